This is an optimization exercise on Yosys and OpenROAD, whose aim is small area, a short achievable clock period and few clock cycles per item, not a production implementation. In this exercise RTL edits were held to simulation tests only and were not proved equivalent to the original. Runs are listed by start time; runs that overlapped did not see each other's results, and the first one shown may already differ from the original design. Some runs may be left out. An edit can pass the tests and still lose a function that they never use. Power figures rest on the tool's default switching activity, not on a simulated workload.

`flow/design.v`:
```
package cssc_pkg;
   localparam int ArgW  = 20;
   localparam int OutW  = 13;
   localparam int FracW = 14;
   localparam int HueW  = 17;
   localparam logic [OutW-1:0] OneQ12  = 13'd4096;
   localparam logic [OutW-1:0] HalfQ12 = 13'd2048;
   localparam logic signed [ArgW-1:0] PctClip  = 20'sd25603;
   localparam logic signed [ArgW-1:0] ByteClip = 20'sd65287;
   localparam logic signed [ArgW-1:0] RawClip  = 20'sd255;
   localparam logic [22:0] PctBias  = 23'd12;
   localparam logic [22:0] ByteBias = 23'd127;
   localparam logic [23:0] PctRecip  = 24'd10737419;
   localparam logic [23:0] ByteRecip = 24'd1052689;
   localparam int RecipShift = 28;
   localparam logic [20:0] HueBias    = 21'd552960;
   localparam logic [14:0] BlockRecip = 15'd23302;
   localparam int BlockShift = 21;
   localparam logic [10:0] BlockDeg   = 11'd90;
   localparam logic [HueW-1:0] Sixth     = 17'd15360;
   localparam logic [HueW-1:0] Third     = 17'd30720;
   localparam logic [HueW-1:0] HalfTurn  = 17'd46080;
   localparam logic [HueW-1:0] TwoThirds = 17'd61440;
   localparam logic [25:0] LerpRound    = 26'd7680;
   localparam logic [16:0] FifteenRecip = 17'd69906;
   localparam int FifteenShift = 20;
   typedef enum logic [1:0] {
      SCALE_BYTE,
      SCALE_PCT,
      SCALE_RAW,
      SCALE_ONE
   } scale_type;
   typedef enum logic [1:0] {
      SEG_RISE,
      SEG_HIGH,
      SEG_FALL,
      SEG_LOW
   } seg_type;
   typedef struct packed {
      seg_type          seg;
      logic [FracW-1:0] frac;
   } hue_pos_type;
   typedef struct packed {
      logic a;
      logic b;
      logic c;
      logic d;
      logic e;
      logic f;
      logic g;
   } pipe_en_type;
   typedef struct packed {
      logic            hsl;
      logic [OutW-1:0] red;
      logic [OutW-1:0] green;
      logic [OutW-1:0] blue;
      logic [OutW-1:0] alpha;
   } side_type;
endpackage
module cssc_arg_scale (
   input  logic                              clock,
   input  cssc_pkg::pipe_en_type             en,
   input  cssc_pkg::scale_type               scale,
   input  logic signed [cssc_pkg::ArgW-1:0]  value,
   output logic [cssc_pkg::OutW-1:0]         scaled
);
   logic             nonpos;
   logic             sat;
   logic [22:0]      num_wide;
   logic [cssc_pkg::ArgW-1:0]  num;
   logic [23:0]      recip;
   logic [43:0]      prod;
   logic [cssc_pkg::OutW-1:0]  scaled_in;
   logic [cssc_pkg::OutW-1:0]  quot_ff;
   logic [11:0]      raw_ff;
   logic             nonpos_ff;
   logic             sat_ff;
   cssc_pkg::scale_type        scale_ff;
   logic [cssc_pkg::OutW-1:0]  scaled_ff;
   always_comb begin
      nonpos = value[cssc_pkg::ArgW-1] || (value == '0);
      unique case (scale)
         cssc_pkg::SCALE_PCT: begin
            sat      = value > cssc_pkg::PctClip;
            num_wide = {2'b00, value[18:0], 2'b00} + cssc_pkg::PctBias;
         end
         cssc_pkg::SCALE_BYTE: begin
            sat      = value > cssc_pkg::ByteClip;
            num_wide = {value[18:0], 4'b0000} + cssc_pkg::ByteBias;
         end
         cssc_pkg::SCALE_RAW: begin
            sat      = value > cssc_pkg::RawClip;
            num_wide = '0;
         end
         cssc_pkg::SCALE_ONE: begin
            sat      = 1'b1;
            num_wide = '0;
         end
      endcase
      num   = num_wide[cssc_pkg::ArgW-1:0];
      recip = (scale == cssc_pkg::SCALE_PCT) ? cssc_pkg::PctRecip : cssc_pkg::ByteRecip;
      prod  = {24'b0, num} * {20'b0, recip};
   end
   always_comb begin
      priority if (scale_ff == cssc_pkg::SCALE_ONE) scaled_in = cssc_pkg::OneQ12;
      else if (nonpos_ff)                 scaled_in = '0;
      else if (sat_ff)                    scaled_in = cssc_pkg::OneQ12;
      else if (scale_ff == cssc_pkg::SCALE_RAW)     scaled_in = {1'b0, raw_ff};
      else                                scaled_in = quot_ff;
   end
   always_ff @(posedge clock) begin
      if (en.a) begin
         quot_ff   <= prod[cssc_pkg::RecipShift +: cssc_pkg::OutW];
         raw_ff    <= {value[7:0], 4'b0000};
         nonpos_ff <= nonpos;
         sat_ff    <= sat;
         scale_ff  <= scale;
      end
      if (en.b) begin
         scaled_ff <= scaled_in;
      end
   end
   assign scaled = scaled_ff;
endmodule
module cssc_hsl_prep (
   input  logic                              clock,
   input  cssc_pkg::pipe_en_type             en,
   input  logic signed [cssc_pkg::ArgW-1:0]  hue,
   input  logic [cssc_pkg::OutW-1:0]         sat_q12,
   input  logic [cssc_pkg::OutW-1:0]         light_q12,
   output logic [cssc_pkg::OutW-1:0]         p,
   output logic [cssc_pkg::OutW-1:0]         q,
   output logic [cssc_pkg::OutW-1:0]         d,
   output cssc_pkg::hue_pos_type             pos0,
   output cssc_pkg::hue_pos_type             pos1,
   output cssc_pkg::hue_pos_type             pos2
);
   function automatic cssc_pkg::hue_pos_type locate(input logic [cssc_pkg::HueW-1:0] t);
      cssc_pkg::hue_pos_type      r;
      logic [cssc_pkg::HueW-1:0]  fall;
      fall   = cssc_pkg::TwoThirds - t;
      r.frac = '0;
      priority if (t < cssc_pkg::Sixth) begin
         r.seg  = cssc_pkg::SEG_RISE;
         r.frac = t[cssc_pkg::FracW-1:0];
      end else if (t < cssc_pkg::HalfTurn) begin
         r.seg = cssc_pkg::SEG_HIGH;
      end else if (t < cssc_pkg::TwoThirds) begin
         r.seg  = cssc_pkg::SEG_FALL;
         r.frac = fall[cssc_pkg::FracW-1:0];
      end else begin
         r.seg = cssc_pkg::SEG_LOW;
      end
      locate = r;
   endfunction
   logic [20:0]      biased;
   logic [25:0]      bprod;
   logic [10:0]      rem_w;
   logic [cssc_pkg::HueW-1:0]  h_in;
   logic             big;
   logic [13:0]      mfac;
   logic [26:0]      ml;
   logic [26:0]      rnd_w;
   logic [14:0]      rnd;
   logic [14:0]      q_w;
   logic [cssc_pkg::OutW-1:0]  q_in;
   logic [13:0]      p_w;
   logic [cssc_pkg::OutW-1:0]  p_in;
   logic [cssc_pkg::OutW-1:0]  d_in;
   logic [cssc_pkg::HueW-1:0] tch0;
   logic [cssc_pkg::HueW-1:0] tch1;
   logic [cssc_pkg::HueW-1:0] tch2;
   cssc_pkg::hue_pos_type pos0_in;
   cssc_pkg::hue_pos_type pos1_in;
   cssc_pkg::hue_pos_type pos2_in;
   logic [10:0]      blk_ff;
   logic [9:0]       lo_ff;
   logic [3:0]       bq_ff;
   logic [cssc_pkg::HueW-1:0]  h_ff;
   logic [26:0]      ml_ff;
   logic [cssc_pkg::OutW-1:0]  sc_ff;
   logic [cssc_pkg::OutW-1:0]  lc_ff;
   logic [cssc_pkg::HueW-1:0]  hc_ff;
   logic             bigc_ff;
   logic [cssc_pkg::OutW-1:0]  p_ff;
   logic [cssc_pkg::OutW-1:0]  q_ff;
   logic [cssc_pkg::OutW-1:0]  d_ff;
   cssc_pkg::hue_pos_type pos0_ff;
   cssc_pkg::hue_pos_type pos1_ff;
   cssc_pkg::hue_pos_type pos2_ff;
   always_comb begin
      biased = {hue[cssc_pkg::ArgW-1], hue} + cssc_pkg::HueBias;
      bprod  = {15'b0, biased[20:10]} * {11'b0, cssc_pkg::BlockRecip};
   end
   always_comb begin
      rem_w = blk_ff - ({7'b0, bq_ff} * cssc_pkg::BlockDeg);
      h_in  = {rem_w[6:0], lo_ff};
   end
   always_comb begin
      big  = light_q12 >= cssc_pkg::HalfQ12;
      mfac = big ? {1'b0, sat_q12} : ({1'b0, sat_q12} + 14'd4096);
      ml   = {14'b0, light_q12} * {13'b0, mfac};
   end
   always_comb begin
      rnd_w = ml_ff + 27'd2048;
      rnd   = rnd_w[26:12];
      q_w   = bigc_ff ? ({2'b00, lc_ff} + {2'b00, sc_ff} - rnd) : rnd;
      q_in  = q_w[cssc_pkg::OutW-1:0];
      p_w   = {lc_ff, 1'b0} - {1'b0, q_in};
      p_in  = p_w[cssc_pkg::OutW-1:0];
      d_in  = q_in - p_in;
      tch0 = (hc_ff >= cssc_pkg::TwoThirds) ? (hc_ff - cssc_pkg::TwoThirds) : (hc_ff + cssc_pkg::Third);
      tch1 = hc_ff;
      tch2 = (hc_ff < cssc_pkg::Third) ? (hc_ff + cssc_pkg::TwoThirds) : (hc_ff - cssc_pkg::Third);
      pos0_in = locate(tch0);
      pos1_in = locate(tch1);
      pos2_in = locate(tch2);
   end
   always_ff @(posedge clock) begin
      if (en.a) begin
         blk_ff <= biased[20:10];
         lo_ff  <= biased[9:0];
         bq_ff  <= bprod[cssc_pkg::BlockShift +: 4];
      end
      if (en.b) begin
         h_ff <= h_in;
      end
      if (en.c) begin
         ml_ff   <= ml;
         sc_ff   <= sat_q12;
         lc_ff   <= light_q12;
         hc_ff   <= h_ff;
         bigc_ff <= big;
      end
      if (en.d) begin
         p_ff   <= p_in;
         q_ff   <= q_in;
         d_ff   <= d_in;
         pos0_ff <= pos0_in;
         pos1_ff <= pos1_in;
         pos2_ff <= pos2_in;
      end
   end
   assign p   = p_ff;
   assign q   = q_ff;
   assign d   = d_ff;
   assign pos0 = pos0_ff;
   assign pos1 = pos1_ff;
   assign pos2 = pos2_ff;
endmodule
module cssc_hue_lerp (
   input  logic                       clock,
   input  cssc_pkg::pipe_en_type      en,
   input  logic [cssc_pkg::OutW-1:0]  p,
   input  logic [cssc_pkg::OutW-1:0]  q,
   input  logic [cssc_pkg::OutW-1:0]  d,
   input  cssc_pkg::hue_pos_type      pos,
   input  logic                       hsl,
   input  logic [cssc_pkg::OutW-1:0]  rgb,
   output logic [cssc_pkg::OutW-1:0]  value
);
   logic [25:0]      lp;
   logic [32:0]      zp;
   logic [13:0]      sum;
   logic [13:0]      hv;
   logic [cssc_pkg::OutW-1:0]  hv_clamp;
   logic [cssc_pkg::OutW-1:0]  value_in;
   logic [15:0]      y_ff;
   cssc_pkg::seg_type          seg_e_ff;
   logic [cssc_pkg::OutW-1:0]  p_e_ff;
   logic [cssc_pkg::OutW-1:0]  q_e_ff;
   logic [cssc_pkg::OutW-1:0]  z_ff;
   cssc_pkg::seg_type          seg_f_ff;
   logic [cssc_pkg::OutW-1:0]  p_f_ff;
   logic [cssc_pkg::OutW-1:0]  q_f_ff;
   logic [cssc_pkg::OutW-1:0]  value_ff;
   assign lp = ({13'b0, d} * {12'b0, pos.frac}) + cssc_pkg::LerpRound;
   assign zp = {17'b0, y_ff} * {16'b0, cssc_pkg::FifteenRecip};
   always_comb begin
      sum = {1'b0, p_f_ff} + {1'b0, z_ff};
      unique case (seg_f_ff)
         cssc_pkg::SEG_RISE, cssc_pkg::SEG_FALL: hv = sum;
         cssc_pkg::SEG_HIGH:           hv = {1'b0, q_f_ff};
         cssc_pkg::SEG_LOW:            hv = {1'b0, p_f_ff};
      endcase
      hv_clamp = (hv > {1'b0, cssc_pkg::OneQ12}) ? cssc_pkg::OneQ12 : hv[cssc_pkg::OutW-1:0];
      value_in = hsl ? hv_clamp : rgb;
   end
   always_ff @(posedge clock) begin
      if (en.e) begin
         y_ff     <= lp[25:10];
         seg_e_ff <= pos.seg;
         p_e_ff   <= p;
         q_e_ff   <= q;
      end
      if (en.f) begin
         z_ff     <= zp[cssc_pkg::FifteenShift +: cssc_pkg::OutW];
         seg_f_ff <= seg_e_ff;
         p_f_ff   <= p_e_ff;
         q_f_ff   <= q_e_ff;
      end
      if (en.g) begin
         value_ff <= value_in;
      end
   end
   assign value = value_ff;
endmodule
module css_color_function_to_rgba (
   input  logic                              clock,
   input  logic                              reset,
   input  logic                              req_valid,
   output logic                              req_ready,
   input  logic                              req_mode,
   input  logic signed [cssc_pkg::ArgW-1:0]  req_first_value,
   input  logic signed [cssc_pkg::ArgW-1:0]  req_second_value,
   input  logic signed [cssc_pkg::ArgW-1:0]  req_third_value,
   input  logic signed [cssc_pkg::ArgW-1:0]  req_alpha_value,
   input  logic                              req_first_is_percent,
   input  logic                              req_second_is_percent,
   input  logic                              req_third_is_percent,
   input  logic                              req_alpha_is_percent,
   input  logic                              req_alpha_given,
   output logic                              rsp_valid,
   input  logic                              rsp_ready,
   output logic [cssc_pkg::OutW-1:0]         rsp_red_out,
   output logic [cssc_pkg::OutW-1:0]         rsp_green_out,
   output logic [cssc_pkg::OutW-1:0]         rsp_blue_out,
   output logic [cssc_pkg::OutW-1:0]         rsp_alpha_out
);
   localparam int Stages = 7;
   logic [Stages-1:0]  vld_ff;
   logic [Stages-1:0]  adv;
   cssc_pkg::pipe_en_type        en;
   cssc_pkg::scale_type          sc_first;
   cssc_pkg::scale_type          sc_second;
   cssc_pkg::scale_type          sc_third;
   cssc_pkg::scale_type          sc_alpha;
   logic [cssc_pkg::OutW-1:0]    r_q;
   logic [cssc_pkg::OutW-1:0]    g_q;
   logic [cssc_pkg::OutW-1:0]    b_q;
   logic [cssc_pkg::OutW-1:0]    a_q;
   logic               mode_a_ff;
   logic               mode_b_ff;
   cssc_pkg::side_type           side_in;
   cssc_pkg::side_type           side0_ff;
   cssc_pkg::side_type           side1_ff;
   cssc_pkg::side_type           side2_ff;
   cssc_pkg::side_type           side3_ff;
   logic [cssc_pkg::OutW-1:0]    alpha_ff;
   logic [cssc_pkg::OutW-1:0]    hp;
   logic [cssc_pkg::OutW-1:0]    hq;
   logic [cssc_pkg::OutW-1:0]    hd;
   cssc_pkg::hue_pos_type        hpos0;
   cssc_pkg::hue_pos_type        hpos1;
   cssc_pkg::hue_pos_type        hpos2;
   logic [cssc_pkg::OutW-1:0]    chan0;
   logic [cssc_pkg::OutW-1:0]    chan1;
   logic [cssc_pkg::OutW-1:0]    chan2;
   always_comb begin
      adv[Stages-1] = !vld_ff[Stages-1] || rsp_ready;
      for (int k = Stages - 2; k >= 0; k--) begin
         adv[k] = !vld_ff[k] || adv[k+1];
      end
   end
   assign en = {adv[0], adv[1], adv[2], adv[3], adv[4], adv[5], adv[6]};
   assign req_ready = adv[0];
   always_ff @(posedge clock) begin
      if (reset) begin
         vld_ff <= '0;
      end else begin
         for (int k = 0; k < Stages; k++) begin
            if (adv[k]) begin
               vld_ff[k] <= (k == 0) ? req_valid : vld_ff[(k == 0) ? 0 : k - 1];
            end
         end
      end
   end
   always_comb begin
      sc_first  = req_first_is_percent ? cssc_pkg::SCALE_PCT : cssc_pkg::SCALE_BYTE;
      sc_second = (req_mode || req_second_is_percent) ? cssc_pkg::SCALE_PCT : cssc_pkg::SCALE_BYTE;
      sc_third  = (req_mode || req_third_is_percent) ? cssc_pkg::SCALE_PCT : cssc_pkg::SCALE_BYTE;
      priority if (!req_alpha_given)    sc_alpha = cssc_pkg::SCALE_ONE;
      else if (req_alpha_is_percent)    sc_alpha = cssc_pkg::SCALE_PCT;
      else                                 sc_alpha = cssc_pkg::SCALE_RAW;
   end
   cssc_arg_scale u_scale_first (
      .clock  (clock),
      .en     (en),
      .scale  (sc_first),
      .value  (req_first_value),
      .scaled (r_q)
   );
   cssc_arg_scale u_scale_second (
      .clock  (clock),
      .en     (en),
      .scale  (sc_second),
      .value  (req_second_value),
      .scaled (g_q)
   );
   cssc_arg_scale u_scale_third (
      .clock  (clock),
      .en     (en),
      .scale  (sc_third),
      .value  (req_third_value),
      .scaled (b_q)
   );
   cssc_arg_scale u_scale_alpha (
      .clock  (clock),
      .en     (en),
      .scale  (sc_alpha),
      .value  (req_alpha_value),
      .scaled (a_q)
   );
   cssc_hsl_prep u_hsl_prep (
      .clock     (clock),
      .en        (en),
      .hue       (req_first_value),
      .sat_q12   (g_q),
      .light_q12 (b_q),
      .p         (hp),
      .q         (hq),
      .d         (hd),
      .pos0      (hpos0),
      .pos1      (hpos1),
      .pos2      (hpos2)
   );
   assign side_in = {mode_b_ff, r_q, g_q, b_q, a_q};
   always_ff @(posedge clock) begin
      if (en.a) mode_a_ff <= req_mode;
      if (en.b) mode_b_ff <= mode_a_ff;
      if (en.c) side0_ff <= side_in;
      if (en.d) side1_ff <= side0_ff;
      if (en.e) side2_ff <= side1_ff;
      if (en.f) side3_ff <= side2_ff;
      if (en.g) alpha_ff <= side3_ff.alpha;
   end
   cssc_hue_lerp u_lerp_red (
      .clock (clock),
      .en    (en),
      .p     (hp),
      .q     (hq),
      .d     (hd),
      .pos   (hpos0),
      .hsl   (side3_ff.hsl),
      .rgb   (side3_ff.red),
      .value (chan0)
   );
   cssc_hue_lerp u_lerp_green (
      .clock (clock),
      .en    (en),
      .p     (hp),
      .q     (hq),
      .d     (hd),
      .pos   (hpos1),
      .hsl   (side3_ff.hsl),
      .rgb   (side3_ff.green),
      .value (chan1)
   );
   cssc_hue_lerp u_lerp_blue (
      .clock (clock),
      .en    (en),
      .p     (hp),
      .q     (hq),
      .d     (hd),
      .pos   (hpos2),
      .hsl   (side3_ff.hsl),
      .rgb   (side3_ff.blue),
      .value (chan2)
   );
   assign rsp_valid     = vld_ff[Stages-1];
   assign rsp_red_out   = chan0;
   assign rsp_green_out = chan1;
   assign rsp_blue_out  = chan2;
   assign rsp_alpha_out = alpha_ff;
endmodule
```
`flow/run.sh`:
```
#!/bin/bash
# synth_recipe.tcl (not shown) runs the flow's synth.tcl, then flattens the netlist and writes it again
# the make line also repeats each setting of config.mk as NAME=value (left out here)
make -C /OpenROAD-flow-scripts/flow DESIGN_CONFIG=/design/flow/config.mk WORK_HOME=/design/flow/orfs CLKGATE_MAP_FILE= SYNTH_SCRIPT=/design/flow/synth_recipe.tcl finish
```
`flow/config.mk`:
```
export PLATFORM = sky130hd
export DESIGN_NAME = css_color_function_to_rgba
export DESIGN_NICKNAME = css_color_function_to_rgba
export VERILOG_FILES = /design/flow/design.v
export SDC_FILE = /design/flow/constraint.sdc
export NUM_CORES = 4
export LEC_CHECK = 0
export CAP_MARGIN = 20
export CORE_MARGIN = 2
export CORE_UTILIZATION = 40
export SLEW_MARGIN = 20
```
`flow/constraint.sdc`:
```
create_clock -name core_clock -period 11.0 [get_ports {clock}]
set_input_delay 2.2000 -clock core_clock [delete_from_list [all_inputs] [get_ports {clock}]]
set_output_delay 2.2000 -clock core_clock [all_outputs]
set_load 0.01 [all_outputs]
```
==> impl_results.md, run 1 <==
* Run status: no timing/DRC/antenna violations
* Crit-path max FO at 8
* N_diodes at 0
* #FFs+latches synth at 699
* RSZ-0062 raised after global routing: false
* Final net count at between 10000 and 15000
* Max Cap Viol at 0
* DR pass1 iterations at 7
* Final period utilization at 0.932
* Initial antenna violation count at 5
* Number of synthesized flops with an enable pin at 692
* CORE AREA at 238000 µm²
* Reg2reg end: u_lerp_red.y_ff[14]
* Die X at approximately 490 µm
* CTS root buf: clkbuf_16
* Detailed Route Iter0 Violations at 3274
* All-Layer GR Usage at 0.196
* First-pass GRT wire length at roughly 380000 µm
* Setup violators final at 0
* Starting density of the core at 0.403
* CTS tree: done
* H-tree Lvls at 3
* Clock Path Buffers at 3
* Share of layout cells above drive strength 1 at 0.0313
* R2R depth at 21
* Final std cells w/o fill at about 13000
* Final Wtd Congestion at a little over 0.9
* Max_slew headroom at 0.332
* Crit path arrival time at 10.67 ns
* Slowest CP cell: clkdlybuf4s50_1
* CTS Buf Count at 78
* Top_reg_cell synth: edfxtp_1
* Final slew viol count at 0
* Most common cell after layout, fill and taps aside: inv_1
* HP Start: side0_ff[42]
* Final core utilization at 0.438
* CP top delay family: adder cells
* Fin. Hold Viols at 0
* P&R area growth vs syn at 8.61%
* Min-Delay Path Class: reg -> reg
* DPL Wire Length at between 150000 and 200000 µm
* Worst path bufs/invs at 8
* DRC Markers at 0
* Post-synthesis async set-or-reset flop share at 0
* Reg-to-reg slack, setup at approximately 3.9 ns
* Minimum clock period at 10.25 ns
* Area fraction in compound gates after synthesis at 0.0530
* WS Path Type: in -> reg
* Vias at 62600
* Post-Route WL at ~230000 µm
* Yosys cell types at 92
* WHS Path Cells at 0
* Post-Route Skew at 0.0530 ns
* CP Data Required Time at between 10 and 15 ns
* Port bufs at 143
* RR Startpoint: u_hsl_prep.d_ff[4]
* Number of global-route vias before repair at slightly below 70000
* Worst hold slack at 0.390 ns
* Num rows at 179
* Die area at 244000 µm²
* Max Freq at 97.5 MHz
* Die H at 494 µm
* Top Ports at between 100 and 150
* CTS Hold Bufs at 0
* Hold worst-path end: side1_ff[42]
* Antenna violation net count after detailed routing at 0
* Levels on crit path at 32
* DP Worst Slack at -0.00589 ns
* Max incr delay on CP at between 0.6 and 0.7 ns
* Adder-Cell Fraction of Synth Area at 0.503
* Most frequent cells in the layout: inv_1, ha_1, fa_1
* Synth Area per Inst at about 10 µm²
* Largest net degree at the start of global routing at 76
* Sink Count at 699
* Simple-gate share of the synthesized area at 0.0930
* Multiplexer share of the synthesized area at 0.00630
* Startpoint types: input pin
* Post-synthesis sequential area ratio at 0.218
* Vias/cell at 4.96
* # placed instances at 12500
* Total gr overflow at 0
* Fillers at 22500
* Post-Syn Area at 95900 µm²
* Post-CTS Resized at 0
* Post-Syn Instances at 9217
* Final worst slack at 0.745 ns
* Reg clk slew, reported paths at 0.06 ns
* Buffers inserted by post-CTS timing repair at 0
* Critical path endpoint category: register
* Clock Latency Late Sink at roughly 0.7 ns
* Average routed wire per standard cell at 18.5 µm
* Synth warn at 4
* Largest family of logic cells by synthesized area: adder cells
* Xor/xnor cell area share of the yosys netlist at 0.0332
* Slew @ Worst Pin at 0.996 ns
## per-stage QoR
stage | setup TNS, ns | cell area, µm²
floorplan | 0 | 96300
global placement | -0.0121 | 101000
detailed placement | -0.00589 | 101000
CTS | 0 | 104000
global route | 0 | 104000
finish | 0 | 104000
## cell usage after synthesis, types with 8 or more instances
master | n | area [µm²]
fa_1 | 1332 | 26700
o21bai_1 | 17 | 128
mux2i_1 | 51 | 510
and3_1 | 48 | 300
o2111ai_1 | 14 | 123
nand2b_1 | 49 | 307
or3_1 | 17 | 106
o21a_1 | 37 | 278
clkbuf_1 | 207 | 777
xor2_1 | 124 | 1090
or2_2 | 44 | 275
ha_1 | 1722 | 21500
a22oi_1 | 9 | 67.6
nand2_1 | 690 | 2590
o211ai_1 | 19 | 143
nand3_1 | 100 | 500
o31a_1 | 9 | 78.8
edfxtp_1 | 692 | 20800
nor2_1 | 378 | 1420
buf_1 | 8 | 30.0
nor2b_1 | 38 | 238
a21oi_1 | 187 | 936
a211o_1 | 9 | 78.8
nor3_1 | 109 | 546
inv_1 | 2143 | 8040
o21ai_0 | 170 | 851
a21boi_0 | 14 | 105
a21o_1 | 81 | 608
a211oi_1 | 24 | 180
a31oi_1 | 35 | 219
and4_1 | 8 | 70.1
o31ai_1 | 29 | 218
a31o_2 | 11 | 96.3
xnor2_1 | 240 | 2100
nand4_1 | 49 | 307
and2_1 | 300 | 1880
nor4_1 | 20 | 125
o22ai_1 | 41 | 257
## registers in the layout, summed over array words and instances, names as in the netlist, 14 cells and up
signal / cells
u_hsl_prep.ml_ff: 14
side3_ff: 53
u_hsl_prep.pos0_ff: 16
u_hsl_prep.pos2_ff: 16
side0_ff: 53
side1_ff: 53
u_lerp_blue.y_ff: 16
u_lerp_red.y_ff: 16
side2_ff: 53
u_lerp_green.y_ff: 16
u_hsl_prep.h_ff: 17
u_hsl_prep.hc_ff: 17
u_hsl_prep.pos1_ff: 16
## logic make-up after synthesis
kind of cell             Yosys count
AO/OA/AOI/OAI                    782
XOR/XNOR                         364
adder cells (fa/ha/maj)         3054
buffers and inverters           2377
flip-flops                       699
multiplexers                      59
other                              2
AND/OR/NAND/NOR                 1880
## per-layer routing
layer  part of all wire  vias up  routed length (µm)  track usage
li1                   -    29800                   -            -
met1               0.45    31400              105000        0.264
met2               0.50     1161              116000        0.342
met3              0.031      262                7360       0.0163
met4              0.023        2                5450       0.0448
met5           0.000056        -                  13            0
## cell type report
| type | instances | area [µm²] | area share |
|---|---|---|---|
| clock buffer | 87 | 2010 | 0.0193 |
| clock inverter | 57 | 686 | 0.00658 |
| inverter | 2147 | 8070 | 0.0774 |
| multi-input combinational | 6238 | 66400 | 0.637 |
| sequential | 699 | 20900 | 0.201 |
| tap | 3167 | 3960 | 0.0380 |
| timing repair buffer | 234 | 2140 | 0.0205 |
## worst max path at each step
| stage | from | endpoint | slack [ns] |
|---|---|---|---|
| detailed placement | req_third_value[0] | u_scale_third.quot_ff[11] | -0.006 |
| global placement | req_third_value[0] | u_scale_third.quot_ff[11] | -0.01 |
| finish | req_third_value[0] | u_scale_third.quot_ff[11] | 0.75 |
| global route | req_third_value[0] | u_scale_third.quot_ff[11] | 0.15 |
| CTS | req_third_value[0] | u_scale_third.quot_ff[11] | 0.67 |
| floorplan | req_third_value[0] | u_scale_third.quot_ff[9] | 1.47 |
Testbench counts, summed over its fixed seeds: cycles 16,056, items 16,000.
Power of run 1 is not shown: default switching activity piles up to over one toggle a cycle in this logic, so the estimate is an artifact.
==> run 2: changes to the inputs <==
==> flow/design.v (replaced) <==
module css_color_function_to_rgba (
   input  logic               clock,
   input  logic               reset,
   input  logic               req_valid,
   output logic               req_ready,
   input  logic               req_mode,
   input  logic signed [19:0] req_first_value,
   input  logic signed [19:0] req_second_value,
   input  logic signed [19:0] req_third_value,
   input  logic signed [19:0] req_alpha_value,
   input  logic               req_first_is_percent,
   input  logic               req_second_is_percent,
   input  logic               req_third_is_percent,
   input  logic               req_alpha_is_percent,
   input  logic               req_alpha_given,
   output logic               rsp_valid,
   input  logic               rsp_ready,
   output logic [12:0]        rsp_red_out,
   output logic [12:0]        rsp_green_out,
   output logic [12:0]        rsp_blue_out,
   output logic [12:0]        rsp_alpha_out
);
   function automatic [12:0] q12_pct(input logic signed [19:0] v);
      logic [20:0] w;
      logic [30:0] t;
      w = {1'b0, v[14:0], 5'b0} + {3'b0, v[14:0], 3'b0} + {6'b0, v[14:0]};
      t = {w, 10'b0} - {10'b0, w} + 31'd126976;
      if (v[19] || v == 20'sd0)  q12_pct = 13'd0;
      else if (v > 20'sd25603)   q12_pct = 13'd4096;
      else                       q12_pct = t[30:18];
   endfunction
   function automatic [12:0] q12_byte(input logic signed [19:0] v);
      logic [32:0] t;
      t = {17'b0, v[15:0]} + {9'b0, v[15:0], 8'b0} + {1'b0, v[15:0], 16'b0} + 33'd524288;
      if (v[19] || v == 20'sd0)  q12_byte = 13'd0;
      else if (v > 20'sd65287)   q12_byte = 13'd4096;
      else                       q12_byte = t[32:20];
   endfunction
   logic        en;
   logic        v1, v2, v3;
   logic        ov, sv;
   logic        take_o;
   logic [51:0] data3;
   logic [51:0] o_ff, s_ff;
   assign en        = !sv;
   assign req_ready = en;
   assign take_o    = !ov || rsp_ready;
   always_ff @(posedge clock) begin
      if (reset) begin
         v1 <= 1'b0;
         v2 <= 1'b0;
         v3 <= 1'b0;
         ov <= 1'b0;
         sv <= 1'b0;
      end else begin
         if (en) begin
            v1 <= req_valid;
            v2 <= v1;
            v3 <= v2;
         end
         if (take_o) begin
            ov <= sv || v3;
            sv <= 1'b0;
         end else if (en && v3) begin
            sv <= 1'b1;
         end
      end
   end
   always_ff @(posedge clock) begin
      if (take_o) o_ff <= sv ? s_ff : data3;
      if (!take_o && en) s_ff <= data3;
   end
   assign rsp_valid     = ov;
   assign rsp_red_out   = o_ff[51:39];
   assign rsp_green_out = o_ff[38:26];
   assign rsp_blue_out  = o_ff[25:13];
   assign rsp_alpha_out = o_ff[12:0];
   logic [12:0] sc1, sc2, sc3, sca;
   logic [4:0]  a_hi, a_lo;
   logic [6:0]  hi_t;
   logic [7:0]  t_sum;
   logic [6:0]  t;
   logic [2:0]  sec_in;
   logic [3:0]  m_in;
   always_comb begin
      sc1 = req_first_is_percent ? q12_pct(req_first_value) : q12_byte(req_first_value);
      sc2 = (req_mode || req_second_is_percent) ? q12_pct(req_second_value) : q12_byte(req_second_value);
      sc3 = (req_mode || req_third_is_percent) ? q12_pct(req_third_value) : q12_byte(req_third_value);
      if (!req_alpha_given)              sca = 13'd4096;
      else if (req_alpha_is_percent)     sca = q12_pct(req_alpha_value);
      else if (req_alpha_value[19] || req_alpha_value == 20'sd0) sca = 13'd0;
      else if (req_alpha_value > 20'sd255) sca = 13'd4096;
      else                               sca = {1'b0, req_alpha_value[7:0], 4'b0};
   end
   always_comb begin
      a_hi = req_first_value[19:15];
      a_lo = req_first_value[14:10];
      case (a_hi)
         5'd0: hi_t = 7'd0;
         5'd1: hi_t = 7'd32;
         5'd2: hi_t = 7'd64;
         5'd3: hi_t = 7'd6;
         5'd4: hi_t = 7'd38;
         5'd5: hi_t = 7'd70;
         5'd6: hi_t = 7'd12;
         5'd7: hi_t = 7'd44;
         5'd8: hi_t = 7'd76;
         5'd9: hi_t = 7'd18;
         5'd10: hi_t = 7'd50;
         5'd11: hi_t = 7'd82;
         5'd12: hi_t = 7'd24;
         5'd13: hi_t = 7'd56;
         5'd14: hi_t = 7'd88;
         5'd15: hi_t = 7'd30;
         5'd16: hi_t = 7'd28;
         5'd17: hi_t = 7'd60;
         5'd18: hi_t = 7'd2;
         5'd19: hi_t = 7'd34;
         5'd20: hi_t = 7'd66;
         5'd21: hi_t = 7'd8;
         5'd22: hi_t = 7'd40;
         5'd23: hi_t = 7'd72;
         5'd24: hi_t = 7'd14;
         5'd25: hi_t = 7'd46;
         5'd26: hi_t = 7'd78;
         5'd27: hi_t = 7'd20;
         5'd28: hi_t = 7'd52;
         5'd29: hi_t = 7'd84;
         5'd30: hi_t = 7'd26;
         5'd31: hi_t = 7'd58;
         default: hi_t = 7'd0;
      endcase
      t_sum = {1'b0, hi_t} + {3'b0, a_lo};
      t     = (t_sum >= 8'd90) ? 7'(t_sum - 8'd90) : t_sum[6:0];
      case (t)
         7'd0: {sec_in, m_in} = {3'd0, 4'd0};
         7'd1: {sec_in, m_in} = {3'd0, 4'd1};
         7'd2: {sec_in, m_in} = {3'd0, 4'd2};
         7'd3: {sec_in, m_in} = {3'd0, 4'd3};
         7'd4: {sec_in, m_in} = {3'd0, 4'd4};
         7'd5: {sec_in, m_in} = {3'd0, 4'd5};
         7'd6: {sec_in, m_in} = {3'd0, 4'd6};
         7'd7: {sec_in, m_in} = {3'd0, 4'd7};
         7'd8: {sec_in, m_in} = {3'd0, 4'd8};
         7'd9: {sec_in, m_in} = {3'd0, 4'd9};
         7'd10: {sec_in, m_in} = {3'd0, 4'd10};
         7'd11: {sec_in, m_in} = {3'd0, 4'd11};
         7'd12: {sec_in, m_in} = {3'd0, 4'd12};
         7'd13: {sec_in, m_in} = {3'd0, 4'd13};
         7'd14: {sec_in, m_in} = {3'd0, 4'd14};
         7'd15: {sec_in, m_in} = {3'd1, 4'd0};
         7'd16: {sec_in, m_in} = {3'd1, 4'd1};
         7'd17: {sec_in, m_in} = {3'd1, 4'd2};
         7'd18: {sec_in, m_in} = {3'd1, 4'd3};
         7'd19: {sec_in, m_in} = {3'd1, 4'd4};
         7'd20: {sec_in, m_in} = {3'd1, 4'd5};
         7'd21: {sec_in, m_in} = {3'd1, 4'd6};
         7'd22: {sec_in, m_in} = {3'd1, 4'd7};
         7'd23: {sec_in, m_in} = {3'd1, 4'd8};
         7'd24: {sec_in, m_in} = {3'd1, 4'd9};
         7'd25: {sec_in, m_in} = {3'd1, 4'd10};
         7'd26: {sec_in, m_in} = {3'd1, 4'd11};
         7'd27: {sec_in, m_in} = {3'd1, 4'd12};
         7'd28: {sec_in, m_in} = {3'd1, 4'd13};
         7'd29: {sec_in, m_in} = {3'd1, 4'd14};
         7'd30: {sec_in, m_in} = {3'd2, 4'd0};
         7'd31: {sec_in, m_in} = {3'd2, 4'd1};
         7'd32: {sec_in, m_in} = {3'd2, 4'd2};
         7'd33: {sec_in, m_in} = {3'd2, 4'd3};
         7'd34: {sec_in, m_in} = {3'd2, 4'd4};
         7'd35: {sec_in, m_in} = {3'd2, 4'd5};
         7'd36: {sec_in, m_in} = {3'd2, 4'd6};
         7'd37: {sec_in, m_in} = {3'd2, 4'd7};
         7'd38: {sec_in, m_in} = {3'd2, 4'd8};
         7'd39: {sec_in, m_in} = {3'd2, 4'd9};
         7'd40: {sec_in, m_in} = {3'd2, 4'd10};
         7'd41: {sec_in, m_in} = {3'd2, 4'd11};
         7'd42: {sec_in, m_in} = {3'd2, 4'd12};
         7'd43: {sec_in, m_in} = {3'd2, 4'd13};
         7'd44: {sec_in, m_in} = {3'd2, 4'd14};
         7'd45: {sec_in, m_in} = {3'd3, 4'd0};
         7'd46: {sec_in, m_in} = {3'd3, 4'd1};
         7'd47: {sec_in, m_in} = {3'd3, 4'd2};
         7'd48: {sec_in, m_in} = {3'd3, 4'd3};
         7'd49: {sec_in, m_in} = {3'd3, 4'd4};
         7'd50: {sec_in, m_in} = {3'd3, 4'd5};
         7'd51: {sec_in, m_in} = {3'd3, 4'd6};
         7'd52: {sec_in, m_in} = {3'd3, 4'd7};
         7'd53: {sec_in, m_in} = {3'd3, 4'd8};
         7'd54: {sec_in, m_in} = {3'd3, 4'd9};
         7'd55: {sec_in, m_in} = {3'd3, 4'd10};
         7'd56: {sec_in, m_in} = {3'd3, 4'd11};
         7'd57: {sec_in, m_in} = {3'd3, 4'd12};
         7'd58: {sec_in, m_in} = {3'd3, 4'd13};
         7'd59: {sec_in, m_in} = {3'd3, 4'd14};
         7'd60: {sec_in, m_in} = {3'd4, 4'd0};
         7'd61: {sec_in, m_in} = {3'd4, 4'd1};
         7'd62: {sec_in, m_in} = {3'd4, 4'd2};
         7'd63: {sec_in, m_in} = {3'd4, 4'd3};
         7'd64: {sec_in, m_in} = {3'd4, 4'd4};
         7'd65: {sec_in, m_in} = {3'd4, 4'd5};
         7'd66: {sec_in, m_in} = {3'd4, 4'd6};
         7'd67: {sec_in, m_in} = {3'd4, 4'd7};
         7'd68: {sec_in, m_in} = {3'd4, 4'd8};
         7'd69: {sec_in, m_in} = {3'd4, 4'd9};
         7'd70: {sec_in, m_in} = {3'd4, 4'd10};
         7'd71: {sec_in, m_in} = {3'd4, 4'd11};
         7'd72: {sec_in, m_in} = {3'd4, 4'd12};
         7'd73: {sec_in, m_in} = {3'd4, 4'd13};
         7'd74: {sec_in, m_in} = {3'd4, 4'd14};
         7'd75: {sec_in, m_in} = {3'd5, 4'd0};
         7'd76: {sec_in, m_in} = {3'd5, 4'd1};
         7'd77: {sec_in, m_in} = {3'd5, 4'd2};
         7'd78: {sec_in, m_in} = {3'd5, 4'd3};
         7'd79: {sec_in, m_in} = {3'd5, 4'd4};
         7'd80: {sec_in, m_in} = {3'd5, 4'd5};
         7'd81: {sec_in, m_in} = {3'd5, 4'd6};
         7'd82: {sec_in, m_in} = {3'd5, 4'd7};
         7'd83: {sec_in, m_in} = {3'd5, 4'd8};
         7'd84: {sec_in, m_in} = {3'd5, 4'd9};
         7'd85: {sec_in, m_in} = {3'd5, 4'd10};
         7'd86: {sec_in, m_in} = {3'd5, 4'd11};
         7'd87: {sec_in, m_in} = {3'd5, 4'd12};
         7'd88: {sec_in, m_in} = {3'd5, 4'd13};
         7'd89: {sec_in, m_in} = {3'd5, 4'd14};
         default: {sec_in, m_in} = 7'd0;
      endcase
   end
   logic [12:0] a1_ff, g1_ff, b1_ff;
   logic [16:0] x1_ff;
   logic        m1_ff;
   always_ff @(posedge clock) begin
      if (en) begin
         a1_ff <= sca;
         g1_ff <= sc2;
         b1_ff <= sc3;
         x1_ff <= req_mode ? {sec_in, m_in, req_first_value[9:0]} : {4'b0, sc1};
         m1_ff <= req_mode;
      end
   end
   logic        big;
   logic [11:0] lm;
   logic [24:0] sl;
   logic [11:0] e_in;
   always_comb begin
      big  = b1_ff[12] || b1_ff[11];
      lm   = big ? 12'(13'd4096 - b1_ff) : b1_ff[11:0];
      sl   = g1_ff * lm + (big ? 25'd2047 : 25'd2048);
      e_in = sl[23:12];
   end
   logic [12:0] a2_ff, b2_ff, e2_ff;
   logic [16:0] x2_ff;
   logic        m2_ff;
   always_ff @(posedge clock) begin
      if (en) begin
         a2_ff <= a1_ff;
         b2_ff <= b1_ff;
         e2_ff <= m1_ff ? {1'b0, e_in} : g1_ff;
         x2_ff <= x1_ff;
         m2_ff <= m1_ff;
      end
   end
   logic [25:0] ex;
   always_comb begin
      ex = e2_ff[11:0] * x2_ff[13:0] + (x2_ff[14] ? 26'd3839 : 26'd3840);
   end
   logic [12:0] a3_ff, b3_ff, e3_ff;
   logic [16:0] f3_ff;
   logic [2:0]  sec3_ff;
   logic        m3_ff;
   always_ff @(posedge clock) begin
      if (en) begin
         a3_ff   <= a2_ff;
         b3_ff   <= b2_ff;
         e3_ff   <= e2_ff;
         f3_ff   <= m2_ff ? ex[25:9] : x2_ff;
         sec3_ff <= x2_ff[16:14];
         m3_ff   <= m2_ff;
      end
   end
   logic [32:0] rq;
   logic [12:0] rr;
   logic [12:0] hp, hq, mid;
   logic [12:0] r_o, g_o, b_o;
   always_comb begin
      rq  = {16'b0, f3_ff} + {12'b0, f3_ff, 4'b0} + {8'b0, f3_ff, 8'b0} + {4'b0, f3_ff, 12'b0} + 33'd4096;
      rr  = rq[28:16];
      hp  = b3_ff - e3_ff;
      hq  = b3_ff + e3_ff;
      mid = sec3_ff[0] ? (hq - rr) : (hp + rr);
      if (!m3_ff) begin
         r_o = f3_ff[12:0];
         g_o = e3_ff;
         b_o = b3_ff;
      end else begin
         case (sec3_ff)
            3'd0: begin r_o = hq;  g_o = mid; b_o = hp;  end
            3'd1: begin r_o = mid; g_o = hq;  b_o = hp;  end
            3'd2: begin r_o = hp;  g_o = hq;  b_o = mid; end
            3'd3: begin r_o = hp;  g_o = mid; b_o = hq;  end
            3'd4: begin r_o = mid; g_o = hp;  b_o = hq;  end
            default: begin r_o = hq; g_o = hp; b_o = mid; end
         endcase
      end
      data3 = {r_o, g_o, b_o, a3_ff};
   end
endmodule
==> impl_results.md, run 2 <==
* Max incr delay on CP at 0.66 ns (+0.03 ns)
* Post-synth top cells: inv_1, ha_1, nand2_1
* Final worst slack at 2.14 ns (+1.39 ns)
* CTS Buf Count at 35 (-55%)
* Vias/cell at 5.24 (+5.7%)
* Synth area leaders: edfxtp_1, ha_1, fa_1
* Minimum clock period at 8.86 ns (-1.39 ns)
* Setup TNS at 0 ns (unchanged)
* N_diodes at 0 (unchanged)
* Number of global-route vias before repair at 27200 (-60%)
* WL met1 at 40300 µm (-61%)
* Setup violators final at 0 (unchanged)
* Initial antenna violation count at 1 (-4)
* Synth top area share at 0.230 (-0.0482)
* Yosys cell types at 103 (+12%)
* WS Path Type: in -> reg
* Final slew viol count at 0 (unchanged)
* Post-synthesis sequential area ratio at 0.233 (+0.0145)
* CTS root buf: clkbuf_16
* Post-Route WL at 84700 µm (-64%)
* Synth Area per Inst at 9.54 µm² (-8.4%)
* Max_slew headroom at 0.326 (-0.00602)
* Slowest CP cell: clkdlybuf4s50_1
* Synth warn at 1 (-3)
* Min-Delay Path Class: reg -> reg
* Post-Route Skew at 0.0204 ns (-0.0325 ns)
* Num rows at 110 (-39%)
* Final net count at 4828 (-62%)
* Clock Path Buffers at 3 (unchanged)
* Crit path arrival time at 9.20 ns (-1.47 ns)
* Run status: no timing/DRC/antenna violations
* Share of layout cells above drive strength 1 at 0.0549 (+0.0237)
* All-Layer GR Usage at 0.184 (-0.0120)
* Vias at 26800 (-57%)
* Number of synthesized flops with an enable pin at 278 (-60%)
* Critical Path Most Common Cell: a21oi_1
* DR pass1 iterations at 5 (-2)
* First-pass GRT wire length at 141000 µm (-62%)
* Clock Latency Late Sink at 0.55 ns (-0.15 ns)
* Largest registers: o_ff (52), s_ff (52)
* Final period utilization at 0.806 (-0.127)
* RSZ-0062 raised after global routing: false
* Port bufs at 143 (unchanged)
* Die area at 93300 µm² (-62%)
* Buffers inserted by post-CTS timing repair at 0 (unchanged)
* Critical path endpoint category: register
* Die X at 305 µm (-38%)
* DRC Markers at 0 (unchanged)
* DP Worst Slack at 1.69 ns (+1.69 ns)
* Post-Syn Instances at 3810 (-59%)
* Reg clk slew, reported paths at 0.06 ns (about the same)
* Fin. Hold Viols at 0 (unchanged)
* #FFs+latches synth at 283 (-60%)
* Largest area contributor in the netlist: edfxtp_1
* Reg-to-reg slack, setup at 3.38 ns (-0.50 ns)
* CTS tree: done
* Starting density of the core at 0.404 (+0.000654)
* Largest net degree at the start of global routing at 88 (+16%)
* Max layer used: met5
* Slew @ Worst Pin at 1.00 ns (+0.00782 ns)
* Worst hold slack at 0.415 ns (+0.0244 ns)
* CORE AREA at 90000 µm² (-62%)
* Most common cell in the netlist: inv_1
* H-tree Lvls at 2 (-1)
* WL met3 at 3180 µm (-57%)
* Post-synthesis async set-or-reset flop share at 0 (unchanged)
* Total gr overflow at 0 (unchanged)
* DPL Wire Length at 67000 µm (-66%)
* Post-CTS Resized at 0 (unchanged)
* Most common cell after layout, fill and taps aside: inv_1
* Die H at 305 µm (-38%)
* Detailed Route Iter0 Violations at 1434 (-56%)
* Antenna violation net count after detailed routing at 0 (unchanged)
* Max Freq at 113 MHz (+16%)
* Top Ports at 144 (unchanged)
* Average routed wire per standard cell at 16.6 µm (-10%)
* Most frequent cells in the layout: inv_1, ha_1, nand2_1
* Crit-path max FO at 6 (-2)
* Sink Count at 283 (-60%)
* P&R area growth vs syn at 10.6%
* CTS Hold Bufs at 0 (unchanged)
* Met2 WL at 39700 µm (-66%)
* Final Wtd Congestion at 0.872 (-6.6%)
* Startpoint types: input pin
* CP Data Required Time at 11.34 ns (-0.08 ns)
* Max Cap Viol at 0 (unchanged)
* Top_reg_cell synth: edfxtp_1
* Post-Syn Area at 36300 µm² (-62%)
==> run 2: area by class of cell <==
type / instances / area [µm²]
Clock buffer: 38 / 908
Clock inverter: 25 / 258
Fill cell: 8669 / 49800
Inverter: 546 / 2060
Multi-Input combinational cell: 2870 / 25400
Sequential cell: 283 / 8450
Tap cell: 1176 / 1470
Timing Repair Buffer: 169 / 1630
==> run 2: stage by stage <==
stage | cells | instance area (µm²) | utilization
5_1_grt | 5107 | 40200 | 0.446
3_3_place_gp | 5044 | 39000 | 0.434
2_1_floorplan | 3810 | 36300 | -
3_5_place_dp | 5044 | 39000 | 0.434
4_1_cts | 5107 | 40200 | 0.446
6_report | 5107 | 40200 | 0.446
==> run 2: worst max-delay path: cells and delay by family <==
family | cells | cell delay (ns)
AO/OA/AOI/OAI | 18 | 4.18
XOR/XNOR | 2 | 0.31
adder cells (fa/ha/maj) | 4 | 1.43
buffers and inverters | 2 | 0.76
AND/OR/NAND/NOR | 3 | 0.30
==> run 2: cell families after synthesis <==
logic type / after synthesis / synth area share
fa+ha+maj: 834 / 0.351
mux: 93 / 0.0291
buf+inv: 657 / 0.0680
simple gates: 1057 / 0.139
xor+xnor: 236 / 0.0579
compound gates: 650 / 0.123
flops: 283 / 0.233
==> run 2: worst paths after layout <==
kind / startpoint / end / depth (start not counted)
max: req_third_value[2] / b1_ff[12] / 29
min: b2_ff[9] / b3_ff[9] / 0
max reg2reg: f3_ff[7] / o_ff[24] / 25
min reg2reg: b2_ff[9] / b3_ff[9] / 0
==> run 2: layer usage <==
layer,up-vias,GRT usage
met2,492,0.310
met3,86,0.0211
met5,-,0
li1,13200,-
met4,2,0.0352
met1,12900,0.257
Testbench counts for the RTL of run 2, summed over its fixed seeds: cycles 16,032, items 16,000.
Power of run 2 is left out for the same reason.
==> run 3: too many edits to list; what changed since run 2 <==
flow/design.v: 307 -> 1570 lines; modules unchanged: 0
  css_color_function_to_rgba: edited, 307 -> 1570 lines, shown in part
==> module css_color_function_to_rgba, changes in run 3, first 55 of 1493 lines <==
@@ -21,31 +21,16 @@
    output logic [12:0]        rsp_alpha_out
 );
-   function automatic [12:0] q12_pct(input logic signed [19:0] v);
-      logic [20:0] w;
-      logic [30:0] t;
-      w = {1'b0, v[14:0], 5'b0} + {3'b0, v[14:0], 3'b0} + {6'b0, v[14:0]};
-      t = {w, 10'b0} - {10'b0, w} + 31'd126976;
-      if (v[19] || v == 20'sd0)  q12_pct = 13'd0;
-      else if (v > 20'sd25603)   q12_pct = 13'd4096;
-      else                       q12_pct = t[30:18];
-   endfunction
-   function automatic [12:0] q12_byte(input logic signed [19:0] v);
-      logic [32:0] t;
-      t = {17'b0, v[15:0]} + {9'b0, v[15:0], 8'b0} + {1'b0, v[15:0], 16'b0} + 33'd524288;
-      if (v[19] || v == 20'sd0)  q12_byte = 13'd0;
-      else if (v > 20'sd65287)   q12_byte = 13'd4096;
-      else                       q12_byte = t[32:20];
-   endfunction
    logic        en;
-   logic        v1, v2, v3;
-   logic        ov, sv;
+   logic        v0, v1, v2, v3;
+   logic        ov, sv, rdy;
    logic        take_o;
    logic [51:0] data3;
    logic [51:0] o_ff, s_ff;
    assign en        = !sv;
-   assign req_ready = en;
+   assign req_ready = rdy;
    assign take_o    = !ov || rsp_ready;
    always_ff @(posedge clock) begin
       if (reset) begin
+         v0 <= 1'b0;
          v1 <= 1'b0;
          v2 <= 1'b0;
@@ -53,15 +38,19 @@
          ov <= 1'b0;
          sv <= 1'b0;
+         rdy <= 1'b1;
       end else begin
          if (en) begin
-            v1 <= req_valid;
+            v0 <= req_valid;
+            v1 <= v0;
             v2 <= v1;
             v3 <= v2;
          end
          if (take_o) begin
-            ov <= sv || v3;
-            sv <= 1'b0;
+            ov  <= sv || v3;
+            sv  <= 1'b0;
+            rdy <= 1'b1;
          end else if (en && v3) begin
--- a/flow/config.mk
+++ b/flow/config.mk
@@ -9,3 +9,4 @@
 export CORE_MARGIN = 2
 export CORE_UTILIZATION = 40
+export SETUP_SLACK_MARGIN = 5
 export SLEW_MARGIN = 20
==> impl_results.md, run 3 <==
* Final std cells w/o fill at 5853 (+15%)
* DRC Markers at 0 (unchanged)
* CTS root buf: clkbuf_16
* Final net count at 5446 (+13%)
* Min-Delay Path Class: reg -> reg
* Clock Latency Late Sink at 0.60 ns (+0.05 ns)
* Comb pwr share at 0.635
* Sink Count at 375 (+33%)
* Total gr overflow at 0 (unchanged)
* #FFs+latches synth at 375 (+33%)
* Post-Route Skew at 0.0238 ns (+0.00332 ns)
* Number of global-route vias before repair at 30200 (+11%)
* Pwr dens at 234 nW/µm²
* Vias/cell at 5.17 (-1.4%)
* Xor/xnor cell area share of the yosys netlist at 0.0299 (-0.0279)
* Adder-Cell Fraction of Synth Area at 0.349 (-0.00203)
* CORE AREA at 104000 µm² (+15%)
* Setup violators final at 0 (unchanged)
* Synth Area per Inst at 9.80 µm² (+2.7%)
* Starting density of the core at 0.404 (about the same)
* Net Sw Power at 0.00498 W
* DPL Wire Length at 76800 µm (+15%)
* WS Path Type: reg -> reg
* Top_reg_cell synth: edfxtp_1
* Max Freq at 175 MHz (+55%)
* Die H at 327 µm (+7.2%)
* Most frequent cells in the layout: inv_1, ha_1, fa_1
* Setup TNS at 0 ns (unchanged)
* CTS tree: done
* Largest family of logic cells by synthesized area: adder cells
* Int Power at 0.00598 W
* Post-Syn Instances at 4270 (+12%)
* Vias at 30200 (+13%)
* Number of synthesized flops with an enable pin at 368 (+32%)
* Critical path endpoint category: register
* Most common cell after layout, fill and taps aside: inv_1
* Max_slew headroom at 0.298 (-0.0277)
* N_diodes at 0 (unchanged)
* Post-synthesis sequential area ratio at 0.268 (+0.0350)
* HP Start: a2_ff[0]
* R2R depth at 20 (-20%)
* Post-Route WL at 99300 µm (+17%)
* Final core utilization at 0.452 (+0.00582)
* Multiplexer share of the synthesized area at 0.0248 (-0.00424)
* Most common cell in the netlist: inv_1
* Simple-gate share of the synthesized area at 0.125 (-0.0140)
* Crit-path max FO at 8 (+2)
* Minimum clock period at 5.72 ns (-3.14 ns)
* Dpl cell area at 44600 µm² (+14%)
* Startpoint types: register
* All-Layer GR Usage at 0.187 (+0.00242)
* Post-synth top cells: inv_1, ha_1, fa_1
* Reg-to-reg slack, setup at 5.28 ns (+1.90 ns)
* CP Data Required Time at 11.35 ns (about the same)
* Largest area contributor in the netlist: edfxtp_1
* RSZ-0062 raised after global routing: true
* Final Wtd Congestion at 0.881 (+1.1%)
* Num rows at 118 (+7.3%)
* Yosys cell types at 99 (-3.9%)
* Max Cap Viol at 0 (unchanged)
* DR pass1 iterations at 6 (+1)
* Final slew viol count at 0 (unchanged)
* Fin. Hold Viols at 0 (unchanged)
* Slew @ Worst Pin at 1.05 ns (+0.0488 ns)
* Reg clk slew, reported paths at 0.07 ns (about the same)
* Largest registers: o_ff (52), s_ff (52)
* Initial antenna violation count at 2 (+1)
* Reg2reg end: f3_ff[10]
* Detailed Route Iter0 Violations at 1783 (+24%)
* Antenna violation net count after detailed routing at 0 (unchanged)
* Share of layout cells above drive strength 1 at 0.0655 (+0.0106)
* Clock Path Buffers at 3 (unchanged)
* WHS Path Cells at 0 (unchanged)
* Die area at 107000 µm² (+15%)
* Maximum vdd drop at about 230 µV
* Synth area leaders: edfxtp_1, fa_1, ha_1
* CTS Buf Count at 44 (+26%)
* Switching share of power at 0.454
* # placed instances at 5684 (+13%)
* Post-synthesis async set-or-reset flop share at 0 (unchanged)
* Flop pwr share at 0.224
* Clock network power share at 0.141
* Largest net degree at the start of global routing at 146 (+66%)
* Synth top area share at 0.264 (+0.0344)
* Synth warn at 1 (unchanged)
* LEAKAGE at around 21 nW
* Hold worst-path end: a3_ff[0]
* Area fraction in compound gates after synthesis at 0.120 (-0.00283)
* RR Startpoint: e2_ff[2]
* Post-Syn Area at 41800 µm² (+15%)
* Final period utilization at 0.520 (-0.285)
* Port bufs at 143 (unchanged)
* P&R area growth vs syn at 12.1%
* Average routed wire per standard cell at 17.0 µm (+2.3%)
* Crit path arrival time at 6.07 ns (-3.13 ns)
* Top Ports at 144 (unchanged)
* Final instance area at 46900 µm² (+17%)
* H-tree Lvls at 2 (unchanged)
* First-pass GRT wire length at 163000 µm (+15%)
* Die X at 327 µm (+7.2%)
* Run status: no timing/DRC/antenna violations
## run 3: cell count changes in the layout (fill, tap and decap cells not counted), moves of 42 or more
cell / previous run / this run
buf_4: 26 / 100
fa_1: 308 / 415
nand2_1: 368 / 310
and2_1: 119 / 187
xor2_1: 88 / 46
inv_1: 545 / 806
edfxtp_1: 278 / 368
xnor2_1: 145 / 97
## run 3: kinds of logic (layout without fill, tap and decap cells)
logic type,Yosys count,count (layout)
XOR/XNOR,143,143
AND/OR/NAND/NOR,1057,1057
multiplexers,93,93
flip-flops,375,375
AO/OA/AOI/OAI,754,754
buffers and inverters,931,1134
adder cells (fa/ha/maj),917,917
## run 3: through the flow
stage / hold slack [ns] / setup WS [ns] / power [W]
after floorplan: 0.400 / 5.26 / 0.00741
after CTS: 0.419 / 5.02 / 0.0109
final: 0.411 / 5.28 / 0.0110
after global routing: 0.425 / 4.91 / 0.0120
after global placement: 0.402 / 4.61 / 0.00914
after detailed placement: 0.405 / 4.58 / 0.00923
## run 3: what timing repair did
action                     CTS  global route
hold buffers                 0             0
setup buffers               11            78
gates resized for setup      0             5
setup endpoints to repair    1            21
## run 3: power groups by stage
stage / Combinational [W] / Sequential, W / Clock (W)
2_1_floorplan: 0.00514 / 0.00227 / 0
4_1_cts: 0.00670 / 0.00258 / 0.00160
3_5_place_dp: 0.00660 / 0.00263 / 0
3_3_place_gp: 0.00651 / 0.00262 / 0
6_report: 0.00695 / 0.00245 / 0.00155
5_1_grt: 0.00790 / 0.00249 / 0.00164
## run 3: worst max path at each step
| stage | from | end | depth (start not counted) |
|---|---|---|---|
| 6_report | e2_ff[2] | f3_ff[10] | 20 |
| 5_1_grt | x2_ff[4] | f3_ff[15] | 18 |
| 4_1_cts | e2_ff[3] | f3_ff[15] | 18 |
| 3_5_place_dp | req_first_value[16] | r0_v1[14] | 19 |
| 3_3_place_gp | req_first_value[16] | r0_v1[14] | 19 |
| 2_1_floorplan | rsp_ready | s_ff[0] | 2 |
## run 3: area by class of cell
| type | count | area [µm²] |
|---|---|---|
| inverter | 809 | 3050 |
| tap | 1380 | 1730 |
| timing repair buffer | 245 | 2220 |
| multi-input combinational | 2964 | 27100 |
| fill | 10000 | 56800 |
| sequential | 375 | 11200 |
| clock buffer | 55 | 1190 |
| clock inverter | 25 | 348 |
## run 3: per-layer routing
| metal | up-vias | global-route usage | part of all wire |
|---|---|---|---|
| li1 | 14700 | - | - |
| met1 | 14700 | 0.267 | 0.48 |
| met2 | 696 | 0.303 | 0.46 |
| met3 | 146 | 0.0201 | 0.044 |
| met4 | 0 | 0.0467 | 0.023 |
| met5 | - | 0 | 0 |
## run 3: critical path: stages (launching register included)
cell      delay (ns)
edfxtp_1        0.55
buf_4           0.22
and2_1          0.14
fa_1            0.48
inv_1           0.06
fa_1            0.44
fa_1            0.49
inv_1           0.05
fa_1            0.47
inv_1           0.05
fa_1            0.47
inv_1           0.04
ha_1            0.33
a21oi_1         0.27
o21ai_0         0.13
a21oi_1         0.19
nor3b_1         0.29
a21oi_1         0.17
a21oi_1         0.28
xnor2_1         0.09
mux2_2          0.27
Testbench counts for the RTL of run 3, summed over its fixed seeds: cycles 16,040, items 16,000.
==> run 4: too many edits to list; what changed since run 3 <==
flow/design.v: 1570 -> 1458 lines; modules unchanged: 0
  css_color_function_to_rgba: edited, 1570 -> 1458 lines, shown in part
==> module css_color_function_to_rgba as of run 4, first 57 of 1458 lines <==
module css_color_function_to_rgba (
   input  logic               clock,
   input  logic               reset,
   input  logic               req_valid,
   output logic               req_ready,
   input  logic               req_mode,
   input  logic signed [19:0] req_first_value,
   input  logic signed [19:0] req_second_value,
   input  logic signed [19:0] req_third_value,
   input  logic signed [19:0] req_alpha_value,
   input  logic               req_first_is_percent,
   input  logic               req_second_is_percent,
   input  logic               req_third_is_percent,
   input  logic               req_alpha_is_percent,
   input  logic               req_alpha_given,
   output logic               rsp_valid,
   input  logic               rsp_ready,
   output logic [12:0]        rsp_red_out,
   output logic [12:0]        rsp_green_out,
   output logic [12:0]        rsp_blue_out,
   output logic [12:0]        rsp_alpha_out
);
   logic        en;
   logic        v0, v1, v2, v3;
   logic        ov, sv, rdy;
   logic        take_o;
   logic [51:0] data3;
   logic [51:0] o_ff, s_ff;
   assign en        = !sv;
   assign req_ready = rdy;
   assign take_o    = !ov || rsp_ready;
   always_ff @(posedge clock) begin
      if (reset) begin
         v0 <= 1'b0;
         v1 <= 1'b0;
         v2 <= 1'b0;
         v3 <= 1'b0;
         ov <= 1'b0;
         sv <= 1'b0;
         rdy <= 1'b1;
      end else begin
         if (en) begin
            v0 <= req_valid;
            v1 <= v0;
            v2 <= v1;
            v3 <= v2;
         end
         if (take_o) begin
            ov  <= sv || v3;
            sv  <= 1'b0;
            rdy <= 1'b1;
         end else if (en && v3) begin
            sv  <= 1'b1;
            rdy <= 1'b0;
         end
      end
   end
--- a/flow/config.mk
+++ b/flow/config.mk
@@ -8,5 +8,5 @@
 export CAP_MARGIN = 20
 export CORE_MARGIN = 2
-export CORE_UTILIZATION = 40
+export CORE_UTILIZATION = 60
 export SETUP_SLACK_MARGIN = 5
 export SLEW_MARGIN = 20
==> impl_results.md, run 4 <==
* Run status: no timing/DRC/antenna violations
* Setup violators final at 0 (unchanged)
* P&R area growth vs syn at 11.8%
* CTS Hold Bufs at 0 (unchanged)
* Most common cell in the netlist: inv_1
* Dpl cell area at 39900 µm² (-11%)
* Met1 Track Usage GR at 0.369 (+0.102)
* Post-Route Skew at 0.0229 ns (-0.000867 ns)
* Post-synthesis sequential area ratio at 0.296 (+0.0287)
* CP top delay family: adder cells
* Final instance area at 42200 µm² (-9.9%)
* Startpoint types: register
* Final period utilization at 0.518 (-0.00186)
* First-pass GRT wire length at 145000 µm (-11%)
* Share of layout cells above drive strength 1 at 0.0703 (+0.00480)
* Area of the multi-input gates at 23800 µm² (-12%)
* RSZ-0062 raised after global routing: false
* Crit path arrival time at 6.06 ns (about the same)
* GRT busiest layer: met2
* DRC Markers at 0 (unchanged)
* Yosys cell types at 81 (-18%)
* Synth warn at 1 (unchanged)
* Max Cap Viol at 0 (unchanged)
* Synth Area per Inst at 10.1 µm² (+3.1%)
* Final Wtd Congestion at 0.932 (+5.8%)
* Largest net degree at the start of global routing at 184 (+26%)
* Starting density of the core at 0.610 (+0.206)
* Maximum vdd drop at 245 µV (+6.2%)
* Register area at 11200 µm² (unchanged)
* Synth area leaders: edfxtp_1, fa_1, ha_1
* Final core utilization at 0.682 (+0.230)
* Sink Count at 375 (unchanged)
* DR pass1 iterations at 8 (+2)
* Min-Delay Path Class: reg -> reg
* Port bufs at 143 (unchanged)
* Minimum clock period at 5.70 ns (-0.0204 ns)
* All-Layer GR Usage at 0.282 (+0.0949)
* Crit-path cells: and2_1 > fa_1 > inv_1 > fa_1 > fa_1 > inv_1 > fa_1 > inv_1 > fa_1 > inv_1 > ha_1 > a21oi_1 > o21ai_0 > a21oi_1 > o21ai_0 > o21ai_1 > a21oi_1 > o21a_1 > or3_1 > a31o_2
* Number of global-route vias before repair at 28000 (-7.5%)
* LEAKAGE at 19.2 nW (-11%)
* Post-synth top cells: inv_1, fa_1, ha_1
* Vias at 27300 (-9.8%)
* Max Freq at 175 MHz (+0.36%)
* WS Path Type: reg -> reg
* Slowest CP cell: fa_1
* Critical path endpoint category: register
* H-tree Lvls at 2 (unchanged)
* GRT met2 Usage at 0.492 (+0.190)
* Crit-path max FO at 7 (-1)
* Met3 usage at 0.0298 (+0.00969)
* CTS Buf Count at 44 (unchanged)
* Critical Path Most Common Cell: fa_1
* Fillers at 4789 (-52%)
* Post-Syn Instances at 3741 (-12%)
* Vias/cell at 5.71 (+11%)
* DPL Wire Length at 69700 µm (-9.3%)
* Average routed wire per standard cell at 18.8 µm (+11%)
* Number of synthesized flops with an enable pin at 368 (unchanged)
* Pwr Total at 0.0104 W (-5.2%)
* CTS root buf: clkbuf_16
* CP Data Required Time at 11.35 ns (about the same)
* Final net count at 4766 (-12%)
* #FFs+latches synth at 375 (unchanged)
* Antenna violation net count after detailed routing at 0 (unchanged)
* Most common cell after layout, fill and taps aside: inv_1
* Num rows at 91 (-23%)
* Final slew viol count at 0 (unchanged)
* Die area at 65000 µm² (-39%)
* Largest registers: o_ff (52), s_ff (52)
* Max_slew headroom at 0.298 (+0.000387)
* N_diodes at 0 (unchanged)
* Largest area contributor in the netlist: edfxtp_1
* Setup TNS at 0 ns (unchanged)
* Top Ports at 144 (unchanged)
* Top_reg_cell synth: edfxtp_1
* Max incr delay on CP at 0.54 ns (about the same)
* Clock Latency Late Sink at 0.60 ns (about the same)
* Die H at 255 µm (-22%)
* Total gr overflow at 0 (unchanged)
* Pwr dens at 246 nW/µm² (+5.2%)
* Post-Syn Area at 37800 µm² (-9.7%)
* Most frequent cells in the layout: inv_1, fa_1, ha_1
* CORE AREA at 61900 µm² (-40%)
* Reg clk slew, reported paths at 0.07 ns (about the same)
* Slew @ Worst Pin at 1.05 ns (-0.00274 ns)
* Post-Route WL at 89900 µm (-9.4%)
* Worst path bufs/invs at 4 (-1)
* Fin. Hold Viols at 0 (unchanged)
* Initial antenna violation count at 0 (-2)
* Post-synthesis async set-or-reset flop share at 0 (unchanged)
* CTS tree: done
* Die X at 255 µm (-22%)
* Detailed Route Iter0 Violations at 1670 (-6.3%)
* Clock Path Buffers at 3 (unchanged)
* Synth top area share at 0.292 (+0.0283)
run 4: logic make-up (layout without fill, tap and decap cells):
family / Yosys count / in the layout / synth area share
fa+ha+maj: 772 / 772 / 0.333
xor+xnor: 156 / 156 / 0.0362
buf+inv: 768 / 966 / 0.0768
compound gates: 596 / 597 / 0.105
mux: 96 / 96 / 0.0278
simple gates: 978 / 978 / 0.125
flops: 375 / 375 / 0.296
run 4: final timing paths:
kind / start / endpoint / slack, ns / cells after the start
setup reg to reg: e2_ff[0] / f3_ff[10] / 5.30 / 20
hold reg to reg: x1_ff[13] / x2_ff[13] / 0.40 / 0
hold / removal: x1_ff[13] / x2_ff[13] / 0.40 / 0
setup / recovery: e2_ff[0] / f3_ff[10] / 5.30 / 20
run 4: area by class of cell:
class | instances | share of cell area
multi-input cells | 2599 | 0.563
flip-flops and latches | 375 | 0.265
inverters | 644 | 0.0574
repair buffers | 240 | 0.0517
clock buffers | 49 | 0.0265
well taps | 837 | 0.0248
clock inverters | 33 | 0.0118
run 4: report_power, final:
group	switching (W)	internal, W
clock network	0.000615	0.000983
logic	0.00358	0.00277
registers	0.000400	0.00203
run 4: stage by stage:
step,hold slack [ns],cells,setup slack [ns]
final,0.403,4777,5.30
after global placement,0.400,4609,4.85
after floorplan,0.400,3741,5.26
after detailed placement,0.405,4609,4.66
after global routing,0.414,4777,5.00
after CTS,0.400,4691,5.03
run 4: what timing repair did:
| item | CTS | global route |
|---|---|---|
| gates resized for setup | 2 | 8 |
| hold endpoints to repair | 0 | 0 |
| setup buffers | 0 | 85 |
| pin swaps | 0 | 1 |
| cloned | 0 | 1 |
| endpoints found under the setup margin | 2 | 17 |
run 4: routing by layer:
layer | vias to the layer above | wire length (µm) | share of wire
met5 | - | 0 | 0
met4 | 0 | 2640 | 0.029
met3 | 180 | 4330 | 0.048
met2 | 834 | 45000 | 0.50
met1 | 13400 | 38000 | 0.42
li1 | 12900 | - | -
Testbench counts for the RTL of run 4, summed over its fixed seeds: cycles 16,040, items 16,000.
## Run 5: large edit since run 4, in outline
flow/design.v: 1458 -> 1726 lines; modules unchanged: 0
  css_color_function_to_rgba: edited, 1458 -> 1713 lines, shown in part
  cssc_add_hi: new, 13 lines
==> module css_color_function_to_rgba, changes in run 5, first 42 of 1479 lines <==
@@ -65,9 +65,8 @@
    assign rsp_blue_out  = o_ff[25:13];
    assign rsp_alpha_out = o_ff[12:0];
+   logic        pc1, pc2, pc3;
    logic [4:0]  a_hi, a_lo;
    logic [6:0]  hi_t;
    logic [7:0]  t_sum;
-   logic [6:0]  t;
-   logic        pc1, pc2, pc3;
    always_comb begin
       a_hi = req_first_value[19:15];
@@ -109,10 +108,9 @@
       endcase
       t_sum = {1'b0, hi_t} + {3'b0, a_lo};
-      t     = (t_sum >= 8'd90) ? 7'(t_sum - 8'd90) : t_sum[6:0];
-      pc1   = req_first_is_percent;
-      pc2   = req_mode || req_second_is_percent;
-      pc3   = req_mode || req_third_is_percent;
+      pc1 = req_first_is_percent;
+      pc2 = req_mode || req_second_is_percent;
+      pc3 = req_mode || req_third_is_percent;
    end
-   logic [16:0] r0_v1;
+   logic [17:0] r0_v1;
    logic [15:0] r0_v2, r0_v3;
    logic [14:0] r0_va;
@@ -124,5 +122,5 @@
    always_ff @(posedge clock) begin
       if (en) begin
-         r0_v1   <= req_mode ? {t, req_first_value[9:0]} : {1'b0, req_first_value[15:0]};
+         r0_v1   <= req_mode ? {t_sum, req_first_value[9:0]} : {2'b0, req_first_value[15:0]};
          r0_v2   <= req_second_value[15:0];
          r0_v3   <= req_third_value[15:0];
@@ -256,5 +254,6 @@
    wire [19:0] p1_a = {1'b1, p1_108, p1_106, p1_104, p1_102, p1_100, p1_98, p1_96, p1_94, p1_92, p1_90, p1_88, p1_86, p1_84, p1_82, p1_80, p1_78, p1_76, p1_74, p1_39};
    wire [19:0] p1_b = {p1_110, p1_109, p1_107, p1_105, p1_103, p1_101, p1_99, p1_97, p1_95, p1_93, p1_91, p1_89, p1_87, p1_85, p1_83, p1_81, p1_79, p1_77, p1_75, p1_73};
-   wire [19:0] p1 = p1_a + p1_b;
+   wire [19:7] p1;
+   cssc_add_hi #(.W(20), .LO(7)) u_p1 (.a(p1_a), .b(p1_b), .s(p1));
    wire [12:0] p1_q = p1[19:7];
    wire p2_1 = r0_v2[1] ^ ~r0_v2[6];
@@ -370,5 +369,6 @@
==> module cssc_add_hi as of run 5 <==
module cssc_add_hi #(
   parameter int W  = 8,
   parameter int LO = 0,
   parameter logic [W-1:0] C = '0
) (
   input  logic [W-1:0]  a,
   input  logic [W-1:0]  b,
   output logic [W-1:LO] s
);
   logic [W-1:0] sum;
   assign sum = a + b + C;
   assign s   = sum[W-1:LO];
endmodule
removed: flow/run.sh
==> flow/flow/run.sh (new file) <==
#!/bin/bash
set -euo pipefail
bash standard.sh synth > flow_synth.log 2>&1
sed -e 's/SETUP_SLACK_MARGIN=[0-9.]*/SETUP_SLACK_MARGIN=6.5/' standard.sh > standard_tight.sh
grep -q 'SETUP_SLACK_MARGIN=6.5 ' standard_tight.sh
bash standard_tight.sh > flow_layout.log 2>&1
==> flow/standard.sh (new file) <==
#!/bin/bash
# synth_recipe.tcl (not shown) runs the flow's synth.tcl, then flattens the netlist and writes it again
# the make line also repeats each setting of config.mk as NAME=value (left out here)
make -C /OpenROAD-flow-scripts/flow DESIGN_CONFIG=/design/flow/config.mk WORK_HOME=/design/flow/orfs CLKGATE_MAP_FILE= SYNTH_SCRIPT=/design/flow/synth_recipe.tcl "${@:-finish}"
--- a/flow/config.mk
+++ b/flow/config.mk
@@ -8,5 +8,6 @@
 export CAP_MARGIN = 20
 export CORE_MARGIN = 2
-export CORE_UTILIZATION = 60
+export CORE_UTILIZATION = 65
 export SETUP_SLACK_MARGIN = 5
 export SLEW_MARGIN = 20
+export SYNTH_HIERARCHICAL = 1
==> impl_results.md, run 5 <==
* Run status: no timing/DRC/antenna violations
* Final period utilization at 0.410 (-0.108)
* Top Ports at 144 (unchanged)
* Startpoint types: register
* Fin. Hold Viols at 0 (unchanged)
* Antenna violation net count after detailed routing at 0 (unchanged)
* Max Freq at 222 MHz (+26%)
* Minimum clock period at 4.51 ns (-1.19 ns)
* # placed instances at 5256 (+14%)
* CTS tree: done
* CTS root buf: clkbuf_16
* DRC Markers at 0 (unchanged)
* Crit-path cells: fa_1 > inv_1 > fa_1 > inv_1 > fa_1 > ha_4 > a211oi_2 > o21ai_1 > o21ba_4 > a311o_1 > a41oi_2 > xnor2_2 > nor2_2 > buf_6 > clkinvlp_4 > nand2_2 > a21oi_2
* Share of layout cells above drive strength 1 at 0.126 (+0.0552)
* CTS Hold Bufs at 0 (unchanged)
* DPL Wire Length at 74000 µm (+6.2%)
* P&R area growth vs syn at 14.0%
* RSZ-0062 raised after global routing: true
* Post-Syn Instances at 4369 (+17%)
* Die H at 257 µm (+0.98%)
* Max Cap Viol at 0 (unchanged)
* Pwr Total at 0.0118 W (+14%)
* Sink Count at 401 (+6.9%)
* CTS Buf Count at 44 (unchanged)
* First-pass GRT wire length at 162000 µm (+12%)
* Average routed wire per standard cell at 18.3 µm (-2.8%)
* Final std cells w/o fill at 5547 (+16%)
* Pwr dens at 248 nW/µm² (+0.86%)
* Largest net degree at the start of global routing at 182 (-1.1%)
* Synth warn at 7 (+6)
* Synth Area per Inst at 9.56 µm² (-5.4%)
* Final worst slack at 6.49 ns (+1.19 ns)
* Post-Route WL at 102000 µm (+13%)
* Vias at 32600 (+20%)
* Most frequent cells in the layout: nand2_1, inv_1, ha_1
* Port bufs at 143 (unchanged)
* Clock Latency Late Sink at 0.60 ns (about the same)
* Crit-path max FO at 6 (-1)
* Reg-to-reg slack, setup at 6.49 ns (+1.19 ns)
* All-Layer GR Usage at 0.300 (+0.0188)
* Final slew viol count at 0 (unchanged)
* Initial antenna violation count at 0 (unchanged)
* Min-Delay Path Class: reg -> reg
* Reg clk slew, reported paths at 0.06 ns (about the same)
* Crit path arrival time at 4.82 ns (-1.24 ns)
* Final net count at 5320 (+12%)
* Slowest CP cell: fa_1
* Num rows at 92 (+1.1%)
* WS Path Type: reg -> reg
* Critical Path Most Common Cell: fa_1
* Maximum vdd drop at 262 µV (+7.0%)
* Largest registers: o_ff (52), s_ff (52), r0_v1 (18)
* Clock Path Buffers at 3 (unchanged)
* Final Wtd Congestion at 0.936 (+0.46%)
* Detailed Route Iter0 Violations at 2757 (+65%)
* Total gr overflow at 0 (unchanged)
* DP Worst Slack at 5.66 ns (+1.00 ns)
* Setup violators final at 0 (unchanged)
* Max_slew headroom at 0.281 (-0.0174)
* Max incr delay on CP at 0.54 ns (about the same)
* Number of global-route vias before repair at 31400 (+12%)
* Post-Syn Area at 41700 µm² (+10%)
* Most common cell after layout, fill and taps aside: nand2_1
* Die X at 257 µm (+0.98%)
* CORE AREA at 63300 µm² (+2.2%)
* Vias/cell at 5.88 (+3.0%)
* Critical path endpoint category: register
* Fillers at 4594 (-4.1%)
* Die area at 66300 µm² (+2.0%)
* H-tree Lvls at 2 (unchanged)
* CP Data Required Time at 11.31 ns (-0.04 ns)
* Post-Route Skew at 0.0222 ns (-0.000738 ns)
* Setup TNS at 0 ns (unchanged)
* Starting density of the core at 0.659 (+0.0494)
* Slew @ Worst Pin at 1.08 ns (+0.0261 ns)
* LEAKAGE at 20.2 nW (+5.4%)
* DR pass1 iterations at 6 (-2)
run 5: worst paths after layout:
path                                start   endpoint  cells past startpoint
worst max-delay path             r0_v3[4]  lm1_ff[2]                     17
worst min-delay path            b1_ff[11]  b2_ff[11]                      0
worst max register to register   r0_v3[4]  lm1_ff[2]                     17
worst min register to register  b1_ff[11]  b2_ff[11]                      0
run 5: layer usage:
| metal | track usage | part of all wire | wire length [µm] |
|---|---|---|---|
| met1 | 0.408 | 0.44 | 44400 |
| met2 | 0.504 | 0.48 | 48400 |
| met3 | 0.0328 | 0.055 | 5550 |
| met4 | 0.0967 | 0.031 | 3190 |
| met5 | 0 | 0 | 0 |
run 5: critical path: cells and delay by family, from the launching register on:
family / cells / cell delay [ns]
DFF: 1 / 0.48
buffers and inverters: 4 / 0.42
xor gates and xnor gates: 1 / 0.12
adders and majority gates: 4 / 1.78
AOI/OAI and AO/OA: 6 / 1.19
and+or+nand+nor: 2 / 0.22
run 5: power by group:
| group | internal, W | leakage, nW | switching [W] |
|---|---|---|---|
| combinational | 0.00339 | 15.1 | 0.00440 |
| clock | 0.000884 | 0.720 | 0.000632 |
| sequential | 0.00219 | 4.42 | 0.000302 |
run 5: layout make-up:
class,count,area [µm²],share of cell area
multi-input combinational,3433,28300,0.596
inverter,423,1600,0.0337
timing repair inverter,1,7.51,0.000158
tap,846,1060,0.0222
timing repair buffer,360,3120,0.0655
sequential,401,12000,0.252
antenna,1,2.50,0.0000526
clock buffer,54,1170,0.0246
clock inverter,28,315,0.00663
run 5: timing repair:
item,in CTS,in global routing
pin swaps,4,60
gates cloned,1,0
resized for setup,28,143
setup buffers,148,59
endpoints found under the setup margin,60,69
run 5: stage by stage:
step / hold slack (ns) / utilization / cell area [µm²]
after floorplan: 0.400 / - / 41900
after global placement: 0.401 / 0.692 / 43800
after detailed placement: 0.405 / 0.692 / 43800
after CTS: 0.408 / 0.735 / 46500
after global routing: 0.423 / 0.752 / 47600
final: 0.407 / 0.752 / 47600
Testbench counts for the RTL of run 5, summed over its fixed seeds: cycles 16,040, items 16,000.
==> run 6: changes to the inputs <==
--- a/flow/design.v
+++ b/flow/design.v
@@ -647,9 +647,7 @@
    cssc_add_hi #(.W(22), .LO(9)) u_b3 (.a(b3_a), .b(b3_b), .s(b3));
    wire [12:0] b3_q = b3[21:9];
-   wire [19:7] n3;
-   cssc_add_hi #(.W(20), .LO(7), .C(20'h80081)) u_n3 (.a(~p3_a), .b(~p3_b), .s(n3));
    logic [12:0] sc1, sc2, sc3, sca;
    logic        big3;
-   logic [11:0] lm3;
+   logic [11:0] lmx3;
    logic [2:0]  sec_in;
    logic [3:0]  m_in;
@@ -661,7 +659,7 @@
       sc2  = r0_np2 ? 13'd0 : r0_sat2 ? 13'd4096 : r0_pc2 ? p2_q : b2_q;
       sc3  = r0_np3 ? 13'd0 : r0_sat3 ? 13'd4096 : r0_pc3 ? p3_q : b3_q;
+      big3 = !r0_np3 && !r0_sat3 && p3_q[11];
+      lmx3 = (r0_np3 || r0_sat3) ? 12'd0 : (p3_q[11:0] ^ {12{p3_q[11]}});
       sca  = r0_az ? 13'd0 : r0_a1 ? 13'd4096 : r0_apc ? pa_q : {1'b0, r0_va[7:0], 4'b0};
-      big3 = p3_q[12] || p3_q[11];
-      lm3  = (r0_np3 || r0_sat3) ? 12'd0 : big3 ? n3[18:7] : p3_q[11:0];
       t     = (r0_v1[17:10] >= 8'd90) ? 7'(r0_v1[17:10] - 8'd90) : r0_v1[16:10];
       case (t)
@@ -762,6 +760,6 @@
    end
    logic [12:0] a1_ff, g1_ff, b1_ff;
-   logic [11:0] lm1_ff;
-   logic        big1_ff;
+   logic [11:0] lmx1;
+   logic        big1;
    logic [16:0] x1_ff;
    logic        m1_ff;
@@ -771,394 +769,433 @@
          g1_ff   <= sc2;
          b1_ff   <= sc3;
-         lm1_ff  <= lm3;
-         big1_ff <= big3;
+         lmx1    <= lmx3;
+         big1    <= big3;
          x1_ff   <= r0_mode ? {sec_in, hw} : {4'b0, sc1};
          m1_ff   <= r0_mode;
       end
    end
-   wire m1_1 = (g1_ff[8] & lm1_ff[0]) ^ (g1_ff[7] & lm1_ff[1]);
-   wire m1_2 = (g1_ff[8] & lm1_ff[0]) & (g1_ff[7] & lm1_ff[1]);
-   wire m1_5 = (g1_ff[9] & lm1_ff[0]) ^ (g1_ff[8] & lm1_ff[1]);
-   wire m1_3 = m1_5 ^ (g1_ff[7] & lm1_ff[2]);
-   wire m1_4 = m1_5 ? (g1_ff[7] & lm1_ff[2]) : (g1_ff[9] & lm1_ff[0]);
-   wire m1_6 = (g1_ff[6] & lm1_ff[3]) ^ (g1_ff[5] & lm1_ff[4]);
-   wire m1_7 = (g1_ff[6] & lm1_ff[3]) & (g1_ff[5] & lm1_ff[4]);
-   wire m1_10 = (g1_ff[10] & lm1_ff[0]) ^ (g1_ff[9] & lm1_ff[1]);
-   wire m1_8 = m1_10 ^ (g1_ff[8] & lm1_ff[2]);
-   wire m1_9 = m1_10 ? (g1_ff[8] & lm1_ff[2]) : (g1_ff[10] & lm1_ff[0]);
-   wire m1_13 = (g1_ff[7] & lm1_ff[3]) ^ (g1_ff[6] & lm1_ff[4]);
-   wire m1_11 = m1_13 ^ (g1_ff[5] & lm1_ff[5]);
-   wire m1_12 = m1_13 ? (g1_ff[5] & lm1_ff[5]) : (g1_ff[7] & lm1_ff[3]);
-   wire m1_14 = (g1_ff[4] & lm1_ff[6]) ^ (g1_ff[3] & lm1_ff[7]);
-   wire m1_15 = (g1_ff[4] & lm1_ff[6]) & (g1_ff[3] & lm1_ff[7]);
-   wire m1_18 = (g1_ff[11] & lm1_ff[0]) ^ (g1_ff[10] & lm1_ff[1]);
-   wire m1_16 = m1_18 ^ (g1_ff[9] & lm1_ff[2]);
-   wire m1_17 = m1_18 ? (g1_ff[9] & lm1_ff[2]) : (g1_ff[11] & lm1_ff[0]);
-   wire m1_21 = (g1_ff[8] & lm1_ff[3]) ^ (g1_ff[7] & lm1_ff[4]);
-   wire m1_19 = m1_21 ^ (g1_ff[6] & lm1_ff[5]);
-   wire m1_20 = m1_21 ? (g1_ff[6] & lm1_ff[5]) : (g1_ff[8] & lm1_ff[3]);
-   wire m1_24 = (g1_ff[5] & lm1_ff[6]) ^ (g1_ff[4] & lm1_ff[7]);
-   wire m1_22 = m1_24 ^ (g1_ff[3] & lm1_ff[8]);
-   wire m1_23 = m1_24 ? (g1_ff[3] & lm1_ff[8]) : (g1_ff[5] & lm1_ff[6]);
-   wire m1_27 = (g1_ff[12] & lm1_ff[0]) ^ (g1_ff[11] & lm1_ff[1]);
-   wire m1_25 = m1_27 ^ (g1_ff[10] & lm1_ff[2]);
-   wire m1_26 = m1_27 ? (g1_ff[10] & lm1_ff[2]) : (g1_ff[12] & lm1_ff[0]);
-   wire m1_30 = (g1_ff[9] & lm1_ff[3]) ^ (g1_ff[8] & lm1_ff[4]);
-   wire m1_28 = m1_30 ^ (g1_ff[7] & lm1_ff[5]);
-   wire m1_29 = m1_30 ? (g1_ff[7] & lm1_ff[5]) : (g1_ff[9] & lm1_ff[3]);
-   wire m1_33 = (g1_ff[6] & lm1_ff[6]) ^ (g1_ff[5] & lm1_ff[7]);
-   wire m1_31 = m1_33 ^ (g1_ff[4] & lm1_ff[8]);
-   wire m1_32 = m1_33 ? (g1_ff[4] & lm1_ff[8]) : (g1_ff[6] & lm1_ff[6]);
-   wire m1_36 = (g1_ff[12] & lm1_ff[1]) ^ (g1_ff[11] & lm1_ff[2]);
-   wire m1_34 = m1_36 ^ (g1_ff[10] & lm1_ff[3]);
-   wire m1_35 = m1_36 ? (g1_ff[10] & lm1_ff[3]) : (g1_ff[12] & lm1_ff[1]);
-   wire m1_39 = (g1_ff[9] & lm1_ff[4]) ^ (g1_ff[8] & lm1_ff[5]);
-   wire m1_37 = m1_39 ^ (g1_ff[7] & lm1_ff[6]);
-   wire m1_38 = m1_39 ? (g1_ff[7] & lm1_ff[6]) : (g1_ff[9] & lm1_ff[4]);
-   wire m1_40 = (g1_ff[6] & lm1_ff[7]) ^ (g1_ff[5] & lm1_ff[8]);
-   wire m1_41 = (g1_ff[6] & lm1_ff[7]) & (g1_ff[5] & lm1_ff[8]);
-   wire m1_44 = (g1_ff[12] & lm1_ff[2]) ^ (g1_ff[11] & lm1_ff[3]);
-   wire m1_42 = m1_44 ^ (g1_ff[10] & lm1_ff[4]);
-   wire m1_43 = m1_44 ? (g1_ff[10] & lm1_ff[4]) : (g1_ff[12] & lm1_ff[2]);
-   wire m1_47 = (g1_ff[9] & lm1_ff[5]) ^ (g1_ff[8] & lm1_ff[6]);
-   wire m1_45 = m1_47 ^ (g1_ff[7] & lm1_ff[7]);
-   wire m1_46 = m1_47 ? (g1_ff[7] & lm1_ff[7]) : (g1_ff[9] & lm1_ff[5]);
-   wire m1_50 = (g1_ff[12] & lm1_ff[3]) ^ (g1_ff[11] & lm1_ff[4]);
-   wire m1_48 = m1_50 ^ (g1_ff[10] & lm1_ff[5]);
-   wire m1_49 = m1_50 ? (g1_ff[10] & lm1_ff[5]) : (g1_ff[12] & lm1_ff[3]);
-   wire m1_51 = (g1_ff[5] & lm1_ff[0]) ^ (g1_ff[4] & lm1_ff[1]);
-   wire m1_52 = (g1_ff[5] & lm1_ff[0]) & (g1_ff[4] & lm1_ff[1]);
-   wire m1_55 = (g1_ff[6] & lm1_ff[0]) ^ (g1_ff[5] & lm1_ff[1]);
-   wire m1_53 = m1_55 ^ (g1_ff[4] & lm1_ff[2]);
-   wire m1_54 = m1_55 ? (g1_ff[4] & lm1_ff[2]) : (g1_ff[6] & lm1_ff[0]);
-   wire m1_56 = (g1_ff[3] & lm1_ff[3]) ^ (g1_ff[2] & lm1_ff[4]);
-   wire m1_57 = (g1_ff[3] & lm1_ff[3]) & (g1_ff[2] & lm1_ff[4]);
-   wire m1_60 = (g1_ff[7] & lm1_ff[0]) ^ (g1_ff[6] & lm1_ff[1]);
-   wire m1_58 = m1_60 ^ (g1_ff[5] & lm1_ff[2]);
-   wire m1_59 = m1_60 ? (g1_ff[5] & lm1_ff[2]) : (g1_ff[7] & lm1_ff[0]);
-   wire m1_63 = (g1_ff[4] & lm1_ff[3]) ^ (g1_ff[3] & lm1_ff[4]);
-   wire m1_61 = m1_63 ^ (g1_ff[2] & lm1_ff[5]);
-   wire m1_62 = m1_63 ? (g1_ff[2] & lm1_ff[5]) : (g1_ff[4] & lm1_ff[3]);
-   wire m1_64 = (g1_ff[1] & lm1_ff[6]) ^ (g1_ff[0] & lm1_ff[7]);
-   wire m1_65 = (g1_ff[1] & lm1_ff[6]) & (g1_ff[0] & lm1_ff[7]);
-   wire m1_68 = (g1_ff[6] & lm1_ff[2]) ^ (g1_ff[5] & lm1_ff[3]);
-   wire m1_66 = m1_68 ^ (g1_ff[4] & lm1_ff[4]);
-   wire m1_67 = m1_68 ? (g1_ff[4] & lm1_ff[4]) : (g1_ff[6] & lm1_ff[2]);
-   wire m1_71 = (g1_ff[3] & lm1_ff[5]) ^ (g1_ff[2] & lm1_ff[6]);
-   wire m1_69 = m1_71 ^ (g1_ff[1] & lm1_ff[7]);
-   wire m1_70 = m1_71 ? (g1_ff[1] & lm1_ff[7]) : (g1_ff[3] & lm1_ff[5]);
-   wire m1_74 = (g1_ff[0] & lm1_ff[8]) ^ 1'b1;
-   wire m1_72 = m1_74 ^ m1_1;
-   wire m1_73 = m1_74 ? m1_1 : (g1_ff[0] & lm1_ff[8]);
-   wire m1_77 = (g1_ff[4] & lm1_ff[5]) ^ (g1_ff[3] & lm1_ff[6]);
-   wire m1_75 = m1_77 ^ (g1_ff[2] & lm1_ff[7]);
-   wire m1_76 = m1_77 ? (g1_ff[2] & lm1_ff[7]) : (g1_ff[4] & lm1_ff[5]);
-   wire m1_80 = (g1_ff[1] & lm1_ff[8]) ^ (g1_ff[0] & lm1_ff[9]);
-   wire m1_78 = m1_80 ^ 1'b1;
-   wire m1_79 = m1_80 ? 1'b1 : (g1_ff[1] & lm1_ff[8]);
-   wire m1_83 = m1_2 ^ m1_3;
-   wire m1_81 = m1_83 ^ m1_6;
-   wire m1_82 = m1_83 ? m1_6 : m1_2;
-   wire m1_86 = (g1_ff[2] & lm1_ff[8]) ^ (g1_ff[1] & lm1_ff[9]);
-   wire m1_84 = m1_86 ^ (g1_ff[0] & lm1_ff[10]);
-   wire m1_85 = m1_86 ? (g1_ff[0] & lm1_ff[10]) : (g1_ff[2] & lm1_ff[8]);
-   wire m1_89 = 1'b1 ^ m1_4;
-   wire m1_87 = m1_89 ^ m1_7;
-   wire m1_88 = m1_89 ? m1_7 : 1'b1;
-   wire m1_92 = m1_8 ^ m1_11;
-   wire m1_90 = m1_92 ^ m1_14;
-   wire m1_91 = m1_92 ? m1_14 : m1_8;
-   wire m1_95 = (g1_ff[2] & lm1_ff[9]) ^ (g1_ff[1] & lm1_ff[10]);
-   wire m1_93 = m1_95 ^ (g1_ff[0] & lm1_ff[11]);
-   wire m1_94 = m1_95 ? (g1_ff[0] & lm1_ff[11]) : (g1_ff[2] & lm1_ff[9]);
-   wire m1_98 = m1_9 ^ m1_12;
-   wire m1_96 = m1_98 ^ m1_15;
-   wire m1_97 = m1_98 ? m1_15 : m1_9;
-   wire m1_101 = m1_16 ^ m1_19;
-   wire m1_99 = m1_101 ^ m1_22;
-   wire m1_100 = m1_101 ? m1_22 : m1_16;
-   wire m1_104 = (g1_ff[3] & lm1_ff[9]) ^ (g1_ff[2] & lm1_ff[10]);
-   wire m1_102 = m1_104 ^ (g1_ff[1] & lm1_ff[11]);
-   wire m1_103 = m1_104 ? (g1_ff[1] & lm1_ff[11]) : (g1_ff[3] & lm1_ff[9]);
-   wire m1_107 = m1_17 ^ m1_20;
-   wire m1_105 = m1_107 ^ m1_23;
-   wire m1_106 = m1_107 ? m1_23 : m1_17;
-   wire m1_110 = m1_25 ^ m1_28;
-   wire m1_108 = m1_110 ^ m1_31;
-   wire m1_109 = m1_110 ? m1_31 : m1_25;
-   wire m1_113 = (g1_ff[4] & lm1_ff[9]) ^ (g1_ff[3] & lm1_ff[10]);
-   wire m1_111 = m1_113 ^ (g1_ff[2] & lm1_ff[11]);
-   wire m1_112 = m1_113 ? (g1_ff[2] & lm1_ff[11]) : (g1_ff[4] & lm1_ff[9]);
-   wire m1_116 = m1_26 ^ m1_29;
-   wire m1_114 = m1_116 ^ m1_32;
-   wire m1_115 = m1_116 ? m1_32 : m1_26;
-   wire m1_119 = m1_34 ^ m1_37;
-   wire m1_117 = m1_119 ^ m1_40;
-   wire m1_118 = m1_119 ? m1_40 : m1_34;
-   wire m1_122 = (g1_ff[6] & lm1_ff[8]) ^ (g1_ff[5] & lm1_ff[9]);
-   wire m1_120 = m1_122 ^ (g1_ff[4] & lm1_ff[10]);
-   wire m1_121 = m1_122 ? (g1_ff[4] & lm1_ff[10]) : (g1_ff[6] & lm1_ff[8]);
-   wire m1_125 = (g1_ff[3] & lm1_ff[11]) ^ m1_35;
-   wire m1_123 = m1_125 ^ m1_38;
-   wire m1_124 = m1_125 ? m1_38 : (g1_ff[3] & lm1_ff[11]);
-   wire m1_128 = m1_41 ^ m1_42;
-   wire m1_126 = m1_128 ^ m1_45;
-   wire m1_127 = m1_128 ? m1_45 : m1_41;
-   wire m1_131 = (g1_ff[9] & lm1_ff[6]) ^ (g1_ff[8] & lm1_ff[7]);
-   wire m1_129 = m1_131 ^ (g1_ff[7] & lm1_ff[8]);
-   wire m1_130 = m1_131 ? (g1_ff[7] & lm1_ff[8]) : (g1_ff[9] & lm1_ff[6]);
-   wire m1_134 = (g1_ff[6] & lm1_ff[9]) ^ (g1_ff[5] & lm1_ff[10]);
-   wire m1_132 = m1_134 ^ (g1_ff[4] & lm1_ff[11]);
-   wire m1_133 = m1_134 ? (g1_ff[4] & lm1_ff[11]) : (g1_ff[6] & lm1_ff[9]);
-   wire m1_137 = m1_43 ^ m1_46;
+   wire m1_1 = (g1_ff[7] & lmx1[0]) ^ (g1_ff[6] & lmx1[1]);
+   wire m1_2 = (g1_ff[7] & lmx1[0]) & (g1_ff[6] & lmx1[1]);
+   wire m1_5 = (g1_ff[8] & lmx1[0]) ^ (g1_ff[7] & lmx1[1]);
+   wire m1_3 = m1_5 ^ (g1_ff[6] & lmx1[2]);
+   wire m1_4 = m1_5 ? (g1_ff[6] & lmx1[2]) : (g1_ff[8] & lmx1[0]);
+   wire m1_6 = (g1_ff[5] & lmx1[3]) ^ (g1_ff[4] & lmx1[4]);
+   wire m1_7 = (g1_ff[5] & lmx1[3]) & (g1_ff[4] & lmx1[4]);
+   wire m1_10 = (g1_ff[9] & lmx1[0]) ^ (g1_ff[8] & lmx1[1]);
+   wire m1_8 = m1_10 ^ (g1_ff[7] & lmx1[2]);
+   wire m1_9 = m1_10 ? (g1_ff[7] & lmx1[2]) : (g1_ff[9] & lmx1[0]);
+   wire m1_13 = (g1_ff[6] & lmx1[3]) ^ (g1_ff[5] & lmx1[4]);
+   wire m1_11 = m1_13 ^ (g1_ff[4] & lmx1[5]);
+   wire m1_12 = m1_13 ? (g1_ff[4] & lmx1[5]) : (g1_ff[6] & lmx1[3]);
+   wire m1_14 = (g1_ff[3] & lmx1[6]) ^ (g1_ff[2] & lmx1[7]);
+   wire m1_15 = (g1_ff[3] & lmx1[6]) & (g1_ff[2] & lmx1[7]);
+   wire m1_18 = (g1_ff[10] & lmx1[0]) ^ (g1_ff[9] & lmx1[1]);
+   wire m1_16 = m1_18 ^ (g1_ff[8] & lmx1[2]);
+   wire m1_17 = m1_18 ? (g1_ff[8] & lmx1[2]) : (g1_ff[10] & lmx1[0]);
+   wire m1_21 = (g1_ff[7] & lmx1[3]) ^ (g1_ff[6] & lmx1[4]);
+   wire m1_19 = m1_21 ^ (g1_ff[5] & lmx1[5]);
+   wire m1_20 = m1_21 ? (g1_ff[5] & lmx1[5]) : (g1_ff[7] & lmx1[3]);
+   wire m1_24 = (g1_ff[4] & lmx1[6]) ^ (g1_ff[3] & lmx1[7]);
+   wire m1_22 = m1_24 ^ (g1_ff[2] & lmx1[8]);
+   wire m1_23 = m1_24 ? (g1_ff[2] & lmx1[8]) : (g1_ff[4] & lmx1[6]);
+   wire m1_25 = (g1_ff[1] & lmx1[9]) ^ (g1_ff[0] & lmx1[10]);
+   wire m1_26 = (g1_ff[1] & lmx1[9]) & (g1_ff[0] & lmx1[10]);
+   wire m1_29 = (g1_ff[11] & lmx1[0]) ^ (g1_ff[10] & lmx1[1]);
+   wire m1_27 = m1_29 ^ (g1_ff[9] & lmx1[2]);
+   wire m1_28 = m1_29 ? (g1_ff[9] & lmx1[2]) : (g1_ff[11] & lmx1[0]);
+   wire m1_32 = (g1_ff[8] & lmx1[3]) ^ (g1_ff[7] & lmx1[4]);
+   wire m1_30 = m1_32 ^ (g1_ff[6] & lmx1[5]);
+   wire m1_31 = m1_32 ? (g1_ff[6] & lmx1[5]) : (g1_ff[8] & lmx1[3]);
+   wire m1_35 = (g1_ff[5] & lmx1[6]) ^ (g1_ff[4] & lmx1[7]);
+   wire m1_33 = m1_35 ^ (g1_ff[3] & lmx1[8]);
+   wire m1_34 = m1_35 ? (g1_ff[3] & lmx1[8]) : (g1_ff[5] & lmx1[6]);
+   wire m1_38 = (g1_ff[2] & lmx1[9]) ^ (g1_ff[1] & lmx1[10]);
+   wire m1_36 = m1_38 ^ (g1_ff[0] & lmx1[11]);
+   wire m1_37 = m1_38 ? (g1_ff[0] & lmx1[11]) : (g1_ff[2] & lmx1[9]);
+   wire m1_41 = (g1_ff[12] & lmx1[0]) ^ (g1_ff[11] & lmx1[1]);
+   wire m1_39 = m1_41 ^ (g1_ff[10] & lmx1[2]);
+   wire m1_40 = m1_41 ? (g1_ff[10] & lmx1[2]) : (g1_ff[12] & lmx1[0]);
+   wire m1_44 = (g1_ff[9] & lmx1[3]) ^ (g1_ff[8] & lmx1[4]);
+   wire m1_42 = m1_44 ^ (g1_ff[7] & lmx1[5]);
+   wire m1_43 = m1_44 ? (g1_ff[7] & lmx1[5]) : (g1_ff[9] & lmx1[3]);
+   wire m1_47 = (g1_ff[6] & lmx1[6]) ^ (g1_ff[5] & lmx1[7]);
+   wire m1_45 = m1_47 ^ (g1_ff[4] & lmx1[8]);
+   wire m1_46 = m1_47 ? (g1_ff[4] & lmx1[8]) : (g1_ff[6] & lmx1[6]);
+   wire m1_50 = (g1_ff[3] & lmx1[9]) ^ (g1_ff[2] & lmx1[10]);
+   wire m1_48 = m1_50 ^ (g1_ff[1] & lmx1[11]);
+   wire m1_49 = m1_50 ? (g1_ff[1] & lmx1[11]) : (g1_ff[3] & lmx1[9]);
+   wire m1_53 = (g1_ff[12] & lmx1[1]) ^ (g1_ff[11] & lmx1[2]);
+   wire m1_51 = m1_53 ^ (g1_ff[10] & lmx1[3]);
+   wire m1_52 = m1_53 ? (g1_ff[10] & lmx1[3]) : (g1_ff[12] & lmx1[1]);
+   wire m1_56 = (g1_ff[9] & lmx1[4]) ^ (g1_ff[8] & lmx1[5]);
+   wire m1_54 = m1_56 ^ (g1_ff[7] & lmx1[6]);
+   wire m1_55 = m1_56 ? (g1_ff[7] & lmx1[6]) : (g1_ff[9] & lmx1[4]);
+   wire m1_59 = (g1_ff[6] & lmx1[7]) ^ (g1_ff[5] & lmx1[8]);
+   wire m1_57 = m1_59 ^ (g1_ff[4] & lmx1[9]);
+   wire m1_58 = m1_59 ? (g1_ff[4] & lmx1[9]) : (g1_ff[6] & lmx1[7]);
+   wire m1_62 = (g1_ff[12] & lmx1[2]) ^ (g1_ff[11] & lmx1[3]);
+   wire m1_60 = m1_62 ^ (g1_ff[10] & lmx1[4]);
+   wire m1_61 = m1_62 ? (g1_ff[10] & lmx1[4]) : (g1_ff[12] & lmx1[2]);
+   wire m1_65 = (g1_ff[9] & lmx1[5]) ^ (g1_ff[8] & lmx1[6]);
+   wire m1_63 = m1_65 ^ (g1_ff[7] & lmx1[7]);
+   wire m1_64 = m1_65 ? (g1_ff[7] & lmx1[7]) : (g1_ff[9] & lmx1[5]);
+   wire m1_68 = (g1_ff[12] & lmx1[3]) ^ (g1_ff[11] & lmx1[4]);
+   wire m1_66 = m1_68 ^ (g1_ff[10] & lmx1[5]);
+   wire m1_67 = m1_68 ? (g1_ff[10] & lmx1[5]) : (g1_ff[12] & lmx1[3]);
+   wire m1_69 = (g1_ff[4] & lmx1[0]) ^ (g1_ff[3] & lmx1[1]);
+   wire m1_70 = (g1_ff[4] & lmx1[0]) & (g1_ff[3] & lmx1[1]);
+   wire m1_73 = (g1_ff[5] & lmx1[0]) ^ (g1_ff[4] & lmx1[1]);
+   wire m1_71 = m1_73 ^ (g1_ff[3] & lmx1[2]);
+   wire m1_72 = m1_73 ? (g1_ff[3] & lmx1[2]) : (g1_ff[5] & lmx1[0]);
+   wire m1_74 = (g1_ff[2] & lmx1[3]) ^ (g1_ff[1] & lmx1[4]);
+   wire m1_75 = (g1_ff[2] & lmx1[3]) & (g1_ff[1] & lmx1[4]);
+   wire m1_78 = (g1_ff[6] & lmx1[0]) ^ (g1_ff[5] & lmx1[1]);
+   wire m1_76 = m1_78 ^ (g1_ff[4] & lmx1[2]);
+   wire m1_77 = m1_78 ? (g1_ff[4] & lmx1[2]) : (g1_ff[6] & lmx1[0]);
+   wire m1_81 = (g1_ff[3] & lmx1[3]) ^ (g1_ff[2] & lmx1[4]);
+   wire m1_79 = m1_81 ^ (g1_ff[1] & lmx1[5]);
+   wire m1_80 = m1_81 ? (g1_ff[1] & lmx1[5]) : (g1_ff[3] & lmx1[3]);
+   wire m1_82 = (g1_ff[0] & lmx1[6]) ^ (g1_ff[6] & big1);
+   wire m1_83 = (g1_ff[0] & lmx1[6]) & (g1_ff[6] & big1);
+   wire m1_86 = (g1_ff[5] & lmx1[2]) ^ (g1_ff[4] & lmx1[3]);
+   wire m1_84 = m1_86 ^ (g1_ff[3] & lmx1[4]);
+   wire m1_85 = m1_86 ? (g1_ff[3] & lmx1[4]) : (g1_ff[5] & lmx1[2]);
+   wire m1_89 = (g1_ff[2] & lmx1[5]) ^ (g1_ff[1] & lmx1[6]);
+   wire m1_87 = m1_89 ^ (g1_ff[0] & lmx1[7]);
+   wire m1_88 = m1_89 ? (g1_ff[0] & lmx1[7]) : (g1_ff[2] & lmx1[5]);
+   wire m1_92 = (g1_ff[7] & big1) ^ 1'b1;
+   wire m1_90 = m1_92 ^ m1_1;
+   wire m1_91 = m1_92 ? m1_1 : (g1_ff[7] & big1);
+   wire m1_95 = (g1_ff[3] & lmx1[5]) ^ (g1_ff[2] & lmx1[6]);
+   wire m1_93 = m1_95 ^ (g1_ff[1] & lmx1[7]);
+   wire m1_94 = m1_95 ? (g1_ff[1] & lmx1[7]) : (g1_ff[3] & lmx1[5]);
+   wire m1_98 = (g1_ff[0] & lmx1[8]) ^ (g1_ff[8] & big1);
+   wire m1_96 = m1_98 ^ 1'b1;
+   wire m1_97 = m1_98 ? 1'b1 : (g1_ff[0] & lmx1[8]);
+   wire m1_101 = m1_2 ^ m1_3;
+   wire m1_99 = m1_101 ^ m1_6;
+   wire m1_100 = m1_101 ? m1_6 : m1_2;
+   wire m1_104 = (g1_ff[1] & lmx1[8]) ^ (g1_ff[0] & lmx1[9]);
+   wire m1_102 = m1_104 ^ (g1_ff[9] & big1);
+   wire m1_103 = m1_104 ? (g1_ff[9] & big1) : (g1_ff[1] & lmx1[8]);
+   wire m1_107 = 1'b1 ^ m1_4;
+   wire m1_105 = m1_107 ^ m1_7;
+   wire m1_106 = m1_107 ? m1_7 : 1'b1;
+   wire m1_110 = m1_8 ^ m1_11;
+   wire m1_108 = m1_110 ^ m1_14;
+   wire m1_109 = m1_110 ? m1_14 : m1_8;
+   wire m1_113 = (g1_ff[10] & big1) ^ 1'b1;
+   wire m1_111 = m1_113 ^ m1_9;
+   wire m1_112 = m1_113 ? m1_9 : (g1_ff[10] & big1);
+   wire m1_116 = m1_12 ^ m1_15;
+   wire m1_114 = m1_116 ^ m1_16;
+   wire m1_115 = m1_116 ? m1_16 : m1_12;
+   wire m1_119 = m1_19 ^ m1_22;
+   wire m1_117 = m1_119 ^ m1_25;
+   wire m1_118 = m1_119 ? m1_25 : m1_19;
+   wire m1_122 = (g1_ff[11] & big1) ^ m1_17;
+   wire m1_120 = m1_122 ^ m1_20;
+   wire m1_121 = m1_122 ? m1_20 : (g1_ff[11] & big1);
+   wire m1_125 = m1_23 ^ m1_26;
+   wire m1_123 = m1_125 ^ m1_27;
+   wire m1_124 = m1_125 ? m1_27 : m1_23;
+   wire m1_128 = m1_30 ^ m1_33;
+   wire m1_126 = m1_128 ^ m1_36;
+   wire m1_127 = m1_128 ? m1_36 : m1_30;
+   wire m1_131 = (g1_ff[12] & big1) ^ m1_28;
+   wire m1_129 = m1_131 ^ m1_31;
+   wire m1_130 = m1_131 ? m1_31 : (g1_ff[12] & big1);
+   wire m1_134 = m1_34 ^ m1_37;
+   wire m1_132 = m1_134 ^ m1_39;
+   wire m1_133 = m1_134 ? m1_39 : m1_34;
+   wire m1_137 = m1_42 ^ m1_45;
    wire m1_135 = m1_137 ^ m1_48;
-   wire m1_136 = m1_137 ? m1_48 : m1_43;
-   wire m1_140 = (g1_ff[12] & lm1_ff[4]) ^ (g1_ff[11] & lm1_ff[5]);
-   wire m1_138 = m1_140 ^ (g1_ff[10] & lm1_ff[6]);
-   wire m1_139 = m1_140 ? (g1_ff[10] & lm1_ff[6]) : (g1_ff[12] & lm1_ff[4]);
-   wire m1_143 = (g1_ff[9] & lm1_ff[7]) ^ (g1_ff[8] & lm1_ff[8]);
-   wire m1_141 = m1_143 ^ (g1_ff[7] & lm1_ff[9]);
-   wire m1_142 = m1_143 ? (g1_ff[7] & lm1_ff[9]) : (g1_ff[9] & lm1_ff[7]);
-   wire m1_146 = (g1_ff[6] & lm1_ff[10]) ^ (g1_ff[5] & lm1_ff[11]);
-   wire m1_144 = m1_146 ^ m1_49;
-   wire m1_145 = m1_146 ? m1_49 : (g1_ff[6] & lm1_ff[10]);
-   wire m1_149 = (g1_ff[12] & lm1_ff[5]) ^ (g1_ff[11] & lm1_ff[6]);
-   wire m1_147 = m1_149 ^ (g1_ff[10] & lm1_ff[7]);
-   wire m1_148 = m1_149 ? (g1_ff[10] & lm1_ff[7]) : (g1_ff[12] & lm1_ff[5]);
-   wire m1_152 = (g1_ff[9] & lm1_ff[8]) ^ (g1_ff[8] & lm1_ff[9]);
-   wire m1_150 = m1_152 ^ (g1_ff[7] & lm1_ff[10]);
-   wire m1_151 = m1_152 ? (g1_ff[7] & lm1_ff[10]) : (g1_ff[9] & lm1_ff[8]);
-   wire m1_155 = (g1_ff[12] & lm1_ff[6]) ^ (g1_ff[11] & lm1_ff[7]);
-   wire m1_153 = m1_155 ^ (g1_ff[10] & lm1_ff[8]);
-   wire m1_154 = m1_155 ? (g1_ff[10] & lm1_ff[8]) : (g1_ff[12] & lm1_ff[6]);
-   wire m1_156 = (g1_ff[3] & lm1_ff[0]) ^ (g1_ff[2] & lm1_ff[1]);
-   wire m1_157 = (g1_ff[3] & lm1_ff[0]) & (g1_ff[2] & lm1_ff[1]);
-   wire m1_160 = (g1_ff[4] & lm1_ff[0]) ^ (g1_ff[3] & lm1_ff[1]);
-   wire m1_158 = m1_160 ^ (g1_ff[2] & lm1_ff[2]);
-   wire m1_159 = m1_160 ? (g1_ff[2] & lm1_ff[2]) : (g1_ff[4] & lm1_ff[0]);
-   wire m1_161 = (g1_ff[1] & lm1_ff[3]) ^ (g1_ff[0] & lm1_ff[4]);
-   wire m1_162 = (g1_ff[1] & lm1_ff[3]) & (g1_ff[0] & lm1_ff[4]);
-   wire m1_165 = (g1_ff[3] & lm1_ff[2]) ^ (g1_ff[2] & lm1_ff[3]);
-   wire m1_163 = m1_165 ^ (g1_ff[1] & lm1_ff[4]);
-   wire m1_164 = m1_165 ? (g1_ff[1] & lm1_ff[4]) : (g1_ff[3] & lm1_ff[2]);
-   wire m1_168 = (g1_ff[0] & lm1_ff[5]) ^ 1'b1;
-   wire m1_166 = m1_168 ^ m1_51;
-   wire m1_167 = m1_168 ? m1_51 : (g1_ff[0] & lm1_ff[5]);
-   wire m1_171 = (g1_ff[1] & lm1_ff[5]) ^ (g1_ff[0] & lm1_ff[6]);
-   wire m1_169 = m1_171 ^ 1'b1;
-   wire m1_170 = m1_171 ? 1'b1 : (g1_ff[1] & lm1_ff[5]);
-   wire m1_174 = m1_52 ^ m1_53;
-   wire m1_172 = m1_174 ^ m1_56;
-   wire m1_173 = m1_174 ? m1_56 : m1_52;
-   wire m1_177 = 1'b1 ^ m1_54;
-   wire m1_175 = m1_177 ^ m1_57;
-   wire m1_176 = m1_177 ? m1_57 : 1'b1;
-   wire m1_180 = m1_58 ^ m1_61;
-   wire m1_178 = m1_180 ^ m1_64;
-   wire m1_179 = m1_180 ? m1_64 : m1_58;
-   wire m1_183 = m1_59 ^ m1_62;
-   wire m1_181 = m1_183 ^ m1_65;
-   wire m1_182 = m1_183 ? m1_65 : m1_59;
-   wire m1_186 = m1_66 ^ m1_69;
-   wire m1_184 = m1_186 ^ m1_72;
-   wire m1_185 = m1_186 ? m1_72 : m1_66;
-   wire m1_189 = m1_67 ^ m1_70;
-   wire m1_187 = m1_189 ^ m1_73;
-   wire m1_188 = m1_189 ? m1_73 : m1_67;
-   wire m1_192 = m1_75 ^ m1_78;
-   wire m1_190 = m1_192 ^ m1_81;
-   wire m1_191 = m1_192 ? m1_81 : m1_75;
-   wire m1_195 = m1_76 ^ m1_79;
-   wire m1_193 = m1_195 ^ m1_82;
-   wire m1_194 = m1_195 ? m1_82 : m1_76;
-   wire m1_198 = m1_84 ^ m1_87;
-   wire m1_196 = m1_198 ^ m1_90;
-   wire m1_197 = m1_198 ? m1_90 : m1_84;
-   wire m1_201 = m1_85 ^ m1_88;
-   wire m1_199 = m1_201 ^ m1_91;
-   wire m1_200 = m1_201 ? m1_91 : m1_85;
-   wire m1_204 = m1_93 ^ m1_96;
-   wire m1_202 = m1_204 ^ m1_99;
-   wire m1_203 = m1_204 ? m1_99 : m1_93;
-   wire m1_207 = m1_94 ^ m1_97;
-   wire m1_205 = m1_207 ^ m1_100;
-   wire m1_206 = m1_207 ? m1_100 : m1_94;
-   wire m1_210 = m1_102 ^ m1_105;
-   wire m1_208 = m1_210 ^ m1_108;
-   wire m1_209 = m1_210 ? m1_108 : m1_102;
-   wire m1_213 = m1_103 ^ m1_106;
-   wire m1_211 = m1_213 ^ m1_109;
-   wire m1_212 = m1_213 ? m1_109 : m1_103;
-   wire m1_216 = m1_111 ^ m1_114;
-   wire m1_214 = m1_216 ^ m1_117;
-   wire m1_215 = m1_216 ? m1_117 : m1_111;
-   wire m1_219 = m1_112 ^ m1_115;
-   wire m1_217 = m1_219 ^ m1_118;
-   wire m1_218 = m1_219 ? m1_118 : m1_112;
-   wire m1_222 = m1_120 ^ m1_123;
-   wire m1_220 = m1_222 ^ m1_126;
-   wire m1_221 = m1_222 ? m1_126 : m1_120;
-   wire m1_225 = m1_121 ^ m1_124;
-   wire m1_223 = m1_225 ^ m1_127;
-   wire m1_224 = m1_225 ? m1_127 : m1_121;
-   wire m1_228 = m1_129 ^ m1_132;
-   wire m1_226 = m1_228 ^ m1_135;
-   wire m1_227 = m1_228 ? m1_135 : m1_129;
-   wire m1_231 = m1_130 ^ m1_133;
-   wire m1_229 = m1_231 ^ m1_136;
-   wire m1_230 = m1_231 ? m1_136 : m1_130;
-   wire m1_234 = m1_138 ^ m1_141;
-   wire m1_232 = m1_234 ^ m1_144;
-   wire m1_233 = m1_234 ? m1_144 : m1_138;
-   wire m1_237 = (g1_ff[6] & lm1_ff[11]) ^ m1_139;
-   wire m1_235 = m1_237 ^ m1_142;
-   wire m1_236 = m1_237 ? m1_142 : (g1_ff[6] & lm1_ff[11]);
-   wire m1_240 = m1_145 ^ m1_147;
-   wire m1_238 = m1_240 ^ m1_150;
-   wire m1_239 = m1_240 ? m1_150 : m1_145;
-   wire m1_243 = (g1_ff[9] & lm1_ff[9]) ^ (g1_ff[8] & lm1_ff[10]);
-   wire m1_241 = m1_243 ^ (g1_ff[7] & lm1_ff[11]);
-   wire m1_242 = m1_243 ? (g1_ff[7] & lm1_ff[11]) : (g1_ff[9] & lm1_ff[9]);
-   wire m1_246 = m1_148 ^ m1_151;
-   wire m1_244 = m1_246 ^ m1_153;
-   wire m1_245 = m1_246 ? m1_153 : m1_148;
-   wire m1_249 = (g1_ff[12] & lm1_ff[7]) ^ (g1_ff[11] & lm1_ff[8]);
-   wire m1_247 = m1_249 ^ (g1_ff[10] & lm1_ff[9]);
-   wire m1_248 = m1_249 ? (g1_ff[10] & lm1_ff[9]) : (g1_ff[12] & lm1_ff[7]);
-   wire m1_252 = (g1_ff[9] & lm1_ff[10]) ^ (g1_ff[8] & lm1_ff[11]);
-   wire m1_250 = m1_252 ^ m1_154;
-   wire m1_251 = m1_252 ? m1_154 : (g1_ff[9] & lm1_ff[10]);
-   wire m1_255 = (g1_ff[12] & lm1_ff[8]) ^ (g1_ff[11] & lm1_ff[9]);
-   wire m1_253 = m1_255 ^ (g1_ff[10] & lm1_ff[10]);
-   wire m1_254 = m1_255 ? (g1_ff[10] & lm1_ff[10]) : (g1_ff[12] & lm1_ff[8]);
-   wire m1_256 = (g1_ff[2] & lm1_ff[0]) ^ (g1_ff[1] & lm1_ff[1]);
-   wire m1_257 = (g1_ff[2] & lm1_ff[0]) & (g1_ff[1] & lm1_ff[1]);
-   wire m1_260 = (g1_ff[1] & lm1_ff[2]) ^ (g1_ff[0] & lm1_ff[3]);
-   wire m1_258 = m1_260 ^ 1'b1;
-   wire m1_259 = m1_260 ? 1'b1 : (g1_ff[1] & lm1_ff[2]);
-   wire m1_263 = 1'b1 ^ m1_157;
-   wire m1_261 = m1_263 ^ m1_158;
-   wire m1_262 = m1_263 ? m1_158 : 1'b1;
-   wire m1_266 = m1_159 ^ m1_162;
-   wire m1_264 = m1_266 ^ m1_163;
-   wire m1_265 = m1_266 ? m1_163 : m1_159;
-   wire m1_269 = m1_164 ^ m1_167;
-   wire m1_267 = m1_269 ^ m1_169;
-   wire m1_268 = m1_269 ? m1_169 : m1_164;
-   wire m1_272 = m1_170 ^ m1_173;
-   wire m1_270 = m1_272 ^ m1_175;
-   wire m1_271 = m1_272 ? m1_175 : m1_170;
-   wire m1_275 = m1_176 ^ m1_179;
-   wire m1_273 = m1_275 ^ m1_181;
-   wire m1_274 = m1_275 ? m1_181 : m1_176;
-   wire m1_278 = m1_182 ^ m1_185;
-   wire m1_276 = m1_278 ^ m1_187;
-   wire m1_277 = m1_278 ? m1_187 : m1_182;
-   wire m1_281 = m1_188 ^ m1_191;
-   wire m1_279 = m1_281 ^ m1_193;
-   wire m1_280 = m1_281 ? m1_193 : m1_188;
-   wire m1_284 = m1_194 ^ m1_197;
-   wire m1_282 = m1_284 ^ m1_199;
-   wire m1_283 = m1_284 ? m1_199 : m1_194;
-   wire m1_287 = m1_200 ^ m1_203;
-   wire m1_285 = m1_287 ^ m1_205;
-   wire m1_286 = m1_287 ? m1_205 : m1_200;
-   wire m1_290 = m1_206 ^ m1_209;
-   wire m1_288 = m1_290 ^ m1_211;
-   wire m1_289 = m1_290 ? m1_211 : m1_206;
-   wire m1_293 = m1_212 ^ m1_215;
-   wire m1_291 = m1_293 ^ m1_217;
-   wire m1_292 = m1_293 ? m1_217 : m1_212;
-   wire m1_296 = m1_218 ^ m1_221;
-   wire m1_294 = m1_296 ^ m1_223;
-   wire m1_295 = m1_296 ? m1_223 : m1_218;
-   wire m1_299 = m1_224 ^ m1_227;
-   wire m1_297 = m1_299 ^ m1_229;
-   wire m1_298 = m1_299 ? m1_229 : m1_224;
-   wire m1_302 = m1_230 ^ m1_233;
-   wire m1_300 = m1_302 ^ m1_235;
-   wire m1_301 = m1_302 ? m1_235 : m1_230;
-   wire m1_305 = m1_236 ^ m1_239;
-   wire m1_303 = m1_305 ^ m1_241;
-   wire m1_304 = m1_305 ? m1_241 : m1_236;
-   wire m1_308 = m1_242 ^ m1_245;
-   wire m1_306 = m1_308 ^ m1_247;
-   wire m1_307 = m1_308 ? m1_247 : m1_242;
-   wire m1_311 = (g1_ff[9] & lm1_ff[11]) ^ m1_248;
-   wire m1_309 = m1_311 ^ m1_251;
-   wire m1_310 = m1_311 ? m1_251 : (g1_ff[9] & lm1_ff[11]);
-   wire m1_314 = (g1_ff[12] & lm1_ff[9]) ^ (g1_ff[11] & lm1_ff[10]);
-   wire m1_312 = m1_314 ^ (g1_ff[10] & lm1_ff[11]);
-   wire m1_313 = m1_314 ? (g1_ff[10] & lm1_ff[11]) : (g1_ff[12] & lm1_ff[9]);
-   wire m1_315 = (g1_ff[0] & lm1_ff[0]) ^ ~big1_ff;
-   wire m1_316 = (g1_ff[0] & lm1_ff[0]) & ~big1_ff;
-   wire m1_319 = (g1_ff[1] & lm1_ff[0]) ^ (g1_ff[0] & lm1_ff[1]);
-   wire m1_317 = m1_319 ^ 1'b1;
-   wire m1_318 = m1_319 ? 1'b1 : (g1_ff[1] & lm1_ff[0]);
-   wire m1_322 = (g1_ff[0] & lm1_ff[2]) ^ 1'b1;
-   wire m1_320 = m1_322 ^ m1_256;
-   wire m1_321 = m1_322 ? m1_256 : (g1_ff[0] & lm1_ff[2]);
-   wire m1_325 = m1_156 ^ m1_257;
-   wire m1_323 = m1_325 ^ m1_258;
-   wire m1_324 = m1_325 ? m1_258 : m1_156;
-   wire m1_328 = m1_161 ^ m1_259;
-   wire m1_326 = m1_328 ^ m1_261;
-   wire m1_327 = m1_328 ? m1_261 : m1_161;
-   wire m1_331 = m1_166 ^ m1_262;
-   wire m1_329 = m1_331 ^ m1_264;
-   wire m1_330 = m1_331 ? m1_264 : m1_166;
-   wire m1_334 = m1_172 ^ m1_265;
-   wire m1_332 = m1_334 ^ m1_267;
-   wire m1_333 = m1_334 ? m1_267 : m1_172;
-   wire m1_337 = m1_178 ^ m1_268;
-   wire m1_335 = m1_337 ^ m1_270;
-   wire m1_336 = m1_337 ? m1_270 : m1_178;
-   wire m1_340 = m1_184 ^ m1_271;
-   wire m1_338 = m1_340 ^ m1_273;
-   wire m1_339 = m1_340 ? m1_273 : m1_184;
-   wire m1_343 = m1_190 ^ m1_274;
-   wire m1_341 = m1_343 ^ m1_276;
-   wire m1_342 = m1_343 ? m1_276 : m1_190;
-   wire m1_346 = m1_196 ^ m1_277;
-   wire m1_344 = m1_346 ^ m1_279;
-   wire m1_345 = m1_346 ? m1_279 : m1_196;
-   wire m1_349 = m1_202 ^ m1_280;
-   wire m1_347 = m1_349 ^ m1_282;
-   wire m1_348 = m1_349 ? m1_282 : m1_202;
-   wire m1_352 = m1_208 ^ m1_283;
-   wire m1_350 = m1_352 ^ m1_285;
-   wire m1_351 = m1_352 ? m1_285 : m1_208;
-   wire m1_355 = m1_214 ^ m1_286;
-   wire m1_353 = m1_355 ^ m1_288;
-   wire m1_354 = m1_355 ? m1_288 : m1_214;
-   wire m1_358 = m1_220 ^ m1_289;
+   wire m1_136 = m1_137 ? m1_48 : m1_42;
+   wire m1_140 = (g1_ff[3] & lmx1[10]) ^ (g1_ff[2] & lmx1[11]);
+   wire m1_138 = m1_140 ^ m1_40;
+   wire m1_139 = m1_140 ? m1_40 : (g1_ff[3] & lmx1[10]);
+   wire m1_143 = m1_43 ^ m1_46;
+   wire m1_141 = m1_143 ^ m1_49;
+   wire m1_142 = m1_143 ? m1_49 : m1_43;
+   wire m1_146 = m1_51 ^ m1_54;
+   wire m1_144 = m1_146 ^ m1_57;
+   wire m1_145 = m1_146 ? m1_57 : m1_51;
+   wire m1_149 = (g1_ff[6] & lmx1[8]) ^ (g1_ff[5] & lmx1[9]);
+   wire m1_147 = m1_149 ^ (g1_ff[4] & lmx1[10]);
+   wire m1_148 = m1_149 ? (g1_ff[4] & lmx1[10]) : (g1_ff[6] & lmx1[8]);
+   wire m1_152 = (g1_ff[3] & lmx1[11]) ^ m1_52;
+   wire m1_150 = m1_152 ^ m1_55;
+   wire m1_151 = m1_152 ? m1_55 : (g1_ff[3] & lmx1[11]);
+   wire m1_155 = m1_58 ^ m1_60;
+   wire m1_153 = m1_155 ^ m1_63;
+   wire m1_154 = m1_155 ? m1_63 : m1_58;
+   wire m1_158 = (g1_ff[9] & lmx1[6]) ^ (g1_ff[8] & lmx1[7]);
+   wire m1_156 = m1_158 ^ (g1_ff[7] & lmx1[8]);
+   wire m1_157 = m1_158 ? (g1_ff[7] & lmx1[8]) : (g1_ff[9] & lmx1[6]);
+   wire m1_161 = (g1_ff[6] & lmx1[9]) ^ (g1_ff[5] & lmx1[10]);
+   wire m1_159 = m1_161 ^ (g1_ff[4] & lmx1[11]);
+   wire m1_160 = m1_161 ? (g1_ff[4] & lmx1[11]) : (g1_ff[6] & lmx1[9]);
+   wire m1_164 = m1_61 ^ m1_64;
+   wire m1_162 = m1_164 ^ m1_66;
+   wire m1_163 = m1_164 ? m1_66 : m1_61;
+   wire m1_167 = (g1_ff[12] & lmx1[4]) ^ (g1_ff[11] & lmx1[5]);
+   wire m1_165 = m1_167 ^ (g1_ff[10] & lmx1[6]);
+   wire m1_166 = m1_167 ? (g1_ff[10] & lmx1[6]) : (g1_ff[12] & lmx1[4]);
+   wire m1_170 = (g1_ff[9] & lmx1[7]) ^ (g1_ff[8] & lmx1[8]);
+   wire m1_168 = m1_170 ^ (g1_ff[7] & lmx1[9]);
+   wire m1_169 = m1_170 ? (g1_ff[7] & lmx1[9]) : (g1_ff[9] & lmx1[7]);
+   wire m1_173 = (g1_ff[6] & lmx1[10]) ^ (g1_ff[5] & lmx1[11]);
+   wire m1_171 = m1_173 ^ m1_67;
+   wire m1_172 = m1_173 ? m1_67 : (g1_ff[6] & lmx1[10]);
+   wire m1_176 = (g1_ff[12] & lmx1[5]) ^ (g1_ff[11] & lmx1[6]);
+   wire m1_174 = m1_176 ^ (g1_ff[10] & lmx1[7]);
+   wire m1_175 = m1_176 ? (g1_ff[10] & lmx1[7]) : (g1_ff[12] & lmx1[5]);
+   wire m1_179 = (g1_ff[9] & lmx1[8]) ^ (g1_ff[8] & lmx1[9]);
+   wire m1_177 = m1_179 ^ (g1_ff[7] & lmx1[10]);
+   wire m1_178 = m1_179 ? (g1_ff[7] & lmx1[10]) : (g1_ff[9] & lmx1[8]);
+   wire m1_182 = (g1_ff[12] & lmx1[6]) ^ (g1_ff[11] & lmx1[7]);
+   wire m1_180 = m1_182 ^ (g1_ff[10] & lmx1[8]);
+   wire m1_181 = m1_182 ? (g1_ff[10] & lmx1[8]) : (g1_ff[12] & lmx1[6]);
+   wire m1_183 = (g1_ff[2] & lmx1[0]) ^ (g1_ff[1] & lmx1[1]);
+   wire m1_184 = (g1_ff[2] & lmx1[0]) & (g1_ff[1] & lmx1[1]);
+   wire m1_187 = (g1_ff[3] & lmx1[0]) ^ (g1_ff[2] & lmx1[1]);
+   wire m1_185 = m1_187 ^ (g1_ff[1] & lmx1[2]);
+   wire m1_186 = m1_187 ? (g1_ff[1] & lmx1[2]) : (g1_ff[3] & lmx1[0]);
+   wire m1_188 = (g1_ff[0] & lmx1[3]) ^ (g1_ff[3] & big1);
+   wire m1_189 = (g1_ff[0] & lmx1[3]) & (g1_ff[3] & big1);
+   wire m1_192 = (g1_ff[2] & lmx1[2]) ^ (g1_ff[1] & lmx1[3]);
+   wire m1_190 = m1_192 ^ (g1_ff[0] & lmx1[4]);
+   wire m1_191 = m1_192 ? (g1_ff[0] & lmx1[4]) : (g1_ff[2] & lmx1[2]);
+   wire m1_195 = (g1_ff[4] & big1) ^ 1'b1;
+   wire m1_193 = m1_195 ^ m1_69;
+   wire m1_194 = m1_195 ? m1_69 : (g1_ff[4] & big1);
+   wire m1_198 = (g1_ff[0] & lmx1[5]) ^ (g1_ff[5] & big1);
+   wire m1_196 = m1_198 ^ 1'b1;
+   wire m1_197 = m1_198 ? 1'b1 : (g1_ff[0] & lmx1[5]);
+   wire m1_201 = m1_70 ^ m1_71;
+   wire m1_199 = m1_201 ^ m1_74;
+   wire m1_200 = m1_201 ? m1_74 : m1_70;
+   wire m1_204 = 1'b1 ^ m1_72;
+   wire m1_202 = m1_204 ^ m1_75;
+   wire m1_203 = m1_204 ? m1_75 : 1'b1;
+   wire m1_207 = m1_76 ^ m1_79;
+   wire m1_205 = m1_207 ^ m1_82;
+   wire m1_206 = m1_207 ? m1_82 : m1_76;
+   wire m1_210 = m1_77 ^ m1_80;
+   wire m1_208 = m1_210 ^ m1_83;
+   wire m1_209 = m1_210 ? m1_83 : m1_77;
+   wire m1_213 = m1_84 ^ m1_87;
+   wire m1_211 = m1_213 ^ m1_90;
+   wire m1_212 = m1_213 ? m1_90 : m1_84;
+   wire m1_216 = m1_85 ^ m1_88;
+   wire m1_214 = m1_216 ^ m1_91;
+   wire m1_215 = m1_216 ? m1_91 : m1_85;
+   wire m1_219 = m1_93 ^ m1_96;
+   wire m1_217 = m1_219 ^ m1_99;
+   wire m1_218 = m1_219 ? m1_99 : m1_93;
+   wire m1_222 = m1_94 ^ m1_97;
+   wire m1_220 = m1_222 ^ m1_100;
+   wire m1_221 = m1_222 ? m1_100 : m1_94;
+   wire m1_225 = m1_102 ^ m1_105;
+   wire m1_223 = m1_225 ^ m1_108;
+   wire m1_224 = m1_225 ? m1_108 : m1_102;
+   wire m1_228 = m1_103 ^ m1_106;
+   wire m1_226 = m1_228 ^ m1_109;
+   wire m1_227 = m1_228 ? m1_109 : m1_103;
+   wire m1_231 = m1_111 ^ m1_114;
+   wire m1_229 = m1_231 ^ m1_117;
+   wire m1_230 = m1_231 ? m1_117 : m1_111;
+   wire m1_234 = m1_112 ^ m1_115;
+   wire m1_232 = m1_234 ^ m1_118;
+   wire m1_233 = m1_234 ? m1_118 : m1_112;
+   wire m1_237 = m1_120 ^ m1_123;
+   wire m1_235 = m1_237 ^ m1_126;
+   wire m1_236 = m1_237 ? m1_126 : m1_120;
+   wire m1_240 = m1_121 ^ m1_124;
+   wire m1_238 = m1_240 ^ m1_127;
+   wire m1_239 = m1_240 ? m1_127 : m1_121;
+   wire m1_243 = m1_129 ^ m1_132;
+   wire m1_241 = m1_243 ^ m1_135;
+   wire m1_242 = m1_243 ? m1_135 : m1_129;
+   wire m1_246 = m1_130 ^ m1_133;
+   wire m1_244 = m1_246 ^ m1_136;
+   wire m1_245 = m1_246 ? m1_136 : m1_130;
+   wire m1_249 = m1_138 ^ m1_141;
+   wire m1_247 = m1_249 ^ m1_144;
+   wire m1_248 = m1_249 ? m1_144 : m1_138;
+   wire m1_252 = m1_139 ^ m1_142;
+   wire m1_250 = m1_252 ^ m1_145;
+   wire m1_251 = m1_252 ? m1_145 : m1_139;
+   wire m1_255 = m1_147 ^ m1_150;
+   wire m1_253 = m1_255 ^ m1_153;
+   wire m1_254 = m1_255 ? m1_153 : m1_147;
+   wire m1_258 = m1_148 ^ m1_151;
+   wire m1_256 = m1_258 ^ m1_154;
+   wire m1_257 = m1_258 ? m1_154 : m1_148;
+   wire m1_261 = m1_156 ^ m1_159;
+   wire m1_259 = m1_261 ^ m1_162;
+   wire m1_260 = m1_261 ? m1_162 : m1_156;
+   wire m1_264 = m1_157 ^ m1_160;
+   wire m1_262 = m1_264 ^ m1_163;
+   wire m1_263 = m1_264 ? m1_163 : m1_157;
+   wire m1_267 = m1_165 ^ m1_168;
+   wire m1_265 = m1_267 ^ m1_171;
+   wire m1_266 = m1_267 ? m1_171 : m1_165;
+   wire m1_270 = (g1_ff[6] & lmx1[11]) ^ m1_166;
+   wire m1_268 = m1_270 ^ m1_169;
+   wire m1_269 = m1_270 ? m1_169 : (g1_ff[6] & lmx1[11]);
+   wire m1_273 = m1_172 ^ m1_174;
+   wire m1_271 = m1_273 ^ m1_177;
+   wire m1_272 = m1_273 ? m1_177 : m1_172;
+   wire m1_276 = (g1_ff[9] & lmx1[9]) ^ (g1_ff[8] & lmx1[10]);
+   wire m1_274 = m1_276 ^ (g1_ff[7] & lmx1[11]);
+   wire m1_275 = m1_276 ? (g1_ff[7] & lmx1[11]) : (g1_ff[9] & lmx1[9]);
+   wire m1_279 = m1_175 ^ m1_178;
+   wire m1_277 = m1_279 ^ m1_180;
+   wire m1_278 = m1_279 ? m1_180 : m1_175;
+   wire m1_282 = (g1_ff[12] & lmx1[7]) ^ (g1_ff[11] & lmx1[8]);
+   wire m1_280 = m1_282 ^ (g1_ff[10] & lmx1[9]);
+   wire m1_281 = m1_282 ? (g1_ff[10] & lmx1[9]) : (g1_ff[12] & lmx1[7]);
+   wire m1_285 = (g1_ff[9] & lmx1[10]) ^ (g1_ff[8] & lmx1[11]);
+   wire m1_283 = m1_285 ^ m1_181;
+   wire m1_284 = m1_285 ? m1_181 : (g1_ff[9] & lmx1[10]);
+   wire m1_288 = (g1_ff[12] & lmx1[8]) ^ (g1_ff[11] & lmx1[9]);
+   wire m1_286 = m1_288 ^ (g1_ff[10] & lmx1[10]);
+   wire m1_287 = m1_288 ? (g1_ff[10] & lmx1[10]) : (g1_ff[12] & lmx1[8]);
+   wire m1_289 = (g1_ff[0] & lmx1[0]) ^ (g1_ff[0] & big1);
+   wire m1_290 = (g1_ff[0] & lmx1[0]) & (g1_ff[0] & big1);
+   wire m1_293 = (g1_ff[1] & lmx1[0]) ^ (g1_ff[0] & lmx1[1]);
+   wire m1_291 = m1_293 ^ (g1_ff[1] & big1);
+   wire m1_292 = m1_293 ? (g1_ff[1] & big1) : (g1_ff[1] & lmx1[0]);
+   wire m1_296 = (g1_ff[0] & lmx1[2]) ^ (g1_ff[2] & big1);
+   wire m1_294 = m1_296 ^ 1'b1;
+   wire m1_295 = m1_296 ? 1'b1 : (g1_ff[0] & lmx1[2]);
+   wire m1_299 = 1'b1 ^ m1_184;
+   wire m1_297 = m1_299 ^ m1_185;
+   wire m1_298 = m1_299 ? m1_185 : 1'b1;
+   wire m1_302 = m1_186 ^ m1_189;
+   wire m1_300 = m1_302 ^ m1_190;
+   wire m1_301 = m1_302 ? m1_190 : m1_186;
+   wire m1_305 = m1_191 ^ m1_194;
+   wire m1_303 = m1_305 ^ m1_196;
+   wire m1_304 = m1_305 ? m1_196 : m1_191;
+   wire m1_308 = m1_197 ^ m1_200;
+   wire m1_306 = m1_308 ^ m1_202;
+   wire m1_307 = m1_308 ? m1_202 : m1_197;
+   wire m1_311 = m1_203 ^ m1_206;
+   wire m1_309 = m1_311 ^ m1_208;
+   wire m1_310 = m1_311 ? m1_208 : m1_203;
+   wire m1_314 = m1_209 ^ m1_212;
+   wire m1_312 = m1_314 ^ m1_214;
+   wire m1_313 = m1_314 ? m1_214 : m1_209;
+   wire m1_317 = m1_215 ^ m1_218;
+   wire m1_315 = m1_317 ^ m1_220;
+   wire m1_316 = m1_317 ? m1_220 : m1_215;
+   wire m1_320 = m1_221 ^ m1_224;
+   wire m1_318 = m1_320 ^ m1_226;
+   wire m1_319 = m1_320 ? m1_226 : m1_221;
+   wire m1_323 = m1_227 ^ m1_230;
+   wire m1_321 = m1_323 ^ m1_232;
+   wire m1_322 = m1_323 ? m1_232 : m1_227;
+   wire m1_326 = m1_233 ^ m1_236;
+   wire m1_324 = m1_326 ^ m1_238;
+   wire m1_325 = m1_326 ? m1_238 : m1_233;
+   wire m1_329 = m1_239 ^ m1_242;
+   wire m1_327 = m1_329 ^ m1_244;
+   wire m1_328 = m1_329 ? m1_244 : m1_239;
+   wire m1_332 = m1_245 ^ m1_248;
+   wire m1_330 = m1_332 ^ m1_250;
+   wire m1_331 = m1_332 ? m1_250 : m1_245;
+   wire m1_335 = m1_251 ^ m1_254;
+   wire m1_333 = m1_335 ^ m1_256;
+   wire m1_334 = m1_335 ? m1_256 : m1_251;
+   wire m1_338 = m1_257 ^ m1_260;
+   wire m1_336 = m1_338 ^ m1_262;
+   wire m1_337 = m1_338 ? m1_262 : m1_257;
+   wire m1_341 = m1_263 ^ m1_266;
+   wire m1_339 = m1_341 ^ m1_268;
+   wire m1_340 = m1_341 ? m1_268 : m1_263;
+   wire m1_344 = m1_269 ^ m1_272;
+   wire m1_342 = m1_344 ^ m1_274;
+   wire m1_343 = m1_344 ? m1_274 : m1_269;
+   wire m1_347 = m1_275 ^ m1_278;
+   wire m1_345 = m1_347 ^ m1_280;
+   wire m1_346 = m1_347 ? m1_280 : m1_275;
+   wire m1_350 = (g1_ff[9] & lmx1[11]) ^ m1_281;
+   wire m1_348 = m1_350 ^ m1_284;
+   wire m1_349 = m1_350 ? m1_284 : (g1_ff[9] & lmx1[11]);
+   wire m1_353 = (g1_ff[12] & lmx1[9]) ^ (g1_ff[11] & lmx1[10]);
+   wire m1_351 = m1_353 ^ (g1_ff[10] & lmx1[11]);
+   wire m1_352 = m1_353 ? (g1_ff[10] & lmx1[11]) : (g1_ff[12] & lmx1[9]);
+   wire m1_354 = ~big1 ^ 1'b1;
+   wire m1_355 = ~big1 & 1'b1;
+   wire m1_358 = 1'b1 ^ m1_290;
    wire m1_356 = m1_358 ^ m1_291;
-   wire m1_357 = m1_358 ? m1_291 : m1_220;
-   wire m1_361 = m1_226 ^ m1_292;
+   wire m1_357 = m1_358 ? m1_291 : 1'b1;
+   wire m1_361 = m1_183 ^ m1_292;
    wire m1_359 = m1_361 ^ m1_294;
-   wire m1_360 = m1_361 ? m1_294 : m1_226;
-   wire m1_364 = m1_232 ^ m1_295;
+   wire m1_360 = m1_361 ? m1_294 : m1_183;
+   wire m1_364 = m1_188 ^ m1_295;
    wire m1_362 = m1_364 ^ m1_297;
-   wire m1_363 = m1_364 ? m1_297 : m1_232;
-   wire m1_367 = m1_238 ^ m1_298;
+   wire m1_363 = m1_364 ? m1_297 : m1_188;
+   wire m1_367 = m1_193 ^ m1_298;
    wire m1_365 = m1_367 ^ m1_300;
-   wire m1_366 = m1_367 ? m1_300 : m1_238;
-   wire m1_370 = m1_244 ^ m1_301;
+   wire m1_366 = m1_367 ? m1_300 : m1_193;
+   wire m1_370 = m1_199 ^ m1_301;
    wire m1_368 = m1_370 ^ m1_303;
-   wire m1_369 = m1_370 ? m1_303 : m1_244;
-   wire m1_373 = m1_250 ^ m1_304;
+   wire m1_369 = m1_370 ? m1_303 : m1_199;
+   wire m1_373 = m1_205 ^ m1_304;
    wire m1_371 = m1_373 ^ m1_306;
-   wire m1_372 = m1_373 ? m1_306 : m1_250;
-   wire m1_376 = m1_253 ^ m1_307;
+   wire m1_372 = m1_373 ? m1_306 : m1_205;
+   wire m1_376 = m1_211 ^ m1_307;
    wire m1_374 = m1_376 ^ m1_309;
-   wire m1_375 = m1_376 ? m1_309 : m1_253;
-   wire m1_379 = m1_254 ^ m1_310;
+   wire m1_375 = m1_376 ? m1_309 : m1_211;
+   wire m1_379 = m1_217 ^ m1_310;
    wire m1_377 = m1_379 ^ m1_312;
-   wire m1_378 = m1_379 ? m1_312 : m1_254;
-   wire m1_382 = (g1_ff[12] & lm1_ff[10]) ^ (g1_ff[11] & lm1_ff[11]);
-   wire m1_380 = m1_382 ^ m1_313;
-   wire m1_381 = m1_382 ? m1_313 : (g1_ff[12] & lm1_ff[10]);
-   wire [24:0] m1_a = {1'b0, (g1_ff[12] & lm1_ff[11]), m1_378, m1_375, m1_372, m1_369, m1_366, m1_363, m1_360, m1_357, m1_354, m1_351, m1_348, m1_345, m1_342, m1_339, m1_336, m1_333, m1_330, m1_327, m1_324, m1_321, m1_318, m1_316, 1'b1};
-   wire [24:0] m1_b = {1'b0, m1_381, m1_380, m1_377, m1_374, m1_371, m1_368, m1_365, m1_362, m1_359, m1_356, m1_353, m1_350, m1_347, m1_344, m1_341, m1_338, m1_335, m1_332, m1_329, m1_326, m1_323, m1_320, m1_317, m1_315};
+   wire m1_378 = m1_379 ? m1_312 : m1_217;
+   wire m1_382 = m1_223 ^ m1_313;
+   wire m1_380 = m1_382 ^ m1_315;
+   wire m1_381 = m1_382 ? m1_315 : m1_223;
+   wire m1_385 = m1_229 ^ m1_316;
+   wire m1_383 = m1_385 ^ m1_318;
+   wire m1_384 = m1_385 ? m1_318 : m1_229;
+   wire m1_388 = m1_235 ^ m1_319;
+   wire m1_386 = m1_388 ^ m1_321;
+   wire m1_387 = m1_388 ? m1_321 : m1_235;
+   wire m1_391 = m1_241 ^ m1_322;
+   wire m1_389 = m1_391 ^ m1_324;
+   wire m1_390 = m1_391 ? m1_324 : m1_241;
+   wire m1_394 = m1_247 ^ m1_325;
+   wire m1_392 = m1_394 ^ m1_327;
+   wire m1_393 = m1_394 ? m1_327 : m1_247;
+   wire m1_397 = m1_253 ^ m1_328;
+   wire m1_395 = m1_397 ^ m1_330;
+   wire m1_396 = m1_397 ? m1_330 : m1_253;
+   wire m1_400 = m1_259 ^ m1_331;
+   wire m1_398 = m1_400 ^ m1_333;
+   wire m1_399 = m1_400 ? m1_333 : m1_259;
+   wire m1_403 = m1_265 ^ m1_334;
+   wire m1_401 = m1_403 ^ m1_336;
+   wire m1_402 = m1_403 ? m1_336 : m1_265;
+   wire m1_406 = m1_271 ^ m1_337;
+   wire m1_404 = m1_406 ^ m1_339;
+   wire m1_405 = m1_406 ? m1_339 : m1_271;
+   wire m1_409 = m1_277 ^ m1_340;
+   wire m1_407 = m1_409 ^ m1_342;
+   wire m1_408 = m1_409 ? m1_342 : m1_277;
+   wire m1_412 = m1_283 ^ m1_343;
+   wire m1_410 = m1_412 ^ m1_345;
+   wire m1_411 = m1_412 ? m1_345 : m1_283;
+   wire m1_415 = m1_286 ^ m1_346;
+   wire m1_413 = m1_415 ^ m1_348;
+   wire m1_414 = m1_415 ? m1_348 : m1_286;
+   wire m1_418 = m1_287 ^ m1_349;
+   wire m1_416 = m1_418 ^ m1_351;
+   wire m1_417 = m1_418 ? m1_351 : m1_287;
+   wire m1_421 = (g1_ff[12] & lmx1[10]) ^ (g1_ff[11] & lmx1[11]);
+   wire m1_419 = m1_421 ^ m1_352;
+   wire m1_420 = m1_421 ? m1_352 : (g1_ff[12] & lmx1[10]);
+   wire [24:0] m1_a = {1'b0, (g1_ff[12] & lmx1[11]), m1_417, m1_414, m1_411, m1_408, m1_405, m1_402, m1_399, m1_396, m1_393, m1_390, m1_387, m1_384, m1_381, m1_378, m1_375, m1_372, m1_369, m1_366, m1_363, m1_360, m1_357, m1_355, m1_289};
+   wire [24:0] m1_b = {1'b0, m1_420, m1_419, m1_416, m1_413, m1_410, m1_407, m1_404, m1_401, m1_398, m1_395, m1_392, m1_389, m1_386, m1_383, m1_380, m1_377, m1_374, m1_371, m1_368, m1_365, m1_362, m1_359, m1_356, m1_354};
    wire [24:12] m1;
    cssc_add_hi #(.W(25), .LO(12)) u_m1 (.a(m1_a), .b(m1_b), .s(m1));
==> flow/flow/run.sh (replaced) <==
#!/bin/bash
set -euo pipefail
bash standard.sh synth > flow_synth.log 2>&1
sed -e 's/SETUP_SLACK_MARGIN=[0-9.]* /SETUP_SLACK_MARGIN=6.6 "BUFFER_PORTS_ARGS=-buffer_cell sky130_fd_sc_hd__buf_1" /' standard.sh > standard_tight.sh
grep -q 'SETUP_SLACK_MARGIN=6.6 "BUFFER_PORTS_ARGS' standard_tight.sh
bash standard_tight.sh > flow_layout.log 2>&1
==> impl_results.md, run 6 <==
* Run status: no timing/DRC/antenna violations
* Switching share of power at 0.457 (+0.00527)
* P&R area growth vs syn at 13.6%
* Antenna violation net count after detailed routing at 0 (unchanged)
* Clock network power share at 0.104 (-0.024)
* Port bufs at 143 (unchanged)
* Comb pwr share at 0.715 (+0.055)
* Sink Count at 400 (-0.25%)
* Vias/cell at 5.89 (about the same)
* Top Ports at 144 (unchanged)
* Initial antenna violation count at 1 (+1)
* DP Worst Slack at 6.11 ns (+0.451 ns)
* Vias at 32200 (-1.2%)
* Fillers at 4539 (-1.2%)
* Max Cap Viol at 0 (unchanged)
* Detailed Route Iter0 Violations at 2651 (-3.8%)
* Most common cell after layout, fill and taps aside: nand2_1
* Final slew viol count at 0 (unchanged)
* Flop pwr share at 0.181 (-0.031)
* Final worst slack at 6.50 ns (+0.00609 ns)
* CORE AREA at 63200 µm² (-0.18%)
* CP Data Required Time at 11.34 ns (+0.03 ns)
* Startpoint types: register
* Post-Syn Instances at 4254 (-2.6%)
* Area of the multi-input gates at 28600 µm² (+0.96%)
* Final std cells w/o fill at 5476 (-1.3%)
* Starting density of the core at 0.659 (about the same)
* Die X at 257 µm (-0.13%)
* CP top delay family: adder cells
* DPL Wire Length at 73000 µm (-1.4%)
* Net Sw Power at 0.00649 W (+22%)
* Pwr Total at 0.0142 W (+20%)
* Min-Delay Path Class: reg -> reg
* LEAKAGE at 20.2 nW (about the same)
* Final net count at 5227 (-1.7%)
* Slew @ Worst Pin at 1.07 ns (-0.00130 ns)
* Worst hold slack at 0.413 ns (+0.00597 ns)
* Largest registers: o_ff (52), s_ff (52), r0_v1 (18)
* DRC Markers at 0 (unchanged)
* Clock Latency Late Sink at 0.59 ns (about the same)
* Minimum clock period at 4.50 ns (-0.00609 ns)
* Critical Path Most Common Cell: buf_4
* Final period utilization at 0.410 (-0.000554)
* CTS tree: done
* # placed instances at 5146 (-2.1%)
* Crit path arrival time at 4.84 ns (+0.02 ns)
* Number of global-route vias before repair at 30400 (-3.2%)
* Int Power at 0.00771 W (+19%)
* Slowest CP cell: fa_1
* Max_slew headroom at 0.283 (+0.00157)
* Max Freq at 222 MHz (+0.14%)
* Post-Syn Area at 41600 µm² (-0.25%)
* Synth warn at 7 (unchanged)
* Critical path endpoint category: register
* Die area at 66100 µm² (-0.25%)
* Average routed wire per standard cell at 18.5 µm (+0.80%)
* Worst path bufs/invs at 5 (+1)
* Crit-path cells: ha_2 > fa_1 > inv_2 > fa_1 > inv_2 > ha_4 > nand4_1 > a221o_1 > buf_4 > buf_4 > nor2_4 > nor3_2 > buf_4 > xnor2_2 > a22o_1 > a221o_1 > mux2_4 > nand2_1 > nand2_1
* Setup TNS at 0 ns (unchanged)
* Most frequent cells in the layout: nand2_1, edfxtp_1, inv_1
* Register area at 11900 µm² (-0.26%)
* Largest net degree at the start of global routing at 127 (-30%)
* Final Wtd Congestion at 0.954 (+1.9%)
* Num rows at 92 (unchanged)
* Fin. Hold Viols at 0 (unchanged)
* Reg clk slew, reported paths at 0.06 ns (about the same)
* WS Path Type: reg -> reg
* CTS Buf Count at 43 (-2.3%)
* Pwr dens at 300 nW/µm² (+21%)
* N_diodes at 0 (-1)
* Post-Route WL at 101000 µm (-0.49%)
* RSZ-0062 raised after global routing: true
* Setup violators final at 0 (unchanged)
* DR pass1 iterations at 6 (unchanged)
* Die H at 257 µm (-0.13%)
* Share of layout cells above drive strength 1 at 0.163 (+0.0375)
* Post-Route Skew at 0.0141 ns (-0.00809 ns)
* All-Layer GR Usage at 0.296 (-0.00479)
* H-tree Lvls at 2 (unchanged)
* Crit-path max FO at 4 (-2)
* CTS root buf: clkbuf_16
* Total gr overflow at 0 (unchanged)
* First-pass GRT wire length at 159000 µm (-1.9%)
* Synth Area per Inst at 9.79 µm² (+2.4%)
* Max incr delay on CP at 0.50 ns (-0.04 ns)
* Maximum vdd drop at 288 µV (+9.8%)
* Clock Path Buffers at 3 (unchanged)
==> run 6: metal layers <==
metal / vias up / part of all wire / GRT usage
li1: 15600 / - / -
met1: 15400 / 0.44 / 0.414
met2: 1006 / 0.47 / 0.486
met3: 191 / 0.056 / 0.0310
met4: 2 / 0.029 / 0.0869
met5: - / 0.00013 / 0
==> run 6: area by class of cell <==
cell class	instances	area share
multi-input combinational	3341	0.605
sequential	400	0.252
timing repair buffer	413	0.0582
inverter	396	0.0316
clock buffer	51	0.0234
tap	846	0.0224
clock inverter	29	0.00683
==> run 6: what timing repair did <==
| action | 4_1_cts | 5_1_grt |
|---|---|---|
| endpoints found under the setup margin | 75 | 75 |
| setup buffers | 164 | 85 |
| hold buffers | 0 | 0 |
| gates resized for setup | 50 | 170 |
| pin swaps | 14 | 81 |
| gates cloned | 1 | 0 |
==> run 6: metrics by stage <==
step                cell area (µm²)   util
global placement              42800  0.677
CTS                           45900  0.726
floorplan                     41800      -
global route                  47300  0.748
detailed placement            42800  0.677
finish                        47300  0.748
==> run 6: power groups by stage <==
stage                     Combinational, W  Sequential [W]  Clock, W
after detailed placement           0.00773         0.00282         0
after global placement             0.00765         0.00281         0
after floorplan                    0.00629         0.00248         0
after CTS                          0.00871         0.00258   0.00151
after global routing                0.0110         0.00259   0.00157
final                               0.0101         0.00256   0.00148
==> run 6: worst paths after layout <==
| kind | slack (ns) | cells past startpoint | from | to |
|---|---|---|---|---|
| setup / recovery | 6.50 | 19 | f3_ff[8] | o_ff[43] |
| hold / removal | 0.41 | 0 | b1_ff[0] | b2_ff[0] |
| setup reg to reg | 6.50 | 19 | f3_ff[8] | o_ff[43] |
| hold reg to reg | 0.41 | 0 | b1_ff[0] | b2_ff[0] |
Testbench counts for the RTL of run 6, summed over its fixed seeds: cycles 16,040, items 16,000.
==> run 7: changes to the inputs <==
--- a/flow/design.v
+++ b/flow/design.v
@@ -23,20 +23,29 @@
    logic        en;
    logic        v0, v1, v2, v3;
-   logic        ov, sv, rdy;
-   logic        take_o;
+   logic [1:0]  cnt;
+   logic        ne, full, rdy;
+   logic        rd, wr;
+   logic        push, pop;
+   logic [1:0]  cnt_nx;
    logic [51:0] data3;
-   logic [51:0] o_ff, s_ff;
-   assign en        = !sv;
+   logic [51:0] q0_ff, q1_ff;
+   logic [51:0] rsp;
+   assign en        = !full;
    assign req_ready = rdy;
-   assign take_o    = !ov || rsp_ready;
+   assign push      = en && v3;
+   assign pop       = ne && rsp_ready;
+   assign cnt_nx    = cnt + {1'b0, push} - {1'b0, pop};
    always_ff @(posedge clock) begin
       if (reset) begin
-         v0 <= 1'b0;
-         v1 <= 1'b0;
-         v2 <= 1'b0;
-         v3 <= 1'b0;
-         ov <= 1'b0;
-         sv <= 1'b0;
-         rdy <= 1'b1;
+         v0   <= 1'b0;
+         v1   <= 1'b0;
+         v2   <= 1'b0;
+         v3   <= 1'b0;
+         cnt  <= 2'd0;
+         ne   <= 1'b0;
+         full <= 1'b0;
+         rdy  <= 1'b1;
+         rd   <= 1'b0;
+         wr   <= 1'b0;
       end else begin
          if (en) begin
@@ -46,23 +55,22 @@
             v3 <= v2;
          end
-         if (take_o) begin
-            ov  <= sv || v3;
-            sv  <= 1'b0;
-            rdy <= 1'b1;
-         end else if (en && v3) begin
-            sv  <= 1'b1;
-            rdy <= 1'b0;
-         end
+         cnt  <= cnt_nx;
+         ne   <= cnt_nx != 2'd0;
+         full <= cnt_nx == 2'd2;
+         rdy  <= cnt_nx != 2'd2;
+         if (push) wr <= !wr;
+         if (pop)  rd <= !rd;
       end
    end
    always_ff @(posedge clock) begin
-      if (take_o) o_ff <= sv ? s_ff : data3;
-      if (!take_o && en) s_ff <= data3;
+      if (push && !wr) q0_ff <= data3;
+      if (push && wr)  q1_ff <= data3;
    end
-   assign rsp_valid     = ov;
-   assign rsp_red_out   = o_ff[51:39];
-   assign rsp_green_out = o_ff[38:26];
-   assign rsp_blue_out  = o_ff[25:13];
-   assign rsp_alpha_out = o_ff[12:0];
+   assign rsp           = rd ? q1_ff : q0_ff;
+   assign rsp_valid     = ne;
+   assign rsp_red_out   = rsp[51:39];
+   assign rsp_green_out = rsp[38:26];
+   assign rsp_blue_out  = rsp[25:13];
+   assign rsp_alpha_out = rsp[12:0];
    logic        pc1, pc2, pc3;
    logic [4:0]  a_hi, a_lo;
==> impl_results.md, run 7 <==
* CP Data Required Time at 11.36 ns (+0.02 ns)
* Reg clk slew, reported paths at 0.07 ns (about the same)
* Die X at 256 µm (-0.51%)
* CP top delay family: compound AO/OA/AOI/OAI gates
* Final core utilization at 0.745 (-0.00345)
* Final period utilization at 0.407 (-0.00209)
* RSZ-0062 raised after global routing: true
* HP Start: x1_ff[13]
* Crit-path max FO at 5 (+1)
* N_diodes at 0 (unchanged)
* Final slew viol count at 0 (unchanged)
* Run status: no timing/DRC/antenna violations
* Worst path bufs/invs at 1 (-4)
* CTS Buf Count at 45 (+4.7%)
* Max incr delay on CP at 0.50 ns (about the same)
* DPL Wire Length at 72700 µm (-0.40%)
* Detailed Route Iter0 Violations at 2339 (-12%)
* Slew @ Worst Pin at 1.13 ns (+0.0559 ns)
* Die area at 65400 µm² (-1.0%)
* All-Layer GR Usage at 0.302 (+0.00623)
* Vias at 31700 (-1.6%)
* Dpl cell area at 42400 µm² (-0.86%)
* Min-Delay Path Class: reg -> reg
* Num rows at 92 (unchanged)
* Post-Route WL at 101000 µm (-0.23%)
* Largest registers: q0_ff (52), q1_ff (52), r0_v1 (18)
* First-pass GRT wire length at 160000 µm (+0.76%)
* RR Startpoint: lmx1[1]
* CORE AREA at 62900 µm² (-0.55%)
* Port bufs at 143 (unchanged)
* Post-Syn Instances at 4193 (-1.4%)
* Final Wtd Congestion at 1.02 (+6.5%)
* Crit-path cells: buf_6 > nand2_4 > xnor3_1 > xor2_1 > xnor2_1 > maj3_2 > maj3_2 > xnor2_2 > xor2_1 > ha_1 > a21oi_2 > o21ai_4 > a211oi_2 > o31ai_4 > a221o_1 > a21oi_2 > xnor2_1
* CTS root buf: clkbuf_16
* Critical path endpoint category: register
* Max Cap Viol at 0 (unchanged)
* Max_slew headroom at 0.243 (-0.0393)
* Crit path launch: lmx1[1]
* Fin. Hold Viols at 0 (unchanged)
* Setup TNS at 0 ns (unchanged)
* Final instance area at 46800 µm² (-1.0%)
* Sink Count at 404 (+1.0%)
* Initial antenna violation count at 1 (unchanged)
* DR pass1 iterations at 8 (+2)
* P&R area growth vs syn at 13.6% (about the same)
* Total gr overflow at 0 (unchanged)
* Max Freq at 223 MHz (+0.51%)
* Slowest CP cell: edfxtp_1
* H-tree Lvls at 2 (unchanged)
* Post-Route Skew at 0.0202 ns (+0.00611 ns)
* Most common cell after layout, fill and taps aside: nand2_1
* Vias/cell at 5.87 (-0.31%)
* Share of layout cells above drive strength 1 at 0.155 (-0.00787)
* Average routed wire per standard cell at 18.6 µm (+1.0%)
* Number of global-route vias before repair at 30600 (+0.93%)
* WS Path Type: reg -> reg
* Synth Area per Inst at 9.83 µm² (+0.40%)
* Largest net degree at the start of global routing at 174 (+37%)
* Synth warn at 7 (unchanged)
* Die H at 256 µm (-0.51%)
* DRC Markers at 0 (unchanged)
* Clock Latency Late Sink at 0.61 ns (+0.02 ns)
* Startpoint types: register
* Final net count at 5159 (-1.3%)
* Crit path arrival time at 4.84 ns (about the same)
* Starting density of the core at 0.656 (-0.00325)
* CTS tree: done
* Clock Path Buffers at 3 (unchanged)
* Final std cells w/o fill at 5408 (-1.2%)
* Most frequent cells in the layout: nand2_1, edfxtp_1, inv_1
* Post-Syn Area at 41200 µm² (-1.0%)
* Reg-to-reg slack, setup at 6.52 ns (+0.02 ns)
* Top Ports at 144 (unchanged)
* Setup violators final at 0 (unchanged)
* Minimum clock period at 4.48 ns (-0.0230 ns)
* Antenna violation net count after detailed routing at 0 (unchanged)
* # placed instances at 5083 (-1.2%)
run 7: layout make-up:
| cell class | instances | area (µm²) |
|---|---|---|
| clock buffers | 49 | 1140 |
| clock inverters | 35 | 419 |
| fillers | 4617 | 16000 |
| inverters | 397 | 1490 |
| multi-input cells | 3283 | 28100 |
| flip-flops and latches | 404 | 12000 |
| well taps | 846 | 1060 |
| repair buffers | 394 | 2590 |
run 7: worst paths after layout:
check,cells after the start,to
max reg2reg,17,e2_ff[7]
max,17,e2_ff[7]
min,0,x2_ff[13]
min reg2reg,0,x2_ff[13]
run 7: worst reg2reg max path: cells and delay by family, from the launching register on:
kind / cells / cell delay [ns]
AOI/OAI and AO/OA: 6 / 1.31
xor gates and xnor gates: 6 / 1.14
adders and majority gates: 3 / 1.06
DFF: 1 / 0.50
buffers and inverters: 1 / 0.17
and+or+nand+nor: 1 / 0.05
run 7: per-stage QoR:
stage | setup WS (ns) | hold WS, ns
after floorplan | 5.00 | 0.400
after global placement | 6.21 | 0.401
after detailed placement | 6.13 | 0.405
after CTS | 6.55 | 0.390
after global routing | 6.41 | 0.401
final | 6.52 | 0.398
run 7: layer usage:
| metal | track usage | up-vias | share of wire |
|---|---|---|---|
| met5 | 0 | - | 0.00013 |
| met4 | 0.0997 | 2 | 0.032 |
| met3 | 0.0380 | 194 | 0.060 |
| met2 | 0.492 | 1057 | 0.46 |
| met1 | 0.419 | 15100 | 0.44 |
| li1 | - | 15400 | - |
run 7: repair_timing:
item                                    in CTS  in global routing
hold buffers                                 0                  0
cloned                                       1                  0
endpoints found under the setup margin      59                 85
resized for setup                           23                163
pin swaps                                    9                 83
setup buffers                              161                 78
Testbench counts for the RTL of run 7, summed over its fixed seeds: cycles 16,040, items 16,000.
Power of run 7 is not shown: default switching activity piles up to over one toggle a cycle in this logic, so the estimate is an artifact.
==> run 8: changes to the inputs <==
--- a/flow/config.mk
+++ b/flow/config.mk
@@ -11,3 +11,2 @@
 export SETUP_SLACK_MARGIN = 5
 export SLEW_MARGIN = 20
-export SYNTH_HIERARCHICAL = 1
==> impl_results.md, run 8 <==
* Fin. Hold Viols at 0 (unchanged)
* Post-Syn Area at 39300 µm² (-4.7%)
* #FFs+latches synth at 404
* Clock Path Buffers at 3 (unchanged)
* Met1 Track Usage GR at 0.416 (-0.00350)
* Run status: no timing/DRC/antenna violations
* Met3 usage at 0.0369 (-0.00111)
* Average routed wire per standard cell at 18.8 µm (+1.0%)
* GRT busiest layer: met2
* First-pass GRT wire length at 153000 µm (-4.5%)
* Die area at 62400 µm² (-4.6%)
* Reg-to-reg slack, setup at 6.18 ns (-0.34 ns)
* Clock Latency Late Sink at 0.59 ns (-0.02 ns)
* Final slew viol count at 0 (unchanged)
* Vias at 30500 (-3.8%)
* Die H at 250 µm (-2.3%)
* Die X at 250 µm (-2.3%)
* CORE AREA at 60000 µm² (-4.5%)
* Final instance area at 45500 µm² (-2.9%)
* Minimum clock period at 4.82 ns (+0.335 ns)
* Max Freq at 208 MHz (-7.0%)
* CP Data Required Time at 11.34 ns (-0.02 ns)
* Largest registers: q0_ff (52), q1_ff (52), r0_v1 (18)
* Post-Route WL at 97900 µm (-2.9%)
* WS Path Type: reg -> reg
* Post-synthesis sequential area ratio at 0.306
* Vias/cell at 5.87 (about the same)
* CTS root buf: clkbuf_16
* Most common cell after layout, fill and taps aside: inv_1
* Num rows at 90 (-2.2%)
* DPL Wire Length at 67900 µm (-6.6%)
* Synth top area share at 0.301
* Total gr overflow at 0 (unchanged)
* Reg2reg end: e2_ff[11]
* Top_reg_cell synth: edfxtp_1
* DRC Markers at 0 (unchanged)
* Post-synthesis async set-or-reset flop share at 0
* Post-Route Skew at 0.0221 ns (+0.00189 ns)
* H-tree Lvls at 2 (unchanged)
* Synth warn at 1 (-6)
* Most common cell in the netlist: inv_1
* Largest net degree at the start of global routing at 75 (-57%)
* RR Startpoint: lmx1[7]
* Final Wtd Congestion at 0.946 (-6.8%)
* Setup violators final at 0 (unchanged)
* Port bufs at 143 (unchanged)
* Share of layout cells above drive strength 1 at 0.168 (+0.0128)
* Hold worst-path end: b2_ff[0]
* Final period utilization at 0.438 (+0.0305)
* Antenna violation net count after detailed routing at 0 (unchanged)
* WHS Path Cells at 0 (unchanged)
* Worst hold slack at 0.409 ns (+0.0112 ns)
* Critical path endpoint category: register
* Synth area leaders: edfxtp_1, ha_1, xnor2_1
* Register area at 12000 µm² (unchanged)
* Number of global-route vias before repair at 29500 (-3.7%)
* All-Layer GR Usage at 0.304 (+0.00270)
* Largest area contributor in the netlist: edfxtp_1
* GRT met2 Usage at 0.503 (+0.0119)
* Setup TNS at 0 ns (unchanged)
* Yosys cell types at 90
* Sink Count at 404 (unchanged)
* Post-synth top cells: inv_1, xnor2_1, edfxtp_1
* Detailed Route Iter0 Violations at 2272 (-2.9%)
* Starting density of the core at 0.654 (-0.00139)
* R2R depth at 18 (+1)
* Top Ports at 144 (unchanged)
* Most frequent cells in the layout: inv_1, edfxtp_1, xnor2_1
* Min-Delay Path Class: reg -> reg
* DR pass1 iterations at 6 (-2)
* Crit path launch: lmx1[7]
* CTS Buf Count at 46 (+2.2%)
* Max_slew headroom at 0.335 (+0.0912)
* Dpl cell area at 40400 µm² (-4.7%)
* Max Cap Viol at 0 (unchanged)
* Startpoint types: register
* Crit path arrival time at 5.15 ns (+0.31 ns)
* RSZ-0062 raised after global routing: true
* Slew @ Worst Pin at 0.989 ns (-0.142 ns)
* N_diodes at 0 (unchanged)
* Post-Syn Instances at 4013 (-4.3%)
* HP Start: b1_ff[0]
* Final net count at 4997 (-3.1%)
* P&R area growth vs syn at 15.8%
* Initial antenna violation count at 1 (unchanged)
* Synth Area per Inst at 9.79 µm² (-0.43%)
* Number of synthesized flops with an enable pin at ~390
* Reg clk slew, reported paths at 0.07 ns (about the same)
* Fillers at 4229 (-8.4%)
* Area of the multi-input gates at 26300 µm² (-6.4%)
* Crit-path max FO at 9 (+4)
* CTS tree: done
## run 8: area by class of cell
cell class              count  share of cell area
clock inverters            28             0.00586
repair buffers            463              0.0678
inverters                 437              0.0362
well taps                 782              0.0215
multi-input cells        3030               0.578
flip-flops and latches    404               0.264
clock buffers              56              0.0261
## run 8: cells by family (layout without fill, tap and decap cells)
kind of cell / after synthesis / after routing / synth area share
AOI/OAI and AO/OA: 651 / 651 / 0.108
xor gates and xnor gates: 602 / 602 / 0.141
adders and majority gates: 706 / 706 / 0.244
buffers and inverters: 580 / 984 / 0.0574
DFF: 404 / 404 / 0.306
muxes: 109 / 109 / 0.0301
and+or+nand+nor: 961 / 962 / 0.114
## run 8: repair_timing
item	CTS	global route
cloned	1	0
setup buffers	236	67
hold buffers	0	0
resized for setup	84	185
pin swaps	62	101
setup endpoints to repair	86	98
## run 8: how the worst max path moves through the flow
| stage | endpoint | slack, ns | depth (start not counted) |
|---|---|---|---|
| 2_1_floorplan | rdy | 5.00 | 11 |
| 3_3_place_gp | e2_ff[11] | 5.83 | 17 |
| 3_5_place_dp | e2_ff[11] | 5.83 | 17 |
| 4_1_cts | e2_ff[11] | 6.25 | 17 |
| 5_1_grt | e2_ff[11] | 5.98 | 19 |
| 6_report | e2_ff[11] | 6.18 | 18 |
## run 8: layer usage
metal	wire [µm]	part of all wire	vias to the layer above
li1	-	-	14600
met1	41600	0.42	14600
met2	46400	0.47	1049
met3	6370	0.065	234
met4	3520	0.036	0
met5	0	0	-
## run 8: stage by stage
step	std cells	utilization	setup slack, ns
4_1_cts	5133	0.734	6.25
2_1_floorplan	4013	-	5.00
5_1_grt	5200	0.758	5.98
3_3_place_gp	4812	0.674	5.83
3_5_place_dp	4812	0.674	5.83
6_report	5200	0.758	6.18
## run 8: critical path, cell delays in order, from the launching register on
cell	delay (ns)
edfxtp_1	0.38
buf_4	0.20
and2_1	0.20
xor2_1	0.18
xnor2_1	0.17
buf_4	0.16
maj3_1	0.40
maj3_2	0.38
xnor2_2	0.15
xnor2_1	0.18
maj3_1	0.38
ha_1	0.34
nand3_1	0.11
nor3_2	0.07
or3_4	0.42
o21a_1	0.22
o41a_1	0.42
a21oi_2	0.16
xnor2_1	0.07
Power of run 8 is left out for the same reason.
==> run 9: changes to the inputs <==
==> flow/flow/run.sh (replaced) <==
#!/bin/bash
# Layout flow: the standard flow (standard.sh) with these differences in
# the layout steps after the standard synthesis:
#  - the buffer that placement puts on every input and output port is
#    sky130_fd_sc_hd__buf_1 (the repair steps resize it where needed).
# The clock, constraints and synthesis (standard.sh synth) are the standard ones.
set -euo pipefail
bash standard.sh synth > flow_synth.log 2>&1
sed -e 's/SETUP_SLACK_MARGIN=[0-9.]* /SETUP_SLACK_MARGIN=6.6 "BUFFER_PORTS_ARGS=-buffer_cell sky130_fd_sc_hd__buf_1" /' standard.sh > standard_cts.sh
sed -e 's/SETUP_SLACK_MARGIN=[0-9.]* /SETUP_SLACK_MARGIN=6.9 "BUFFER_PORTS_ARGS=-buffer_cell sky130_fd_sc_hd__buf_1" /' standard.sh > standard_route.sh
grep -q 'SETUP_SLACK_MARGIN=6.6 "BUFFER_PORTS_ARGS' standard_cts.sh
grep -q 'SETUP_SLACK_MARGIN=6.9 "BUFFER_PORTS_ARGS' standard_route.sh
bash standard_cts.sh cts > flow_cts.log 2>&1
bash standard_route.sh > flow_route.log 2>&1
--- a/flow/config.mk
+++ b/flow/config.mk
@@ -11,2 +11,3 @@
 export SETUP_SLACK_MARGIN = 5
 export SLEW_MARGIN = 20
+export SYNTH_HIERARCHICAL = 1
==> impl_results.md, run 9 <==
* Final slew viol count at 0 (unchanged)
* Reg clk slew, reported paths at 0.07 ns (about the same)
* Die H at 256 µm (+2.4%)
* DPL Wire Length at 72700 µm (+7.1%)
* Num rows at 92 (+2.2%)
* Detailed Route Iter0 Violations at 2733 (+20%)
* Crit-path max FO at 5 (-4)
* Fin. Hold Viols at 0 (unchanged)
* All-Layer GR Usage at 0.302 (-0.00270)
* CP top delay family: compound AO/OA/AOI/OAI gates
* Starting density of the core at 0.656 (+0.00139)
* Slowest CP cell: edfxtp_1
* Post-Syn Area at 41200 µm² (+4.9%)
* Setup violators final at 0 (unchanged)
* Total gr overflow at 0 (unchanged)
* H-tree Lvls at 2 (unchanged)
* Most common cell after layout, fill and taps aside: nand2_1
* Max Freq at 222 MHz (+7.0%)
* First-pass GRT wire length at 160000 µm (+4.7%)
* Final net count at 5259 (+5.2%)
* Final period utilization at 0.409 (-0.0287)
* Number of global-route vias before repair at 30600 (+3.8%)
* CTS root buf: clkbuf_16
* Largest registers: q0_ff (52), q1_ff (52), r0_v1 (18)
* Max_slew headroom at 0.0929 (-0.242)
* RSZ-0062 raised after global routing: true
* Run status: no timing/DRC/antenna violations
* Final Wtd Congestion at 1.02 (+7.3%)
* Crit path arrival time at 4.86 ns (-0.29 ns)
* CORE AREA at 62900 µm² (+4.7%)
* CP Data Required Time at 11.36 ns (+0.02 ns)
* Post-Syn Instances at 4193 (+4.5%)
* Die X at 256 µm (+2.4%)
* DR pass1 iterations at 8 (+2)
* Vias/cell at 5.92 (+0.92%)
* Synth warn at 7 (+6)
* Worst path bufs/invs at 1 (-1)
* Critical path endpoint category: register
* Post-Route WL at 107000 µm (+8.9%)
* Synth Area per Inst at 9.83 µm² (+0.43%)
* Crit-path cells: buf_6 > nand2_4 > xnor3_1 > xor2_1 > xnor2_1 > maj3_2 > maj3_2 > xnor2_2 > xor2_1 > ha_1 > a21oi_2 > o21ai_4 > a211oi_2 > o31ai_4 > a221o_1 > a21oi_2 > xnor2_1
* P&R area growth vs syn at 18.8%
* Startpoint types: register
* DRC Markers at 0 (unchanged)
* Initial antenna violation count at 0 (-1)
* CTS tree: done
* N_diodes at 0 (unchanged)
* Min-Delay Path Class: reg -> reg
* Largest net degree at the start of global routing at 174 (+130%)
* Share of layout cells above drive strength 1 at 0.214 (+0.0459)
* Vias at 32600 (+6.9%)
* Max Cap Viol at 0 (unchanged)
* Clock Path Buffers at 3 (unchanged)
* Top Ports at 144 (unchanged)
* Die area at 65400 µm² (+4.9%)
* Average routed wire per standard cell at 19.4 µm (+2.8%)
* WS Path Type: reg -> reg
* Setup TNS at 0 ns (unchanged)
* Minimum clock period at 4.50 ns (-0.315 ns)
* CTS Buf Count at 45 (-2.2%)
* Clock Latency Late Sink at 0.62 ns (+0.03 ns)
* Post-Route Skew at 0.0230 ns (+0.000962 ns)
* Sink Count at 404 (unchanged)
* Most frequent cells in the layout: nand2_1, edfxtp_1, inv_1
* Port bufs at 143 (unchanged)
* Slew @ Worst Pin at 1.36 ns (+0.369 ns)
* Max incr delay on CP at 0.50 ns (+0.08 ns)
* Antenna violation net count after detailed routing at 0 (unchanged)
[run 9: cell type report]
class | instances | area, µm²
Multi-Input combinational cell | 3283 | 29400
Fill cell | 4213 | 13900
Sequential cell | 404 | 12000
Timing Repair Buffer | 494 | 3480
Inverter | 397 | 1490
Clock buffer | 49 | 1140
Tap cell | 846 | 1060
Clock inverter | 35 | 419
[run 9: worst reg2reg max path, stage by stage, from the launching register on]
cell,delay (ns)
edfxtp_1,0.50
buf_6,0.17
nand2_4,0.05
xnor3_1,0.43
xor2_1,0.17
xnor2_1,0.15
maj3_2,0.35
maj3_2,0.36
xnor2_2,0.15
xor2_1,0.18
ha_1,0.36
a21oi_2,0.21
o21ai_4,0.14
a211oi_2,0.30
o31ai_4,0.13
a221o_1,0.38
a21oi_2,0.15
xnor2_1,0.07
[run 9: layer usage]
layer  track usage  vias to the layer above  share of wire
li1              -                    15500              -
met1         0.419                    15600           0.43
met2         0.492                     1266           0.47
met3        0.0380                      253          0.066
met4        0.0997                        0          0.037
met5             0                        -              0
[run 9: path summary, 6_finish.rpt]
path	start	to	slack, ns	cells past startpoint
worst max-delay path	lmx1[1]	e2_ff[7]	6.50	17
worst min-delay path	x1_ff[13]	x2_ff[13]	0.39	0
worst max register to register	lmx1[1]	e2_ff[7]	6.50	17
worst min register to register	x1_ff[13]	x2_ff[13]	0.39	0
[run 9: timing repair]
item | CTS | global route
endpoints found under the setup margin | 59 | 206
pin swaps | 9 | 207
gates resized for setup | 23 | 451
hold endpoints to repair | 0 | 0
setup buffers | 161 | 175
hold buffers | 0 | 0
gates cloned | 1 | 3
[run 9: metrics by stage]
step	std cells	worst slack, ns	cell area, µm²	hold slack, ns	util
finish	5508	6.50	49000	0.392	0.779
global route	5508	6.35	49000	0.400	0.779
CTS	5329	6.55	45400	0.390	0.723
detailed placement	5083	6.13	42400	0.405	0.675
global placement	5083	6.21	42400	0.401	0.675
floorplan	4229	5.00	41400	0.400	-
Power of run 9 is left out for the same reason.
==> run 10: changes to the inputs <==
==> flow/run.sh (new file) <==
#!/bin/bash
# synth_recipe.tcl (not shown) runs the flow's synth.tcl, then flattens the netlist and writes it again
# the make line also repeats each setting of config.mk as NAME=value (left out here)
make -C /OpenROAD-flow-scripts/flow DESIGN_CONFIG=/design/flow/config.mk WORK_HOME=/design/flow/orfs CLKGATE_MAP_FILE= SYNTH_SCRIPT=/design/flow/synth_recipe.tcl finish
removed: flow/flow/run.sh
removed: flow/standard.sh
==> impl_results.md, run 10 <==
* Synth warn at 7 (unchanged)
* Synth Area per Inst at 9.83 µm² (unchanged)
* Post-CTS Resized at 0 (-100%)
* CORE AREA at 62900 µm² (unchanged)
* Post-Route WL at 93300 µm (-12%)
* Slowest CP cell: o21ai_0
* CTS tree: done
* All-Layer GR Usage at 0.285 (-0.0168)
* Post-Syn Area at 41200 µm² (unchanged)
* DR pass1 iterations at 5 (-3)
* Clock Path Buffers at 3 (unchanged)
* Total gr overflow at 0 (unchanged)
* Final Wtd Congestion at 0.945 (-7.0%)
* Buffers inserted by post-CTS timing repair at 0 (-100%)
* Minimum clock period at 4.95 ns (+0.447 ns)
* Reg-to-reg slack, setup at 6.05 ns (-0.45 ns)
* Fin. Hold Viols at 0 (unchanged)
* Max Freq at 202 MHz (-9.0%)
* Crit-path cells: inv_1 > fa_1 > fa_1 > fa_1 > inv_1 > ha_1 > a21oi_1 > nor2b_1 > o22ai_1 > nor3_1 > xnor2_1 > a22oi_1 > o21ai_0 > mux2_2
* Final core utilization at 0.715 (-0.0643)
* Min-Delay Path Class: reg -> reg
* CP top delay family: adder cells
* Average routed wire per standard cell at 18.1 µm (-6.7%)
* Initial antenna violation count at 0 (unchanged)
* HP Start: x1_ff[3]
* Setup TNS at 0 ns (unchanged)
* RR Startpoint: f3_ff[8]
* Num rows at 92 (unchanged)
* Sink Count at 404 (unchanged)
* Crit-path max FO at 6 (+1)
* Critical Path Most Common Cell: fa_1
* Number of global-route vias before repair at 29400 (-4.1%)
* WHS Path Cells at 0 (unchanged)
* CTS Buf Count at 44 (-2.2%)
* Post-Route Skew at 0.0396 ns (+0.0166 ns)
* Final instance area at 44900 µm² (-8.3%)
* Max_slew headroom at 0.267 (+0.174)
* Port bufs at 143 (unchanged)
* Max incr delay on CP at 0.74 ns (+0.24 ns)
* Crit path arrival time at 5.41 ns (+0.55 ns)
* Worst path bufs/invs at 2 (+1)
* R2R depth at 14 (-3)
* H-tree Lvls at 2 (unchanged)
* RSZ-0062 raised after global routing: false
* CP Data Required Time at 11.46 ns (+0.10 ns)
* Largest registers: q0_ff (52), q1_ff (52), r0_v1 (18)
* Area of the multi-input gates at 27200 µm² (-7.3%)
* DPL Wire Length at 71900 µm (-1.1%)
* Detailed Route Iter0 Violations at 2021 (-26%)
* Final net count at 4922 (-6.4%)
* Starting density of the core at 0.656 (unchanged)
* Largest net degree at the start of global routing at 160 (-8.0%)
* Max Cap Viol at 0 (unchanged)
* P&R area growth vs syn at 9.03%
* Fillers at 4742 (+13%)
* Most common cell after layout, fill and taps aside: nand2_1
* Critical path endpoint category: register
* Hold worst-path end: x2_ff[3]
* Register area at 12000 µm² (unchanged)
* Final period utilization at 0.450 (+0.0407)
* Die area at 65400 µm² (unchanged)
* Dpl cell area at 43300 µm² (+2.1%)
* Vias/cell at 5.91 (-0.25%)
* Vias at 30500 (-6.4%)
* CTS root buf: clkbuf_16
* Die H at 256 µm (unchanged)
* Final slew viol count at 0 (unchanged)
* Slew @ Worst Pin at 1.10 ns (-0.260 ns)
* N_diodes at 0 (unchanged)
* Clock Latency Late Sink at 0.60 ns (-0.02 ns)
* Antenna violation net count after detailed routing at 0 (unchanged)
* Run status: no timing/DRC/antenna violations
* Startpoint types: register
* Top Ports at 144 (unchanged)
* Die X at 256 µm (unchanged)
* WS Path Type: reg -> reg
* Setup violators final at 0 (unchanged)
* Share of layout cells above drive strength 1 at 0.0757 (-0.138)
* DRC Markers at 0 (unchanged)
* First-pass GRT wire length at 152000 µm (-4.7%)
* Post-Syn Instances at 4193 (unchanged)
* CTS Hold Bufs at 0 (unchanged)
* Most frequent cells in the layout: nand2_1, ha_1, inv_1, edfxtp_1, xnor2_1
* Reg clk slew, reported paths at 0.06 ns (about the same)
* Reg2reg end: q1_ff[43]
==> run 10: changes by cell type in the layout (fill, tap and decap cells not counted), sizes merged <==
cell,previous run,this run
buf,488,15
clkinv,20,11
bufinv,6,9
clkbuf,55,48
clkinvlp,4,7
inv,402,401
clkdlybuf4s50,0,143
==> run 10: how the worst max path moves through the flow <==
stage | cells past startpoint | slack [ns] | to | startpoint
detailed placement | 13 | 5.79 | r0_v1[15] | req_first_value[15]
floorplan | 3 | 5.00 | q1_ff[0] | full
finish | 14 | 6.05 | q1_ff[43] | f3_ff[8]
CTS | 16 | 6.11 | e2_ff[7] | g1_ff[8]
global route | 17 | 5.65 | e2_ff[11] | lmx1[4]
global placement | 12 | 5.83 | r0_v1[15] | req_first_value[18]
==> run 10: cell type report <==
cell class,count,share of cell area
inverters,397,0.0332
well taps,846,0.0236
multi-input cells,3283,0.605
repair buffers,158,0.0349
clock buffers,48,0.0248
clock inverters,31,0.0104
flip-flops and latches,404,0.268
==> run 10: layer usage <==
layer,part of all wire,vias to the layer above,GRT usage
met1,0.46,14600,0.403
met2,0.46,899,0.465
met5,0,-,0
met3,0.054,143,0.0300
li1,-,14900,-
met4,0.028,0,0.0848
==> run 10: metrics by stage <==
step	cells	hold slack [ns]	worst slack [ns]
floorplan	4229	0.400	5.00
global route	5167	0.421	5.65
finish	5167	0.412	6.05
detailed placement	5087	0.405	5.79
CTS	5166	0.412	6.11
global placement	5087	0.401	5.83
Power of run 10 is left out for the same reason.

-- static timing again, ports no longer ideal --
In the flow no input, the clock included, has a driving cell. The finished layouts below were timed again as built, in two steps.
Step 1 (the two cells are an assumption about what drives the block):
set clk [get_ports {clock}]
set_driving_cell -lib_cell sky130_fd_sc_hd__clkbuf_16 $clk
set_driving_cell -lib_cell sky130_fd_sc_hd__buf_2 [delete_from_list [all_inputs] $clk]
Step 2 moves the port delays by t, midway between the first and last clock arrival at a register: inputs arrive t later, outputs are due t later. That takes back most of the time a late clock gives input paths.
Three values: ideal, step 1, step 2; two values: the first two.
run	shift t [ns]	setup slack, ns	worst setup path at the end	worst slew at a driven data input, ns	cell pins on the clock port's net
run 1	0.748	0.745 / 0.799 / 0.052	input to register	0.06	1
run 2	0.597	2.139 / 2.169 / 1.572	input to register	0.04	1
run 3	0.666	5.277 / 5.277 / 4.787	input to register	0.11	1
run 4	0.659	5.297 / 5.297 / 4.797	input to register	0.05	1
run 5	0.649	6.489 / 6.489 / 6.153	input to register	0.05	1
run 6	0.648	6.495 / 6.495 / 6.319	input to register	0.04	1
run 7	0.670	6.518 / 6.518 / 6.223	input to register	0.04	1
run 8	0.642	6.183 / 6.183 / 6.183	register to register	0.04	1
run 9	0.672	6.498 / 6.498 / 6.434	input to register	0.04	1
run 10	0.647	6.051 / 6.051 / 5.765	input to register	0.04	1
After both steps setup and hold are still met in every run listed. For run 1, which loses most, drivers alone change the setup slack by +0.054 ns; drivers and shift together by -0.693 ns.
